From an optimization exercise on the open Yosys and OpenROAD flow, aimed at small area, a short achievable clock period and few clock cycles per item; shortcuts taken in it are not production practice.
Where RTL was checked, it was by simulation tests only, not by an equivalence proof against the original.
Runs are listed by start time; runs that overlapped did not see each other's results, and the first one shown may already differ from the original design.
The series may have gaps, and a smaller design here may also do less where the tests do not look.
No functional check of the RTL was part of runs 2 to 10, 14 to 17, 27 and 28.
No activity file was given, so power comes from the tool's default toggle rates.

File: flow/design.v
package rhpm_pkg;
   localparam int MAX_PATTERN_DEF  = 16;
   localparam int WINDOW_DEPTH_DEF = 16;
   localparam int BYTE_W           = 8;
   localparam int VALUE_W          = 32;
   localparam int HASH_W           = 26;
   localparam int LEN_W            = 5;
   localparam int CSR_W            = 64;
   localparam int CSR_IDX_W        = 2;
   localparam int PAT_BYTES        = 16;
   localparam logic KIND_HASH = 1'b0;
   localparam logic KIND_POS  = 1'b1;
   typedef enum logic [CSR_IDX_W-1:0] {
      CSR_PATTERN_LENGTH = 2'd0,
      CSR_PATTERN_LOW    = 2'd1,
      CSR_PATTERN_HIGH   = 2'd2
   } csr_index_type;
endpackage
module rhpm_ram #(
   parameter int WIDTH = 8,
   parameter int DEPTH = 16
) (
   input  logic                     clock,
   input  logic                     wr_en,
   input  logic [$clog2(DEPTH)-1:0] wr_addr,
   input  logic [WIDTH-1:0]         wr_data,
   input  logic                     rd_en,
   input  logic [$clog2(DEPTH)-1:0] rd_addr,
   output logic [WIDTH-1:0]         rd_data
);
   logic [WIDTH-1:0] mem [DEPTH];
   logic [WIDTH-1:0] rd_data_ff;
   always_ff @(posedge clock) begin
      if (wr_en) begin
         mem[wr_addr] <= wr_data;
      end
      if (rd_en) begin
         rd_data_ff <= mem[rd_addr];
      end
   end
   assign rd_data = rd_data_ff;
endmodule
import rhpm_pkg::*;
module rolling_hash_pattern_matcher_top #(
   parameter int MAX_PATTERN  = MAX_PATTERN_DEF,
   parameter int WINDOW_DEPTH = WINDOW_DEPTH_DEF
) (
   input  logic                 clock,
   input  logic                 reset,
   input  logic                 req_valid,
   output logic                 req_ready,
   input  logic [BYTE_W-1:0]    req_text_byte,
   output logic                 rsp_valid,
   input  logic                 rsp_ready,
   output logic                 rsp_kind,
   output logic [VALUE_W-1:0]   rsp_value,
   output logic                 rsp_last,
   input  logic                 csr_we,
   input  logic [CSR_IDX_W-1:0] csr_index,
   input  logic [CSR_W-1:0]     csr_wdata
);
   function automatic logic [1:0] add3(input logic [1:0] a, input logic [1:0] b);
      logic [2:0] s;
      s = {1'b0, a} + {1'b0, b};
      add3 = (s >= 3'd3) ? s[1:0] + 2'd1 : s[1:0];
   endfunction
   function automatic logic [1:0] mod3(input logic [7:0] x);
      logic [1:0] r0, r1, r2, r3;
      r0 = (x[1:0] == 2'd3) ? 2'd0 : x[1:0];
      r1 = (x[3:2] == 2'd3) ? 2'd0 : x[3:2];
      r2 = (x[5:4] == 2'd3) ? 2'd0 : x[5:4];
      r3 = (x[7:6] == 2'd3) ? 2'd0 : x[7:6];
      mod3 = add3(add3(r0, r1), add3(r2, r3));
   endfunction
   localparam logic [31:0] CMAX = 32'hffff_ffff;
   logic [3:0]  nm1_ff;
   logic [7:0]  pat_ff [16];
   logic [7:0]  ring_ff [16];
   logic [3:0]  nm1_al_ff;
   logic [31:0] count_ff;
   logic        first_seen_ff;    
   logic        reported_ff;      
   logic        rdy_ff;
   logic        s1_v_ff;
   logic        s1_first_ff;
   logic        s2_v_ff, s2_hit_ff, s2_first_ff;
   logic [3:0]  s2_m1_ff;
   logic [5:0]  s2_e_ff;
   logic        j_v_ff;
   logic [3:0]  j_m1_ff;
   logic [5:0]  j_e_ff;
   logic        rsp_valid_ff, rsp_kind_ff, rsp_last_ff;
   logic [31:0] rsp_value_ff;
   logic [3:0]  rem_ff;
   logic [5:0]  e_out_ff;
   logic        hashing_ff;
   logic [3:0]  hidx_ff;
   assign req_ready = rdy_ff;
   assign rsp_valid = rsp_valid_ff;
   assign rsp_kind  = rsp_kind_ff;
   assign rsp_value = rsp_value_ff;
   assign rsp_last  = rsp_last_ff;
   logic [1:0]  dw [16];
   logic [1:0]  dp [16];
   logic [15:0] inwin;        
   logic [15:0] stop;         
   logic        dig_ok;
   logic        cnt_ok;
   logic        hit_c;
   logic [3:0]  m1_c;
   always_comb begin
      dig_ok = 1'b1;
      for (int k = 0; k < 16; k++) begin
         dw[k]    = mod3(ring_ff[k]);
         dp[k]    = mod3(pat_ff[k]);
         inwin[k] = (k <= nm1_ff);
         if (inwin[k] && dw[k] != dp[k]) dig_ok = 1'b0;
         stop[k]  = (ring_ff[k] != pat_ff[k]) || (k == nm1_ff);
      end
      m1_c = 4'd15;
      for (int k = 15; k >= 0; k--) begin
         if (stop[k]) m1_c = k;
      end
      cnt_ok = (count_ff[31:4] != 28'd0) || (count_ff[3:0] > nm1_ff);
      hit_c  = dig_ok && cnt_ok;
   end
   logic        accept, inc, len_wr, rot, aligned_n;
   logic        out_cont, out_load, load_j, load_s2;
   logic        s2_leave, s2_push, j_pop;
   logic        s1_move;
   logic        s2_v_n, s2_hit_n, j_v_n;
   logic [5:0]  s2_e_n, j_e_n, e_out_n;
   logic [5:0]  e_sel;
   logic [31:0] pos;
   logic [25:0] h3;
   logic [1:0]  hdig;
   logic        first_seen_n, reported_n;
   logic [3:0]  nm1_al_n;
   logic [3:0]  rem_n;
   assign accept = req_valid && rdy_ff;
   assign inc    = accept && (count_ff != CMAX);
   assign len_wr = csr_we && (csr_index == 2'd0);
   assign rot    = (nm1_al_ff != nm1_ff) && !s1_v_ff;
   always_comb begin
      out_cont = !hashing_ff && rsp_valid_ff && rsp_ready && (rem_ff != 4'd0);
      out_load = !hashing_ff && (!rsp_valid_ff || (rsp_ready && rem_ff == 4'd0));
      load_j   = out_load && j_v_ff;
      load_s2  = out_load && !j_v_ff && s2_v_ff && s2_hit_ff && !s2_first_ff;
      j_pop    = load_j;
      s2_push  = s2_v_ff && s2_hit_ff && !load_s2 && (!j_v_ff || j_pop);
      s2_leave = !s2_v_ff || !s2_hit_ff || s2_first_ff || load_s2 || s2_push;
      s1_move  = s1_v_ff && s2_leave;
      e_sel = load_j ? j_e_ff : (load_s2 ? s2_e_ff : e_out_ff);
      pos   = count_ff - {26'd0, e_sel};
      s2_v_n   = s1_move ? 1'b1 : (s2_v_ff && !s2_leave);
      s2_hit_n = s1_move ? hit_c : s2_hit_ff;
      s2_e_n   = s1_move ? ({2'b0, nm1_ff} + {5'd0, inc}) : (s2_e_ff + {5'd0, inc});
      j_v_n    = s2_push || (s2_v_ff && s2_first_ff && s2_hit_ff) || (j_v_ff && !j_pop);
      j_e_n    = s2_push ? (s2_e_ff + {5'd0, inc}) :
                 (s2_v_ff && s2_first_ff) ? (s2_e_ff + {5'd0, inc}) : (j_e_ff + {5'd0, inc});
      if (out_cont || load_j || load_s2) begin
         e_out_n = e_sel + {5'd0, inc} - 6'd1;
      end else begin
         e_out_n = e_out_ff + {5'd0, inc};
      end
      rem_n = out_cont ? rem_ff - 4'd1 :
              load_j ? j_m1_ff : load_s2 ? s2_m1_ff : rem_ff;
      first_seen_n = first_seen_ff || accept;
      reported_n   = reported_ff || (hashing_ff && hidx_ff == 4'd0);
      nm1_al_n     = rot ? nm1_al_ff - 4'd1 : nm1_al_ff;
      aligned_n    = (nm1_al_n == nm1_ff);
      hdig = dp[hidx_ff];
      h3   = rsp_value_ff[25:0] + {rsp_value_ff[24:0], 1'b0} + {24'd0, hdig};
   end
   always_ff @(posedge clock) begin
      if (reset) begin
         nm1_ff        <= 4'd0;
         for (int i = 0; i < 16; i++) pat_ff[i] <= 8'd0;
         nm1_al_ff     <= 4'd0;
         count_ff      <= 32'd0;
         first_seen_ff <= 1'b0;
         reported_ff   <= 1'b0;
         rdy_ff        <= 1'b1;
         s1_v_ff       <= 1'b0;
         s1_first_ff   <= 1'b0;
         s2_v_ff       <= 1'b0;
         s2_hit_ff     <= 1'b0;
         s2_first_ff   <= 1'b0;
         s2_m1_ff      <= 4'd0;
         s2_e_ff       <= 6'd0;
         j_v_ff        <= 1'b0;
         j_m1_ff       <= 4'd0;
         j_e_ff        <= 6'd0;
         rsp_valid_ff  <= 1'b0;
         rsp_kind_ff   <= 1'b0;
         rsp_last_ff   <= 1'b0;
         rsp_value_ff  <= 32'd0;
         rem_ff        <= 4'd0;
         e_out_ff      <= 6'd0;
         hashing_ff    <= 1'b0;
         hidx_ff       <= 4'd0;
      end else begin
         if (csr_we) begin
            case (csr_index)
               2'd0: begin
                  if (csr_wdata[4:0] == 5'd0)      nm1_ff <= 4'd0;
                  else if (csr_wdata[4] && csr_wdata[3:0] != 4'd0) nm1_ff <= 4'd15;
                  else                             nm1_ff <= csr_wdata[3:0] - 4'd1;
               end
               2'd1: for (int i = 0; i < 8; i++) pat_ff[i]     <= csr_wdata[8*i +: 8];
               2'd2: for (int i = 0; i < 8; i++) pat_ff[8 + i] <= csr_wdata[8*i +: 8];
               default: ;
            endcase
         end
         if (accept) begin
            for (int j = 0; j < 16; j++) begin
               ring_ff[j] <= (j == nm1_al_ff) ? req_text_byte : ring_ff[(j + 1) % 16];
            end
         end else if (rot) begin
            for (int j = 0; j < 16; j++) ring_ff[j] <= ring_ff[(j + 1) % 16];
         end
         nm1_al_ff <= nm1_al_n;
         if (inc) count_ff <= count_ff + 32'd1;
         first_seen_ff <= first_seen_n;
         reported_ff   <= reported_n;
         s1_v_ff     <= accept || (s1_v_ff && !s1_move);
         if (accept) s1_first_ff <= !first_seen_ff;
         s2_v_ff  <= s2_v_n;
         s2_hit_ff <= s2_hit_n;
         s2_e_ff  <= s2_e_n;
         if (s1_move) begin
            s2_first_ff <= s1_first_ff;
            s2_m1_ff    <= m1_c;
         end
         j_v_ff <= j_v_n;
         j_e_ff <= j_e_n;
         if (s2_push || (s2_v_ff && s2_first_ff)) j_m1_ff <= s2_m1_ff;
         e_out_ff <= e_out_n;
         rem_ff   <= rem_n;
         if (hashing_ff) begin
            rsp_value_ff <= {6'd0, h3};
            hidx_ff      <= hidx_ff - 4'd1;
            if (hidx_ff == 4'd0) begin
               hashing_ff   <= 1'b0;
               rsp_valid_ff <= 1'b1;
               rsp_kind_ff  <= KIND_HASH;
               rsp_last_ff  <= !j_v_ff;
               rem_ff       <= 4'd0;
            end
         end else if (out_cont) begin
            rsp_value_ff <= pos;
            rsp_last_ff  <= (rem_ff == 4'd1);
         end else if (load_j || load_s2) begin
            rsp_valid_ff <= 1'b1;
            rsp_kind_ff  <= KIND_POS;
            rsp_value_ff <= pos;
            rsp_last_ff  <= load_j ? (j_m1_ff == 4'd0) : (s2_m1_ff == 4'd0);
         end else if (out_load) begin
            rsp_valid_ff <= 1'b0;
            if (s2_v_ff && s2_first_ff) begin
               hashing_ff   <= 1'b1;
               hidx_ff      <= nm1_ff;
               rsp_value_ff <= 32'd0;
            end
         end
         rdy_ff <= !len_wr && aligned_n &&
                   !(first_seen_n && !reported_n) &&
                   !(s2_v_n && s2_hit_n && j_v_n) &&
                   !(s2_v_n && s2_e_n[5]) && !(j_v_n && j_e_n[5]) &&
                   !(rem_n != 4'd0 && e_out_n[5]);
      end
   end
endmodule
File: flow/run.sh
#!/bin/bash
# synth_recipe.tcl (not shown) runs the flow's synth.tcl, then flattens the netlist and writes it again
# the make line also repeats each setting of config.mk as NAME=value (left out here)
make -C /OpenROAD-flow-scripts/flow DESIGN_CONFIG=/design/flow/config.mk WORK_HOME=/design/flow/orfs CLKGATE_MAP_FILE= SYNTH_SCRIPT=/design/flow/synth_recipe.tcl finish
File: flow/config.mk
export PLATFORM = sky130hd
export DESIGN_NAME = rolling_hash_pattern_matcher_top
export DESIGN_NICKNAME = rolling_hash_pattern_matcher_top
export VERILOG_FILES = /design/flow/design.v
export SDC_FILE = /design/flow/constraint.sdc
export NUM_CORES = 4
export LEC_CHECK = 0
export CAP_MARGIN = 20
export CORE_MARGIN = 2
export CORE_UTILIZATION = 40
export SLEW_MARGIN = 20
File: flow/constraint.sdc
create_clock -name core_clock -period 9.5 [get_ports {clock}]
set_input_delay 1.9000 -clock core_clock [delete_from_list [all_inputs] [get_ports {clock}]]
set_output_delay 1.9000 -clock core_clock [all_outputs]
set_load 0.01 [all_outputs]
==> run_results.csv, run 1 <==
group,metric,value,unit
clock_network,ctsHoldBuffers,0,
pwr,cellLeakagePower,0.0135,uW
logic_synthesis,synth.distinct_cells,84,
pwr,combPwrFrac,0.558,
detailed_routing,wire_per_inst,20.1,um
setup_path,cp_max_fo,7,
min_path,holdCritPathClass,"reg2reg",
floorplanning,start_util,0.405,
setup_path,worstSetupPathType,"reg2reg",
clock_network,clkTransAtPathRegs,0.07,ns
logic_synthesis,synthCells,3426,
clock_network,clockRootBuffer,"clkbuf_16",
final_layout,nets,3953,
pwr,sw_frac_of_total,0.427,
clock_network,cts_buffers,47,
sta,timing.setup.tns,0,ns
placement,dp_hpwl,67.4,mm
detailed_routing,drtIter0Drc,1674,
sta,min_period,7.78,ns
pwr,peakVddDrop,0.182,mV
detailed_routing,ant_nets,0,
pwr,seq_power_share,0.241,
sta,fmax,128,MHz
placement,gp_congestion,0.918,
clock_network,cts_sinks,375,
clock_network,htree_num_levels,2,
clock_network,clock_latency,0.61,ns
grt,first_global_vias,23962,
sta,finalCritPeriodShare,0.819,
detailed_routing,drc,0,
logic_synthesis,seq_area_frac_synth,0.290,
placement,portBuffers,114,
grt,grt-ovfl-total,0,
grt,grt_pass1_wl,140,mm
clock_network,cts_tree,"done",
setup_path,arrival,8.25,ns
logic_synthesis,synth-seq-cells,375,
final_layout,layout-drive-gt1-share,0.0737,
final_layout,num-fill-cells,7242,
logic_synthesis,avgSynthCellArea,8.84,um2
run_status,outcome,"no timing/DRC/antenna violations",
logic_synthesis,synth_fp_nets,3877,
logic_synthesis,synth_enable_flop_cells,128,
pwr,power.share.clock,0.201,
pwr,power,9190,uW
sta,clock_skew,0.0124,ns
logic_synthesis,synthArstFlopShare,0,
min_path,holdPathStages,2,
setup_path,crit_top_cell,"ha_1",
floorplanning,die_h,279,um
floorplanning,rows,100,
sta,setup_viol,0,
logic_synthesis,yosysWarningCount,5,
detailed_routing,firstDrtPassIters,6,
floorplanning,die_area,0.0779,mm2
logic_synthesis,syn_area,0.0303,mm2
detailed_routing,via_count,25412,
pwr,p_per_area,271,mW/mm2
floorplanning,die_w,279,um
detailed_routing,wl,90.6,mm
final_layout,antenna_cells,0,
floorplanning,fp.coreArea,0.0747,mm2
flow_run,drv_cap,0,
setup_path,max_stage_delay,0.82,ns
sta,grt_setup_unrepaired,"false",
pwr,internal-power,5270,uW
grt,antenna_found_initial,3,
final_layout,area_growth_syn_to_layout,12.1,%
setup_path,endpoint_kind,"flop",
logic_synthesis,synthFlopType,"dfxtp_1",
sta,finalHoldViolations,0,
floorplanning,ioPinCount,115,
pwr,p_switching,3930,uW
clock_network,cts_setup_buffers,0,
setup_path,cp-start-kind,"flop",
grt,grt.total_usage,0.229,
sta,worst_pin_slew,1.15,ns
sta,drv_slew,0,
clock_network,ctsResizeCount,0,
final_layout,final_common_cell,"nand2_1",
setup_path,worstRegToRegCells,32,
setup_path,cp_data_required_time,9.97,ns
sta,slew_headroom,0.232,
clock_network,cts_buffer_depth,3,
detailed_routing,routed_via_density,5.63,
sta,hold_slack,0.460,ns
grt,grt_start_max_net_pins,94,
setup_path,cp_slowest_cell,"a2111oi_0",
final_layout,final_cell_mix,"nand2_1 (399), ha_1 (273), nor2b_1 (262)",
-- power groups by stage --
stage / Clock, uW / Combinational [uW] / Sequential [uW]
floorplan: 0 / 3970 / 2120
global placement: 0 / 4990 / 2240
detailed placement: 0 / 5030 / 2240
CTS: 1880 / 5080 / 2210
global route: 1950 / 5760 / 2230
finish: 1850 / 5130 / 2210
-- sequential cells by signal, summed over array words and instances (netlist names), 4 cells and up --
name          cells
hidx_ff           4
e_out_ff          6
count_ff         32
nm1_ff            4
s2_e_ff           6
j_m1_ff           4
rsp_value_ff     32
j_e_ff            6
rem_ff            4
nm1_al_ff         4
s2_m1_ff          4
ring_ff         128
pat_ff          128
-- per-stage QoR --
stage / cells / utilization / cell area [um2] / worst slack [ns]
global placement: 4422 / 0.433 / 32400 / 2.11
finish: 4510 / 0.454 / 33900 / 1.72
floorplan: 3426 / - / 30300 / 0.167
CTS: 4510 / 0.454 / 33900 / 1.93
global route: 4510 / 0.454 / 33900 / 1.18
detailed placement: 4422 / 0.433 / 32400 / 1.96
-- routing by layer --
metal | wire [um] | vias to the layer above | part of all wire | global-route usage
met3 | 5420 | 140 | 0.060 | 0.0341
met2 | 41800 | 656 | 0.46 | 0.382
met1 | 40400 | 12245 | 0.45 | 0.304
li1 | - | 12365 | - | -
met4 | 2970 | 6 | 0.033 | 0.0750
met5 | 70 | - | 0.00077 | 0.00438
-- Yosys cell counts, drive strengths merged, types with 77 or more instances --
library cell,number,area share
fa,99,0.065
o21ai,149,0.025
inv,186,0.023
a21oi,240,0.040
nand3,77,0.013
nand2b,97,0.020
xnor2,105,0.030
ha,273,0.11
edfxtp,128,0.13
dfxtp,247,0.16
nor2b,263,0.054
xor2,118,0.034
nor2,176,0.022
clkbuf,87,0.011
mux2,136,0.051
nand2,399,0.049
-- final timing paths --
kind | start | to | slack, ns
max | pat_ff[7][0]$_SDFFE_PP0P_ | rsp_value_ff[15]$_SDFFE_PP0P_ | 1.72
min | pat_ff[15][4]$_SDFFE_PP0P_ | pat_ff[15][4]$_SDFFE_PP0P_ | 0.46
max reg2reg | pat_ff[7][0]$_SDFFE_PP0P_ | rsp_value_ff[15]$_SDFFE_PP0P_ | 1.72
min reg2reg | pat_ff[15][4]$_SDFFE_PP0P_ | pat_ff[15][4]$_SDFFE_PP0P_ | 0.46
-- critical path, delay by kind of cell (launching register included) --
kind / cells / cell delay (ns)
AO/OA/AOI/OAI: 12 / 3.50
adder cells (fa/ha/maj): 9 / 2.39
AND/OR/NAND/NOR: 5 / 0.90
flip-flops: 1 / 0.38
buffers and inverters: 5 / 0.29
XOR/XNOR: 1 / 0.17
-- logic make-up (layout without fill, tap and decap cells) --
| logic type | after synthesis | in the layout | share of synthesized area |
|---|---|---|---|
| buf+inv | 295 | 410 | 0.0373 |
| compound gates | 661 | 661 | 0.138 |
| simple gates | 1336 | 1336 | 0.232 |
| mux | 164 | 164 | 0.0599 |
| fa+ha+maj | 372 | 372 | 0.178 |
| xor+xnor | 223 | 223 | 0.0645 |
| flops | 375 | 375 | 0.290 |
-- area by class of cell --
| type | count | area [um2] | area share |
|---|---|---|---|
| clock buffers | 63 | 1350 | 0.0398 |
| clock inverters | 25 | 231 | 0.00682 |
| inverters | 188 | 706 | 0.0208 |
| multi-input cells | 2756 | 20400 | 0.600 |
| flip-flops and latches | 375 | 8790 | 0.259 |
| well taps | 969 | 1210 | 0.0357 |
| repair buffers | 134 | 1290 | 0.0379 |
Testbench counts, summed over its fixed seeds: cycles 29,865, bytes 24,258.
==> run 2: changes to the inputs <==
==> flow/design.v (replaced) <==
package rhpm_pkg;
   localparam int MAX_PATTERN_DEF  = 16;
   localparam int WINDOW_DEPTH_DEF = 16;
   localparam int BYTE_W           = 8;
   localparam int VALUE_W          = 32;
   localparam int HASH_W           = 26;
   localparam int LEN_W            = 5;
   localparam int CSR_W            = 64;
   localparam int CSR_IDX_W        = 2;
   localparam int PAT_BYTES        = 16;
   localparam logic KIND_HASH = 1'b0;
   localparam logic KIND_POS  = 1'b1;
   typedef enum logic [CSR_IDX_W-1:0] {
      CSR_PATTERN_LENGTH = 2'd0,
      CSR_PATTERN_LOW    = 2'd1,
      CSR_PATTERN_HIGH   = 2'd2
   } csr_index_type;
endpackage
module rhpm_ram #(
   parameter int WIDTH = 8,
   parameter int DEPTH = 16
) (
   input  logic                     clock,
   input  logic                     wr_en,
   input  logic [$clog2(DEPTH)-1:0] wr_addr,
   input  logic [WIDTH-1:0]         wr_data,
   input  logic                     rd_en,
   input  logic [$clog2(DEPTH)-1:0] rd_addr,
   output logic [WIDTH-1:0]         rd_data
);
   logic [WIDTH-1:0] mem [DEPTH];
   logic [WIDTH-1:0] rd_data_ff;
   always_ff @(posedge clock) begin
      if (wr_en) begin
         mem[wr_addr] <= wr_data;
      end
      if (rd_en) begin
         rd_data_ff <= mem[rd_addr];
      end
   end
   assign rd_data = rd_data_ff;
endmodule
import rhpm_pkg::*;
module rolling_hash_pattern_matcher_top #(
   parameter int MAX_PATTERN  = MAX_PATTERN_DEF,
   parameter int WINDOW_DEPTH = WINDOW_DEPTH_DEF
) (
   input  logic                 clock,
   input  logic                 reset,
   input  logic                 req_valid,
   output logic                 req_ready,
   input  logic [BYTE_W-1:0]    req_text_byte,
   output logic                 rsp_valid,
   input  logic                 rsp_ready,
   output logic                 rsp_kind,
   output logic [VALUE_W-1:0]   rsp_value,
   output logic                 rsp_last,
   input  logic                 csr_we,
   input  logic [CSR_IDX_W-1:0] csr_index,
   input  logic [CSR_W-1:0]     csr_wdata
);
   function automatic logic [1:0] add3(input logic [1:0] a, input logic [1:0] b);
      logic [2:0] s;
      s = {1'b0, a} + {1'b0, b};
      add3 = (s >= 3'd3) ? s[1:0] + 2'd1 : s[1:0];
   endfunction
   function automatic logic [1:0] mod3(input logic [7:0] x);
      logic [1:0] r0, r1, r2, r3;
      r0 = (x[1:0] == 2'd3) ? 2'd0 : x[1:0];
      r1 = (x[3:2] == 2'd3) ? 2'd0 : x[3:2];
      r2 = (x[5:4] == 2'd3) ? 2'd0 : x[5:4];
      r3 = (x[7:6] == 2'd3) ? 2'd0 : x[7:6];
      mod3 = add3(add3(r0, r1), add3(r2, r3));
   endfunction
   localparam logic [31:0] CMAX = 32'hffff_ffff;
   logic [3:0]  nm1_ff;
   logic [7:0]  pat_ff [16];
   logic [1:0]  dp_ff [16];
   logic [1:0]  dpn_ff;           
   logic [7:0]  ring_ff [16];
   logic [1:0]  dw_ff [16];       
   logic [7:0]  last_ff;          
   logic [3:0]  nm1_al_ff;
   logic [31:0] count_ff;
   logic        first_seen_ff;    
   logic        reported_ff;      
   logic        rdy_ff;
   logic        s1_v_ff;
   logic        s1_first_ff;
   logic        s2_hit_ff, s2_first_ff;
   logic [3:0]  s2_m1_ff;
   logic [5:0]  s2_e_ff;
   logic        j_v_ff;
   logic [3:0]  j_m1_ff;
   logic [5:0]  j_e_ff;
   logic        rsp_valid_ff, rsp_kind_ff, rsp_last_ff;
   logic [31:0] rsp_value_ff;
   logic [3:0]  rem_ff;
   logic [5:0]  e_out_ff;
   logic        hashing_ff;
   logic [3:0]  hidx_ff;
   logic [2:0]  hchunk_ff;
   logic        hprev_ff, hcarry_ff;
   assign req_ready = rdy_ff;
   assign rsp_valid = rsp_valid_ff;
   assign rsp_kind  = rsp_kind_ff;
   assign rsp_value = rsp_value_ff;
   assign rsp_last  = rsp_last_ff;
   logic [1:0]  dnew;
   logic [1:0]  dcsr [8];
   logic [15:0] stop;         
   logic        dig_ok;
   logic        cnt_ok;
   logic        hit_c;
   logic [3:0]  m1_c;
   always_comb begin
      dnew   = mod3(last_ff);
      dig_ok = (dnew == dpn_ff);
      for (int k = 0; k < 16; k++) begin
         if (k < nm1_ff && dw_ff[k] != dp_ff[k]) dig_ok = 1'b0;
         stop[k] = (ring_ff[k] != pat_ff[k]) || (k == nm1_ff);
      end
      m1_c = 4'd15;
      for (int k = 15; k >= 0; k--) begin
         if (stop[k]) m1_c = k;
      end
      cnt_ok = (count_ff[31:4] != 28'd0) || (count_ff[3:0] > nm1_ff);
      hit_c  = s1_v_ff && dig_ok && cnt_ok;
      for (int i = 0; i < 8; i++) dcsr[i] = mod3(csr_wdata[8*i +: 8]);
   end
   logic        accept, inc, len_wr, rot, aligned_n;
   logic [3:0]  nm1_al_n, ins_d;
   logic        cont_p, have_next, can_adv, load, pop_j, take_s2, push_j, first_push;
   logic        s2_leave, s1_move;
   logic [5:0]  e_sel;
   logic [3:0]  m1_next, rem_next;
   logic        last_next;
   logic [31:0] pos;
   logic        s2_hit_n, j_v_n, rsp_valid_n;
   logic [5:0]  s2_e_n, j_e_n, e_out_n;
   logic [3:0]  rem_n;
   logic        first_seen_n, reported_n, hdone;
   logic [1:0]  hdig;
   logic [1:0]  hadd;
   logic [4:0]  hsum;
   assign accept = req_valid && rdy_ff;
   assign inc    = accept && (count_ff != CMAX);
   assign len_wr = csr_we && (csr_index == 2'd0);
   assign rot    = (nm1_al_ff != nm1_ff) && !s1_v_ff;
   assign ins_d  = nm1_al_ff - 4'd1;
   always_comb begin
      cont_p    = rsp_valid_ff && (rem_ff != 4'd0);
      have_next = cont_p || j_v_ff || s2_hit_ff && !s2_first_ff;
      e_sel     = cont_p ? e_out_ff : (j_v_ff ? j_e_ff : s2_e_ff);
      m1_next   = j_v_ff ? j_m1_ff : s2_m1_ff;
      rem_next  = cont_p ? rem_ff - 4'd1 : m1_next;
      last_next = cont_p ? (rem_ff == 4'd1) : (m1_next == 4'd0);
      pos       = count_ff - {26'd0, e_sel};
      can_adv  = !hashing_ff && (!rsp_valid_ff || rsp_ready);
      load     = can_adv && have_next;
      pop_j    = load && !cont_p && j_v_ff;
      take_s2  = load && !cont_p && !j_v_ff;
      first_push = s2_first_ff && s2_hit_ff;
      push_j   = s2_hit_ff && !s2_first_ff && !take_s2 && (!j_v_ff || pop_j);
      s2_leave = !s2_hit_ff || s2_first_ff || take_s2 || push_j;
      s1_move  = s1_v_ff && s2_leave;
      s2_hit_n = s1_move ? hit_c : (s2_hit_ff && !s2_leave);
      s2_e_n   = s1_move ? ({2'b0, nm1_ff} + {5'd0, inc}) : (s2_e_ff + {5'd0, inc});
      j_v_n    = push_j || first_push || (j_v_ff && !pop_j);
      j_e_n    = (push_j || first_push) ? (s2_e_ff + {5'd0, inc}) : (j_e_ff + {5'd0, inc});
      e_out_n  = load ? (e_sel + {5'd0, inc} - 6'd1) : (e_out_ff + {5'd0, inc});
      rem_n    = load ? rem_next : rem_ff;
      hdone    = hashing_ff && (hidx_ff == 4'd0) && (hchunk_ff == 3'd7);
      rsp_valid_n = hdone || load || (rsp_valid_ff && !can_adv);
      first_seen_n = first_seen_ff || accept;
      reported_n   = reported_ff || hdone;
      nm1_al_n     = rot ? nm1_al_ff - 4'd1 : nm1_al_ff;
      aligned_n    = (nm1_al_n == nm1_ff);
      hdig = dp_ff[hidx_ff];
      hadd = (hchunk_ff == 3'd0) ? hdig : {1'b0, hcarry_ff};
      hsum = {1'b0, rsp_value_ff[3:0]} + {1'b0, rsp_value_ff[2:0], hprev_ff} + {3'd0, hadd};
   end
   always_ff @(posedge clock) begin
      if (reset) begin
         nm1_ff <= 4'd0;
         for (int i = 0; i < 16; i++) begin
            pat_ff[i] <= 8'd0;
            dp_ff[i]  <= 2'd0;
         end
      end else if (csr_we) begin
         case (csr_index)
            2'd0: begin
               if (csr_wdata[4:0] == 5'd0)                       nm1_ff <= 4'd0;
               else if (csr_wdata[4] && csr_wdata[3:0] != 4'd0) nm1_ff <= 4'd15;
               else                                              nm1_ff <= csr_wdata[3:0] - 4'd1;
            end
            2'd1: for (int i = 0; i < 8; i++) begin
               pat_ff[i] <= csr_wdata[8*i +: 8];
               dp_ff[i]  <= dcsr[i];
            end
            2'd2: for (int i = 0; i < 8; i++) begin
               pat_ff[8 + i] <= csr_wdata[8*i +: 8];
               dp_ff[8 + i]  <= dcsr[i];
            end
            default: ;
         endcase
      end
      dpn_ff <= dp_ff[nm1_ff];
      if (accept) begin
         for (int j = 0; j < 16; j++) begin
            ring_ff[j] <= (j == nm1_al_ff) ? req_text_byte : ring_ff[(j + 1) % 16];
            dw_ff[j]   <= (j == ins_d) ? dnew : dw_ff[(j + 1) % 16];
         end
         last_ff <= req_text_byte;
      end else if (rot) begin
         for (int j = 0; j < 16; j++) begin
            ring_ff[j] <= ring_ff[(j + 1) % 16];
            dw_ff[j]   <= dw_ff[(j + 1) % 16];
         end
      end
      if (s1_move) begin
         s2_m1_ff <= m1_c;
      end
      s2_e_ff <= s2_e_n;
      if (push_j || first_push) j_m1_ff <= s2_m1_ff;
      j_e_ff   <= j_e_n;
      e_out_ff <= e_out_n;
      rem_ff   <= rem_n;
      if (accept) s1_first_ff <= !first_seen_ff;
      if (hashing_ff) begin
         rsp_value_ff <= {hsum[3:0], rsp_value_ff[31:4]};
         hprev_ff     <= rsp_value_ff[3];
         hcarry_ff    <= hsum[4];
         hchunk_ff    <= hchunk_ff + 3'd1;
         if (hchunk_ff == 3'd7) begin
            hidx_ff  <= hidx_ff - 4'd1;
            hprev_ff <= 1'b0;
         end
         if (hdone) begin
            rsp_kind_ff <= KIND_HASH;
            rsp_last_ff <= !j_v_ff;
            rem_ff      <= 4'd0;
         end
      end else if (load) begin
         rsp_kind_ff  <= KIND_POS;
         rsp_value_ff <= pos;
         rsp_last_ff  <= last_next;
      end else if (s2_first_ff) begin
         rsp_value_ff <= 32'd0;
         hidx_ff      <= nm1_ff;
         hchunk_ff    <= 3'd0;
         hprev_ff     <= 1'b0;
      end
      if (reset) begin
         nm1_al_ff     <= 4'd0;
         count_ff      <= 32'd0;
         first_seen_ff <= 1'b0;
         reported_ff   <= 1'b0;
         rdy_ff        <= 1'b1;
         s1_v_ff       <= 1'b0;
         s2_hit_ff     <= 1'b0;
         s2_first_ff   <= 1'b0;
         j_v_ff        <= 1'b0;
         rsp_valid_ff  <= 1'b0;
         hashing_ff    <= 1'b0;
      end else begin
         nm1_al_ff <= nm1_al_n;
         if (inc) count_ff <= count_ff + 32'd1;
         first_seen_ff <= first_seen_n;
         reported_ff   <= reported_n;
         s1_v_ff       <= accept || (s1_v_ff && !s1_move);
         s2_hit_ff     <= s2_hit_n;
         s2_first_ff   <= s1_move ? s1_first_ff : (s2_first_ff && !s2_leave);
         j_v_ff        <= j_v_n;
         rsp_valid_ff  <= rsp_valid_n;
         hashing_ff    <= hashing_ff ? !hdone : s2_first_ff;
         rdy_ff <= !len_wr && aligned_n &&
                   !(first_seen_n && !reported_n) &&
                   !(s2_hit_n && j_v_n) &&
                   !(s2_hit_n && s2_e_n[5]) && !(j_v_n && j_e_n[5]) &&
                   !(rsp_valid_n && rem_n != 4'd0 && e_out_n[5]);
      end
   end
endmodule
==> run_results.csv, run 2 <==
group,metric,value,unit
clock_network,clockRootBuffer,"clkbuf_16",
grt,grt.total_usage,0.222,
floorplanning,ioPinCount,115,
placement,portBuffers,114,
detailed_routing,wl,71.1,mm
sta,timing.setup.tns,0,ns
run_status,outcome,"no timing/DRC/antenna violations",
logic_synthesis,synth_enable_flop_cells,220,
setup_path,arrival,5.74,ns
detailed_routing,routed_via_density,5.52,
floorplanning,die_w,252,um
pwr,cellLeakagePower,0.0104,uW
floorplanning,die_h,252,um
placement,dp_hpwl,51.1,mm
sta,grt_setup_unrepaired,"false",
sta,clock_skew,0.0554,ns
logic_synthesis,yosysWarningCount,6,
grt,grt_start_max_net_pins,85,
clock_network,cts_buffer_depth,3,
clock_network,clock_latency,0.61,ns
detailed_routing,drtIter0Drc,1466,
logic_synthesis,syn_area,0.0246,mm2
setup_path,endpoint_kind,"flop",
final_layout,largest_register_ffs,128,
logic_synthesis,avgSynthCellArea,9.79,um2
final_layout,layout-drive-gt1-share,0.116,
sta,min_period,5.32,ns
logic_synthesis,synthFlopType,"dfxtp_1",
clock_network,ctsResizeCount,0,
final_layout,stdcell_count,3407,
logic_synthesis,synth_commonest_cells,"nand2_1 (347), dfxtp_1 (225), edfxtp_1 (220), nor2_1 (197), a21oi_1 (187)",
sta,setup_viol,0,
grt,first_global_vias,18364,
sta,hold_slack,0.454,ns
logic_synthesis,ys_top_cells_by_area,"edfxtp_1 (27%), dfxtp_1 (18%), mux2_2 (7.9%)",
pwr,p_per_area,262,mW/mm2
floorplanning,start_util,0.406,
final_layout,reg.largest.list,"ring_ff: 128 flops, pat_ff: 120 flops",
setup_path,cp-start-kind,"input port",
detailed_routing,ant_nets,0,
placement,gp_congestion,0.928,
final_layout,final_common_cell,"nand2_1",
sta,slew_headroom,0.200,
logic_synthesis,yosys.area.top_type,"edfxtp_1",
setup_path,crit_path_end,"dp_ff[8][1]$_SDFFE_PP0P_",
sta,finalCritPeriodShare,0.560,
setup_path,rrSetupSlack,4.48,ns
clock_network,cts_tree,"done",
sta,fmax,188,MHz
clock_network,clkTransAtPathRegs,0.06,ns
placement,placedInstanceArea,0.0264,mm2
clock_network,cts_buffers,50,
clock_network,cts_setup_buffers,0,
setup_path,critPathLaunch,"csr_wdata[4]",
sta,drv_slew,0,
pwr,peakVddDrop,0.146,mV
setup_path,timing.rr.end,"rdy_ff$_SDFF_PP1_",
sta,worst_pin_slew,1.20,ns
setup_path,cp_data_required_time,9.92,ns
setup_path,r2r_start,"last_ff[4]$_DFFE_PP_",
sta,finalHoldViolations,0,
final_layout,area_growth_syn_to_layout,14.3,%
clock_network,ctsHoldBuffers,0,
clock_network,cts_sinks,445,
final_layout,largest_register,"ring_ff",
logic_synthesis,synthMostInstantiatedCell,"nand2_1",
placement,post-place-cells,3311,
logic_synthesis,synth-seq-cells,445,
pwr,power,7380,uW
final_layout,nets,2790,
logic_synthesis,synthCells,2514,
detailed_routing,via_count,18815,
setup_path,worstRegToRegCells,18,
logic_synthesis,synth_fp_nets,2723,
floorplanning,rows,90,
logic_synthesis,seq_area_frac_synth,0.451,
min_path,holdCritPathClass,"reg2reg",
logic_synthesis,synthArstFlopShare,0,
detailed_routing,drc,0,
flow_run,drv_cap,0,
detailed_routing,firstDrtPassIters,6,
final_layout,fin_area,0.0281,mm2
grt,antenna_found_initial,6,
logic_synthesis,synth.distinct_cells,82,
final_layout,num-fill-cells,5692,
final_layout,final_cell_mix,"nand2_1 (347), dfxtp_1 (225), edfxtp_1 (220)",
floorplanning,die_area,0.0635,mm2
logic_synthesis,synth.top_cell.area_share,0.268,
floorplanning,fp.coreArea,0.0606,mm2
setup_path,cp_max_fo,10,
grt,grt_pass1_wl,109,mm
clock_network,htree_num_levels,2,
setup_path,worstSetupPathType,"in2reg",
grt,grt-ovfl-total,0,
detailed_routing,wire_per_inst,20.9,um
-- run 2: cell types whose count changed after synthesis, sizes merged, moves of 53 or more --
cell | previous run | this run
fa | 99 | 31
nand2b | 97 | 42
nor2b | 263 | 78
inv | 186 | 88
a21oi | 240 | 187
edfxtp | 128 | 220
ha | 273 | 99
-- run 2: worst max-delay path: stages --
cell	delay [ns]
clkdlybuf4s50_1	0.69
nor2b_1	0.19
ha_1	0.15
inv_1	0.04
fa_1	0.51
inv_1	0.06
ha_1	0.18
nor2b_1	0.24
nand3_1	0.12
o21ai_0	0.09
ha_1	0.17
inv_1	0.05
fa_1	0.51
inv_1	0.05
ha_1	0.26
o21ai_0	0.23
nor2_1	0.07
a21oi_1	0.15
nor2_1	0.05
-- run 2: report_power, final --
part	leakage, uW	switching, uW	internal (uW)	total [uW]
Sequential	0.00403	457	2730	3190
Clock	0.000850	830	1170	2000
Combinational	0.00555	1220	974	2200
Total	0.0104	2510	4870	7380
-- run 2: cell type report --
class	instances	area, um2	share of cell area
Antenna cell	3	7.51	0.000267
Clock buffer	69	1470	0.0521
Timing Repair Buffer	131	1270	0.0451
Tap cell	782	978	0.0348
Inverter	89	334	0.0119
Clock inverter	24	239	0.00849
Multi-Input combinational cell	1864	12700	0.452
Sequential cell	445	11100	0.395
-- run 2: stage by stage --
step,setup slack (ns),util
final,4.18,0.464
after global routing,3.81,0.464
after CTS,4.25,0.464
after detailed placement,3.62,0.436
after global placement,3.75,0.436
after floorplan,0.893,-
-- run 2: worst min-delay path by stage --
stage | from | to | slack, ns | cells past startpoint
2_1_floorplan | s2_m1_ff[0]$_SDFFCE_PP0P_ | j_m1_ff[0]$_DFFE_PN_ | 0.42 | 0
3_3_place_gp | first_seen_ff$_SDFF_PP0_ | s1_first_ff$_DFFE_PP_ | 0.43 | 1
4_1_cts | first_seen_ff$_SDFF_PP0_ | s1_first_ff$_DFFE_PP_ | 0.45 | 1
6_report | first_seen_ff$_SDFF_PP0_ | s1_first_ff$_DFFE_PP_ | 0.45 | 1
5_1_grt | s2_m1_ff[0]$_SDFFCE_PP0P_ | j_m1_ff[0]$_DFFE_PN_ | 0.48 | 0
3_5_place_dp | first_seen_ff$_SDFF_PP0_ | s1_first_ff$_DFFE_PP_ | 0.44 | 1
-- run 2: layer usage --
layer | part of all wire | vias to the layer above | GRT usage | routed length, um
met5 | 0.00042 | - | 0 | 30
met4 | 0.032 | 4 | 0.0724 | 2260
met3 | 0.068 | 134 | 0.0397 | 4840
met2 | 0.47 | 652 | 0.364 | 33300
met1 | 0.43 | 9080 | 0.296 | 30700
li1 | - | 8945 | - | -
-- run 2: logic make-up after synthesis --
logic type      share of synthesized area
compound gates                     0.0988
xor+xnor                           0.0847
fa+ha+maj                          0.0755
buf+inv                            0.0324
flops                               0.451
mux                                0.0862
simple gates                        0.171
==> run 3: changes to the inputs <==
--- a/flow/design.v
+++ b/flow/design.v
@@ -61,14 +61,16 @@
 );
    function automatic logic [1:0] add3(input logic [1:0] a, input logic [1:0] b);
-      logic [2:0] s;
-      s = {1'b0, a} + {1'b0, b};
-      add3 = (s >= 3'd3) ? s[1:0] + 2'd1 : s[1:0];
+      logic az, bz;
+      az = !a[0] && !a[1];
+      bz = !b[0] && !b[1];
+      add3[0] = (a[0] && bz) || (az && b[0]) || (a[1] && b[1]);
+      add3[1] = (a[1] && bz) || (az && b[1]) || (a[0] && b[0]);
    endfunction
    function automatic logic [1:0] mod3(input logic [7:0] x);
       logic [1:0] r0, r1, r2, r3;
-      r0 = (x[1:0] == 2'd3) ? 2'd0 : x[1:0];
-      r1 = (x[3:2] == 2'd3) ? 2'd0 : x[3:2];
-      r2 = (x[5:4] == 2'd3) ? 2'd0 : x[5:4];
-      r3 = (x[7:6] == 2'd3) ? 2'd0 : x[7:6];
+      r0 = {x[1] && !x[0], !x[1] && x[0]};
+      r1 = {x[3] && !x[2], !x[3] && x[2]};
+      r2 = {x[5] && !x[4], !x[5] && x[4]};
+      r3 = {x[7] && !x[6], !x[7] && x[6]};
       mod3 = add3(add3(r0, r1), add3(r2, r3));
    endfunction
@@ -129,5 +131,6 @@
       for (int i = 0; i < 8; i++) dcsr[i] = mod3(csr_wdata[8*i +: 8]);
    end
-   logic        accept, inc, len_wr, rot, aligned_n;
+   logic        accept, inc, len_wr, lo_wr, hi_wr, rot, aligned_n;
+   logic        rst_d_ff;
    logic [3:0]  nm1_al_n, ins_d;
    logic        cont_p, have_next, can_adv, load, pop_j, take_s2, push_j, first_push;
@@ -146,5 +149,7 @@
    assign accept = req_valid && rdy_ff;
    assign inc    = accept && (count_ff != CMAX);
-   assign len_wr = csr_we && (csr_index == 2'd0);
+   assign len_wr = csr_we && !reset && (csr_index == 2'd0);
+   assign lo_wr  = csr_we && !reset && (csr_index == 2'd1);
+   assign hi_wr  = csr_we && !reset && (csr_index == 2'd2);
    assign rot    = (nm1_al_ff != nm1_ff) && !s1_v_ff;
    assign ins_d  = nm1_al_ff - 4'd1;
@@ -182,29 +187,35 @@
    end
    always_ff @(posedge clock) begin
+      rst_d_ff <= reset;
       if (reset) begin
          nm1_ff <= 4'd0;
-         for (int i = 0; i < 16; i++) begin
+      end else if (len_wr) begin
+         if (csr_wdata[4:0] == 5'd0)                       nm1_ff <= 4'd0;
+         else if (csr_wdata[4] && csr_wdata[3:0] != 4'd0) nm1_ff <= 4'd15;
+         else                                              nm1_ff <= csr_wdata[3:0] - 4'd1;
+      end
+      if (lo_wr) begin
+         for (int i = 0; i < 8; i++) begin
+            pat_ff[i] <= csr_wdata[8*i +: 8];
+            dp_ff[i]  <= dcsr[i];
+         end
+      end else if (rst_d_ff) begin
+         for (int i = 0; i < 8; i++) begin
             pat_ff[i] <= 8'd0;
             dp_ff[i]  <= 2'd0;
          end
-      end else if (csr_we) begin
-         case (csr_index)
-            2'd0: begin
-               if (csr_wdata[4:0] == 5'd0)                       nm1_ff <= 4'd0;
-               else if (csr_wdata[4] && csr_wdata[3:0] != 4'd0) nm1_ff <= 4'd15;
-               else                                              nm1_ff <= csr_wdata[3:0] - 4'd1;
-            end
-            2'd1: for (int i = 0; i < 8; i++) begin
-               pat_ff[i] <= csr_wdata[8*i +: 8];
-               dp_ff[i]  <= dcsr[i];
-            end
-            2'd2: for (int i = 0; i < 8; i++) begin
-               pat_ff[8 + i] <= csr_wdata[8*i +: 8];
-               dp_ff[8 + i]  <= dcsr[i];
-            end
-            default: ;
-         endcase
-      end
-      dpn_ff <= dp_ff[nm1_ff];
+      end
+      if (hi_wr) begin
+         for (int i = 0; i < 8; i++) begin
+            pat_ff[8 + i] <= csr_wdata[8*i +: 8];
+            dp_ff[8 + i]  <= dcsr[i];
+         end
+      end else if (rst_d_ff) begin
+         for (int i = 0; i < 8; i++) begin
+            pat_ff[8 + i] <= 8'd0;
+            dp_ff[8 + i]  <= 2'd0;
+         end
+      end
+      dpn_ff <= rst_d_ff ? 2'd0 : dp_ff[nm1_ff];
       if (accept) begin
          for (int j = 0; j < 16; j++) begin
==> run_results.csv, run 3 <==
group,metric,value,unit
final_layout,layout-drive-gt1-share,0.129,
logic_synthesis,synthArstFlopShare,0,
setup_path,critPathLaunch,"rem_ff[0]$_DFF_P_",
detailed_routing,drtIter0Drc,1325,
sta,fin_ws,4.83,ns
setup_path,worstRegToRegCells,15,
logic_synthesis,synthFlopType,"edfxtp_1",
clock_network,clockRootBuffer,"clkbuf_16",
detailed_routing,via_count,16975,
logic_synthesis,synthSimpleGateAreaFrac,0.126,
logic_synthesis,synth_comb_area_leader,"simple AND/OR/NAND/NOR gates",
sta,drv_slew,0,
grt,grt_pass1_wl,101,mm
min_path,holdCritPathClass,"reg2reg",
pwr,p_per_area,253,mW/mm2
floorplanning,rows,89,
logic_synthesis,synth_mux_area_frac,0.0831,
logic_synthesis,synth_commonest_cells,"edfxtp_1 (372), nor2_1 (306), mux2_2 (165), nand2_1 (126), xnor2_1 (122)",
floorplanning,ioPinCount,115,
grt,grt.total_usage,0.212,
placement,portBuffers,114,
detailed_routing,ant_nets,0,
final_layout,largest_register_ffs,128,
clock_network,cts_buffer_depth,3,
placement,gp_congestion,0.938,
setup_path,arrival,5.00,ns
logic_synthesis,synth.distinct_cells,75,
setup_path,crit_path_end,"rsp_value_ff[28]$_DFFE_PP_",
logic_synthesis,synthAdderAreaFrac,0.0649,
setup_path,cp_data_required_time,9.82,ns
grt,antenna_found_initial,1,
floorplanning,die_w,249,um
sta,hold_slack,0.455,ns
final_layout,largest_register,"ring_ff",
final_layout,multi_input_area,0.0106,mm2
sta,finalCritPeriodShare,0.492,
detailed_routing,wl,66.7,mm
setup_path,cp-start-kind,"flop",
sta,fmax,214,MHz
clock_network,ctsResizeCount,0,
grt,first_global_vias,16928,
floorplanning,fp.coreArea,0.0592,mm2
grt,grt-ovfl-total,0,
final_layout,num-fill-cells,5435,
final_layout,antenna_cells,0,
detailed_routing,routed_via_density,5.59,
setup_path,worstSetupPathType,"reg2reg",
final_layout,area_growth_syn_to_layout,15.3,%
logic_synthesis,synthMostInstantiatedCell,"edfxtp_1",
detailed_routing,firstDrtPassIters,5,
final_layout,reg.largest.list,"ring_ff: 128 flops, pat_ff: 120 flops",
detailed_routing,wire_per_inst,22.0,um
floorplanning,die_area,0.0621,mm2
run_status,outcome,"no timing/DRC/antenna violations",
logic_synthesis,yosysWarningCount,6,
placement,dp_hpwl,47.9,mm
logic_synthesis,seq_area_frac_synth,0.526,
logic_synthesis,synth_enable_flop_cells,372,
final_layout,ff_latch_area,0.0127,mm2
setup_path,endpoint_kind,"flop",
floorplanning,start_util,0.406,
clock_network,cts_setup_buffers,0,
clock_network,cts_sinks,446,
pwr,peakVddDrop,0.220,mV
final_layout,final_common_cell,"edfxtp_1",
sta,clock_skew,0.0524,ns
placement,dp_slack,4.63,ns
setup_path,rrSetupSlack,4.83,ns
logic_synthesis,synth_fp_nets,2324,
logic_synthesis,avgSynthCellArea,11.3,um2
logic_synthesis,synth-xor-area-share,0.0881,
clock_network,cts_tree,"done",
logic_synthesis,synth-seq-cells,446,
clock_network,clkTransAtPathRegs,0.06,ns
logic_synthesis,synth.top_cell.area_share,0.465,
final_layout,nets,2419,
sta,slew_headroom,0.236,
floorplanning,die_h,249,um
final_layout,final_core_util,0.468,
sta,worst_pin_slew,1.14,ns
setup_path,timing.rr.end,"rsp_value_ff[28]$_DFFE_PP_",
logic_synthesis,yosys.area.top_type,"edfxtp_1",
sta,finalHoldViolations,0,
grt,grt_start_max_net_pins,81,
detailed_routing,drc,0,
sta,min_period,4.67,ns
flow_run,drv_cap,0,
final_layout,final_cell_mix,"edfxtp_1 (372), nor2_1 (306), mux2_2 (165)",
setup_path,cp_max_fo,12,
pwr,cellLeakagePower,0.0106,uW
sta,setup_viol,0,
sta,timing.setup.tns,0,ns
logic_synthesis,ys_top_cells_by_area,"edfxtp_1 (46%), mux2_2 (7.7%), dfxtp_1 (6.2%)",
logic_synthesis,synth_compound_area_frac,0.0780,
clock_network,cts_buffers,49,
logic_synthesis,syn_area,0.0240,mm2
clock_network,ctsHoldBuffers,0,
logic_synthesis,synthCells,2125,
clock_network,clock_latency,0.63,ns
pwr,power,7020,uW
clock_network,htree_num_levels,2,
sta,grt_setup_unrepaired,"false",
setup_path,r2r_start,"rem_ff[0]$_DFF_P_",
[run 3: cell type report]
cell class,count,area share
clock buffer,61,0.0477
tap,773,0.0349
sequential,446,0.456
timing repair buffer,135,0.0476
inverter,115,0.0156
clock inverter,31,0.0145
multi-input combinational,1473,0.383
[run 3: kinds of logic after synthesis]
family | count (synthesis)
adder cells (fa/ha/maj) | 123
multiplexers | 179
AND/OR/NAND/NOR | 660
AO/OA/AOI/OAI | 269
flip-flops | 446
XOR/XNOR | 242
buffers and inverters | 206
[run 3: how the worst min path moves through the flow]
stage | end | start | depth (start not counted) | slack (ns)
floorplan | j_m1_ff[3]$_DFFE_PN_ | s2_m1_ff[3]$_SDFFCE_PP0P_ | 0 | 0.42
global placement | s1_first_ff$_DFFE_PP_ | first_seen_ff$_SDFF_PP0_ | 1 | 0.43
detailed placement | s1_first_ff$_DFFE_PP_ | first_seen_ff$_SDFF_PP0_ | 1 | 0.44
CTS | s1_first_ff$_DFFE_PP_ | first_seen_ff$_SDFF_PP0_ | 1 | 0.45
global route | s1_first_ff$_DFFE_PP_ | first_seen_ff$_SDFF_PP0_ | 1 | 0.47
finish | s1_first_ff$_DFFE_PP_ | first_seen_ff$_SDFF_PP0_ | 1 | 0.45
[run 3: per-layer routing]
metal	wire, um	part of all wire	global-route usage
met3	3840	0.058	0.0338
met1	27900	0.42	0.271
met4	3370	0.051	0.105
met5	0	0	0
met2	31600	0.47	0.351
[run 3: worst max-delay path: stages (launching register included)]
cell and delay, ns:
dfxtp_1 0.41, inv_1 0.10, ha_1 0.20, nor3b_1 0.18, nor2_1 0.70, nor2_1 0.11
a21oi_1 0.29, ha_1 0.32, nor2b_1 0.14, o21ai_0 0.19, a21boi_0 0.16, o21ai_0 0.31
or4b_1 0.66, nor4_1 0.39, xnor2_1 0.16, o21ai_0 0.10
[run 3: per-stage QoR]
stage,cells,instance area (um2)
global placement,2936,25900
detailed placement,2938,26000
finish,3034,27700
CTS,3030,27700
global route,3034,27700
floorplan,2125,24000
[run 3: where the power goes]
| group | internal, uW | switching, uW |
|---|---|---|
| sequential | 2810 | 488 |
| clock | 1190 | 838 |
| combinational | 792 | 902 |
| total | 4790 | 2230 |
==> run 4: changes to the inputs <==
--- a/flow/config.mk
+++ b/flow/config.mk
@@ -9,3 +9,4 @@
 export CORE_MARGIN = 2
 export CORE_UTILIZATION = 40
+export SETUP_SLACK_MARGIN = 5
 export SLEW_MARGIN = 20
==> run_results.csv, run 4 <==
group,metric,value,unit
clock_network,clockRootBuffer,"clkbuf_16",
logic_synthesis,ys_top_cells_by_area,"edfxtp_1 (46%), mux2_2 (7.7%), dfxtp_1 (6.2%)",
detailed_routing,drtIter0Drc,1429,
placement,dp_slack,4.11,ns
setup_path,rrSetupSlack,5.42,ns
grt,grt_pass1_wl,101,mm
sta,drv_slew,0,
logic_synthesis,synth_enable_flop_cells,372,
final_layout,reg.largest.list,"ring_ff: 128 flops, pat_ff: 120 flops",
flow_run,drv_cap,0,
logic_synthesis,synthCells,2125,
sta,clock_skew,0.0467,ns
logic_synthesis,synth.distinct_cells,75,
placement,dp_hpwl,47.9,mm
logic_synthesis,syn_area,0.0240,mm2
final_layout,nets,2418,
final_layout,largest_register,"ring_ff",
setup_path,cp_data_required_time,9.72,ns
sta,slew_headroom,0.253,
setup_path,worstSetupPathType,"in2reg",
clock_network,htree_num_levels,2,
floorplanning,die_area,0.0621,mm2
sta,setup_viol,0,
final_layout,final_core_util,0.469,
logic_synthesis,synth.top_cell.area_share,0.465,
logic_synthesis,yosysWarningCount,6,
sta,min_period,4.29,ns
logic_synthesis,synth_commonest_cells,"edfxtp_1 (372), nor2_1 (306), mux2_2 (165), nand2_1 (126), xnor2_1 (122)",
detailed_routing,ant_nets,0,
pwr,internal-power,4870,uW
run_status,outcome,"no timing/DRC/antenna violations",
pwr,p_switching,2190,uW
logic_synthesis,synthMostInstantiatedCell,"edfxtp_1",
detailed_routing,wire_per_inst,21.8,um
sta,finalHoldViolations,0,
clock_network,cts_sinks,446,
sta,finalCritPeriodShare,0.452,
final_layout,largest_register_ffs,128,
setup_path,arrival,4.52,ns
logic_synthesis,synthArstFlopShare,0,
clock_network,clkTransAtPathRegs,0.06,ns
detailed_routing,firstDrtPassIters,8,
pwr,peakVddDrop,0.152,mV
floorplanning,die_w,249,um
sta,worst_pin_slew,1.12,ns
final_layout,area_growth_syn_to_layout,15.4,%
setup_path,endpoint_kind,"flop",
logic_synthesis,seq_area_frac_synth,0.526,
grt,grt.total_usage,0.209,
grt,antenna_found_initial,1,
detailed_routing,wl,66.1,mm
pwr,power.share.clock,0.292,
clock_network,cts_tree,"done",
setup_path,cp-start-kind,"input port",
grt,first_global_vias,16890,
grt,grt-ovfl-total,0,
logic_synthesis,yosys.area.top_type,"edfxtp_1",
final_layout,final_common_cell,"edfxtp_1",
sta,fmax,233,MHz
clock_network,cts_buffer_depth,3,
pwr,sw_frac_of_total,0.310,
floorplanning,start_util,0.406,
sta,timing.setup.tns,0,ns
grt,grt_start_max_net_pins,81,
final_layout,antenna_cells,0,
placement,gp_congestion,0.946,
clock_network,clock_latency,0.62,ns
min_path,holdCritPathClass,"reg2reg",
clock_network,ctsHoldBuffers,0,
logic_synthesis,synth_fp_nets,2324,
floorplanning,ioPinCount,115,
setup_path,cp_max_fo,57,
logic_synthesis,avgSynthCellArea,11.3,um2
detailed_routing,drc,0,
pwr,cellLeakagePower,0.0106,uW
placement,portBuffers,114,
clock_network,cts_setup_buffers,0,
floorplanning,rows,89,
floorplanning,die_h,249,um
floorplanning,fp.coreArea,0.0592,mm2
logic_synthesis,synth-seq-cells,446,
sta,grt_setup_unrepaired,"false",
clock_network,cts_buffers,48,
logic_synthesis,synthFlopType,"edfxtp_1",
pwr,p_per_area,254,mW/mm2
final_layout,final_cell_mix,"edfxtp_1 (372), nor2_1 (305), mux2_2 (165)",
sta,fin_ws,5.21,ns
detailed_routing,via_count,16885,
pwr,seq_power_share,0.466,
final_layout,layout-drive-gt1-share,0.130,
detailed_routing,routed_via_density,5.57,
pwr,combPwrFrac,0.242,
run 4: area by class of cell:
| type | instances | area (um2) |
|---|---|---|
| inverter | 115 | 432 |
| sequential | 446 | 12700 |
| fill | 5398 | 31500 |
| timing repair buffer | 134 | 1300 |
| clock inverter | 29 | 479 |
| clock buffer | 60 | 1280 |
| multi-input combinational | 1474 | 10700 |
| tap | 773 | 967 |
run 4: power groups by stage:
stage	clock network (uW)	logic, uW	registers, uW
5_1_grt	2170	1880	3310
3_3_place_gp	0	1620	3310
3_5_place_dp	0	1680	3300
6_report	2060	1710	3280
4_1_cts	2090	1700	3270
2_1_floorplan	0	1280	3070
run 4: worst paths after layout:
check	endpoint	cells past startpoint	from
setup / recovery	ring_ff[11][7]$_DFFE_PP_	6	req_valid
hold / removal	s1_first_ff$_DFFE_PP_	1	first_seen_ff$_SDFF_PP0_
setup reg to reg	rsp_value_ff[26]$_DFFE_PP_	16	rem_ff[0]$_DFF_P_
hold reg to reg	s1_first_ff$_DFFE_PP_	1	first_seen_ff$_SDFF_PP0_
run 4: repair_timing:
item | 4_1_cts | 5_1_grt
pin swaps | 0 | 0
gates cloned | 1 | 0
gates resized for setup | 2 | 6
endpoints found under the setup margin | 64 | 64
run 4: per-stage QoR:
| step | power (uW) | hold slack, ns | instance area [um2] | instances |
|---|---|---|---|---|
| detailed placement | 4980 | 0.440 | 26000 | 2938 |
| finish | 7050 | 0.445 | 27800 | 3031 |
| CTS | 7070 | 0.447 | 27700 | 3028 |
| global placement | 4930 | 0.434 | 25900 | 2936 |
| global route | 7360 | 0.469 | 27800 | 3031 |
| floorplan | 4350 | 0.418 | 24100 | 2125 |
run 4: kinds of logic after synthesis:
logic type | share of synthesized area
xor+xnor | 0.0881
simple gates | 0.126
mux | 0.0831
fa+ha+maj | 0.0649
flops | 0.526
buf+inv | 0.0334
compound gates | 0.0780
run 4: critical path, stage by stage:
cell and delay (ns):
clkdlybuf4s50_1 0.47, and2_1 0.14, buf_4 0.33, or2_4 0.47, buf_4 0.61, buf_6 0.51
run 4: routing by layer:
| layer | track usage | part of all wire |
|---|---|---|
| met1 | 0.269 | 0.41 |
| met2 | 0.359 | 0.49 |
| met3 | 0.0296 | 0.059 |
| met4 | 0.0752 | 0.034 |
| met5 | 0 | 0 |
==> run 5: changes to the inputs <==
--- a/flow/design.v
+++ b/flow/design.v
@@ -88,4 +88,6 @@
    logic        reported_ff;      
    logic        rdy_ff;
+   logic        in_v_ff, in_first_ff;
+   logic [7:0]  in_byte_ff;
    logic        s1_v_ff;
    logic        s1_first_ff;
@@ -131,5 +133,5 @@
       for (int i = 0; i < 8; i++) dcsr[i] = mod3(csr_wdata[8*i +: 8]);
    end
-   logic        accept, inc, len_wr, lo_wr, hi_wr, rot, aligned_n;
+   logic        accept, shift, inc, len_wr, lo_wr, hi_wr, rot, aligned_n;
    logic        rst_d_ff;
    logic [3:0]  nm1_al_n, ins_d;
@@ -148,9 +150,10 @@
    logic [4:0]  hsum;
    assign accept = req_valid && rdy_ff;
-   assign inc    = accept && (count_ff != CMAX);
+   assign shift  = in_v_ff && (!s1_v_ff || s2_leave);
+   assign inc    = shift && (count_ff != CMAX);
    assign len_wr = csr_we && !reset && (csr_index == 2'd0);
    assign lo_wr  = csr_we && !reset && (csr_index == 2'd1);
    assign hi_wr  = csr_we && !reset && (csr_index == 2'd2);
-   assign rot    = (nm1_al_ff != nm1_ff) && !s1_v_ff;
+   assign rot    = (nm1_al_ff != nm1_ff) && !s1_v_ff && !in_v_ff;
    assign ins_d  = nm1_al_ff - 4'd1;
    always_comb begin
@@ -167,6 +170,6 @@
       take_s2  = load && !cont_p && !j_v_ff;
       first_push = s2_first_ff && s2_hit_ff;
-      push_j   = s2_hit_ff && !s2_first_ff && !take_s2 && (!j_v_ff || pop_j);
-      s2_leave = !s2_hit_ff || s2_first_ff || take_s2 || push_j;
+      push_j   = s2_hit_ff && !s2_first_ff && !take_s2 && !j_v_ff;
+      s2_leave = !s2_hit_ff || s2_first_ff || !j_v_ff;
       s1_move  = s1_v_ff && s2_leave;
       s2_hit_n = s1_move ? hit_c : (s2_hit_ff && !s2_leave);
@@ -218,10 +221,14 @@
       end
       dpn_ff <= rst_d_ff ? 2'd0 : dp_ff[nm1_ff];
-      if (accept) begin
+      if (rdy_ff) begin
+         in_byte_ff  <= req_text_byte;
+         in_first_ff <= !first_seen_ff;
+      end
+      if (shift) begin
          for (int j = 0; j < 16; j++) begin
-            ring_ff[j] <= (j == nm1_al_ff) ? req_text_byte : ring_ff[(j + 1) % 16];
+            ring_ff[j] <= (j == nm1_al_ff) ? in_byte_ff : ring_ff[(j + 1) % 16];
             dw_ff[j]   <= (j == ins_d) ? dnew : dw_ff[(j + 1) % 16];
          end
-         last_ff <= req_text_byte;
+         last_ff <= in_byte_ff;
       end else if (rot) begin
          for (int j = 0; j < 16; j++) begin
@@ -238,5 +245,5 @@
       e_out_ff <= e_out_n;
       rem_ff   <= rem_n;
-      if (accept) s1_first_ff <= !first_seen_ff;
+      if (shift) s1_first_ff <= in_first_ff;
       if (hashing_ff) begin
          rsp_value_ff <= {hsum[3:0], rsp_value_ff[31:4]};
@@ -270,4 +277,5 @@
          rdy_ff        <= 1'b1;
          s1_v_ff       <= 1'b0;
+         in_v_ff       <= 1'b0;
          s2_hit_ff     <= 1'b0;
          s2_first_ff   <= 1'b0;
@@ -280,5 +288,6 @@
          first_seen_ff <= first_seen_n;
          reported_ff   <= reported_n;
-         s1_v_ff       <= accept || (s1_v_ff && !s1_move);
+         in_v_ff       <= accept || (in_v_ff && !shift);
+         s1_v_ff       <= shift || (s1_v_ff && !s1_move);
          s2_hit_ff     <= s2_hit_n;
          s2_first_ff   <= s1_move ? s1_first_ff : (s2_first_ff && !s2_leave);
==> flow/flow/run.sh (new file) <==
#!/bin/bash
# Standard ORFS layout with a tighter setup repair target (slack margin in ns).
set -euo pipefail
bash standard.sh SETUP_SLACK_MARGIN=7.0 finish > standard_make.log 2>&1
==> flow/standard.sh (new file) <==
#!/bin/bash
# synth_recipe.tcl (not shown) runs the flow's synth.tcl, then flattens the netlist and writes it again
# the make line also repeats each setting of config.mk as NAME=value (left out here)
make -C /OpenROAD-flow-scripts/flow DESIGN_CONFIG=/design/flow/config.mk WORK_HOME=/design/flow/orfs CLKGATE_MAP_FILE= SYNTH_SCRIPT=/design/flow/synth_recipe.tcl "${@:-finish}"
--- a/flow/config.mk
+++ b/flow/config.mk
@@ -9,4 +9,3 @@
 export CORE_MARGIN = 2
 export CORE_UTILIZATION = 40
-export SETUP_SLACK_MARGIN = 5
 export SLEW_MARGIN = 20
removed: flow/run.sh
==> run_results.csv, run 5 <==
group,metric,value,unit
detailed_routing,wire_per_inst,25.2,um
logic_synthesis,ys_top_cells_by_area,"edfxtp_1 (47%), mux2_2 (7.8%), dfxtp_1 (6.2%)",
clock_network,clock_latency,0.63,ns
floorplanning,rows,90,
detailed_routing,routed_via_density,5.79,
sta,drv_slew,0,
pwr,power,7660,uW
sta,grt_setup_unrepaired,"true",
logic_synthesis,yosysWarningCount,6,
detailed_routing,drtIter0Drc,2143,
setup_path,cp_max_fo,7,
detailed_routing,wl,85.2,mm
pwr,p_per_area,221,mW/mm2
grt,grt_pass1_wl,120,mm
setup_path,cp_data_required_time,9.88,ns
grt,first_global_vias,19171,
clock_network,cts_buffers,50,
floorplanning,ioPinCount,115,
logic_synthesis,synth-xor-area-share,0.0872,
setup_path,arrival,3.70,ns
logic_synthesis,syn_area,0.0243,mm2
clock_network,cts_buffer_depth,3,
setup_path,endpoint_kind,"flop",
logic_synthesis,avgSynthCellArea,11.5,um2
logic_synthesis,synthAdderAreaFrac,0.0643,
grt,grt_start_max_net_pins,73,
logic_synthesis,synth_comb_area_leader,"simple AND/OR/NAND/NOR gates",
pwr,cellLeakagePower,0.0135,uW
sta,hold_slack,0.430,ns
placement,dp_slack,4.20,ns
final_layout,reg.largest.list,"ring_ff: 128 flops, pat_ff: 120 flops",
clock_network,clkTransAtPathRegs,0.06,ns
logic_synthesis,synth_compound_area_frac,0.0737,
sta,fmax,301,MHz
placement,dp_hpwl,47.9,mm
final_layout,final_cell_mix,"edfxtp_1 (381), buf_4 (234), nor2_1 (175)",
logic_synthesis,synth_mux_area_frac,0.0872,
floorplanning,fp.coreArea,0.0602,mm2
floorplanning,die_area,0.0627,mm2
final_layout,largest_register_ffs,128,
logic_synthesis,synthFlopType,"edfxtp_1",
setup_path,cp_slowest_cell,"or3b_4",
setup_path,worstSetupPathType,"reg2reg",
sta,finalHoldViolations,0,
logic_synthesis,synth.top_cell.area_share,0.471,
setup_path,max_stage_delay,0.43,ns
sta,clock_skew,0.0557,ns
setup_path,path_cells,"inv_2 > ha_4 > or3b_4 > nand2_8 > mux2i_4 > ha_4 > nor2b_2 > o21ai_2 > a21boi_2 > o21ai_4 > nand3_4 > or3_1 > xor2_1 > o21ai_1",
setup_path,crit_top_cell,"ha_4",
sta,fin_ws,6.18,ns
logic_synthesis,synth_commonest_cells,"edfxtp_1 (381), nor2_1 (294), mux2_2 (168), nand2_1 (141), xor2_1 (122)",
logic_synthesis,synth-seq-cells,456,
grt,antenna_found_initial,3,
clock_network,cts_tree,"done",
logic_synthesis,synth_enable_flop_cells,381,
final_layout,layout-drive-gt1-share,0.449,
final_layout,final_common_cell,"edfxtp_1",
sta,finalCritPeriodShare,0.349,
grt,grt-ovfl-total,0,
clock_network,htree_num_levels,2,
placement,portBuffers,114,
sta,setup_viol,0,
logic_synthesis,yosys.area.top_type,"edfxtp_1",
setup_path,critPathBufInv,1,
sta,slew_headroom,0.182,
logic_synthesis,synthMostInstantiatedCell,"edfxtp_1",
min_path,holdCritPathClass,"reg2reg",
flow_run,drv_cap,0,
final_layout,largest_register,"ring_ff",
final_layout,area_growth_syn_to_layout,42.9,%
detailed_routing,via_count,19582,
grt,grt.total_usage,0.255,
setup_path,cp-start-kind,"flop",
logic_synthesis,seq_area_frac_synth,0.533,
detailed_routing,ant_nets,0,
logic_synthesis,synthSimpleGateAreaFrac,0.124,
clock_network,cts_sinks,456,
detailed_routing,drc,0,
sta,worst_pin_slew,1.22,ns
pwr,peakVddDrop,0.184,mV
sta,timing.setup.tns,0,ns
floorplanning,start_util,0.403,
logic_synthesis,synth.distinct_cells,78,
final_layout,num-fill-cells,4722,
final_layout,nets,2759,
floorplanning,die_h,250,um
logic_synthesis,synth_fp_nets,2320,
sta,min_period,3.32,ns
setup_path,path_delay_family,"simple AND/OR/NAND/NOR gates",
run_status,outcome,"no timing/DRC/antenna violations",
clock_network,clockRootBuffer,"clkbuf_16",
detailed_routing,firstDrtPassIters,7,
placement,gp_congestion,0.916,
logic_synthesis,synthArstFlopShare,0,
logic_synthesis,synthCells,2121,
floorplanning,die_w,250,um
==> run 5: changes by cell type in the layout (fill, tap and decap cells not counted), sizes merged, moves of 6 or more <==
cell / change
o21ai: -6
bufinv: -8
inv: -7
nand2b: +19
nor4b: -7
clkbuf: +14
buf: +411
edfxtp: +9
clkdlybuf4s50: -103
and2: +6
nor2: -12
nand2: +20
==> run 5: timing repair <==
item,4_1_cts,5_1_grt
hold buffers,0,0
gates resized for setup,879,313
pin swaps,128,125
endpoints found under the setup margin,798,612
cloned,52,13
setup buffers,208,71
==> run 5: through the flow <==
stage	instances	utilization	instance area, um2
global placement	2945	0.452	27200
finish	3384	0.577	34700
CTS	3298	0.544	32800
global route	3383	0.576	34700
floorplan	2121	-	25500
detailed placement	2945	0.452	27200
==> run 5: power breakdown <==
group / switching [uW] / leakage [uW] / internal, uW / total, uW
registers: 511 / 0.00466 / 2880 / 3390
clock network: 859 / 0.000801 / 1120 / 1980
logic: 1200 / 0.00805 / 1090 / 2290
total: 2570 / 0.0135 / 5090 / 7660
==> run 5: layout make-up <==
class	count	area [um2]	area share
timing repair buffer	449	4940	0.142
sequential	456	13000	0.374
inverter	111	702	0.0202
antenna	1	2.50	0.0000720
tap	782	978	0.0282
clock inverter	21	235	0.00677
clock buffer	72	1410	0.0405
multi-input combinational	1492	13500	0.388
==> run 5: worst paths after layout <==
check / startpoint / endpoint / cells after the start / slack, ns
worst max-delay path: rem_ff[1]$_DFF_P_ / rsp_value_ff[20]$_DFFE_PP_ / 14 / 6.18
worst min-delay path: in_first_ff$_DFFE_PP_ / s1_first_ff$_DFFE_PP_ / 0 / 0.43
worst max register to register: rem_ff[1]$_DFF_P_ / rsp_value_ff[20]$_DFFE_PP_ / 14 / 6.18
worst min register to register: in_first_ff$_DFFE_PP_ / s1_first_ff$_DFFE_PP_ / 0 / 0.43
==> run 5: per-layer routing <==
metal  up-vias  wire (um)  GRT usage
met2       852      42200      0.443
li1       8632          -          -
met1      9875      33100      0.319
met4         4       4060      0.114
met5         -         18          0
met3       219       5770     0.0318
==> run 5: kinds of logic after synthesis <==
| kind of cell | after synthesis |
|---|---|
| AO/OA/AOI/OAI | 253 |
| XOR/XNOR | 242 |
| adder cells (fa/ha/maj) | 123 |
| buffers and inverters | 198 |
| flip-flops | 456 |
| multiplexers | 187 |
| AND/OR/NAND/NOR | 662 |
==> run 6: changes to the inputs <==
==> flow/flow/run.sh (replaced) <==
#!/bin/bash
# Standard ORFS layout with a tighter setup repair target (slack margin in ns).
set -euo pipefail
bash standard.sh SETUP_SLACK_MARGIN=6.0 finish > standard_make.log 2>&1
==> run_results.csv, run 6 <==
group,metric,value,unit
setup_path,cp-start-kind,"flop",
final_layout,final_common_cell,"edfxtp_1",
grt,grt.total_usage,0.216,
pwr,internal-power,4870,uW
logic_synthesis,seq_area_frac_synth,0.533,
clock_network,cts_tree,"done",
placement,portBuffers,114,
flow_run,drv_cap,0,
sta,finalCritPeriodShare,0.369,
final_layout,final_cell_mix,"edfxtp_1 (381), nor2_1 (288), mux2_2 (168)",
floorplanning,start_util,0.403,
clock_network,clock_latency,0.60,ns
logic_synthesis,synthSimpleGateAreaFrac,0.124,
grt,antenna_found_initial,2,
logic_synthesis,synth-xor-area-share,0.0872,
final_layout,final_core_util,0.479,
logic_synthesis,yosysWarningCount,6,
sta,timing.setup.tns,0,ns
logic_synthesis,ys_top_cells_by_area,"edfxtp_1 (47%), mux2_2 (7.8%), dfxtp_1 (6.2%)",
floorplanning,die_area,0.0627,mm2
placement,dp_slack,4.22,ns
run_status,outcome,"no timing/DRC/antenna violations",
setup_path,cp_max_fo,8,
pwr,combPwrFrac,0.251,
min_path,holdPathStages,0,
clock_network,cts_sinks,456,
min_path,holdCritPathClass,"reg2reg",
final_layout,nets,2487,
setup_path,path_cells,"clkdlybuf4s50_1",
setup_path,max_stage_delay,0.57,ns
clock_network,clkTransAtPathRegs,0.06,ns
sta,fin_ws,5.99,ns
detailed_routing,drtIter0Drc,1698,
grt,grt_pass1_wl,104,mm
final_layout,antenna_cells,0,
pwr,sw_frac_of_total,0.316,
final_layout,layout-drive-gt1-share,0.173,
detailed_routing,routed_via_density,5.60,
pwr,p_switching,2260,uW
floorplanning,rows,90,
setup_path,timing.rr.end,"rsp_value_ff[20]$_DFFE_PP_",
sta,worst_pin_slew,1.18,ns
logic_synthesis,synth.distinct_cells,78,
sta,setup_viol,0,
setup_path,cp_slowest_cell,"clkdlybuf4s50_1",
clock_network,clockRootBuffer,"clkbuf_16",
placement,placedInstanceArea,0.0263,mm2
setup_path,critPathBufInv,1,
min_path,min_from,"in_first_ff$_DFFE_PP_",
sta,finalHoldViolations,0,
setup_path,cp_data_required_time,7.60,ns
logic_synthesis,synth_mux_area_frac,0.0872,
logic_synthesis,synth.top_cell.area_share,0.471,
logic_synthesis,synthFlopType,"edfxtp_1",
pwr,p_per_area,247,mW/mm2
pwr,power.share.clock,0.277,
clock_network,cts_buffers,51,
final_layout,largest_register,"ring_ff",
detailed_routing,via_count,17427,
sta,drv_slew,0,
pwr,peakVddDrop,0.201,mV
logic_synthesis,synthAdderAreaFrac,0.0643,
final_layout,reg.largest.list,"ring_ff: 128 flops, pat_ff: 120 flops",
min_path,holdPathEnd,"s1_first_ff$_DFFE_PP_",
final_layout,largest_register_ffs,128,
placement,gp_congestion,0.910,
setup_path,path_delay_family,"buffers and inverters",
logic_synthesis,synthCells,2121,
logic_synthesis,synthArstFlopShare,0,
logic_synthesis,syn_area,0.0243,mm2
clock_network,htree_num_levels,2,
floorplanning,die_w,250,um
setup_path,worstRegToRegCells,15,
pwr,power,7130,uW
pwr,cellLeakagePower,0.0112,uW
sta,clock_skew,0.0190,ns
logic_synthesis,synth-seq-cells,456,
floorplanning,ioPinCount,115,
logic_synthesis,synth_compound_area_frac,0.0737,
grt,grt_start_max_net_pins,104,
detailed_routing,drc,0,
sta,fmax,285,MHz
detailed_routing,ant_nets,0,
grt,grt-ovfl-total,0,
clock_network,ctsHoldBuffers,0,
setup_path,r2r_start,"rem_ff[0]$_DFF_P_",
setup_path,rrSetupSlack,6.10,ns
logic_synthesis,synthMostInstantiatedCell,"edfxtp_1",
pwr,seq_power_share,0.472,
sta,grt_setup_unrepaired,"true",
final_layout,area_growth_syn_to_layout,18.8,%
logic_synthesis,synth_fp_nets,2320,
placement,dp_hpwl,47.0,mm
detailed_routing,firstDrtPassIters,7,
detailed_routing,wire_per_inst,22.2,um
logic_synthesis,synth_enable_flop_cells,381,
sta,slew_headroom,0.211,
setup_path,arrival,1.61,ns
setup_path,endpoint_kind,"output pin",
sta,min_period,3.51,ns
logic_synthesis,synth_comb_area_leader,"simple AND/OR/NAND/NOR gates",
clock_network,cts_buffer_depth,3,
final_layout,fin_area,0.0289,mm2
detailed_routing,wl,69.0,mm
logic_synthesis,yosys.area.top_type,"edfxtp_1",
floorplanning,die_h,250,um
logic_synthesis,avgSynthCellArea,11.5,um2
grt,first_global_vias,17381,
logic_synthesis,synth_commonest_cells,"edfxtp_1 (381), nor2_1 (294), mux2_2 (168), nand2_1 (141), xor2_1 (122)",
floorplanning,fp.coreArea,0.0602,mm2
setup_path,worstSetupPathType,"reg2out",
[run 6: cell counts after synthesis]
No cell type changed its count.
[run 6: cell type report]
cell class / count / area, um2
clock buffers: 75 / 1440
clock inverters: 20 / 215
fillers: 5365 / 31400
inverters: 111 / 417
multi-input cells: 1473 / 11000
flip-flops and latches: 456 / 13000
well taps: 782 / 978
repair buffers: 195 / 1860
[run 6: power by group through the flow]
stage / logic (uW) / clock network [uW] / registers, uW
final: 1790 / 1970 / 3370
after global routing: 1960 / 2080 / 3400
after detailed placement: 1660 / 0 / 3370
after global placement: 1620 / 0 / 3380
after floorplan: 1250 / 0 / 3170
after CTS: 1700 / 2000 / 3350
[run 6: kinds of logic after synthesis]
kind of cell / count (synthesis)
AOI/OAI and AO/OA: 253
adders and majority gates: 123
xor gates and xnor gates: 242
buffers and inverters: 198
DFF: 456
and+or+nand+nor: 662
muxes: 187
[run 6: per-layer routing]
layer | share of wire | track usage | vias to the layer above
met4 | 0.032 | 0.0715 | 0
li1 | - | - | 8015
met2 | 0.49 | 0.370 | 640
met3 | 0.063 | 0.0300 | 122
met1 | 0.42 | 0.282 | 8650
met5 | 0 | 0 | -
[run 6: stage by stage]
stage               hold slack, ns  instances
floorplan                    0.400       2121
global placement             0.404       2947
detailed placement           0.409       2947
CTS                          0.421       3065
global route                 0.452       3112
finish                       0.422       3112
[run 6: repair_timing]
item / 4_1_cts / 5_1_grt
hold endpoints to repair: 0 / 0
cloned: 6 / 1
pin swaps: 9 / 28
resized for setup: 34 / 52
setup buffers: 17 / 46
setup endpoints to repair: 368 / 219
[run 6: worst max path at each step]
stage | from | to | slack (ns) | depth (start not counted)
after floorplan | reset | dp_ff[10][0]$_SDFFCE_PN0P_ | 5.83 | 5
after global placement | reset | pat_ff[4][3]$_SDFFCE_PN0P_ | 4.31 | 6
after detailed placement | reset | pat_ff[4][7]$_SDFFCE_PN0P_ | 4.22 | 6
after CTS | rem_ff[1]$_DFF_P_ | rsp_value_ff[31]$_DFFE_PP_ | 5.86 | 15
after global routing | rem_ff[0]$_DFF_P_ | rsp_value_ff[12]$_DFFE_PP_ | 5.93 | 17
final | rsp_valid_ff$_SDFF_PP0_ | rsp_valid | 5.99 | 1
==> run 7: changes to the inputs <==
--- a/flow/design.v
+++ b/flow/design.v
@@ -101,5 +101,5 @@
    logic [31:0] rsp_value_ff;
    logic [3:0]  rem_ff;
-   logic [5:0]  e_out_ff;
+   logic [5:0]  e_nx_ff;         
    logic        hashing_ff;
    logic [3:0]  hidx_ff;
@@ -138,10 +138,9 @@
    logic        cont_p, have_next, can_adv, load, pop_j, take_s2, push_j, first_push;
    logic        s2_leave, s1_move;
-   logic [5:0]  e_sel;
    logic [3:0]  m1_next, rem_next;
    logic        last_next;
    logic [31:0] pos;
    logic        s2_hit_n, j_v_n, rsp_valid_n;
-   logic [5:0]  s2_e_n, j_e_n, e_out_n;
+   logic [5:0]  s2_e_n, j_e_n, e_nx_n, e_head_n;
    logic [3:0]  rem_n;
    logic        first_seen_n, reported_n, hdone;
@@ -160,9 +159,8 @@
       cont_p    = rsp_valid_ff && (rem_ff != 4'd0);
       have_next = cont_p || j_v_ff || s2_hit_ff && !s2_first_ff;
-      e_sel     = cont_p ? e_out_ff : (j_v_ff ? j_e_ff : s2_e_ff);
       m1_next   = j_v_ff ? j_m1_ff : s2_m1_ff;
       rem_next  = cont_p ? rem_ff - 4'd1 : m1_next;
       last_next = cont_p ? (rem_ff == 4'd1) : (m1_next == 4'd0);
-      pos       = count_ff - {26'd0, e_sel};
+      pos       = count_ff - {26'd0, e_nx_ff};
       can_adv  = !hashing_ff && (!rsp_valid_ff || rsp_ready);
       load     = can_adv && have_next;
@@ -177,5 +175,10 @@
       j_v_n    = push_j || first_push || (j_v_ff && !pop_j);
       j_e_n    = (push_j || first_push) ? (s2_e_ff + {5'd0, inc}) : (j_e_ff + {5'd0, inc});
-      e_out_n  = load ? (e_sel + {5'd0, inc} - 6'd1) : (e_out_ff + {5'd0, inc});
+      e_head_n = j_v_n ? j_e_n : s2_e_n;
+      if (load ? (rem_next != 4'd0) : cont_p) begin
+         e_nx_n = e_nx_ff + {5'd0, inc} - {5'd0, load};
+      end else begin
+         e_nx_n = e_head_n;
+      end
       rem_n    = load ? rem_next : rem_ff;
       hdone    = hashing_ff && (hidx_ff == 4'd0) && (hchunk_ff == 3'd7);
@@ -243,5 +246,5 @@
       if (push_j || first_push) j_m1_ff <= s2_m1_ff;
       j_e_ff   <= j_e_n;
-      e_out_ff <= e_out_n;
+      e_nx_ff  <= e_nx_n;
       rem_ff   <= rem_n;
       if (shift) s1_first_ff <= in_first_ff;
@@ -299,5 +302,5 @@
                    !(s2_hit_n && j_v_n) &&
                    !(s2_hit_n && s2_e_n[5]) && !(j_v_n && j_e_n[5]) &&
-                   !(rsp_valid_n && rem_n != 4'd0 && e_out_n[5]);
+                   !(rsp_valid_n && rem_n != 4'd0 && e_nx_n[5]);
       end
    end
==> flow/flow/run.sh (replaced) <==
#!/bin/bash
# Standard ORFS layout with a tighter setup repair target (slack margin in ns).
set -euo pipefail
bash standard.sh SETUP_SLACK_MARGIN=6.2 finish > standard_make.log 2>&1
==> run_results.csv, run 7 <==
group,metric,value,unit
run_status,outcome,"no timing/DRC/antenna violations",
setup_path,critPathLaunch,"rsp_ready",
min_path,min_from,"in_first_ff$_DFFE_PP_",
detailed_routing,routed_via_density,5.60,
clock_network,cts_tree,"done",
logic_synthesis,synth_fp_nets,2323,
final_layout,layout-drive-gt1-share,0.222,
grt,grt_busiest_layer,"met2",
setup_path,worstRegToRegCells,11,
detailed_routing,via_count,17551,
sta,drv_slew,0,
grt,grt.total_usage,0.216,
final_layout,area_growth_syn_to_layout,20.9,%
logic_synthesis,synth_comb_area_leader,"simple AND/OR/NAND/NOR gates",
clock_network,clockRootBuffer,"clkbuf_16",
sta,fmax,296,MHz
floorplanning,ioPinCount,115,
detailed_routing,drc,0,
flow_run,drv_cap,0,
logic_synthesis,synth_mux_area_frac,0.0852,
sta,finalCritPeriodShare,0.355,
final_layout,antenna_cells,0,
setup_path,arrival,3.85,ns
logic_synthesis,yosys.area.top_type,"edfxtp_1",
placement,gp_congestion,0.928,
final_layout,reg.largest.list,"ring_ff: 128 flops, pat_ff: 120 flops",
logic_synthesis,yosysWarningCount,6,
logic_synthesis,synth_commonest_cells,"edfxtp_1 (381), nor2_1 (277), mux2_2 (166), xnor2_1 (136), inv_1 (119)",
clock_network,cts_buffers,51,
floorplanning,rows,90,
min_path,holdPathStages,0,
final_layout,largest_register,"ring_ff",
grt,met2_usage,0.374,
logic_synthesis,seq_area_frac_synth,0.529,
sta,clock_skew,0.0182,ns
final_layout,nets,2512,
sta,grt_setup_unrepaired,"true",
placement,portBuffers,114,
pwr,cellLeakagePower,0.0117,uW
min_path,holdCritPathClass,"reg2reg",
setup_path,cp_data_required_time,9.98,ns
logic_synthesis,synth.top_cell.area_share,0.468,
grt,antenna_found_initial,0,
logic_synthesis,synthSimpleGateAreaFrac,0.123,
sta,slew_headroom,0.257,
logic_synthesis,synthMostInstantiatedCell,"edfxtp_1",
final_layout,fin_area,0.0296,mm2
logic_synthesis,synthArstFlopShare,0,
setup_path,cp_max_fo,3,
grt,grt-ovfl-total,0,
final_layout,largest_register_ffs,128,
floorplanning,die_w,251,um
clock_network,ctsHoldBuffers,0,
logic_synthesis,synthCells,2121,
placement,placedInstanceArea,0.0265,mm2
pwr,p_per_area,248,mW/mm2
detailed_routing,drtIter0Drc,1671,
setup_path,endpoint_kind,"flop",
logic_synthesis,synthAdderAreaFrac,0.0657,
logic_synthesis,synth-xor-area-share,0.0852,
detailed_routing,wl,69.5,mm
final_layout,final_common_cell,"edfxtp_1",
floorplanning,fp.coreArea,0.0604,mm2
logic_synthesis,syn_area,0.0245,mm2
sta,worst_pin_slew,1.11,ns
placement,dp_hpwl,47.7,mm
detailed_routing,wire_per_inst,22.2,um
pwr,peakVddDrop,0.199,mV
clock_network,cts_buffer_depth,3,
logic_synthesis,synthFlopType,"edfxtp_1",
detailed_routing,ant_nets,0,
setup_path,worstSetupPathType,"in2reg",
floorplanning,start_util,0.405,
grt,use_met1,0.275,
logic_synthesis,avgSynthCellArea,11.5,um2
grt,grt_pass1_wl,104,mm
setup_path,r2r_start,"hidx_ff[0]$_DFFE_PP_",
grt,met3_usage,0.0247,
logic_synthesis,synth-seq-cells,456,
final_layout,final_cell_mix,"edfxtp_1 (381), nor2_1 (268), mux2_2 (166)",
clock_network,clkTransAtPathRegs,0.06,ns
grt,grt_start_max_net_pins,87,
floorplanning,die_area,0.0632,mm2
sta,timing.setup.tns,0,ns
floorplanning,die_h,251,um
clock_network,htree_num_levels,2,
detailed_routing,firstDrtPassIters,6,
grt,first_global_vias,17657,
setup_path,cp-start-kind,"input port",
clock_network,cts_sinks,456,
clock_network,clock_latency,0.60,ns
logic_synthesis,synth_enable_flop_cells,381,
logic_synthesis,synth.distinct_cells,86,
logic_synthesis,ys_top_cells_by_area,"edfxtp_1 (47%), mux2_2 (7.6%), dfxtp_1 (6.1%)",
sta,setup_viol,0,
sta,finalHoldViolations,0,
sta,min_period,3.37,ns
logic_synthesis,synth_compound_area_frac,0.0795,
-- run 7: per-layer routing --
layer	vias to the layer above	wire [um]
li1	8105	-
met1	8708	28800
met2	594	34300
met3	144	3610
met4	0	2810
met5	-	0
-- run 7: cells by family after synthesis --
| group | count (synthesis) |
|---|---|
| buffers and inverters | 207 |
| multiplexers | 185 |
| flip-flops | 456 |
| AO/OA/AOI/OAI | 266 |
| AND/OR/NAND/NOR | 643 |
| adder cells (fa/ha/maj) | 126 |
| XOR/XNOR | 238 |
-- run 7: area by class of cell --
type,count,area [um2]
fill,5388,30800
sequential,456,13000
multi-input combinational,1464,11500
timing repair buffer,214,2010
clock buffer,69,1370
tap,782,978
inverter,123,477
clock inverter,24,285
-- run 7: worst paths after layout --
| path | endpoint | slack [ns] |
|---|---|---|
| max | rdy_ff$_SDFF_PP1_ | 6.13 |
| min | s1_first_ff$_DFFE_PP_ | 0.42 |
| max reg2reg | rsp_value_ff[30]$_DFFE_PP_ | 6.24 |
| min reg2reg | s1_first_ff$_DFFE_PP_ | 0.42 |
-- run 7: through the flow --
stage	hold WS [ns]	setup WS, ns	power, uW	cells	util
finish	0.424	6.13	7330	3132	0.490
global placement	0.409	4.80	5170	2950	0.440
CTS	0.427	6.08	7280	3107	0.480
detailed placement	0.412	4.77	5220	2950	0.440
floorplan	0.400	5.72	4550	2121	-
global route	0.435	6.05	7640	3132	0.490
-- run 7: worst max-delay path: stages --
cell and delay, ns:
buf_6 0.09, o21a_1 0.19, nand2b_1 0.14, inv_4 0.06, ha_4 0.26, inv_2 0.04, ha_4 0.15, a21o_1 0.18
a21oi_2 0.14, o21bai_1 0.10, a21oi_2 0.18, xnor2_2 0.15, o221ai_2 0.12, o211a_1 0.13
-- run 7: timing repair --
action                                  in CTS  in global routing
cloned                                       6                  0
resized for setup                          131                135
pin swaps                                   57                 62
endpoints found under the setup margin     358                204
setup buffers                               58                 23
-- run 7: report_power, final --
part           switching, uW  internal (uW)
Sequential               466           2880
Clock                    808           1180
Combinational           1070            928
Total                   2350           4980
==> run 8: changes to the inputs <==
==> flow/flow/run.sh (replaced) <==
#!/bin/bash
# Standard ORFS layout with a tighter setup repair target (slack margin in ns).
set -euo pipefail
bash standard.sh SETUP_SLACK_MARGIN=6.6 finish > standard_make.log 2>&1
==> run_results.csv, run 8 <==
group,metric,value,unit
final_layout,final_cell_mix,"edfxtp_1 (381), nor2_1 (262), mux2_2 (164)",
logic_synthesis,synth.top_cell.area_share,0.468,
setup_path,timing.rr.end,"rsp_value_ff[30]$_DFFE_PP_",
sta,finalCritPeriodShare,0.347,
final_layout,largest_register,"ring_ff",
logic_synthesis,synth_enable_flop_cells,381,
logic_synthesis,synthArstFlopShare,0,
floorplanning,ioPinCount,115,
final_layout,final_common_cell,"edfxtp_1",
clock_network,cts_sinks,456,
floorplanning,rows,90,
grt,grt_start_max_net_pins,82,
detailed_routing,via_count,17859,
sta,drv_slew,0,
sta,finalHoldViolations,0,
setup_path,endpoint_kind,"flop",
detailed_routing,wl,72.6,mm
placement,dp_hpwl,48.5,mm
logic_synthesis,synthFlopType,"edfxtp_1",
floorplanning,die_area,0.0632,mm2
clock_network,cts_tree,"done",
placement,gp_congestion,0.904,
logic_synthesis,ys_top_cells_by_area,"edfxtp_1 (47%), mux2_2 (7.6%), dfxtp_1 (6.1%)",
clock_network,ctsHoldBuffers,0,
setup_path,arrival,3.81,ns
clock_network,clock_latency,0.63,ns
detailed_routing,ant_nets,0,
sta,min_period,3.29,ns
logic_synthesis,synth_fp_nets,2323,
detailed_routing,top_layer_used,"met4",
logic_synthesis,synth_commonest_cells,"edfxtp_1 (381), nor2_1 (277), mux2_2 (166), xnor2_1 (136), inv_1 (119)",
grt,grt-ovfl-total,0,
setup_path,rrSetupSlack,6.26,ns
final_layout,fin_area,0.0307,mm2
detailed_routing,dr_wl_met3,4.17,mm
final_layout,reg.largest.list,"ring_ff: 128 flops, pat_ff: 120 flops",
min_path,holdPathStages,0,
logic_synthesis,seq_area_frac_synth,0.529,
detailed_routing,firstDrtPassIters,6,
setup_path,cp-start-kind,"input port",
sta,worst_pin_slew,1.19,ns
clock_network,clkTransAtPathRegs,0.06,ns
floorplanning,die_h,251,um
logic_synthesis,yosys.area.top_type,"edfxtp_1",
sta,fmax,304,MHz
floorplanning,fp.coreArea,0.0604,mm2
clock_network,clockRootBuffer,"clkbuf_16",
placement,portBuffers,114,
min_path,holdCritPathClass,"reg2reg",
sta,grt_setup_unrepaired,"true",
sta,setup_viol,0,
logic_synthesis,synthCells,2121,
clock_network,cts_buffer_depth,3,
pwr,peakVddDrop,0.166,mV
detailed_routing,drc,0,
detailed_routing,wire_per_inst,22.6,um
sta,timing.setup.tns,0,ns
sta,slew_headroom,0.206,
logic_synthesis,yosysWarningCount,6,
grt,antenna_found_initial,3,
logic_synthesis,synth.distinct_cells,86,
setup_path,critPathLaunch,"rsp_ready",
flow_run,drv_cap,0,
grt,first_global_vias,18108,
logic_synthesis,avgSynthCellArea,11.5,um2
sta,clock_skew,0.0541,ns
final_layout,largest_register_ffs,128,
clock_network,cts_buffers,50,
setup_path,cp_max_fo,3,
logic_synthesis,synth-seq-cells,456,
final_layout,area_growth_syn_to_layout,25.4,%
detailed_routing,wl_met1,29.6,mm
logic_synthesis,syn_area,0.0245,mm2
floorplanning,start_util,0.405,
floorplanning,die_w,251,um
placement,placedInstanceArea,0.0272,mm2
min_path,min_from,"in_first_ff$_DFFE_PP_",
final_layout,layout-drive-gt1-share,0.318,
final_layout,nets,2585,
detailed_routing,drtIter0Drc,1447,
setup_path,r2r_start,"hidx_ff[3]$_DFFE_PP_",
setup_path,worstSetupPathType,"in2reg",
grt,grt.total_usage,0.225,
setup_path,worstRegToRegCells,9,
clock_network,htree_num_levels,2,
detailed_routing,wl_met2,35.6,mm
pwr,cellLeakagePower,0.0119,uW
pwr,p_per_area,240,mW/mm2
grt,grt_pass1_wl,107,mm
setup_path,crit_path_end,"rdy_ff$_SDFF_PP1_",
logic_synthesis,synthMostInstantiatedCell,"edfxtp_1",
detailed_routing,routed_via_density,5.57,
setup_path,cp_data_required_time,10.01,ns
run_status,outcome,"no timing/DRC/antenna violations",
## run 8: cell counts after synthesis
No cell type changed its count.
## run 8: layout make-up
| class | count | area (um2) |
|---|---|---|
| inverter | 123 | 651 |
| antenna | 1 | 2.50 |
| sequential | 456 | 13000 |
| tap | 782 | 978 |
| fill | 5298 | 29700 |
| timing repair buffer | 290 | 2530 |
| clock inverter | 30 | 320 |
| multi-input combinational | 1462 | 11900 |
| clock buffer | 61 | 1310 |
## run 8: worst min-delay path by stage
stage	endpoint	slack [ns]
after global routing	s1_first_ff$_DFFE_PP_	0.43
after detailed placement	s1_first_ff$_DFFE_PP_	0.41
after CTS	s1_first_ff$_DFFE_PP_	0.41
final	s1_first_ff$_DFFE_PP_	0.41
after global placement	s1_first_ff$_DFFE_PP_	0.41
after floorplan	s1_first_ff$_DFFE_PP_	0.40
## run 8: cell families after synthesis
group	share of synthesized area
muxes	0.0852
buffers and inverters	0.0329
adders and majority gates	0.0657
and+or+nand+nor	0.123
AOI/OAI and AO/OA	0.0795
xor gates and xnor gates	0.0852
DFF	0.529
## run 8: routing by layer
metal / up-vias / track usage
met5: - / 0
met4: 0 / 0.0888
met3: 173 / 0.0354
met2: 566 / 0.391
met1: 8860 / 0.280
li1: 8260 / -
## run 8: worst max-delay path, stage by stage
cell and delay, ns:
buf_6 0.09, o21a_1 0.18, nand2b_1 0.14, inv_4 0.06, ha_4 0.26, inv_2 0.04, ha_4 0.14, a21o_1 0.18
a21oi_2 0.15, o21bai_1 0.09, a21oi_2 0.17, xnor2_2 0.13, o221ai_1 0.12, o211a_1 0.14
## run 8: where the power goes
group	internal, uW	leakage (uW)	switching [uW]	total [uW]
logic	977	0.00643	1080	2060
registers	2880	0.00465	479	3350
clock network	1130	0.000801	825	1950
## run 8: what timing repair did
item	CTS	global route
setup endpoints to repair	611	223
cloned	12	3
pin swaps	80	64
endpoints found under the hold margin	0	0
setup buffers	113	36
resized for setup	411	172
## run 8: stage by stage
step	worst slack [ns]	std cells	util	power, uW	hold slack, ns
after CTS	6.20	3165	0.502	7290	0.413
after global routing	6.15	3204	0.508	7670	0.433
after global placement	4.71	2949	0.451	5190	0.405
final	6.21	3205	0.508	7360	0.413
after detailed placement	4.64	2949	0.451	5230	0.405
after floorplan	5.72	2121	-	4580	0.400
==> run 9: changes to the inputs <==
--- a/flow/design.v
+++ b/flow/design.v
@@ -79,8 +79,7 @@
    logic [7:0]  pat_ff [16];
    logic [1:0]  dp_ff [16];
-   logic [1:0]  dpn_ff;           
+   logic        zlo_ff, zhi_ff;   
    logic [7:0]  ring_ff [16];
    logic [1:0]  dw_ff [16];       
-   logic [7:0]  last_ff;          
    logic [3:0]  nm1_al_ff;
    logic [31:0] count_ff;
@@ -90,4 +89,5 @@
    logic        in_v_ff, in_first_ff;
    logic [7:0]  in_byte_ff;
+   logic [1:0]  in_d_ff;
    logic        s1_v_ff;
    logic        s1_first_ff;
@@ -111,5 +111,6 @@
    assign rsp_value = rsp_value_ff;
    assign rsp_last  = rsp_last_ff;
-   logic [1:0]  dnew;
+   logic [1:0]  din;
+   logic        zk, dig_eq, byte_eq;
    logic [1:0]  dcsr [8];
    logic [15:0] stop;         
@@ -119,9 +120,11 @@
    logic [3:0]  m1_c;
    always_comb begin
-      dnew   = mod3(last_ff);
-      dig_ok = (dnew == dpn_ff);
+      dig_ok = 1'b1;
       for (int k = 0; k < 16; k++) begin
-         if (k < nm1_ff && dw_ff[k] != dp_ff[k]) dig_ok = 1'b0;
-         stop[k] = (ring_ff[k] != pat_ff[k]) || (k == nm1_ff);
+         zk = (k < 8) ? zlo_ff : zhi_ff;
+         dig_eq  = zk ? (dw_ff[k] == 2'd0) : (dw_ff[k] == dp_ff[k]);
+         byte_eq = zk ? (ring_ff[k] == 8'd0) : (ring_ff[k] == pat_ff[k]);
+         if (k <= nm1_ff && !dig_eq) dig_ok = 1'b0;
+         stop[k] = !byte_eq || (k == nm1_ff);
       end
       m1_c = 4'd15;
@@ -132,8 +135,8 @@
       hit_c  = s1_v_ff && dig_ok && cnt_ok;
       for (int i = 0; i < 8; i++) dcsr[i] = mod3(csr_wdata[8*i +: 8]);
+      din = mod3(req_text_byte);
    end
    logic        accept, shift, inc, len_wr, lo_wr, hi_wr, rot, aligned_n;
-   logic        rst_d_ff;
-   logic [3:0]  nm1_al_n, ins_d;
+   logic [3:0]  nm1_al_n;
    logic        cont_p, have_next, can_adv, load, pop_j, take_s2, push_j, first_push;
    logic        s2_leave, s1_move;
@@ -155,5 +158,4 @@
    assign hi_wr  = csr_we && !reset && (csr_index == 2'd2);
    assign rot    = (nm1_al_ff != nm1_ff) && !s1_v_ff && !in_v_ff;
-   assign ins_d  = nm1_al_ff - 4'd1;
    always_comb begin
       cont_p    = rsp_valid_ff && (rem_ff != 4'd0);
@@ -188,10 +190,16 @@
       nm1_al_n     = rot ? nm1_al_ff - 4'd1 : nm1_al_ff;
       aligned_n    = (nm1_al_n == nm1_ff);
-      hdig = dp_ff[hidx_ff];
+      hdig = ((hidx_ff[3] ? zhi_ff : zlo_ff) ? 2'd0 : dp_ff[hidx_ff]);
       hadd = (hchunk_ff == 3'd0) ? hdig : {1'b0, hcarry_ff};
       hsum = {1'b0, rsp_value_ff[3:0]} + {1'b0, rsp_value_ff[2:0], hprev_ff} + {3'd0, hadd};
    end
    always_ff @(posedge clock) begin
-      rst_d_ff <= reset;
+      if (reset) begin
+         zlo_ff <= 1'b1;
+         zhi_ff <= 1'b1;
+      end else begin
+         if (lo_wr) zlo_ff <= 1'b0;
+         if (hi_wr) zhi_ff <= 1'b0;
+      end
       if (reset) begin
          nm1_ff <= 4'd0;
@@ -206,9 +214,4 @@
             dp_ff[i]  <= dcsr[i];
          end
-      end else if (rst_d_ff) begin
-         for (int i = 0; i < 8; i++) begin
-            pat_ff[i] <= 8'd0;
-            dp_ff[i]  <= 2'd0;
-         end
       end
       if (hi_wr) begin
@@ -217,13 +220,8 @@
             dp_ff[8 + i]  <= dcsr[i];
          end
-      end else if (rst_d_ff) begin
-         for (int i = 0; i < 8; i++) begin
-            pat_ff[8 + i] <= 8'd0;
-            dp_ff[8 + i]  <= 2'd0;
-         end
       end
-      dpn_ff <= rst_d_ff ? 2'd0 : dp_ff[nm1_ff];
       if (rdy_ff) begin
          in_byte_ff  <= req_text_byte;
+         in_d_ff     <= din;
          in_first_ff <= !first_seen_ff;
       end
@@ -231,7 +229,6 @@
          for (int j = 0; j < 16; j++) begin
             ring_ff[j] <= (j == nm1_al_ff) ? in_byte_ff : ring_ff[(j + 1) % 16];
-            dw_ff[j]   <= (j == ins_d) ? dnew : dw_ff[(j + 1) % 16];
+            dw_ff[j]   <= (j == nm1_al_ff) ? in_d_ff : dw_ff[(j + 1) % 16];
          end
-         last_ff <= in_byte_ff;
       end else if (rot) begin
          for (int j = 0; j < 16; j++) begin
==> flow/flow/run.sh (replaced) <==
#!/bin/bash
# Standard ORFS layout with a tighter setup repair target (slack margin in ns).
set -euo pipefail
bash standard.sh SETUP_SLACK_MARGIN=6.2 finish > standard_make.log 2>&1
==> run_results.csv, run 9 <==
group,metric,value,unit
run_status,outcome,"no timing/DRC/antenna violations",
detailed_routing,drtIter0Drc,1295,
sta,grt_setup_unrepaired,"true",
logic_synthesis,synth_commonest_cells,"edfxtp_1 (375), xnor2_1 (168), mux2_2 (167), nor2_1 (137), inv_1 (122)",
min_path,min_from,"in_first_ff$_DFFE_PP_",
final_layout,ff_latch_area,0.0128,mm2
sta,fmax,280,MHz
sta,finalHoldViolations,0,
detailed_routing,routed_via_density,5.55,
flow_run,drv_cap,0,
final_layout,final_common_cell,"edfxtp_1",
logic_synthesis,synth-seq-cells,449,
sta,timing.setup.tns,0,ns
sta,setup_viol,0,
logic_synthesis,synthSimpleGateAreaFrac,0.112,
logic_synthesis,synth_mux_area_frac,0.0842,
final_layout,reg.largest.list,"ring_ff: 128 flops, pat_ff: 120 flops",
logic_synthesis,synth.top_cell.area_share,0.476,
logic_synthesis,avgSynthCellArea,12.1,um2
clock_network,cts_tree,"done",
setup_path,endpoint_kind,"flop",
setup_path,crit_top_cell,"ha_4",
clock_network,clkTransAtPathRegs,0.06,ns
final_layout,final_cell_mix,"edfxtp_1 (375), mux2_2 (167), xnor2_1 (164)",
setup_path,r2r_start,"count_ff[4]$_SDFFE_PP0P_",
floorplanning,die_h,247,um
clock_network,clockRootBuffer,"clkbuf_16",
grt,grt_start_max_net_pins,85,
floorplanning,start_util,0.403,
pwr,cellLeakagePower,0.0107,uW
logic_synthesis,synth_enable_flop_cells,375,
floorplanning,rows,89,
setup_path,rrSetupSlack,6.13,ns
final_layout,num-fill-cells,5179,
setup_path,cp-start-kind,"input port",
logic_synthesis,seq_area_frac_synth,0.539,
logic_synthesis,synth_comb_area_leader,"simple AND/OR/NAND/NOR gates",
sta,min_period,3.57,ns
pwr,peakVddDrop,0.155,mV
detailed_routing,drc,0,
logic_synthesis,synth.distinct_cells,71,
grt,grt.total_usage,0.212,
clock_network,cts_buffer_depth,3,
setup_path,critPathBufInv,4,
placement,portBuffers,114,
min_path,holdPathEnd,"s1_first_ff$_DFFE_PP_",
logic_synthesis,yosysWarningCount,6,
floorplanning,die_w,247,um
detailed_routing,via_count,16487,
floorplanning,ioPinCount,115,
final_layout,area_growth_syn_to_layout,21.0,%
logic_synthesis,synthFlopType,"edfxtp_1",
final_layout,layout-drive-gt1-share,0.196,
grt,grt-ovfl-total,0,
floorplanning,fp.coreArea,0.0587,mm2
setup_path,cp_max_fo,2,
logic_synthesis,synthArstFlopShare,0,
sta,slew_headroom,0.281,
placement,dp_hpwl,45.2,mm
setup_path,timing.rr.end,"rdy_ff$_SDFF_PP1_",
clock_network,htree_num_levels,2,
logic_synthesis,synthAdderAreaFrac,0.0688,
logic_synthesis,synth-xor-area-share,0.0837,
final_layout,largest_register,"ring_ff",
detailed_routing,wire_per_inst,22.0,um
sta,finalCritPeriodShare,0.376,
detailed_routing,wl,65.4,mm
logic_synthesis,yosys.area.top_type,"edfxtp_1",
final_layout,multi_input_area,0.0107,mm2
setup_path,path_delay_family,"compound AO/OA/AOI/OAI gates",
setup_path,path_cells,"buf_8 > nor2b_4 > nor2_4 > o31ai_4 > buf_12 > clkinvlp_4 > ha_4 > inv_2 > ha_4 > a21o_1 > a21oi_2 > o21bai_1 > a21oi_1 > xnor2_1 > mux2i_1 > a221oi_2",
setup_path,arrival,4.06,ns
logic_synthesis,synth_fp_nets,2160,
min_path,holdCritPathClass,"reg2reg",
pwr,p_per_area,250,mW/mm2
grt,first_global_vias,16624,
sta,drv_slew,0,
logic_synthesis,syn_area,0.0236,mm2
setup_path,cp_slowest_cell,"a221oi_2",
setup_path,max_stage_delay,0.29,ns
placement,dp_slack,4.29,ns
clock_network,clock_latency,0.62,ns
setup_path,worstSetupPathType,"in2reg",
clock_network,cts_sinks,449,
final_layout,largest_register_ffs,128,
detailed_routing,firstDrtPassIters,7,
grt,antenna_found_initial,0,
min_path,holdPathStages,0,
detailed_routing,ant_nets,0,
logic_synthesis,ys_top_cells_by_area,"edfxtp_1 (48%), mux2_2 (8.0%), dfxtp_1 (6.3%)",
floorplanning,die_area,0.0611,mm2
logic_synthesis,synthMostInstantiatedCell,"edfxtp_1",
setup_path,worstRegToRegCells,14,
sta,clock_skew,0.0474,ns
sta,worst_pin_slew,1.07,ns
placement,gp_congestion,0.878,
logic_synthesis,synthCells,1958,
setup_path,cp_data_required_time,9.99,ns
sta,fin_ws,5.93,ns
clock_network,cts_buffers,49,
final_layout,antenna_cells,0,
final_layout,nets,2358,
grt,grt_pass1_wl,98.4,mm
logic_synthesis,synth_compound_area_frac,0.0816,
run 9: cell types whose count changed after synthesis, sizes merged, moves of 14 or more:
cell / delta
nand3: -19
o221ai: +17
xnor2: +32
or4: +14
xor2: -44
nor3: -21
nor2: -140
run 9: layout make-up:
class,instances,share of cell area
well taps,773,0.0338
inverters,124,0.0165
clock buffers,60,0.0453
flip-flops and latches,449,0.446
multi-input cells,1318,0.374
repair buffers,214,0.0724
clock inverters,32,0.0128
run 9: metrics by stage:
step                      total power [uW]  std cells  cell area, um2  utilization  hold WS (ns)
after floorplan                       4480       1958           23900            -         0.400
after global placement                5030       2795           25800        0.439         0.434
after detailed placement              5070       2796           25800        0.439         0.447
after CTS                             7150       2953           28300        0.482         0.460
after global routing                  7480       2970           28600        0.488         0.464
final                                 7160       2970           28600        0.488         0.456
run 9: metal layers:
metal	up-vias	global-route usage	part of all wire	routed length, um
met5	-	0	0	0
met4	0	0.0804	0.034	2260
met3	132	0.0319	0.048	3160
met2	475	0.375	0.50	32900
met1	8148	0.260	0.41	27100
li1	7732	-	-	-
run 9: worst max path at each step:
stage	startpoint	cells past startpoint	slack, ns	end
6_report	rsp_ready	16	5.93	rdy_ff$_SDFF_PP1_
3_3_place_gp	rsp_ready	10	4.39	rdy_ff$_SDFF_PP1_
4_1_cts	rsp_ready	16	5.91	rdy_ff$_SDFF_PP1_
2_1_floorplan	reset	1	4.47	dp_ff[0][0]$_DFFE_PP_
5_1_grt	rsp_ready	16	5.84	rdy_ff$_SDFF_PP1_
3_5_place_dp	rsp_ready	16	4.29	rdy_ff$_SDFF_PP1_
run 9: logic make-up after synthesis:
group	after synthesis
DFF	449
muxes	178
xor gates and xnor gates	226
buffers and inverters	191
AOI/OAI and AO/OA	276
and+or+nand+nor	510
adders and majority gates	128
run 9: what timing repair did:
item,4_1_cts,5_1_grt
pin swaps,52,52
endpoints found under the setup margin,286,114
setup buffers,63,17
gates resized for setup,123,68
hold buffers,0,0
gates cloned,2,0
run 9: report_power, final:
group | internal (uW) | switching [uW] | leakage [uW]
Combinational | 916 | 849 | 0.00579
Clock | 1140 | 815 | 0.000797
Sequential | 2850 | 590 | 0.00416
==> run 10: changes to the inputs <==
--- a/flow/config.mk
+++ b/flow/config.mk
@@ -9,3 +9,5 @@
 export CORE_MARGIN = 2
 export CORE_UTILIZATION = 40
+export CTS_CLUSTER_DIAMETER = 100
+export CTS_CLUSTER_SIZE = 30
 export SLEW_MARGIN = 20
==> run_results.csv, run 10 <==
group,metric,value,unit
min_path,holdCritPathClass,"reg2reg",
clock_network,cts_tree,"done",
floorplanning,die_h,247,um
logic_synthesis,synth.top_cell.area_share,0.476,
clock_network,cts_sinks,449,
flow_run,drv_cap,0,
logic_synthesis,ys_top_cells_by_area,"edfxtp_1 (48%), mux2_2 (8.0%), dfxtp_1 (6.3%)",
setup_path,cp_max_fo,2,
min_path,min_from,"first_seen_ff$_SDFF_PP0_",
floorplanning,ioPinCount,115,
pwr,cellLeakagePower,0.0104,uW
final_layout,antenna_cells,0,
setup_path,cp-start-kind,"input port",
final_layout,stdcell_count,2926,
sta,clock_skew,0.0501,ns
detailed_routing,via_count,16290,
detailed_routing,ant_nets,0,
grt,first_global_vias,16312,
setup_path,arrival,4.06,ns
pwr,peakVddDrop,0.128,mV
logic_synthesis,synth_commonest_cells,"edfxtp_1 (375), xnor2_1 (168), mux2_2 (167), nor2_1 (137), inv_1 (122)",
detailed_routing,drtIter0Drc,1370,
sta,setup_viol,0,
detailed_routing,wire_per_inst,22.0,um
detailed_routing,routed_via_density,5.57,
setup_path,rrSetupSlack,6.20,ns
logic_synthesis,synth_fp_nets,2160,
setup_path,crit_top_cell,"ha_4",
placement,post-place-cells,2796,
grt,grt_pass1_wl,96.6,mm
floorplanning,rows,89,
logic_synthesis,yosysWarningCount,6,
clock_network,cts_buffers,21,
logic_synthesis,synthCells,1958,
clock_network,ctsHoldBuffers,0,
sta,finalHoldViolations,0,
clock_network,clockRootBuffer,"clkbuf_16",
grt,grt_start_max_net_pins,85,
floorplanning,fp.coreArea,0.0587,mm2
detailed_routing,firstDrtPassIters,6,
sta,drv_slew,0,
sta,finalCritPeriodShare,0.377,
clock_network,htree_num_levels,1,
setup_path,worstRegToRegCells,13,
logic_synthesis,seq_area_frac_synth,0.539,
logic_synthesis,synth_enable_flop_cells,375,
logic_synthesis,syn_area,0.0236,mm2
setup_path,max_stage_delay,0.29,ns
logic_synthesis,synthMostInstantiatedCell,"edfxtp_1",
pwr,p_per_area,227,mW/mm2
sta,worst_pin_slew,1.09,ns
grt,antenna_found_initial,0,
setup_path,r2r_start,"hidx_ff[0]$_DFFE_PP_",
final_layout,largest_register_ffs,128,
detailed_routing,wl,64.3,mm
sta,slew_headroom,0.274,
sta,fmax,279,MHz
setup_path,path_delay_family,"compound AO/OA/AOI/OAI gates",
final_layout,num-fill-cells,5260,
grt,grt-ovfl-total,0,
final_layout,layout-drive-gt1-share,0.190,
placement,dp_hpwl,45.2,mm
logic_synthesis,synthFlopType,"edfxtp_1",
logic_synthesis,synthArstFlopShare,0,
floorplanning,start_util,0.403,
final_layout,nets,2345,
min_path,holdPathEnd,"in_first_ff$_DFFE_PP_",
logic_synthesis,yosys.area.top_type,"edfxtp_1",
placement,gp_congestion,0.878,
setup_path,cp_slowest_cell,"a221oi_2",
final_layout,final_common_cell,"edfxtp_1",
final_layout,fin_area,0.0277,mm2
final_layout,multi_input_area,0.0107,mm2
sta,hold_slack,0.472,ns
floorplanning,die_w,247,um
logic_synthesis,avgSynthCellArea,12.1,um2
grt,grt.total_usage,0.207,
sta,grt_setup_unrepaired,"true",
final_layout,final_cell_mix,"edfxtp_1 (375), mux2_2 (167), xnor2_1 (164)",
logic_synthesis,synth-seq-cells,449,
floorplanning,die_area,0.0611,mm2
run_status,outcome,"no timing/DRC/antenna violations",
setup_path,critPathBufInv,4,
final_layout,largest_register,"ring_ff",
placement,portBuffers,114,
clock_network,cts_buffer_depth,3,
final_layout,final_core_util,0.473,
final_layout,reg.largest.list,"ring_ff: 128 flops, pat_ff: 120 flops",
final_layout,area_growth_syn_to_layout,17.3,%
setup_path,endpoint_kind,"flop",
sta,min_period,3.58,ns
setup_path,timing.rr.end,"rsp_value_ff[31]$_DFFE_PP_",
min_path,holdPathStages,1,
final_layout,ff_latch_area,0.0128,mm2
setup_path,cp_data_required_time,9.98,ns
detailed_routing,drc,0,
clock_network,clock_latency,0.59,ns
setup_path,worstSetupPathType,"in2reg",
logic_synthesis,synth.distinct_cells,71,
placement,placedInstanceArea,0.0258,mm2
setup_path,path_cells,"buf_8 > nor2b_4 > nor2_4 > o31ai_4 > buf_12 > clkinvlp_4 > ha_4 > inv_2 > ha_4 > a21o_1 > a21oi_2 > o21bai_1 > a21oi_1 > xnor2_1 > mux2i_1 > a221oi_2",
clock_network,clkTransAtPathRegs,0.12,ns
sta,timing.setup.tns,0,ns
-- run 10: cell counts after synthesis --
No cell type changed its count.
-- run 10: how the worst max path moves through the flow --
stage                                  to  cells past startpoint       from
floorplan           dp_ff[0][0]$_DFFE_PP_                      1      reset
global placement        rdy_ff$_SDFF_PP1_                     10  rsp_ready
detailed placement      rdy_ff$_SDFF_PP1_                     16  rsp_ready
CTS                     rdy_ff$_SDFF_PP1_                     16  rsp_ready
global route            rdy_ff$_SDFF_PP1_                     16  rsp_ready
finish                  rdy_ff$_SDFF_PP1_                     16  rsp_ready
-- run 10: timing repair --
action	in CTS	in global routing
setup buffers	74	21
setup endpoints to repair	288	57
pin swaps	55	53
hold endpoints to repair	0	0
gates resized for setup	125	78
gates cloned	2	0
-- run 10: kinds of logic (layout without fill, tap and decap cells) --
group                      count (synthesis)  count (layout)  share of synthesized area
buffers and inverters                    191             386                     0.0312
adders and majority gates                128             128                     0.0688
muxes                                    178             178                     0.0842
DFF                                      449             449                      0.539
xor gates and xnor gates                 226             226                     0.0837
AOI/OAI and AO/OA                        276             276                     0.0816
and+or+nand+nor                          510             510                      0.112
-- run 10: worst register-to-register path, stage by stage (launching register included) --
cell	delay (ns)
edfxtp_1	0.50
buf_6	0.17
ha_4	0.18
a222oi_1	0.36
a21oi_1	0.13
o21ai_1	0.17
a21oi_2	0.12
fa_1	0.54
ha_4	0.14
inv_2	0.04
fa_2	0.33
xnor2_1	0.13
a32oi_1	0.16
nand3_1	0.09
-- run 10: power breakdown --
group / internal, uW / total (uW) / leakage, uW / switching (uW)
Clock: 459 / 1110 / 0.000332 / 655
Sequential: 2840 / 3430 / 0.00416 / 586
Combinational: 920 / 1770 / 0.00586 / 847
-- run 10: stage by stage --
step / total power, uW / setup slack (ns)
after floorplan: 4480 / 4.47
after global placement: 5030 / 4.39
after detailed placement: 5070 / 4.29
after CTS: 6290 / 5.91
after global routing: 6620 / 5.84
final: 6310 / 5.92
-- run 10: final cells by class --
| class | instances | share of cell area |
|---|---|---|
| Timing Repair Buffer | 229 | 0.0781 |
| Clock inverter | 11 | 0.00532 |
| Tap cell | 773 | 0.0349 |
| Sequential cell | 449 | 0.460 |
| Clock buffer | 22 | 0.0191 |
| Inverter | 124 | 0.0170 |
| Multi-Input combinational cell | 1318 | 0.386 |
-- run 10: routing by layer --
layer,share of wire,vias to the layer above,global-route usage
met4,0.033,0,0.0682
li1,-,7645,-
met1,0.41,8083,0.258
met3,0.046,116,0.0271
met2,0.51,446,0.370
met5,0,-,0
==> run 11: changes to the inputs <==
--- a/flow/design.v
+++ b/flow/design.v
@@ -298,6 +298,6 @@
                    !(first_seen_n && !reported_n) &&
                    !(s2_hit_n && j_v_n) &&
-                   !(s2_hit_n && s2_e_n[5]) && !(j_v_n && j_e_n[5]) &&
-                   !(rsp_valid_n && rem_n != 4'd0 && e_nx_n[5]);
+                   !(s2_hit_ff && s2_e_ff[5]) && !(j_v_ff && j_e_ff[5]) &&
+                   !(rsp_valid_ff && e_nx_ff[5]);
       end
    end
--- a/flow/config.mk
+++ b/flow/config.mk
@@ -9,5 +9,3 @@
 export CORE_MARGIN = 2
 export CORE_UTILIZATION = 40
-export CTS_CLUSTER_DIAMETER = 100
-export CTS_CLUSTER_SIZE = 30
 export SLEW_MARGIN = 20
==> run_results.csv, run 11 <==
group,metric,value,unit
run_status,outcome,"no timing/DRC/antenna violations",
clock_network,cts_buffer_depth,3,
grt,first_global_vias,16528,
setup_path,cp-start-kind,"input port",
clock_network,cts_sinks,449,
grt,grt_pass1_wl,98.5,mm
final_layout,layout-drive-gt1-share,0.193,
sta,clock_skew,0.0328,ns
pwr,internal-power,4820,uW
sta,drv_slew,0,
min_path,holdCritPathClass,"reg2reg",
grt,grt_busiest_layer,"met2",
floorplanning,ioPinCount,115,
detailed_routing,firstDrtPassIters,5,
flow_run,drv_cap,0,
sta,fmax,303,MHz
sta,worst_pin_slew,1.07,ns
placement,gp_congestion,0.883,
logic_synthesis,yosys.area.top_type,"edfxtp_1",
logic_synthesis,synth_enable_flop_cells,375,
sta,slew_headroom,0.290,
clock_network,htree_num_levels,2,
min_path,holdPathStages,0,
logic_synthesis,synth_fp_nets,2139,
sta,setup_viol,0,
sta,min_period,3.30,ns
logic_synthesis,synth.distinct_cells,80,
clock_network,clockRootBuffer,"clkbuf_16",
final_layout,nets,2333,
final_layout,final_common_cell,"edfxtp_1",
logic_synthesis,yosysWarningCount,6,
setup_path,arrival,3.71,ns
floorplanning,rows,89,
detailed_routing,routed_via_density,5.62,
logic_synthesis,synthMostInstantiatedCell,"edfxtp_1",
min_path,min_from,"in_first_ff$_DFFE_PP_",
clock_network,cts_tree,"done",
pwr,combPwrFrac,0.248,
setup_path,timing.rr.end,"rsp_value_ff[30]$_DFFE_PP_",
floorplanning,die_area,0.0612,mm2
min_path,holdPathEnd,"s1_first_ff$_DFFE_PP_",
grt,antenna_found_initial,1,
final_layout,antenna_cells,0,
sta,finalHoldViolations,0,
setup_path,worstRegToRegCells,10,
sta,grt_setup_unrepaired,"true",
detailed_routing,drc,0,
clock_network,cts_buffers,49,
grt,met3_usage,0.0298,
grt,grt_start_max_net_pins,83,
logic_synthesis,synth-seq-cells,449,
setup_path,cp_data_required_time,9.91,ns
logic_synthesis,avgSynthCellArea,12.2,um2
floorplanning,die_h,247,um
grt,grt-ovfl-total,0,
logic_synthesis,synthFlopType,"edfxtp_1",
floorplanning,start_util,0.403,
logic_synthesis,synthCells,1937,
setup_path,cp_max_fo,3,
grt,grt.total_usage,0.212,
logic_synthesis,synthArstFlopShare,0,
detailed_routing,ant_nets,0,
logic_synthesis,synth_commonest_cells,"edfxtp_1 (375), xnor2_1 (169), mux2_2 (167), nor2_1 (149), inv_1 (120)",
setup_path,worstSetupPathType,"in2reg",
sta,timing.setup.tns,0,ns
pwr,power.share.clock,0.263,
logic_synthesis,synth.top_cell.area_share,0.476,
clock_network,clock_latency,0.61,ns
sta,finalCritPeriodShare,0.347,
pwr,cellLeakagePower,0.0107,uW
setup_path,r2r_start,"hidx_ff[1]$_DFFE_PP_",
final_layout,largest_register,"ring_ff",
setup_path,endpoint_kind,"flop",
logic_synthesis,seq_area_frac_synth,0.538,
final_layout,reg.largest.list,"ring_ff: 128 flops, pat_ff: 120 flops",
clock_network,ctsHoldBuffers,0,
grt,met2_usage,0.371,
floorplanning,die_w,247,um
placement,dp_hpwl,45.7,mm
final_layout,area_growth_syn_to_layout,19.8,%
placement,portBuffers,114,
pwr,peakVddDrop,0.155,mV
logic_synthesis,ys_top_cells_by_area,"edfxtp_1 (48%), mux2_2 (7.9%), dfxtp_1 (6.3%)",
final_layout,largest_register_ffs,128,
detailed_routing,wl,65.7,mm
detailed_routing,wire_per_inst,22.3,um
logic_synthesis,syn_area,0.0237,mm2
final_layout,final_cell_mix,"edfxtp_1 (375), xnor2_1 (169), mux2_2 (167)",
setup_path,rrSetupSlack,6.22,ns
pwr,sw_frac_of_total,0.323,
floorplanning,fp.coreArea,0.0588,mm2
pwr,p_per_area,251,mW/mm2
grt,use_met1,0.270,
final_layout,final_core_util,0.482,
clock_network,clkTransAtPathRegs,0.06,ns
final_layout,num-fill-cells,5252,
pwr,seq_power_share,0.489,
detailed_routing,drtIter0Drc,1235,
pwr,p_switching,2300,uW
detailed_routing,via_count,16559,
-- run 11: changes by cell type after synthesis, sizes merged, moves of 8 or more --
cell    delta
xor2       +8
clkbuf     -9
nor4       +9
mux2i     +11
o21ai     -19
a21oi     -15
buf        +9
nor2      +12
nand4     -14
nor2b      -8
-- run 11: power groups by stage --
stage          combinational (uW)  clock, uW  sequential [uW]
2_1_floorplan                1320          0             3230
3_3_place_gp                 1640          0             3500
3_5_place_dp                 1680          0             3500
4_1_cts                      1740       1900             3470
5_1_grt                      1950       1970             3520
6_report                     1770       1870             3480
-- run 11: worst max-delay path, stage by stage --
cell and delay, ns:
clkdlybuf4s50_1 0.52, inv_1 0.06, ha_1 0.31, a222oi_1 0.49
nand2_1 0.19, o221ai_2 0.24
-- run 11: through the flow --
stage,instance area (um2),total power (uW),hold WS [ns],worst slack [ns],cells
3_5_place_dp,25700,5180,0.420,4.75,2774
2_1_floorplan,23800,4540,0.400,4.32,1937
5_1_grt,28400,7450,0.439,6.12,2945
3_3_place_gp,25700,5140,0.403,4.79,2774
6_report,28400,7120,0.419,6.20,2945
4_1_cts,28000,7110,0.414,6.15,2923
-- run 11: cells by family after synthesis --
family	Yosys count	synth area share
XOR/XNOR	235	0.0869
AO/OA/AOI/OAI	247	0.0770
flip-flops	449	0.538
AND/OR/NAND/NOR	501	0.108
buffers and inverters	190	0.0330
multiplexers	189	0.0887
adder cells (fa/ha/maj)	126	0.0678
-- run 11: worst max path at each step --
stage / startpoint / endpoint / slack, ns / cells past startpoint
floorplan: reset / dp_ff[0][0]$_DFFE_PP_ / 4.32 / 2
global placement: rsp_ready / e_nx_ff[5]$_DFF_P_ / 4.79 / 15
detailed placement: rsp_ready / e_nx_ff[5]$_DFF_P_ / 4.75 / 15
CTS: rsp_ready / e_nx_ff[5]$_DFF_P_ / 6.15 / 15
global route: req_text_byte[2] / in_d_ff[1]$_DFFE_PP_ / 6.12 / 6
finish: req_text_byte[2] / in_d_ff[0]$_DFFE_PP_ / 6.20 / 6
-- run 11: repair_timing --
action,4_1_cts,5_1_grt
cloned,2,1
pin swaps,36,37
setup buffers,55,21
setup endpoints to repair,223,95
resized for setup,94,62
endpoints found under the hold margin,0,0
-- run 11: area by class of cell --
class | instances | area, um2 | share of cell area
clock inverters | 27 | 263 | 0.00926
flip-flops and latches | 449 | 12700 | 0.449
well taps | 773 | 967 | 0.0341
inverters | 123 | 487 | 0.0172
clock buffers | 65 | 1320 | 0.0464
repair buffers | 210 | 2000 | 0.0703
multi-input cells | 1298 | 10600 | 0.373
-- run 11: metal layers --
metal / share of wire / routed length (um)
met1: 0.43 / 28100
met2: 0.49 / 32300
met3: 0.046 / 3030
met4: 0.035 / 2320
met5: 0.00038 / 25
Testbench counts for the RTL of run 11, summed over its fixed seeds: cycles 29,864, bytes 24,258.
==> run 12: changes to the inputs <==
--- a/flow/config.mk
+++ b/flow/config.mk
@@ -9,3 +9,5 @@
 export CORE_MARGIN = 2
 export CORE_UTILIZATION = 40
+export CTS_CLUSTER_DIAMETER = 80
+export CTS_CLUSTER_SIZE = 20
 export SLEW_MARGIN = 20
==> run_results.csv, run 12 <==
group,metric,value,unit
final_layout,reg.largest.list,"ring_ff: 128 flops, pat_ff: 120 flops",
final_layout,largest_register,"ring_ff",
logic_synthesis,avgSynthCellArea,12.2,um2
flow_run,drv_cap,0,
setup_path,crit_cells,11,
setup_path,cp-start-kind,"flop",
setup_path,worstSetupPathType,"reg2reg",
floorplanning,die_h,247,um
sta,min_period,3.29,ns
final_layout,final_cell_mix,"edfxtp_1 (375), xnor2_1 (169), mux2_2 (167)",
setup_path,endpoint_kind,"flop",
setup_path,arrival,3.62,ns
setup_path,cp_max_fo,7,
grt,grt_start_max_net_pins,83,
placement,portBuffers,114,
grt,use_met1,0.271,
floorplanning,die_area,0.0612,mm2
logic_synthesis,yosys.area.top_type,"edfxtp_1",
clock_network,htree_num_levels,1,
detailed_routing,wl,65.2,mm
logic_synthesis,synthMostInstantiatedCell,"edfxtp_1",
setup_path,path_delay_family,"adder cells",
sta,finalHoldViolations,0,
logic_synthesis,synthCells,1937,
logic_synthesis,synthArstFlopShare,0,
placement,gp_congestion,0.883,
logic_synthesis,synth.distinct_cells,80,
pwr,cellLeakagePower,0.0102,uW
logic_synthesis,synth_fp_nets,2139,
final_layout,antenna_cells,0,
sta,drv_slew,0,
setup_path,cp_data_required_time,9.83,ns
logic_synthesis,yosysWarningCount,6,
grt,grt-ovfl-total,0,
sta,setup_viol,0,
min_path,holdPathStages,0,
sta,finalCritPeriodShare,0.347,
final_layout,stdcell_count,2905,
floorplanning,rows,89,
grt,grt_busiest_layer,"met2",
setup_path,critPathBufInv,2,
grt,grt.total_usage,0.210,
detailed_routing,via_count,16425,
floorplanning,ioPinCount,115,
clock_network,clockRootBuffer,"clkbuf_16",
detailed_routing,routed_via_density,5.65,
detailed_routing,ant_nets,0,
pwr,p_per_area,238,mW/mm2
final_layout,num-fill-cells,5295,
logic_synthesis,synth-seq-cells,449,
setup_path,path_cells,"buf_4 > ha_4 > a221o_1 > a222oi_1 > a21oi_2 > fa_1 > ha_2 > inv_2 > fa_2 > xor2_1 > o22ai_1",
grt,first_global_vias,16221,
detailed_routing,firstDrtPassIters,8,
final_layout,layout-drive-gt1-share,0.180,
logic_synthesis,seq_area_frac_synth,0.538,
floorplanning,die_w,247,um
logic_synthesis,synthFlopType,"edfxtp_1",
final_layout,largest_register_ffs,128,
sta,hold_slack,0.447,ns
sta,fmax,304,MHz
clock_network,clock_latency,0.61,ns
sta,clock_skew,0.0175,ns
clock_network,cts_buffer_depth,3,
final_layout,area_growth_syn_to_layout,16.9,%
sta,timing.setup.tns,0,ns
floorplanning,fp.coreArea,0.0588,mm2
placement,dp_hpwl,45.7,mm
pwr,power,6590,uW
logic_synthesis,synth_commonest_cells,"edfxtp_1 (375), xnor2_1 (169), mux2_2 (167), nor2_1 (149), inv_1 (120)",
detailed_routing,drc,0,
grt,antenna_found_initial,0,
logic_synthesis,synth_enable_flop_cells,375,
grt,met3_usage,0.0228,
clock_network,cts_buffers,30,
final_layout,final_common_cell,"edfxtp_1",
clock_network,clkTransAtPathRegs,0.08,ns
sta,grt_setup_unrepaired,"true",
min_path,holdCritPathClass,"reg2reg",
sta,worst_pin_slew,1.08,ns
final_layout,final_core_util,0.471,
setup_path,worstRegToRegCells,11,
final_layout,nets,2310,
clock_network,cts_tree,"done",
logic_synthesis,synth.top_cell.area_share,0.476,
run_status,outcome,"no timing/DRC/antenna violations",
setup_path,cp_slowest_cell,"fa_1",
logic_synthesis,ys_top_cells_by_area,"edfxtp_1 (48%), mux2_2 (7.9%), dfxtp_1 (6.3%)",
setup_path,max_stage_delay,0.52,ns
floorplanning,start_util,0.403,
detailed_routing,drtIter0Drc,1383,
grt,grt_pass1_wl,97.4,mm
logic_synthesis,syn_area,0.0237,mm2
grt,met2_usage,0.368,
clock_network,cts_sinks,449,
sta,slew_headroom,0.282,
detailed_routing,wire_per_inst,22.4,um
placement,post-place-cells,2774,
pwr,peakVddDrop,0.172,mV
[run 12: area by class of cell]
type                            instances  area [um2]  area share
Multi-Input combinational cell       1298       10600       0.383
Clock inverter                         10         104     0.00375
Clock buffer                           46         853      0.0308
Tap cell                              773         967      0.0349
Sequential cell                       449       12800       0.461
Timing Repair Buffer                  206        1920      0.0695
Inverter                              123         487      0.0176
[run 12: final timing paths]
path | start | end | slack, ns
worst min-delay path | in_first_ff$_DFFE_PP_ | s1_first_ff$_DFFE_PP_ | 0.45
worst max register to register | hidx_ff[1]$_DFFE_PP_ | rsp_value_ff[31]$_DFFE_PP_ | 6.21
worst min register to register | in_first_ff$_DFFE_PP_ | s1_first_ff$_DFFE_PP_ | 0.45
worst max-delay path | hidx_ff[1]$_DFFE_PP_ | rsp_value_ff[31]$_DFFE_PP_ | 6.21
[run 12: where the power goes]
part	leakage (uW)	internal, uW	switching, uW
logic	0.00559	873	892
clock network	0.000452	641	707
registers	0.00416	2880	599
total	0.0102	4390	2200
[run 12: logic make-up (layout without fill, tap and decap cells)]
kind of cell | after synthesis | in the layout | synth area share
flip-flops | 449 | 449 | 0.538
multiplexers | 189 | 189 | 0.0887
AND/OR/NAND/NOR | 501 | 501 | 0.108
XOR/XNOR | 235 | 235 | 0.0869
adder cells (fa/ha/maj) | 126 | 126 | 0.0678
buffers and inverters | 190 | 385 | 0.0330
AO/OA/AOI/OAI | 247 | 247 | 0.0770
[run 12: layer usage]
layer / wire (um) / vias to the layer above
met1: 27700 / 8214
met5: 0 / -
met4: 2210 / 0
li1: - / 7544
met2: 32200 / 543
met3: 3150 / 124
[run 12: per-stage QoR]
step	setup WS (ns)	instance area, um2
floorplan	4.32	23800
finish	6.21	27700
CTS	6.13	27300
global placement	4.79	25700
global route	6.10	27700
detailed placement	4.75	25700
[run 12: repair_timing]
action | CTS | global route
cloned | 2 | 1
pin swaps | 35 | 33
setup endpoints to repair | 223 | 92
gates resized for setup | 99 | 39
hold buffers | 0 | 0
setup buffers | 53 | 19
==> run 13: changes to the inputs <==
--- a/flow/config.mk
+++ b/flow/config.mk
@@ -8,5 +8,5 @@
 export CAP_MARGIN = 20
 export CORE_MARGIN = 2
-export CORE_UTILIZATION = 40
+export CORE_UTILIZATION = 60
 export CTS_CLUSTER_DIAMETER = 80
 export CTS_CLUSTER_SIZE = 20
==> run_results.csv, run 13 <==
group,metric,value,unit
run_status,outcome,"no timing/DRC/antenna violations",
min_path,holdCritPathClass,"reg2reg",
detailed_routing,via_count,16544,
logic_synthesis,yosys.area.top_type,"edfxtp_1",
setup_path,worstSetupPathType,"reg2reg",
final_layout,multi_input_area,0.0106,mm2
final_layout,final_common_cell,"edfxtp_1",
detailed_routing,drtIter0Drc,1528,
logic_synthesis,synth-seq-cells,449,
min_path,min_from,"in_first_ff$_DFFE_PP_",
final_layout,final_cell_mix,"edfxtp_1 (375), xnor2_1 (169), mux2_2 (167)",
final_layout,nets,2312,
clock_network,clockRootBuffer,"clkbuf_16",
detailed_routing,routed_via_density,6.26,
final_layout,num-fill-cells,2846,
sta,min_period,3.38,ns
logic_synthesis,synthMostInstantiatedCell,"edfxtp_1",
logic_synthesis,synth_fp_nets,2139,
setup_path,critPathLaunch,"hidx_ff[0]$_DFFE_PP_",
pwr,peakVddDrop,0.181,mV
sta,setup_viol,0,
placement,portBuffers,114,
floorplanning,fp.coreArea,0.0388,mm2
setup_path,r2r_start,"hidx_ff[0]$_DFFE_PP_",
sta,finalCritPeriodShare,0.355,
final_layout,ff_latch_area,0.0127,mm2
sta,timing.setup.tns,0,ns
final_layout,layout-drive-gt1-share,0.181,
logic_synthesis,seq_area_frac_synth,0.538,
grt,antenna_found_initial,1,
sta,grt_setup_unrepaired,"true",
setup_path,crit_cells,10,
setup_path,timing.rr.end,"rsp_value_ff[30]$_DFFE_PP_",
setup_path,cp_max_fo,9,
setup_path,rrSetupSlack,6.12,ns
setup_path,cp-start-kind,"flop",
detailed_routing,wl,64.0,mm
logic_synthesis,synthArstFlopShare,0,
setup_path,path_cells,"buf_4 > ha_4 > a221o_1 > a222oi_1 > a21oi_2 > fa_1 > ha_2 > inv_1 > fa_2 > o22ai_2",
final_layout,largest_register_ffs,128,
placement,gp_congestion,0.929,
final_layout,largest_register,"ring_ff",
setup_path,arrival,3.73,ns
logic_synthesis,synth.distinct_cells,80,
sta,clock_skew,0.0169,ns
setup_path,cp_data_required_time,9.85,ns
logic_synthesis,synth.top_cell.area_share,0.476,
setup_path,crit_path_end,"rsp_value_ff[30]$_DFFE_PP_",
logic_synthesis,synthFlopType,"edfxtp_1",
detailed_routing,firstDrtPassIters,6,
floorplanning,ioPinCount,115,
final_layout,antenna_cells,0,
clock_network,cts_sinks,449,
final_layout,reg.largest.list,"ring_ff: 128 flops, pat_ff: 120 flops",
pwr,p_per_area,240,mW/mm2
logic_synthesis,ys_top_cells_by_area,"edfxtp_1 (48%), mux2_2 (7.9%), dfxtp_1 (6.3%)",
grt,first_global_vias,16241,
final_layout,area_growth_syn_to_layout,15.6,%
detailed_routing,drc,0,
grt,grt.total_usage,0.305,
logic_synthesis,synthCells,1937,
sta,worst_pin_slew,0.974,ns
clock_network,cts_buffers,29,
logic_synthesis,synth_commonest_cells,"edfxtp_1 (375), xnor2_1 (169), mux2_2 (167), nor2_1 (149), inv_1 (120)",
setup_path,cp_slowest_cell,"fa_2",
setup_path,path_delay_family,"adder cells",
sta,finalHoldViolations,0,
logic_synthesis,yosysWarningCount,6,
grt,grt_start_max_net_pins,90,
detailed_routing,ant_nets,0,
flow_run,drv_cap,0,
clock_network,htree_num_levels,1,
placement,dp_hpwl,43.5,mm
sta,drv_slew,0,
floorplanning,die_area,0.0411,mm2
clock_network,clock_latency,0.60,ns
setup_path,max_stage_delay,0.55,ns
setup_path,endpoint_kind,"flop",
grt,grt-ovfl-total,0,
placement,placedInstanceArea,0.0254,mm2
setup_path,worstRegToRegCells,10,
pwr,cellLeakagePower,0.0103,uW
floorplanning,die_w,203,um
logic_synthesis,syn_area,0.0237,mm2
floorplanning,start_util,0.610,
setup_path,critPathBufInv,2,
logic_synthesis,synth_enable_flop_cells,375,
floorplanning,die_h,203,um
clock_network,cts_tree,"done",
final_layout,fin_area,0.0274,mm2
grt,grt_pass1_wl,95.6,mm
clock_network,clkTransAtPathRegs,0.09,ns
logic_synthesis,avgSynthCellArea,12.2,um2
detailed_routing,wire_per_inst,24.2,um
sta,fmax,296,MHz
clock_network,cts_buffer_depth,3,
sta,slew_headroom,0.344,
pwr,power,6560,uW
clock_network,ctsHoldBuffers,0,
floorplanning,rows,72,
-- run 13: where the power goes --
group | internal (uW) | total [uW] | switching, uW
clock network | 615 | 1300 | 685
logic | 877 | 1790 | 915
registers | 2880 | 3470 | 593
total | 4370 | 6560 | 2190
-- run 13: logic make-up (layout without fill, tap and decap cells) --
logic type / after synthesis / in the layout / synth area share
AND/OR/NAND/NOR: 501 / 501 / 0.108
flip-flops: 449 / 449 / 0.538
AO/OA/AOI/OAI: 247 / 247 / 0.0770
XOR/XNOR: 235 / 235 / 0.0869
buffers and inverters: 190 / 377 / 0.0330
multiplexers: 189 / 189 / 0.0887
adder cells (fa/ha/maj): 126 / 126 / 0.0678
-- run 13: through the flow --
step           utilization  worst slack (ns)  hold slack [ns]  std cells
5_1_grt              0.705              6.09            0.445       2642
4_1_cts              0.695              6.18            0.445       2621
3_5_place_dp         0.654              4.76            0.426       2516
3_3_place_gp         0.654              4.81            0.425       2516
2_1_floorplan            -              4.32            0.400       1937
6_report             0.705              6.12            0.445       2642
-- run 13: what timing repair did --
item,4_1_cts,5_1_grt
gates cloned,3,1
setup buffers,57,20
hold endpoints to repair,0,0
setup endpoints to repair,262,96
pin swaps,42,44
gates resized for setup,99,52
-- run 13: layout make-up --
type                            instances  share of cell area
Inverter                              123              0.0179
Clock inverter                         10             0.00430
Sequential cell                       449               0.466
Tap cell                              518              0.0237
Clock buffer                           35              0.0281
Multi-Input combinational cell       1298               0.386
Timing Repair Buffer                  209              0.0738
-- run 13: worst min path at each step --
stage / to / slack (ns) / cells past startpoint
floorplan: s1_first_ff$_DFFE_PP_ / 0.40 / 0
global placement: s1_first_ff$_DFFE_PP_ / 0.42 / 0
detailed placement: s1_first_ff$_DFFE_PP_ / 0.43 / 0
CTS: s1_first_ff$_DFFE_PP_ / 0.45 / 0
global route: s1_first_ff$_DFFE_PP_ / 0.44 / 0
finish: s1_first_ff$_DFFE_PP_ / 0.45 / 0
-- run 13: per-layer routing --
metal | wire length, um | vias up | track usage
met3 | 3830 | 173 | 0.0392
met4 | 3070 | 0 | 0.128
met5 | 0 | - | 0
met2 | 31600 | 648 | 0.527
met1 | 25400 | 8166 | 0.389
li1 | - | 7557 | -
==> run 14: changes to the inputs <==
--- a/flow/design.v
+++ b/flow/design.v
@@ -137,5 +137,5 @@
       din = mod3(req_text_byte);
    end
-   logic        accept, shift, inc, len_wr, lo_wr, hi_wr, rot, aligned_n;
+   logic        accept, shift, inc, len_wr, lo_wr, hi_wr, rot, aligned, aligned_n, in_v_n;
    logic [3:0]  nm1_al_n;
    logic        cont_p, have_next, can_adv, load, pop_j, take_s2, push_j, first_push;
@@ -152,10 +152,11 @@
    logic [4:0]  hsum;
    assign accept = req_valid && rdy_ff;
-   assign shift  = in_v_ff && (!s1_v_ff || s2_leave);
+   assign aligned = (nm1_al_ff == nm1_ff);
+   assign shift  = in_v_ff && aligned && (!s1_v_ff || s2_leave);
    assign inc    = shift && (count_ff != CMAX);
    assign len_wr = csr_we && !reset && (csr_index == 2'd0);
    assign lo_wr  = csr_we && !reset && (csr_index == 2'd1);
    assign hi_wr  = csr_we && !reset && (csr_index == 2'd2);
-   assign rot    = (nm1_al_ff != nm1_ff) && !s1_v_ff && !in_v_ff;
+   assign rot    = !aligned && !s1_v_ff;
    always_comb begin
       cont_p    = rsp_valid_ff && (rem_ff != 4'd0);
@@ -190,4 +191,5 @@
       nm1_al_n     = rot ? nm1_al_ff - 4'd1 : nm1_al_ff;
       aligned_n    = (nm1_al_n == nm1_ff);
+      in_v_n       = accept || (in_v_ff && !shift);
       hdig = ((hidx_ff[3] ? zhi_ff : zlo_ff) ? 2'd0 : dp_ff[hidx_ff]);
       hadd = (hchunk_ff == 3'd0) ? hdig : {1'b0, hcarry_ff};
@@ -285,8 +287,8 @@
       end else begin
          nm1_al_ff <= nm1_al_n;
-         if (inc) count_ff <= count_ff + 32'd1;
+         count_ff <= count_ff + {31'd0, inc};
          first_seen_ff <= first_seen_n;
          reported_ff   <= reported_n;
-         in_v_ff       <= accept || (in_v_ff && !shift);
+         in_v_ff       <= in_v_n;
          s1_v_ff       <= shift || (s1_v_ff && !s1_move);
          s2_hit_ff     <= s2_hit_n;
@@ -295,5 +297,5 @@
          rsp_valid_ff  <= rsp_valid_n;
          hashing_ff    <= hashing_ff ? !hdone : s2_first_ff;
-         rdy_ff <= !len_wr && aligned_n &&
+         rdy_ff <= (aligned_n || !in_v_n) &&
                    !(first_seen_n && !reported_n) &&
                    !(s2_hit_n && j_v_n) &&
--- a/flow/config.mk
+++ b/flow/config.mk
@@ -8,5 +8,5 @@
 export CAP_MARGIN = 20
 export CORE_MARGIN = 2
-export CORE_UTILIZATION = 60
+export CORE_UTILIZATION = 40
 export CTS_CLUSTER_DIAMETER = 80
 export CTS_CLUSTER_SIZE = 20
==> run_results.csv, run 14 <==
group,metric,value,unit
flow_run,drv_cap,0,
detailed_routing,ant_nets,0,
detailed_routing,wl,64.0,mm
clock_network,cts_buffers,29,
setup_path,worstRegToRegCells,14,
final_layout,multi_input_area,0.0107,mm2
logic_synthesis,synthMostInstantiatedCell,"edfxtp_1",
pwr,internal-power,4390,uW
pwr,seq_power_share,0.531,
setup_path,cp_slowest_cell,"fa_2",
pwr,power,6610,uW
floorplanning,ioPinCount,115,
logic_synthesis,yosys.area.top_type,"edfxtp_1",
clock_network,cts_buffer_depth,3,
final_layout,largest_register,"ring_ff",
setup_path,cp_data_required_time,9.84,ns
final_layout,antenna_cells,0,
setup_path,endpoint_kind,"flop",
final_layout,final_common_cell,"edfxtp_1",
grt,grt_pass1_wl,96.4,mm
floorplanning,fp.coreArea,0.0587,mm2
floorplanning,start_util,0.403,
clock_network,clock_latency,0.61,ns
min_path,holdPathStages,0,
final_layout,layout-drive-gt1-share,0.193,
sta,worst_pin_slew,0.971,ns
setup_path,cp_max_fo,7,
setup_path,cp-start-kind,"flop",
sta,min_period,3.53,ns
logic_synthesis,synth_mux_area_frac,0.0881,
final_layout,area_growth_syn_to_layout,17.9,%
sta,timing.setup.tns,0,ns
final_layout,largest_register_ffs,128,
logic_synthesis,synth.distinct_cells,73,
detailed_routing,routed_via_density,5.61,
grt,grt.total_usage,0.207,
logic_synthesis,seq_area_frac_synth,0.539,
logic_synthesis,avgSynthCellArea,12.2,um2
placement,gp_congestion,0.878,
final_layout,stdcell_count,2910,
setup_path,max_stage_delay,0.55,ns
final_layout,reg.largest.list,"ring_ff: 128 flops, pat_ff: 120 flops",
pwr,p_per_area,237,mW/mm2
logic_synthesis,synth.top_cell.area_share,0.476,
placement,portBuffers,114,
pwr,peakVddDrop,0.139,mV
grt,first_global_vias,16175,
setup_path,path_cells,"inv_2 > ha_4 > a222oi_1 > o21a_1 > nor2_1 > a221oi_2 > a31oi_1 > a21oi_1 > nor2_1 > fa_2 > ha_4 > inv_2 > fa_2 > o22ai_1",
final_layout,nets,2326,
logic_synthesis,synthArstFlopShare,0,
floorplanning,die_area,0.0610,mm2
pwr,combPwrFrac,0.269,
placement,placedInstanceArea,0.0257,mm2
logic_synthesis,syn_area,0.0236,mm2
min_path,holdCritPathClass,"reg2reg",
detailed_routing,wire_per_inst,22.0,um
sta,finalCritPeriodShare,0.372,
logic_synthesis,synthAdderAreaFrac,0.0689,
setup_path,worstSetupPathType,"reg2reg",
sta,slew_headroom,0.353,
grt,grt-ovfl-total,0,
final_layout,final_cell_mix,"edfxtp_1 (375), mux2_2 (168), xnor2_1 (157)",
logic_synthesis,synth_commonest_cells,"edfxtp_1 (375), mux2_2 (168), xnor2_1 (157), nor2_1 (148), ha_1 (119)",
final_layout,ff_latch_area,0.0128,mm2
grt,antenna_found_initial,2,
logic_synthesis,ys_top_cells_by_area,"edfxtp_1 (48%), mux2_2 (8.0%), ha_1 (6.3%)",
detailed_routing,top_layer_used,"met4",
floorplanning,rows,89,
final_layout,fin_area,0.0279,mm2
pwr,sw_frac_of_total,0.336,
run_status,outcome,"no timing/DRC/antenna violations",
logic_synthesis,synthFlopType,"edfxtp_1",
logic_synthesis,synthSimpleGateAreaFrac,0.108,
pwr,power.share.clock,0.200,
detailed_routing,dr_wl_met3,3.44,mm
clock_network,htree_num_levels,1,
sta,finalHoldViolations,0,
final_layout,num-fill-cells,5191,
clock_network,cts_sinks,449,
detailed_routing,via_count,16314,
logic_synthesis,synth_comb_area_leader,"simple AND/OR/NAND/NOR gates",
detailed_routing,wl_met2,31.9,mm
sta,fmax,283,MHz
detailed_routing,wl_met1,26.7,mm
detailed_routing,firstDrtPassIters,5,
clock_network,clockRootBuffer,"clkbuf_16",
logic_synthesis,synthCells,1942,
clock_network,ctsHoldBuffers,0,
clock_network,clkTransAtPathRegs,0.09,ns
grt,grt_start_max_net_pins,56,
clock_network,cts_tree,"done",
placement,dp_hpwl,44.8,mm
placement,post-place-cells,2782,
sta,drv_slew,0,
sta,clock_skew,0.0241,ns
detailed_routing,drc,0,
logic_synthesis,yosysWarningCount,6,
pwr,cellLeakagePower,0.0101,uW
logic_synthesis,synth_enable_flop_cells,375,
pwr,p_switching,2220,uW
logic_synthesis,synth_fp_nets,2145,
logic_synthesis,synth-xor-area-share,0.0830,
logic_synthesis,synth-seq-cells,449,
detailed_routing,drtIter0Drc,1375,
sta,setup_viol,0,
floorplanning,die_h,247,um
floorplanning,die_w,247,um
logic_synthesis,synth_compound_area_frac,0.0823,
sta,grt_setup_unrepaired,"true",
setup_path,arrival,3.87,ns
==> run 14: cell types whose count changed after synthesis, sizes merged, moves of 8 or more <==
cell    previous run  this run
a21oi             40        51
buf               19        10
clkbuf            48        56
nand2            112        92
nand2b             3        13
o21ai             47        58
or3                6        15
xnor2            169       157
==> run 14: cells by family (layout without fill, tap and decap cells) <==
| kind of cell | Yosys count | after routing |
|---|---|---|
| buffers and inverters | 185 | 379 |
| muxes | 187 | 187 |
| xor gates and xnor gates | 224 | 224 |
| DFF | 449 | 449 |
| and+or+nand+nor | 495 | 496 |
| adders and majority gates | 128 | 128 |
| AOI/OAI and AO/OA | 274 | 274 |
==> run 14: through the flow <==
step / util / setup WS (ns) / hold WS, ns
after floorplan: - / 4.32 / 0.400
after global placement: 0.438 / 4.72 / 0.406
final: 0.475 / 5.97 / 0.422
after detailed placement: 0.438 / 4.67 / 0.409
after global routing: 0.475 / 5.80 / 0.437
after CTS: 0.466 / 6.00 / 0.425
==> run 14: what timing repair did <==
| action | 4_1_cts | 5_1_grt |
|---|---|---|
| resized for setup | 113 | 83 |
| endpoints found under the setup margin | 498 | 202 |
| pin swaps | 44 | 43 |
| setup buffers | 59 | 22 |
| gates cloned | 2 | 0 |
==> run 14: path summary, 6_finish.rpt <==
check / start / to / slack, ns
max: hidx_ff[1]$_DFFE_PP_ / rsp_value_ff[30]$_DFFE_PP_ / 5.97
min reg2reg: in_first_ff$_DFFE_PP_ / s1_first_ff$_DFFE_PP_ / 0.42
min: in_first_ff$_DFFE_PP_ / s1_first_ff$_DFFE_PP_ / 0.42
max reg2reg: hidx_ff[1]$_DFFE_PP_ / rsp_value_ff[30]$_DFFE_PP_ / 5.97
==> run 14: power by group through the flow <==
stage,combinational [uW],clock (uW),sequential (uW)
floorplan,1310,0,3230
global placement,1620,0,3530
detailed placement,1650,0,3530
CTS,1750,1340,3500
global route,1970,1410,3550
finish,1780,1320,3510
==> run 14: layout make-up <==
class	count	area share
inverters	119	0.0169
well taps	773	0.0347
repair buffers	215	0.0725
flip-flops and latches	449	0.458
multi-input cells	1309	0.385
clock inverters	12	0.00575
clock buffers	33	0.0269
==> run 14: routing by layer <==
layer / GRT usage / up-vias
met5: 0 / -
li1: - / 7588
met3: 0.0264 / 110
met4: 0.0656 / 0
met2: 0.364 / 479
met1: 0.263 / 8137
==> run 14: critical path, delay by kind of cell, from the launching register on <==
family	cells	cell delay (ns)
adders and majority gates	4	1.40
DFF	1	0.48
AOI/OAI and AO/OA	6	1.10
buffers and inverters	2	0.15
and+or+nand+nor	2	0.13
==> run 15: changes to the inputs <==
==> flow/flow/run.sh (replaced) <==
#!/bin/bash
# Standard ORFS layout with a tighter setup repair target (slack margin in ns).
set -euo pipefail
bash standard.sh SETUP_SLACK_MARGIN=6.45 finish > standard_make.log 2>&1
==> run_results.csv, run 15 <==
group,metric,value,unit
clock_network,cts_tree,"done",
detailed_routing,drc,0,
grt,antenna_found_initial,1,
placement,dp_slack,4.67,ns
setup_path,path_delay_family,"adder cells",
final_layout,largest_register_ffs,128,
final_layout,final_core_util,0.488,
placement,gp_congestion,0.914,
floorplanning,die_area,0.0610,mm2
setup_path,critPathLaunch,"hidx_ff[0]$_DFFE_PP_",
detailed_routing,wire_per_inst,22.4,um
min_path,holdCritPathClass,"reg2reg",
sta,setup_viol,0,
logic_synthesis,synthArstFlopShare,0,
sta,min_period,3.56,ns
setup_path,worstSetupPathType,"reg2reg",
sta,clock_skew,0.0297,ns
logic_synthesis,synth.distinct_cells,73,
detailed_routing,wl,66.1,mm
sta,finalHoldViolations,0,
sta,slew_headroom,0.282,
grt,first_global_vias,16439,
floorplanning,rows,89,
sta,finalCritPeriodShare,0.374,
floorplanning,die_w,247,um
placement,portBuffers,114,
grt,grt_start_max_net_pins,89,
clock_network,cts_buffers,29,
setup_path,cp_data_required_time,9.84,ns
logic_synthesis,syn_area,0.0236,mm2
setup_path,cp_slowest_cell,"fa_1",
grt,grt-ovfl-total,0,
grt,grt_pass1_wl,98.5,mm
clock_network,clkTransAtPathRegs,0.08,ns
flow_run,drv_cap,0,
sta,grt_setup_unrepaired,"true",
sta,drv_slew,0,
logic_synthesis,avgSynthCellArea,12.2,um2
logic_synthesis,seq_area_frac_synth,0.539,
final_layout,final_common_cell,"edfxtp_1",
placement,dp_hpwl,44.8,mm
logic_synthesis,synth_enable_flop_cells,375,
floorplanning,die_h,247,um
logic_synthesis,synthCells,1942,
clock_network,htree_num_levels,1,
sta,timing.setup.tns,0,ns
grt,grt.total_usage,0.212,
logic_synthesis,synth_fp_nets,2145,
pwr,p_per_area,231,mW/mm2
detailed_routing,routed_via_density,5.61,
sta,fin_ws,5.94,ns
pwr,peakVddDrop,0.155,mV
logic_synthesis,yosys.area.top_type,"edfxtp_1",
final_layout,largest_register,"ring_ff",
placement,placedInstanceArea,0.0263,mm2
sta,fmax,281,MHz
final_layout,final_cell_mix,"edfxtp_1 (375), mux2_2 (168), xnor2_1 (156)",
logic_synthesis,synth-seq-cells,449,
detailed_routing,ant_nets,0,
logic_synthesis,synthMostInstantiatedCell,"edfxtp_1",
setup_path,cp_max_fo,9,
floorplanning,start_util,0.403,
setup_path,arrival,3.90,ns
setup_path,endpoint_kind,"flop",
clock_network,clockRootBuffer,"clkbuf_16",
logic_synthesis,synth.top_cell.area_share,0.476,
run_status,outcome,"no timing/DRC/antenna violations",
sta,worst_pin_slew,1.08,ns
setup_path,max_stage_delay,0.53,ns
setup_path,path_cells,"inv_2 > buf_4 > ha_4 > o21ai_0 > nor4b_2 > a221oi_2 > a31oi_1 > a21oi_1 > nor2_1 > fa_1 > ha_4 > inv_2 > fa_2 > o22ai_1",
final_layout,fin_area,0.0287,mm2
detailed_routing,drtIter0Drc,1474,
logic_synthesis,synth_commonest_cells,"edfxtp_1 (375), mux2_2 (168), xnor2_1 (157), nor2_1 (148), ha_1 (119)",
setup_path,cp-start-kind,"flop",
logic_synthesis,ys_top_cells_by_area,"edfxtp_1 (48%), mux2_2 (8.0%), ha_1 (6.3%)",
detailed_routing,firstDrtPassIters,7,
clock_network,cts_sinks,449,
detailed_routing,via_count,16560,
clock_network,clock_latency,0.62,ns
clock_network,cts_buffer_depth,3,
final_layout,layout-drive-gt1-share,0.283,
sta,hold_slack,0.439,ns
final_layout,nets,2368,
logic_synthesis,yosysWarningCount,6,
setup_path,r2r_start,"hidx_ff[0]$_DFFE_PP_",
floorplanning,ioPinCount,115,
final_layout,antenna_cells,0,
logic_synthesis,synthFlopType,"edfxtp_1",
min_path,min_from,"in_first_ff$_DFFE_PP_",
pwr,cellLeakagePower,0.0102,uW
setup_path,critPathBufInv,3,
final_layout,area_growth_syn_to_layout,21.3,%
final_layout,reg.largest.list,"ring_ff: 128 flops, pat_ff: 120 flops",
floorplanning,fp.coreArea,0.0587,mm2
[run 15: cell type report]
class / count / area (um2)
timing repair buffer: 256 / 2160
clock inverter: 10 / 92.6
multi-input combinational: 1310 / 11300
inverter: 119 / 552
fill: 5131 / 30000
tap: 773 / 967
clock buffer: 36 / 795
sequential: 449 / 12800
[run 15: report_power, final]
part           switching [uW]  leakage, uW  total, uW  internal [uW]
clock network             698     0.000432       1300            604
logic                     910      0.00564       1820            909
registers                 642      0.00418       3510           2870
total                    2250       0.0102       6630           4380
[run 15: repair_timing]
| action | 4_1_cts | 5_1_grt |
|---|---|---|
| setup buffers | 97 | 24 |
| endpoints found under the setup margin | 611 | 288 |
| hold buffers | 0 | 0 |
| gates resized for setup | 322 | 112 |
| pin swaps | 47 | 33 |
| gates cloned | 4 | 3 |
[run 15: cell families after synthesis]
logic type / share of synthesized area
AO/OA/AOI/OAI: 0.0823
XOR/XNOR: 0.0830
adder cells (fa/ha/maj): 0.0689
buffers and inverters: 0.0304
flip-flops: 0.539
multiplexers: 0.0881
AND/OR/NAND/NOR: 0.108
[run 15: path summary, 6_finish.rpt]
check                           slack, ns  depth (start not counted)                         end
worst min register to register       0.44                          0       s1_first_ff$_DFFE_PP_
worst max register to register       5.94                         14  rsp_value_ff[30]$_DFFE_PP_
worst min-delay path                 0.44                          0       s1_first_ff$_DFFE_PP_
worst max-delay path                 5.94                         14  rsp_value_ff[30]$_DFFE_PP_
[run 15: metal layers]
layer  global-route usage  part of all wire  vias up
met5                    0                 0        -
met4               0.0774             0.038        0
met3               0.0231             0.042      129
met2                0.373              0.50      445
met1                0.268              0.42     8289
li1                     -                 -     7697
[run 15: through the flow]
step                total power, uW  std cells
floorplan                      4550       1942
finish                         6630       2953
global placement               5170       2779
global route                   6950       2953
detailed placement             5210       2779
CTS                            6620       2926
==> run 16: changes to the inputs <==
==> flow/flow/run.sh (replaced) <==
#!/bin/bash
# Standard ORFS layout with a tighter setup repair target, port buffers of
# a plain buffer cell, and free gate sizing.
set -euo pipefail
bash standard.sh 'SETUP_SLACK_MARGIN=6.2' 'MATCH_CELL_FOOTPRINT=0' 'BUFFER_PORTS_ARGS=-buffer_cell sky130_fd_sc_hd__buf_4' finish > standard_make.log 2>&1
==> run_results.csv, run 16 <==
group,metric,value,unit
setup_path,max_stage_delay,0.53,ns
logic_synthesis,synth_comb_area_leader,"simple AND/OR/NAND/NOR gates",
setup_path,critPathLaunch,"hidx_ff[0]$_DFFE_PP_",
logic_synthesis,seq_area_frac_synth,0.539,
setup_path,crit_path_end,"rsp_value_ff[30]$_DFFE_PP_",
sta,worst_pin_slew,1.15,ns
sta,min_period,3.58,ns
pwr,cellLeakagePower,0.00962,uW
floorplanning,die_area,0.0610,mm2
logic_synthesis,synth_mux_area_frac,0.0881,
sta,timing.setup.tns,0,ns
logic_synthesis,yosys.area.top_type,"edfxtp_1",
logic_synthesis,syn_area,0.0236,mm2
logic_synthesis,synth_enable_flop_cells,375,
final_layout,area_growth_syn_to_layout,13.3,%
logic_synthesis,synthSimpleGateAreaFrac,0.108,
grt,grt-ovfl-total,0,
setup_path,r2r_start,"hidx_ff[0]$_DFFE_PP_",
final_layout,antenna_cells,0,
grt,antenna_found_initial,1,
logic_synthesis,synth.distinct_cells,73,
floorplanning,die_h,247,um
final_layout,stdcell_count,2851,
sta,grt_setup_unrepaired,"true",
detailed_routing,ant_nets,0,
clock_network,ctsHoldBuffers,0,
detailed_routing,drtIter0Drc,1443,
detailed_routing,top_layer_used,"met4",
clock_network,clock_latency,0.61,ns
final_layout,ff_latch_area,0.0128,mm2
setup_path,timing.rr.end,"rsp_value_ff[30]$_DFFE_PP_",
final_layout,largest_register_ffs,128,
grt,grt_pass1_wl,94.8,mm
clock_network,clkTransAtPathRegs,0.09,ns
sta,setup_viol,0,
setup_path,worstSetupPathType,"reg2reg",
setup_path,worstRegToRegCells,14,
grt,grt.total_usage,0.202,
setup_path,cp_max_fo,5,
flow_run,drv_cap,0,
final_layout,reg.largest.list,"ring_ff: 128 flops, pat_ff: 120 flops",
detailed_routing,routed_via_density,5.64,
logic_synthesis,avgSynthCellArea,12.2,um2
pwr,p_switching,2150,uW
sta,drv_slew,0,
clock_network,cts_tree,"done",
sta,fmax,279,MHz
floorplanning,start_util,0.403,
logic_synthesis,synthAdderAreaFrac,0.0689,
detailed_routing,wl_met2,31.6,mm
setup_path,arrival,3.92,ns
clock_network,cts_buffer_depth,3,
placement,post-place-cells,2778,
pwr,sw_frac_of_total,0.335,
placement,dp_hpwl,44.4,mm
floorplanning,rows,89,
detailed_routing,wire_per_inst,21.9,um
setup_path,cp_slowest_cell,"fa_1",
setup_path,cp-start-kind,"flop",
setup_path,path_cells,"inv_2 > ha_4 > a222oi_1 > o21a_1 > nor2_2 > a221oi_2 > a31oi_1 > a21oi_1 > nor2_1 > fa_1 > ha_4 > inv_2 > fa_2 > o22ai_2",
sta,finalHoldViolations,0,
grt,first_global_vias,15956,
logic_synthesis,synth-xor-area-share,0.0830,
pwr,power.share.clock,0.188,
grt,grt_start_max_net_pins,88,
logic_synthesis,synth_commonest_cells,"edfxtp_1 (375), mux2_2 (168), xnor2_1 (157), nor2_1 (148), ha_1 (119)",
pwr,seq_power_share,0.546,
detailed_routing,via_count,16080,
logic_synthesis,synthMostInstantiatedCell,"edfxtp_1",
detailed_routing,wl_met1,26.3,mm
final_layout,final_common_cell,"edfxtp_1",
placement,portBuffers,114,
pwr,internal-power,4260,uW
min_path,holdPathStages,0,
setup_path,endpoint_kind,"flop",
detailed_routing,drc,0,
clock_network,htree_num_levels,1,
pwr,peakVddDrop,0.163,mV
sta,slew_headroom,0.233,
logic_synthesis,synthCells,1942,
logic_synthesis,synth_compound_area_frac,0.0823,
detailed_routing,wl,62.5,mm
sta,clock_skew,0.0257,ns
min_path,min_from,"in_first_ff$_DFFE_PP_",
final_layout,nets,2268,
sta,finalCritPeriodShare,0.377,
logic_synthesis,ys_top_cells_by_area,"edfxtp_1 (48%), mux2_2 (8.0%), ha_1 (6.3%)",
floorplanning,fp.coreArea,0.0587,mm2
clock_network,cts_buffers,28,
detailed_routing,firstDrtPassIters,8,
final_layout,layout-drive-gt1-share,0.212,
pwr,p_per_area,239,mW/mm2
sta,hold_slack,0.426,ns
logic_synthesis,synthFlopType,"edfxtp_1",
clock_network,cts_sinks,449,
placement,gp_congestion,0.884,
final_layout,final_cell_mix,"edfxtp_1 (375), mux2_2 (168), xnor2_1 (157)",
logic_synthesis,yosysWarningCount,6,
clock_network,clockRootBuffer,"clkbuf_16",
floorplanning,die_w,247,um
min_path,holdCritPathClass,"reg2reg",
final_layout,multi_input_area,0.0105,mm2
pwr,combPwrFrac,0.266,
setup_path,cp_data_required_time,9.84,ns
logic_synthesis,synthArstFlopShare,0,
logic_synthesis,synth-seq-cells,449,
final_layout,num-fill-cells,5299,
setup_path,rrSetupSlack,5.92,ns
detailed_routing,dr_wl_met3,2.84,mm
final_layout,largest_register,"ring_ff",
logic_synthesis,synth_fp_nets,2145,
run_status,outcome,"no timing/DRC/antenna violations",
floorplanning,ioPinCount,115,
logic_synthesis,synth.top_cell.area_share,0.476,
## run 16: cell counts after synthesis
No cell type changed its count.
## run 16: layout make-up
type | count | share of cell area
Clock buffer | 34 | 0.0270
Clock inverter | 9 | 0.00290
Inverter | 119 | 0.0175
Multi-Input combinational cell | 1309 | 0.392
Sequential cell | 449 | 0.477
Tap cell | 773 | 0.0361
Timing Repair Buffer | 158 | 0.0473
## run 16: stage by stage
stage	setup WS [ns]	total power [uW]	utilization	instance area [um2]
2_1_floorplan	4.34	4530	-	23800
3_3_place_gp	5.27	5120	0.433	25400
3_5_place_dp	5.21	5160	0.433	25400
4_1_cts	5.99	6390	0.451	26500
5_1_grt	5.74	6720	0.456	26800
6_report	5.92	6410	0.456	26800
## run 16: repair_timing
item / 4_1_cts / 5_1_grt
cloned: 2 / 0
setup endpoints to repair: 336 / 251
pin swaps: 8 / 24
setup buffers: 12 / 16
gates resized for setup: 33 / 50
## run 16: cell families (layout without fill, tap and decap cells)
kind of cell | count (synthesis) | in the layout
xor+xnor | 224 | 224
buf+inv | 185 | 320
flops | 449 | 449
mux | 187 | 187
compound gates | 274 | 274
simple gates | 495 | 496
fa+ha+maj | 128 | 128
## run 16: how the worst min path moves through the flow
stage / to / slack [ns]
after floorplan: s1_first_ff$_DFFE_PP_ / 0.40
after global placement: s1_first_ff$_DFFE_PP_ / 0.41
after detailed placement: s1_first_ff$_DFFE_PP_ / 0.41
after CTS: s1_first_ff$_DFFE_PP_ / 0.43
after global routing: s1_first_ff$_DFFE_PP_ / 0.45
final: s1_first_ff$_DFFE_PP_ / 0.43
## run 16: layer usage
metal | global-route usage | vias up
li1 | - | 7481
met1 | 0.259 | 8053
met2 | 0.355 | 452
met3 | 0.0228 | 94
met4 | 0.0641 | 0
met5 | 0 | -
## run 16: critical path, delay by kind of cell, from the launching register on
kind | cells | cell delay, ns
flops | 1 | 0.52
buf+inv | 2 | 0.14
fa+ha+maj | 4 | 1.39
compound gates | 6 | 1.16
simple gates | 2 | 0.12
## run 16: power groups by stage
stage | clock [uW] | combinational (uW) | sequential [uW]
after CTS | 1230 | 1680 | 3480
after floorplan | 0 | 1310 | 3230
after global placement | 0 | 1600 | 3520
after detailed placement | 0 | 1640 | 3520
final | 1210 | 1700 | 3500
after global routing | 1300 | 1880 | 3540
==> run 17: changes to the inputs <==
==> flow/flow/run.sh (replaced) <==
#!/bin/bash
# Standard ORFS layout with a tighter setup repair target, port buffers of
# a plain buffer cell, and free gate sizing.
set -euo pipefail
bash standard.sh 'SETUP_SLACK_MARGIN=6.5' 'MATCH_CELL_FOOTPRINT=0' 'BUFFER_PORTS_ARGS=-buffer_cell sky130_fd_sc_hd__buf_4' finish > standard_make.log 2>&1
==> run_results.csv, run 17 <==
group,metric,value,unit
logic_synthesis,synthMostInstantiatedCell,"edfxtp_1",
sta,worst_pin_slew,0.971,ns
final_layout,final_cell_mix,"edfxtp_1 (375), buf_4 (185), mux2_2 (168)",
sta,clock_skew,0.0245,ns
clock_network,clock_latency,0.62,ns
detailed_routing,routed_via_density,5.62,
clock_network,cts_sinks,449,
floorplanning,rows,89,
logic_synthesis,yosysWarningCount,6,
detailed_routing,drc,0,
final_layout,final_common_cell,"edfxtp_1",
setup_path,crit_cells,14,
clock_network,clkTransAtPathRegs,0.09,ns
min_path,holdPathStages,0,
final_layout,num-fill-cells,5126,
grt,antenna_found_initial,0,
pwr,p_per_area,230,mW/mm2
sta,timing.setup.tns,0,ns
final_layout,antenna_cells,0,
final_layout,nets,2353,
run_status,outcome,"no timing/DRC/antenna violations",
clock_network,cts_buffer_depth,3,
logic_synthesis,yosys.area.top_type,"edfxtp_1",
flow_run,drv_cap,0,
setup_path,critPathBufInv,2,
detailed_routing,via_count,16519,
grt,first_global_vias,16495,
clock_network,htree_num_levels,1,
final_layout,largest_register_ffs,128,
final_layout,reg.largest.list,"ring_ff: 128 flops, pat_ff: 120 flops",
detailed_routing,ant_nets,0,
floorplanning,start_util,0.403,
setup_path,endpoint_kind,"flop",
sta,drv_slew,0,
logic_synthesis,synthCells,1942,
clock_network,cts_tree,"done",
detailed_routing,drtIter0Drc,1230,
grt,grt_start_max_net_pins,82,
final_layout,stdcell_count,2938,
clock_network,cts_buffers,28,
logic_synthesis,seq_area_frac_synth,0.539,
min_path,holdCritPathClass,"reg2reg",
grt,grt-ovfl-total,0,
sta,fmax,283,MHz
pwr,peakVddDrop,0.152,mV
floorplanning,die_w,247,um
logic_synthesis,synth.distinct_cells,73,
setup_path,path_delay_family,"adder cells",
floorplanning,die_h,247,um
sta,grt_setup_unrepaired,"true",
logic_synthesis,avgSynthCellArea,12.2,um2
setup_path,rrSetupSlack,5.97,ns
setup_path,arrival,3.88,ns
final_layout,ff_latch_area,0.0128,mm2
final_layout,area_growth_syn_to_layout,21.2,%
final_layout,multi_input_area,0.0113,mm2
logic_synthesis,synth_enable_flop_cells,375,
setup_path,path_cells,"buf_6 > ha_4 > a222oi_1 > o21a_1 > nor2_1 > a221oi_2 > a31oi_1 > a21oi_2 > nor2_2 > fa_2 > ha_4 > inv_2 > fa_2 > o22ai_1",
sta,hold_slack,0.421,ns
logic_synthesis,syn_area,0.0236,mm2
logic_synthesis,synth_commonest_cells,"edfxtp_1 (375), mux2_2 (168), xnor2_1 (157), nor2_1 (148), ha_1 (119)",
setup_path,cp_max_fo,6,
setup_path,cp_data_required_time,9.85,ns
clock_network,clockRootBuffer,"clkbuf_16",
detailed_routing,wl,64.8,mm
setup_path,cp-start-kind,"flop",
sta,finalHoldViolations,0,
grt,grt.total_usage,0.207,
floorplanning,fp.coreArea,0.0587,mm2
sta,min_period,3.53,ns
setup_path,max_stage_delay,0.57,ns
logic_synthesis,synthFlopType,"edfxtp_1",
logic_synthesis,ys_top_cells_by_area,"edfxtp_1 (48%), mux2_2 (8.0%), ha_1 (6.3%)",
setup_path,worstSetupPathType,"reg2reg",
logic_synthesis,synthArstFlopShare,0,
sta,setup_viol,0,
detailed_routing,firstDrtPassIters,6,
final_layout,largest_register,"ring_ff",
placement,dp_hpwl,44.6,mm
logic_synthesis,synth-seq-cells,449,
logic_synthesis,synth.top_cell.area_share,0.476,
floorplanning,die_area,0.0610,mm2
detailed_routing,wire_per_inst,22.1,um
setup_path,cp_slowest_cell,"fa_2",
setup_path,worstRegToRegCells,14,
placement,portBuffers,114,
placement,gp_congestion,0.891,
sta,slew_headroom,0.352,
placement,placedInstanceArea,0.0261,mm2
floorplanning,ioPinCount,115,
pwr,cellLeakagePower,0.0102,uW
logic_synthesis,synth_fp_nets,2145,
grt,grt_pass1_wl,97.5,mm
placement,post-place-cells,2777,
final_layout,fin_area,0.0286,mm2
final_layout,layout-drive-gt1-share,0.305,
sta,finalCritPeriodShare,0.371,
==> run 17: changes by cell type in the layout (fill, tap and decap cells not counted), moves of 14 or more <==
cell    change
inv_6      +15
buf_4      +36
inv_2      +21
buf_6      +40
nor2_1     -14
ha_4       +37
ha_1       -41
inv_1      -42
==> run 17: cell type report <==
type	instances	share of cell area
inverters	119	0.0200
flip-flops and latches	449	0.447
well taps	773	0.0338
clock buffers	36	0.0263
clock inverters	9	0.00310
multi-input cells	1310	0.395
repair buffers	242	0.0757
==> run 17: what timing repair did <==
item / 4_1_cts / 5_1_grt
setup endpoints to repair: 518 / 458
gates resized for setup: 126 / 71
cloned: 2 / 2
setup buffers: 60 / 52
hold buffers: 0 / 0
endpoints found under the hold margin: 0 / 0
pin swaps: 37 / 33
==> run 17: power by group <==
group	internal, uW	switching (uW)
Clock	569	674
Combinational	943	904
Sequential	2860	645
Total	4380	2220
==> run 17: stage by stage <==
step	power, uW	utilization	setup WS, ns
floorplan	4550	-	4.34
global placement	5160	0.444	5.24
detailed placement	5200	0.444	5.20
CTS	6540	0.476	6.00
global route	6930	0.488	5.84
finish	6600	0.488	5.97
==> run 17: routing by layer <==
layer,part of all wire,track usage
met3,0.045,0.0231
met2,0.50,0.362
met1,0.42,0.266
met4,0.034,0.0675
met5,0,0
==> run 17: logic make-up (layout without fill, tap and decap cells) <==
logic type / Yosys count / in the layout / share of synthesized area
XOR/XNOR: 224 / 224 / 0.0830
buffers and inverters: 185 / 406 / 0.0304
adder cells (fa/ha/maj): 128 / 128 / 0.0689
AND/OR/NAND/NOR: 495 / 497 / 0.108
AO/OA/AOI/OAI: 274 / 274 / 0.0823
flip-flops: 449 / 449 / 0.539
multiplexers: 187 / 187 / 0.0881
==> run 17: path summary, 6_finish.rpt <==
kind,endpoint,startpoint
hold reg to reg,s1_first_ff$_DFFE_PP_,in_first_ff$_DFFE_PP_
setup / recovery,rsp_value_ff[30]$_DFFE_PP_,hidx_ff[0]$_DFFE_PP_
hold / removal,s1_first_ff$_DFFE_PP_,in_first_ff$_DFFE_PP_
setup reg to reg,rsp_value_ff[30]$_DFFE_PP_,hidx_ff[0]$_DFFE_PP_
==> run 18: changes to the inputs <==
--- a/flow/design.v
+++ b/flow/design.v
@@ -106,4 +106,6 @@
    logic [2:0]  hchunk_ff;
    logic        hprev_ff, hcarry_ff;
+   logic [1:0]  hd_ff;            
+   logic        hlast_ff;         
    assign req_ready = rdy_ff;
    assign rsp_valid = rsp_valid_ff;
@@ -185,5 +187,5 @@
       end
       rem_n    = load ? rem_next : rem_ff;
-      hdone    = hashing_ff && (hidx_ff == 4'd0) && (hchunk_ff == 3'd7);
+      hdone    = hashing_ff && hlast_ff && (hchunk_ff == 3'd7);
       rsp_valid_n = hdone || load || (rsp_valid_ff && !can_adv);
       first_seen_n = first_seen_ff || accept;
@@ -193,5 +195,5 @@
       in_v_n       = accept || (in_v_ff && !shift);
       hdig = ((hidx_ff[3] ? zhi_ff : zlo_ff) ? 2'd0 : dp_ff[hidx_ff]);
-      hadd = (hchunk_ff == 3'd0) ? hdig : {1'b0, hcarry_ff};
+      hadd = (hchunk_ff == 3'd0) ? hd_ff : {1'b0, hcarry_ff};
       hsum = {1'b0, rsp_value_ff[3:0]} + {1'b0, rsp_value_ff[2:0], hprev_ff} + {3'd0, hadd};
    end
@@ -253,6 +255,10 @@
          hcarry_ff    <= hsum[4];
          hchunk_ff    <= hchunk_ff + 3'd1;
-         if (hchunk_ff == 3'd7) begin
+         hd_ff        <= hdig;
+         if (hchunk_ff == 3'd0) begin
             hidx_ff  <= hidx_ff - 4'd1;
+            hlast_ff <= (hidx_ff == 4'd0);
+         end
+         if (hchunk_ff == 3'd7) begin
             hprev_ff <= 1'b0;
          end
@@ -269,6 +275,8 @@
          rsp_value_ff <= 32'd0;
          hidx_ff      <= nm1_ff;
-         hchunk_ff    <= 3'd0;
+         hchunk_ff    <= 3'd1;
          hprev_ff     <= 1'b0;
+         hcarry_ff    <= 1'b0;
+         hlast_ff     <= 1'b0;
       end
       if (reset) begin
==> flow/flow/run.sh (replaced) <==
#!/bin/bash
# Standard ORFS layout with a tighter setup repair target, port buffers of
# a plain buffer cell, and free gate sizing.
set -euo pipefail
bash standard.sh 'SETUP_SLACK_MARGIN=6.3' 'MATCH_CELL_FOOTPRINT=0' 'BUFFER_PORTS_ARGS=-buffer_cell sky130_fd_sc_hd__buf_4' finish > standard_make.log 2>&1
==> run_results.csv, run 18 <==
group,metric,value,unit
sta,clock_skew,0.0261,ns
logic_synthesis,avgSynthCellArea,12.3,um2
floorplanning,die_w,247,um
run_status,outcome,"no timing/DRC/antenna violations",
logic_synthesis,synthArstFlopShare,0,
sta,fmax,308,MHz
setup_path,worstSetupPathType,"in2reg",
detailed_routing,dr_wl_met3,2.95,mm
final_layout,nets,2231,
detailed_routing,ant_nets,0,
setup_path,cp_data_required_time,9.94,ns
clock_network,clock_latency,0.60,ns
detailed_routing,firstDrtPassIters,7,
logic_synthesis,syn_area,0.0236,mm2
floorplanning,die_h,247,um
final_layout,fin_area,0.0266,mm2
final_layout,final_cell_mix,"edfxtp_1 (378), mux2_2 (164), xnor2_1 (150)",
clock_network,clockRootBuffer,"clkbuf_16",
sta,fin_ws,6.26,ns
min_path,holdCritPathClass,"reg2reg",
pwr,cellLeakagePower,0.00979,uW
sta,worst_pin_slew,1.02,ns
placement,dp_slack,5.23,ns
floorplanning,ioPinCount,115,
logic_synthesis,yosys.area.top_type,"edfxtp_1",
final_layout,area_growth_syn_to_layout,12.9,%
detailed_routing,wire_per_inst,22.1,um
sta,drv_slew,0,
placement,gp_congestion,0.908,
final_layout,antenna_cells,0,
clock_network,cts_tree,"done",
logic_synthesis,seq_area_frac_synth,0.545,
logic_synthesis,synth.top_cell.area_share,0.482,
grt,grt_start_max_net_pins,94,
grt,antenna_found_initial,0,
floorplanning,fp.coreArea,0.0579,mm2
floorplanning,rows,88,
logic_synthesis,synth_commonest_cells,"edfxtp_1 (378), mux2_2 (164), xnor2_1 (153), nor2_1 (130), inv_1 (121)",
grt,grt_pass1_wl,93.5,mm
final_layout,largest_register,"ring_ff",
detailed_routing,wl_met2,30.5,mm
grt,grt.total_usage,0.200,
detailed_routing,wl,61.9,mm
clock_network,clkTransAtPathRegs,0.08,ns
final_layout,largest_register_ffs,128,
floorplanning,start_util,0.407,
clock_network,htree_num_levels,1,
setup_path,cp-start-kind,"input port",
final_layout,final_common_cell,"edfxtp_1",
logic_synthesis,synth_fp_nets,2126,
logic_synthesis,ys_top_cells_by_area,"edfxtp_1 (48%), mux2_2 (7.8%), ha_1 (6.3%)",
placement,dp_hpwl,44.1,mm
clock_network,cts_buffer_depth,3,
pwr,peakVddDrop,0.193,mV
setup_path,endpoint_kind,"flop",
detailed_routing,routed_via_density,5.63,
clock_network,ctsHoldBuffers,0,
sta,min_period,3.24,ns
detailed_routing,top_layer_used,"met4",
sta,grt_setup_unrepaired,"true",
grt,first_global_vias,15818,
logic_synthesis,synthCells,1923,
setup_path,arrival,3.69,ns
sta,finalHoldViolations,0,
sta,hold_slack,0.431,ns
sta,setup_viol,0,
final_layout,num-fill-cells,5293,
flow_run,drv_cap,0,
final_layout,layout-drive-gt1-share,0.200,
final_layout,reg.largest.list,"ring_ff: 128 flops, pat_ff: 120 flops",
grt,grt-ovfl-total,0,
clock_network,cts_buffers,29,
logic_synthesis,synthFlopType,"edfxtp_1",
placement,portBuffers,114,
sta,timing.setup.tns,0,ns
pwr,p_per_area,241,mW/mm2
detailed_routing,drc,0,
logic_synthesis,synth-seq-cells,452,
logic_synthesis,synthMostInstantiatedCell,"edfxtp_1",
sta,slew_headroom,0.314,
clock_network,cts_sinks,452,
placement,placedInstanceArea,0.0254,mm2
detailed_routing,drtIter0Drc,1232,
setup_path,cp_max_fo,2,
detailed_routing,via_count,15796,
logic_synthesis,synth.distinct_cells,67,
pwr,power,6420,uW
logic_synthesis,yosysWarningCount,6,
sta,finalCritPeriodShare,0.341,
logic_synthesis,synth_enable_flop_cells,378,
detailed_routing,wl_met1,26.3,mm
floorplanning,die_area,0.0609,mm2
[run 18: kinds of logic (layout without fill, tap and decap cells)]
family                   after synthesis  after routing  synth area share
AND/OR/NAND/NOR                      473            473             0.102
adder cells (fa/ha/maj)              128            128            0.0691
buffers and inverters                190            308            0.0307
multiplexers                         184            184            0.0869
XOR/XNOR                             225            225            0.0836
AO/OA/AOI/OAI                        271            271            0.0827
flip-flops                           452            452             0.545
[run 18: what timing repair did]
item | CTS | global route
setup buffers | 7 | 8
setup endpoints to repair | 368 | 227
pin swaps | 4 | 6
resized for setup | 30 | 17
endpoints found under the hold margin | 0 | 0
cloned | 2 | 0
[run 18: area by class of cell]
cell class                      count  area [um2]  share of cell area
Sequential cell                   452       12900               0.483
Multi-Input combinational cell   1281       10300               0.387
Timing Repair Buffer              143        1160              0.0438
Tap cell                          765         957              0.0360
Clock buffer                       35         748              0.0281
Inverter                          121         474              0.0178
Clock inverter                      9         114             0.00428
[run 18: worst paths after layout]
| check | end | start | slack [ns] | depth (start not counted) |
|---|---|---|---|---|
| setup reg to reg | ring_ff[1][2]$_DFFE_PP_ | nm1_al_ff[2]$_SDFF_PP0_ | 6.40 | 7 |
| hold / removal | s1_first_ff$_DFFE_PP_ | in_first_ff$_DFFE_PP_ | 0.43 | 0 |
| setup / recovery | e_nx_ff[4]$_DFF_P_ | rsp_ready | 6.26 | 16 |
| hold reg to reg | s1_first_ff$_DFFE_PP_ | in_first_ff$_DFFE_PP_ | 0.43 | 0 |
[run 18: per-stage QoR]
stage / instances / util
after floorplan: 1923 / -
after global placement: 2745 / 0.439
after detailed placement: 2745 / 0.439
after CTS: 2798 / 0.457
after global routing: 2806 / 0.459
final: 2806 / 0.459
[run 18: per-layer routing]
layer / vias to the layer above / GRT usage
met5: - / 0
met4: 0 / 0.0726
met3: 121 / 0.0216
met2: 480 / 0.347
met1: 7843 / 0.258
li1: 7352 / -
[run 18: worst max-delay path: stages]
cell and delay (ns):
buf_8 0.08, inv_8 0.03, a21oi_4 0.17, o31ai_4 0.11, buf_12 0.16, clkinv_8 0.04
ha_4 0.18, inv_2 0.06, ha_4 0.12, inv_2 0.03, fa_2 0.34, inv_2 0.05
a21o_1 0.12, a21oi_2 0.06, xor2_1 0.15, mux2i_1 0.08
[run 18: where the power goes]
group / switching, uW / leakage (uW) / internal [uW]
logic: 831 / 0.00517 / 829
registers: 609 / 0.00420 / 2870
clock network: 683 / 0.000420 / 598
Testbench counts for the RTL of run 18, summed over its fixed seeds: cycles 29,785, bytes 24,258.
==> run 19: changes to the inputs <==
--- a/flow/design.v
+++ b/flow/design.v
@@ -147,5 +147,6 @@
    logic [31:0] pos;
    logic        s2_hit_n, j_v_n, rsp_valid_n;
-   logic [5:0]  s2_e_n, j_e_n, e_nx_n, e_head_n;
+   logic [5:0]  s2_e_n, j_e_n, e_nx_n, e_inc, e_dec, s2_e_inc, j_e_inc;
+   logic [5:0]  e_head0, e_head1, e_nx_n0, e_nx_n1;
    logic [3:0]  rem_n;
    logic        first_seen_n, reported_n, hdone;
@@ -158,6 +159,6 @@
    assign inc    = shift && (count_ff != CMAX);
    assign len_wr = csr_we && !reset && (csr_index == 2'd0);
-   assign lo_wr  = csr_we && !reset && (csr_index == 2'd1);
-   assign hi_wr  = csr_we && !reset && (csr_index == 2'd2);
+   assign lo_wr  = csr_we && (csr_index == 2'd1);
+   assign hi_wr  = csr_we && (csr_index == 2'd2);
    assign rot    = !aligned && !s1_v_ff;
    always_comb begin
@@ -180,10 +181,14 @@
       j_v_n    = push_j || first_push || (j_v_ff && !pop_j);
       j_e_n    = (push_j || first_push) ? (s2_e_ff + {5'd0, inc}) : (j_e_ff + {5'd0, inc});
-      e_head_n = j_v_n ? j_e_n : s2_e_n;
-      if (load ? (rem_next != 4'd0) : cont_p) begin
-         e_nx_n = e_nx_ff + {5'd0, inc} - {5'd0, load};
-      end else begin
-         e_nx_n = e_head_n;
-      end
+      e_inc    = e_nx_ff + {5'd0, inc};
+      e_dec    = e_inc - 6'd1;
+      s2_e_inc = s2_e_ff + {5'd0, inc};
+      j_e_inc  = j_e_ff + {5'd0, inc};
+      e_head0  = j_v_ff ? j_e_inc : (first_push || s2_hit_ff && !s2_first_ff) ? s2_e_inc : s2_e_n;
+      e_head1  = (cont_p && j_v_ff) ? j_e_inc :
+                 (first_push || cont_p && s2_hit_ff && !s2_first_ff) ? s2_e_inc : s2_e_n;
+      e_nx_n0  = cont_p ? e_inc : e_head0;
+      e_nx_n1  = (rem_next != 4'd0) ? e_dec : e_head1;
+      e_nx_n   = load ? e_nx_n1 : e_nx_n0;
       rem_n    = load ? rem_next : rem_ff;
       hdone    = hashing_ff && hlast_ff && (hchunk_ff == 3'd7);
==> flow/flow/run.sh (replaced) <==
#!/bin/bash
# Standard ORFS layout with a tighter setup repair target, port buffers of
# a plain buffer cell, and free gate sizing.
set -euo pipefail
bash standard.sh 'SETUP_SLACK_MARGIN=6.4' 'MATCH_CELL_FOOTPRINT=0' 'BUFFER_PORTS_ARGS=-buffer_cell sky130_fd_sc_hd__buf_4' finish > standard_make.log 2>&1
==> run_results.csv, run 19 <==
group,metric,value,unit
sta,timing.setup.tns,0,ns
floorplanning,ioPinCount,115,
clock_network,ctsHoldBuffers,0,
logic_synthesis,ys_top_cells_by_area,"edfxtp_1 (48%), mux2_2 (7.7%), dfxtp_1 (6.2%)",
clock_network,cts_sinks,452,
setup_path,crit_path_end,"rsp_value_ff[28]$_DFFE_PP_",
logic_synthesis,synth_compound_area_frac,0.0876,
sta,finalCritPeriodShare,0.327,
run_status,outcome,"no timing/DRC/antenna violations",
flow_run,drv_cap,0,
clock_network,htree_num_levels,1,
logic_synthesis,seq_area_frac_synth,0.539,
logic_synthesis,synth_fp_nets,2181,
placement,gp_congestion,0.910,
setup_path,timing.rr.end,"rsp_value_ff[28]$_DFFE_PP_",
logic_synthesis,syn_area,0.0238,mm2
setup_path,cp-start-kind,"flop",
sta,setup_viol,0,
sta,grt_setup_unrepaired,"true",
clock_network,clockRootBuffer,"clkbuf_16",
final_layout,reg.largest.list,"ring_ff: 128 flops, pat_ff: 120 flops",
sta,finalHoldViolations,0,
logic_synthesis,yosys.area.top_type,"edfxtp_1",
setup_path,cp_slowest_cell,"or3_4",
setup_path,endpoint_kind,"flop",
setup_path,worstSetupPathType,"reg2reg",
detailed_routing,wire_per_inst,22.0,um
detailed_routing,drc,0,
setup_path,worstRegToRegCells,13,
logic_synthesis,synth.top_cell.area_share,0.477,
pwr,p_per_area,240,mW/mm2
final_layout,antenna_cells,0,
floorplanning,rows,89,
detailed_routing,firstDrtPassIters,9,
logic_synthesis,synthFlopType,"edfxtp_1",
detailed_routing,ant_nets,0,
placement,post-place-cells,2817,
setup_path,cp_max_fo,3,
setup_path,cp_data_required_time,9.84,ns
sta,worst_pin_slew,1.05,ns
grt,antenna_found_initial,2,
logic_synthesis,synth_enable_flop_cells,378,
setup_path,critPathLaunch,"count_ff[0]$_SDFF_PP0_",
final_layout,num-fill-cells,5223,
clock_network,cts_tree,"done",
logic_synthesis,synthSimpleGateAreaFrac,0.109,
placement,portBuffers,114,
floorplanning,die_area,0.0615,mm2
final_layout,final_common_cell,"edfxtp_1",
clock_network,cts_buffer_depth,3,
grt,first_global_vias,16058,
grt,grt_pass1_wl,97.1,mm
logic_synthesis,synthMostInstantiatedCell,"edfxtp_1",
logic_synthesis,synth.distinct_cells,76,
final_layout,layout-drive-gt1-share,0.262,
detailed_routing,via_count,16586,
detailed_routing,wl,64.8,mm
grt,grt_start_max_net_pins,94,
logic_synthesis,synth_commonest_cells,"edfxtp_1 (378), mux2_2 (163), xnor2_1 (139), nor2_1 (137), nand2_1 (127)",
final_layout,largest_register,"ring_ff",
setup_path,path_cells,"inv_2 > ha_4 > inv_2 > fa_2 > a21o_1 > a21oi_2 > o21bai_1 > a211o_2 > or2_4 > or3_4 > or3_4 > xor2_2 > o22ai_2",
placement,dp_hpwl,45.6,mm
final_layout,nets,2353,
grt,grt.total_usage,0.207,
logic_synthesis,synthAdderAreaFrac,0.0652,
detailed_routing,routed_via_density,5.62,
logic_synthesis,synthCells,1982,
floorplanning,fp.coreArea,0.0589,mm2
logic_synthesis,avgSynthCellArea,12.0,um2
sta,min_period,3.11,ns
pwr,cellLeakagePower,0.0102,uW
setup_path,max_stage_delay,0.35,ns
final_layout,area_growth_syn_to_layout,17.1,%
logic_synthesis,yosysWarningCount,6,
logic_synthesis,synth_comb_area_leader,"simple AND/OR/NAND/NOR gates",
logic_synthesis,synth-seq-cells,452,
logic_synthesis,synth_mux_area_frac,0.0847,
setup_path,rrSetupSlack,6.39,ns
floorplanning,die_h,248,um
clock_network,clock_latency,0.62,ns
min_path,holdCritPathClass,"reg2reg",
setup_path,arrival,3.45,ns
grt,grt-ovfl-total,0,
clock_network,cts_buffers,29,
final_layout,final_cell_mix,"edfxtp_1 (378), buf_4 (170), mux2_2 (163)",
logic_synthesis,synth-xor-area-share,0.0839,
setup_path,r2r_start,"count_ff[0]$_SDFF_PP0_",
floorplanning,start_util,0.404,
sta,slew_headroom,0.300,
detailed_routing,drtIter0Drc,1343,
final_layout,stdcell_count,2950,
sta,drv_slew,0,
clock_network,clkTransAtPathRegs,0.08,ns
logic_synthesis,synthArstFlopShare,0,
floorplanning,die_w,248,um
sta,fmax,322,MHz
final_layout,largest_register_ffs,128,
sta,clock_skew,0.0164,ns
pwr,peakVddDrop,0.186,mV
run 19: cell families after synthesis:
| kind of cell | after synthesis |
|---|---|
| compound gates | 305 |
| xor+xnor | 228 |
| fa+ha+maj | 122 |
| buf+inv | 182 |
| flops | 452 |
| mux | 181 |
| simple gates | 512 |
run 19: per-stage QoR:
step,worst slack (ns),util,hold WS [ns],total power [uW],instance area (um2)
detailed placement,5.27,0.439,0.420,5230,25800
CTS,6.32,0.463,0.456,6650,27300
global placement,5.45,0.439,0.439,5200,25800
finish,6.39,0.473,0.450,6700,27900
floorplan,6.06,-,0.400,4570,24200
global route,6.28,0.473,0.468,7020,27900
run 19: layout make-up:
type / count / area, um2 / area share
clock buffer: 44 / 792 / 0.0284
multi-input combinational: 1350 / 10900 / 0.392
sequential: 452 / 12900 / 0.462
tap: 773 / 967 / 0.0347
timing repair buffer: 205 / 1700 / 0.0609
clock inverter: 10 / 150 / 0.00539
inverter: 116 / 450 / 0.0162
run 19: metal layers:
metal  wire length [um]  vias up  track usage
met3               3070      121       0.0234
met4               2170        2       0.0631
li1                   -     7710            -
met1              27500     8260        0.272
met2              32100      493        0.358
met5                 13        -            0
run 19: timing repair:
item	in CTS	in global routing
resized for setup	69	60
endpoints found under the setup margin	393	164
pin swaps	9	18
cloned	1	1
setup buffers	34	43
run 19: report_power, final:
group          internal [uW]  switching (uW)  leakage [uW]
Combinational            907             930       0.00552
Clock                    649             699      0.000449
Sequential              2880             635       0.00423
Total                   4430            2260        0.0102
run 19: how the worst min path moves through the flow:
stage,depth (start not counted),startpoint,to
finish,0,in_first_ff$_DFFE_PP_,s1_first_ff$_DFFE_PP_
global route,0,in_first_ff$_DFFE_PP_,s1_first_ff$_DFFE_PP_
CTS,0,in_first_ff$_DFFE_PP_,s1_first_ff$_DFFE_PP_
detailed placement,0,in_first_ff$_DFFE_PP_,s1_first_ff$_DFFE_PP_
global placement,0,in_first_ff$_DFFE_PP_,s1_first_ff$_DFFE_PP_
floorplan,0,in_first_ff$_DFFE_PP_,s1_first_ff$_DFFE_PP_
run 19: critical path, delay by kind of cell (launching register included):
family                     cells  cell delay [ns]
AOI/OAI and AO/OA              5             0.83
xor gates and xnor gates       1             0.15
adders and majority gates      2             0.47
buffers and inverters          2             0.12
DFF                            1             0.33
and+or+nand+nor                3             0.93
Testbench counts for the RTL of run 19, summed over its fixed seeds: cycles 29,785, bytes 24,258.
==> run 20: changes to the inputs <==
==> flow/flow/run.sh (replaced) <==
#!/bin/bash
# Standard ORFS layout with a tighter setup repair target, port buffers of
# a plain buffer cell, and free gate sizing.
set -euo pipefail
bash standard.sh 'SETUP_SLACK_MARGIN=6.6' 'MATCH_CELL_FOOTPRINT=0' 'BUFFER_PORTS_ARGS=-buffer_cell sky130_fd_sc_hd__buf_4' finish > standard_make.log 2>&1
==> run_results.csv, run 20 <==
group,metric,value,unit
detailed_routing,firstDrtPassIters,7,
logic_synthesis,yosys.area.top_type,"edfxtp_1",
min_path,min_from,"in_first_ff$_DFFE_PP_",
clock_network,cts_sinks,452,
logic_synthesis,synth_commonest_cells,"edfxtp_1 (378), mux2_2 (163), xnor2_1 (139), nor2_1 (137), nand2_1 (127)",
sta,finalCritPeriodShare,0.330,
floorplanning,die_h,248,um
sta,fmax,319,MHz
logic_synthesis,ys_top_cells_by_area,"edfxtp_1 (48%), mux2_2 (7.7%), dfxtp_1 (6.2%)",
logic_synthesis,synth.distinct_cells,76,
detailed_routing,ant_nets,0,
setup_path,arrival,3.45,ns
floorplanning,rows,89,
setup_path,critPathLaunch,"count_ff[0]$_SDFF_PP0_",
run_status,outcome,"no timing/DRC/antenna violations",
setup_path,cp-start-kind,"flop",
floorplanning,fp.coreArea,0.0589,mm2
final_layout,largest_register,"ring_ff",
sta,grt_setup_unrepaired,"true",
sta,clock_skew,0.0329,ns
placement,dp_hpwl,46.6,mm
sta,worst_pin_slew,1.04,ns
setup_path,worstSetupPathType,"reg2reg",
grt,first_global_vias,16732,
logic_synthesis,seq_area_frac_synth,0.539,
clock_network,clock_latency,0.63,ns
logic_synthesis,yosysWarningCount,6,
floorplanning,start_util,0.404,
final_layout,nets,2396,
pwr,p_per_area,236,mW/mm2
placement,gp_congestion,0.905,
placement,post-place-cells,2816,
final_layout,area_growth_syn_to_layout,21.2,%
logic_synthesis,synth_fp_nets,2181,
sta,drv_slew,0,
clock_network,ctsHoldBuffers,0,
logic_synthesis,synth.top_cell.area_share,0.477,
sta,setup_viol,0,
grt,grt-ovfl-total,0,
final_layout,final_cell_mix,"edfxtp_1 (378), buf_4 (206), mux2_2 (163)",
final_layout,antenna_cells,0,
logic_synthesis,synth-seq-cells,452,
setup_path,cp_max_fo,2,
floorplanning,die_area,0.0615,mm2
clock_network,cts_tree,"done",
final_layout,num-fill-cells,5222,
grt,grt.total_usage,0.212,
detailed_routing,wl,66.3,mm
detailed_routing,via_count,16927,
setup_path,rrSetupSlack,6.36,ns
floorplanning,ioPinCount,115,
floorplanning,die_w,248,um
clock_network,htree_num_levels,1,
detailed_routing,routed_via_density,5.66,
sta,timing.setup.tns,0,ns
final_layout,stdcell_count,2992,
detailed_routing,drtIter0Drc,1590,
setup_path,r2r_start,"count_ff[0]$_SDFF_PP0_",
setup_path,cp_data_required_time,9.82,ns
sta,slew_headroom,0.308,
clock_network,clkTransAtPathRegs,0.09,ns
setup_path,endpoint_kind,"flop",
logic_synthesis,syn_area,0.0238,mm2
logic_synthesis,synthCells,1982,
clock_network,cts_buffers,29,
final_layout,final_common_cell,"edfxtp_1",
logic_synthesis,synthFlopType,"edfxtp_1",
clock_network,clockRootBuffer,"clkbuf_16",
logic_synthesis,synthMostInstantiatedCell,"edfxtp_1",
grt,antenna_found_initial,1,
logic_synthesis,synth_enable_flop_cells,378,
pwr,cellLeakagePower,0.0105,uW
final_layout,layout-drive-gt1-share,0.311,
detailed_routing,wire_per_inst,22.2,um
final_layout,reg.largest.list,"ring_ff: 128 flops, pat_ff: 120 flops",
detailed_routing,drc,0,
min_path,holdCritPathClass,"reg2reg",
grt,grt_start_max_net_pins,98,
placement,portBuffers,114,
flow_run,drv_cap,0,
pwr,peakVddDrop,0.180,mV
logic_synthesis,avgSynthCellArea,12.0,um2
clock_network,cts_buffer_depth,3,
logic_synthesis,synthArstFlopShare,0,
sta,min_period,3.14,ns
grt,grt_pass1_wl,99.9,mm
final_layout,largest_register_ffs,128,
sta,finalHoldViolations,0,
[run 20: area by class of cell]
class                      instances  area [um2]  area share
sequential                       452       12900       0.447
multi-input combinational       1348       11500       0.398
clock buffer                      43         778      0.0270
inverter                         116         533      0.0185
tap                              773         967      0.0335
timing repair buffer             250        2090      0.0724
clock inverter                    10         106     0.00369
[run 20: through the flow]
step / util / area [um2] / power [uW] / hold WS (ns) / worst slack, ns
floorplan: - / 24500 / 4580 / 0.400 / 6.06
global placement: 0.443 / 26100 / 5230 / 0.433 / 5.44
detailed placement: 0.444 / 26100 / 5260 / 0.416 / 5.54
CTS: 0.477 / 28100 / 6710 / 0.451 / 6.32
global route: 0.490 / 28800 / 7140 / 0.452 / 6.29
finish: 0.490 / 28800 / 6810 / 0.438 / 6.36
[run 20: worst max-delay path: stages (launching register included)]
cell	delay, ns
dfxtp_2	0.33
inv_2	0.08
ha_4	0.13
inv_2	0.04
fa_2	0.33
a21o_1	0.17
a21oi_2	0.16
o21bai_1	0.12
a211o_2	0.32
or2_4	0.24
or3_4	0.34
or3_4	0.35
xor2_2	0.14
o22ai_2	0.09
[run 20: layer usage]
metal	vias up	wire, um	track usage
met5	-	0	0
met4	0	2400	0.0704
met3	120	2910	0.0238
met2	482	33200	0.368
met1	8525	27900	0.275
li1	7800	-	-
[run 20: kinds of logic (layout without fill, tap and decap cells)]
family          count (synthesis)  count (layout)  share of synthesized area
compound gates                305             305                     0.0876
fa+ha+maj                     122             122                     0.0652
mux                           181             181                     0.0847
buf+inv                       182             419                     0.0303
simple gates                  512             512                      0.109
flops                         452             452                      0.539
xor+xnor                      228             228                     0.0839
[run 20: what timing repair did]
action | CTS | global route
resized for setup | 126 | 80
endpoints found under the setup margin | 416 | 304
pin swaps | 19 | 49
setup buffers | 76 | 47
[run 20: final timing paths]
| check | to | cells past startpoint |
|---|---|---|
| worst max-delay path | rsp_value_ff[28]$_DFFE_PP_ | 13 |
| worst min-delay path | s1_first_ff$_DFFE_PP_ | 0 |
| worst max register to register | rsp_value_ff[28]$_DFFE_PP_ | 13 |
| worst min register to register | s1_first_ff$_DFFE_PP_ | 0 |
[run 20: where the power goes]
| part | leakage (uW) | internal, uW | switching [uW] | total [uW] |
|---|---|---|---|---|
| Sequential | 0.00423 | 2880 | 647 | 3520 |
| Clock | 0.000428 | 587 | 706 | 1290 |
| Combinational | 0.00581 | 1020 | 977 | 2000 |
==> run 21: changes to the inputs <==
--- a/flow/design.v
+++ b/flow/design.v
@@ -147,6 +147,5 @@
    logic [31:0] pos;
    logic        s2_hit_n, j_v_n, rsp_valid_n;
-   logic [5:0]  s2_e_n, j_e_n, e_nx_n, e_inc, e_dec, s2_e_inc, j_e_inc;
-   logic [5:0]  e_head0, e_head1, e_nx_n0, e_nx_n1;
+   logic [5:0]  s2_e_n, j_e_n, e_nx_n, e_head_n;
    logic [3:0]  rem_n;
    logic        first_seen_n, reported_n, hdone;
@@ -159,6 +158,6 @@
    assign inc    = shift && (count_ff != CMAX);
    assign len_wr = csr_we && !reset && (csr_index == 2'd0);
-   assign lo_wr  = csr_we && (csr_index == 2'd1);
-   assign hi_wr  = csr_we && (csr_index == 2'd2);
+   assign lo_wr  = csr_we && !reset && (csr_index == 2'd1);
+   assign hi_wr  = csr_we && !reset && (csr_index == 2'd2);
    assign rot    = !aligned && !s1_v_ff;
    always_comb begin
@@ -181,14 +180,10 @@
       j_v_n    = push_j || first_push || (j_v_ff && !pop_j);
       j_e_n    = (push_j || first_push) ? (s2_e_ff + {5'd0, inc}) : (j_e_ff + {5'd0, inc});
-      e_inc    = e_nx_ff + {5'd0, inc};
-      e_dec    = e_inc - 6'd1;
-      s2_e_inc = s2_e_ff + {5'd0, inc};
-      j_e_inc  = j_e_ff + {5'd0, inc};
-      e_head0  = j_v_ff ? j_e_inc : (first_push || s2_hit_ff && !s2_first_ff) ? s2_e_inc : s2_e_n;
-      e_head1  = (cont_p && j_v_ff) ? j_e_inc :
-                 (first_push || cont_p && s2_hit_ff && !s2_first_ff) ? s2_e_inc : s2_e_n;
-      e_nx_n0  = cont_p ? e_inc : e_head0;
-      e_nx_n1  = (rem_next != 4'd0) ? e_dec : e_head1;
-      e_nx_n   = load ? e_nx_n1 : e_nx_n0;
+      e_head_n = j_v_n ? j_e_n : s2_e_n;
+      if (load ? (rem_next != 4'd0) : cont_p) begin
+         e_nx_n = e_nx_ff + {5'd0, inc} - {5'd0, load};
+      end else begin
+         e_nx_n = e_head_n;
+      end
       rem_n    = load ? rem_next : rem_ff;
       hdone    = hashing_ff && hlast_ff && (hchunk_ff == 3'd7);
==> flow/flow/run.sh (replaced) <==
#!/bin/bash
# Standard ORFS layout with a tighter setup repair target, port buffers of
# a plain buffer cell, and free gate sizing.
set -euo pipefail
bash standard.sh 'SETUP_SLACK_MARGIN=6.3' 'MATCH_CELL_FOOTPRINT=0' 'BUFFER_PORTS_ARGS=-buffer_cell sky130_fd_sc_hd__buf_4' finish > standard_make.log 2>&1
--- a/flow/config.mk
+++ b/flow/config.mk
@@ -6,4 +6,5 @@
 export NUM_CORES = 4
 export LEC_CHECK = 0
+export ABC_AREA = 1
 export CAP_MARGIN = 20
 export CORE_MARGIN = 2
==> run_results.csv, run 21 <==
group,metric,value,unit
pwr,sw_frac_of_total,0.361,
grt,antenna_found_initial,0,
floorplanning,rows,89,
detailed_routing,wl,67.3,mm
final_layout,reg.largest.list,"ring_ff: 128 flops, pat_ff: 120 flops",
logic_synthesis,synthFlopType,"edfxtp_1",
placement,portBuffers,114,
detailed_routing,via_count,18441,
clock_network,cts_sinks,452,
logic_synthesis,synth_mux_area_frac,0.00167,
flow_run,drv_cap,0,
logic_synthesis,avgSynthCellArea,9.37,um2
grt,grt_start_max_net_pins,87,
setup_path,critPathBufInv,6,
detailed_routing,drc,0,
logic_synthesis,synth_compound_area_frac,0.102,
setup_path,rrSetupSlack,6.37,ns
detailed_routing,routed_via_density,5.32,
floorplanning,die_h,249,um
clock_network,ctsHoldBuffers,0,
pwr,peakVddDrop,0.191,mV
detailed_routing,ant_nets,0,
setup_path,worstRegToRegCells,8,
setup_path,max_stage_delay,0.21,ns
final_layout,largest_register,"ring_ff",
sta,min_period,3.16,ns
logic_synthesis,synth_commonest_cells,"nand2_1 (574), edfxtp_1 (378), inv_1 (313), o21ai_0 (256), nor2_1 (198)",
placement,dp_hpwl,49.3,mm
logic_synthesis,synthArstFlopShare,0,
setup_path,endpoint_kind,"flop",
placement,gp_congestion,0.900,
sta,finalCritPeriodShare,0.332,
clock_network,clock_latency,0.63,ns
floorplanning,ioPinCount,115,
clock_network,htree_num_levels,1,
final_layout,area_growth_syn_to_layout,12.9,%
setup_path,cp-start-kind,"input port",
logic_synthesis,syn_area,0.0240,mm2
min_path,min_from,"in_first_ff$_DFFE_PP_",
clock_network,clockRootBuffer,"clkbuf_16",
clock_network,cts_tree,"done",
final_layout,final_common_cell,"nand2_1",
pwr,combPwrFrac,0.287,
logic_synthesis,synth.top_cell.area_share,0.472,
setup_path,timing.rr.end,"ring_ff[15][6]$_DFFE_PP_",
setup_path,r2r_start,"nm1_ff[2]$_SDFFE_PP0P_",
detailed_routing,wire_per_inst,19.4,um
pwr,cellLeakagePower,0.0111,uW
logic_synthesis,yosys.area.top_type,"edfxtp_1",
logic_synthesis,synthSimpleGateAreaFrac,0.182,
setup_path,path_delay_family,"compound AO/OA/AOI/OAI gates",
setup_path,critPathLaunch,"rsp_ready",
sta,setup_viol,0,
final_layout,layout-drive-gt1-share,0.110,
logic_synthesis,synth_fp_nets,2767,
pwr,p_switching,2370,uW
logic_synthesis,synthAdderAreaFrac,0.0661,
floorplanning,start_util,0.406,
floorplanning,die_w,249,um
setup_path,arrival,3.64,ns
grt,grt.total_usage,0.213,
logic_synthesis,synthMostInstantiatedCell,"nand2_1",
setup_path,cp_data_required_time,9.99,ns
logic_synthesis,synth_comb_area_leader,"simple AND/OR/NAND/NOR gates",
sta,hold_slack,0.428,ns
sta,drv_slew,0,
logic_synthesis,seq_area_frac_synth,0.534,
final_layout,nets,2882,
sta,finalHoldViolations,0,
detailed_routing,drtIter0Drc,1649,
detailed_routing,firstDrtPassIters,6,
pwr,p_per_area,242,mW/mm2
pwr,power.share.clock,0.196,
pwr,internal-power,4200,uW
logic_synthesis,synth.distinct_cells,61,
grt,first_global_vias,17930,
setup_path,crit_path_end,"e_nx_ff[5]$_DFF_P_",
pwr,seq_power_share,0.517,
floorplanning,die_area,0.0621,mm2
setup_path,cp_slowest_cell,"a31oi_4",
setup_path,path_cells,"buf_8 > o21ai_4 > a31oi_4 > buf_12 > ha_4 > inv_2 > ha_4 > a21oi_4 > inv_2 > a31oi_4 > nor2_1 > nor2_1 > inv_1 > a21oi_2 > inv_1 > nor2_1 > nor2_1 > o2bb2ai_1",
floorplanning,fp.coreArea,0.0592,mm2
sta,worst_pin_slew,0.912,ns
grt,grt_pass1_wl,104,mm
sta,fmax,317,MHz
logic_synthesis,ys_top_cells_by_area,"edfxtp_1 (47%), nand2_1 (9.0%), ha_1 (6.2%)",
sta,clock_skew,0.0346,ns
logic_synthesis,yosysWarningCount,6,
clock_network,clkTransAtPathRegs,0.08,ns
run_status,outcome,"no timing/DRC/antenna violations",
final_layout,antenna_cells,0,
sta,grt_setup_unrepaired,"true",
sta,timing.setup.tns,0,ns
final_layout,largest_register_ffs,128,
clock_network,cts_buffers,29,
setup_path,cp_max_fo,3,
clock_network,cts_buffer_depth,3,
logic_synthesis,synth_enable_flop_cells,378,
sta,slew_headroom,0.391,
final_layout,final_cell_mix,"nand2_1 (568), edfxtp_1 (378), inv_1 (303)",
logic_synthesis,synth-xor-area-share,0.0543,
logic_synthesis,synthCells,2564,
setup_path,crit_top_cell,"nor2_1",
setup_path,crit_cells,18,
min_path,holdCritPathClass,"reg2reg",
logic_synthesis,synth-seq-cells,452,
setup_path,worstSetupPathType,"in2reg",
grt,grt-ovfl-total,0,
==> run 21: final cells by class <==
cell class | instances | area, um2
clock buffer | 31 | 733
inverter | 315 | 1190
timing repair buffer | 152 | 1210
timing repair inverter | 1 | 5.00
fill | 5605 | 32100
clock inverter | 12 | 136
multi-input combinational | 1728 | 10000
sequential | 452 | 12900
tap | 773 | 967
==> run 21: through the flow <==
step / utilization / power, uW / cells / instance area [um2] / setup slack [ns]
6_report: 0.458 / 6570 / 3464 / 27100 / 6.34
5_1_grt: 0.458 / 6960 / 3464 / 27100 / 6.16
4_1_cts: 0.453 / 6540 / 3446 / 26900 / 6.30
3_5_place_dp: 0.435 / 5230 / 3392 / 25800 / 5.25
3_3_place_gp: 0.435 / 5190 / 3392 / 25800 / 5.30
2_1_floorplan: - / 4560 / 2564 / 24200 / 4.88
==> run 21: cell families after synthesis <==
kind of cell / after synthesis
simple gates: 1017
flops: 452
compound gates: 434
buf+inv: 384
xor+xnor: 149
fa+ha+maj: 124
mux: 4
==> run 21: what timing repair did <==
item,in CTS,in global routing
gates resized for setup,29,49
pin swaps,12,15
setup buffers,9,18
setup endpoints to repair,268,88
cloned,2,0
==> run 21: power by group through the flow <==
stage	registers [uW]	clock network, uW	logic, uW
after floorplan	3230	0	1330
after global placement	3420	0	1760
after detailed placement	3420	0	1810
after CTS	3390	1310	1840
after global routing	3440	1380	2140
final	3400	1290	1880
==> run 21: routing by layer <==
metal  vias to the layer above  wire length, um  GRT usage
met5                         -                0          0
met4                         0             2110     0.0637
met3                       116             3560     0.0241
met2                       592            33200      0.374
met1                      8838            28500      0.277
li1                       8895                -          -
==> run 21: worst min-delay path by stage <==
stage / endpoint / slack (ns) / cells after the start
floorplan: s1_first_ff$_DFFE_PP_ / 0.40 / 0
global placement: s1_first_ff$_DFFE_PP_ / 0.41 / 0
detailed placement: s1_first_ff$_DFFE_PP_ / 0.41 / 0
CTS: s1_first_ff$_DFFE_PP_ / 0.43 / 0
global route: s1_first_ff$_DFFE_PP_ / 0.45 / 0
finish: s1_first_ff$_DFFE_PP_ / 0.43 / 0
Testbench counts for the RTL of run 21, summed over its fixed seeds: cycles 29,785, bytes 24,258.
==> run 22: changes to the inputs <==
--- a/flow/design.v
+++ b/flow/design.v
@@ -147,5 +147,6 @@
    logic [31:0] pos;
    logic        s2_hit_n, j_v_n, rsp_valid_n;
-   logic [5:0]  s2_e_n, j_e_n, e_nx_n, e_head_n;
+   logic [5:0]  s2_e_n, j_e_n, e_nx_n, e_inc, e_dec, s2_e_inc, j_e_inc;
+   logic [5:0]  e_head0, e_head1, e_nx_n0, e_nx_n1;
    logic [3:0]  rem_n;
    logic        first_seen_n, reported_n, hdone;
@@ -158,6 +159,6 @@
    assign inc    = shift && (count_ff != CMAX);
    assign len_wr = csr_we && !reset && (csr_index == 2'd0);
-   assign lo_wr  = csr_we && !reset && (csr_index == 2'd1);
-   assign hi_wr  = csr_we && !reset && (csr_index == 2'd2);
+   assign lo_wr  = csr_we && (csr_index == 2'd1);
+   assign hi_wr  = csr_we && (csr_index == 2'd2);
    assign rot    = !aligned && !s1_v_ff;
    always_comb begin
@@ -180,10 +181,14 @@
       j_v_n    = push_j || first_push || (j_v_ff && !pop_j);
       j_e_n    = (push_j || first_push) ? (s2_e_ff + {5'd0, inc}) : (j_e_ff + {5'd0, inc});
-      e_head_n = j_v_n ? j_e_n : s2_e_n;
-      if (load ? (rem_next != 4'd0) : cont_p) begin
-         e_nx_n = e_nx_ff + {5'd0, inc} - {5'd0, load};
-      end else begin
-         e_nx_n = e_head_n;
-      end
+      e_inc    = e_nx_ff + {5'd0, inc};
+      e_dec    = e_inc - 6'd1;
+      s2_e_inc = s2_e_ff + {5'd0, inc};
+      j_e_inc  = j_e_ff + {5'd0, inc};
+      e_head0  = j_v_ff ? j_e_inc : (first_push || s2_hit_ff && !s2_first_ff) ? s2_e_inc : s2_e_n;
+      e_head1  = (cont_p && j_v_ff) ? j_e_inc :
+                 (first_push || cont_p && s2_hit_ff && !s2_first_ff) ? s2_e_inc : s2_e_n;
+      e_nx_n0  = cont_p ? e_inc : e_head0;
+      e_nx_n1  = (rem_next != 4'd0) ? e_dec : e_head1;
+      e_nx_n   = load ? e_nx_n1 : e_nx_n0;
       rem_n    = load ? rem_next : rem_ff;
       hdone    = hashing_ff && hlast_ff && (hchunk_ff == 3'd7);
==> run_results.csv, run 22 <==
group,metric,value,unit
logic_synthesis,avgSynthCellArea,9.30,um2
grt,met3_usage,0.0246,
run_status,outcome,"no timing/DRC/antenna violations",
logic_synthesis,syn_area,0.0243,mm2
setup_path,cp_data_required_time,7.60,ns
placement,gp_congestion,1.00,
grt,grt_busiest_layer,"met2",
setup_path,cp_slowest_cell,"edfxtp_1",
floorplanning,fp.coreArea,0.0601,mm2
floorplanning,die_h,250,um
sta,grt_setup_unrepaired,"true",
pwr,p_per_area,246,mW/mm2
clock_network,htree_num_levels,1,
final_layout,area_growth_syn_to_layout,12.4,%
floorplanning,die_w,250,um
grt,first_global_vias,18177,
grt,use_met1,0.293,
placement,portBuffers,114,
logic_synthesis,synthMostInstantiatedCell,"nand2_1",
setup_path,endpoint_kind,"output pin",
setup_path,critPathBufInv,1,
detailed_routing,drc,0,
floorplanning,start_util,0.404,
clock_network,clockRootBuffer,"clkbuf_16",
logic_synthesis,yosys.area.top_type,"edfxtp_1",
setup_path,cp_max_fo,2,
sta,min_period,3.15,ns
logic_synthesis,synth_enable_flop_cells,378,
clock_network,cts_sinks,452,
logic_synthesis,synthFlopType,"edfxtp_1",
floorplanning,rows,90,
setup_path,arrival,1.25,ns
placement,dp_slack,5.37,ns
final_layout,final_common_cell,"nand2_1",
logic_synthesis,synth.top_cell.area_share,0.468,
logic_synthesis,synth.distinct_cells,66,
floorplanning,ioPinCount,115,
logic_synthesis,synth_commonest_cells,"nand2_1 (586), edfxtp_1 (378), inv_1 (302), o21ai_0 (271), nor2_1 (184)",
min_path,holdPathStages,0,
logic_synthesis,ys_top_cells_by_area,"edfxtp_1 (47%), nand2_1 (9.1%), dfxtp_1 (6.1%)",
final_layout,nets,2907,
placement,dp_hpwl,52.8,mm
final_layout,layout-drive-gt1-share,0.105,
setup_path,cp-start-kind,"flop",
final_layout,reg.largest.list,"ring_ff: 128 flops, pat_ff: 120 flops",
detailed_routing,drtIter0Drc,1751,
grt,grt-ovfl-total,0,
logic_synthesis,seq_area_frac_synth,0.529,
logic_synthesis,synth-seq-cells,452,
sta,finalCritPeriodShare,0.332,
sta,clock_skew,0.0264,ns
setup_path,path_delay_family,"flip-flops",
setup_path,timing.rr.end,"count_ff[30]$_SDFF_PP0_",
flow_run,drv_cap,0,
logic_synthesis,synthArstFlopShare,0,
detailed_routing,via_count,18958,
clock_network,clkTransAtPathRegs,0.09,ns
sta,drv_slew,0,
clock_network,cts_buffer_depth,3,
detailed_routing,routed_via_density,5.41,
final_layout,stdcell_count,3504,
clock_network,cts_buffers,31,
grt,grt_pass1_wl,108,mm
setup_path,worstSetupPathType,"reg2out",
clock_network,cts_tree,"done",
setup_path,rrSetupSlack,6.42,ns
setup_path,r2r_start,"nm1_ff[0]$_SDFFE_PP0P_",
sta,fmax,317,MHz
grt,antenna_found_initial,1,
min_path,holdCritPathClass,"reg2reg",
grt,met2_usage,0.389,
final_layout,largest_register,"ring_ff",
logic_synthesis,synthCells,2610,
min_path,holdPathEnd,"s1_first_ff$_DFFE_PP_",
sta,fin_ws,6.35,ns
sta,finalHoldViolations,0,
logic_synthesis,yosysWarningCount,6,
setup_path,worstRegToRegCells,19,
final_layout,final_cell_mix,"nand2_1 (579), edfxtp_1 (378), inv_1 (298)",
clock_network,clock_latency,0.62,ns
min_path,min_from,"in_first_ff$_DFFE_PP_",
detailed_routing,wire_per_inst,20.2,um
placement,post-place-cells,3444,
detailed_routing,firstDrtPassIters,6,
sta,timing.setup.tns,0,ns
sta,setup_viol,0,
grt,grt.total_usage,0.223,
setup_path,max_stage_delay,0.47,ns
logic_synthesis,synth_fp_nets,2809,
pwr,cellLeakagePower,0.0111,uW
final_layout,largest_register_ffs,128,
final_layout,antenna_cells,0,
setup_path,path_cells,"buf_4",
floorplanning,die_area,0.0627,mm2
sta,slew_headroom,0.368,
sta,worst_pin_slew,0.940,ns
detailed_routing,wl,71.0,mm
grt,grt_start_max_net_pins,161,
detailed_routing,ant_nets,0,
pwr,peakVddDrop,0.403,mV
==> run 22: changes by cell type after synthesis, moves of 7 or more <==
cell / change
clkbuf_1: +7
nand2_1: +12
nor2_1: -14
nor3_1: +15
o21ai_0: +15
inv_2: +10
inv_1: -11
==> run 22: per-layer routing <==
metal / up-vias / share of wire
met4: 2 / 0.030
met5: - / 0.00017
met3: 119 / 0.057
li1: 9050 / -
met1: 9152 / 0.42
met2: 635 / 0.49
==> run 22: logic make-up after synthesis <==
family / synth area share
muxes: 0.00165
and+or+nand+nor: 0.187
xor gates and xnor gates: 0.0538
DFF: 0.529
AOI/OAI and AO/OA: 0.106
adders and majority gates: 0.0631
buffers and inverters: 0.0604
==> run 22: through the flow <==
| stage | power (uW) | utilization | hold WS (ns) | instance area [um2] |
|---|---|---|---|---|
| 2_1_floorplan | 4610 | - | 0.400 | 24400 |
| 3_3_place_gp | 5270 | 0.433 | 0.405 | 26000 |
| 3_5_place_dp | 5310 | 0.433 | 0.418 | 26000 |
| 4_1_cts | 6690 | 0.450 | 0.438 | 27100 |
| 5_1_grt | 7070 | 0.454 | 0.441 | 27300 |
| 6_report | 6710 | 0.454 | 0.436 | 27300 |
==> run 22: power by group <==
| part | leakage (uW) | total [uW] | internal [uW] | switching, uW |
|---|---|---|---|---|
| clock network | 0.000461 | 1370 | 639 | 730 |
| logic | 0.00642 | 1850 | 691 | 1160 |
| registers | 0.00422 | 3490 | 2910 | 573 |
==> run 22: worst max path at each step <==
stage	start	end	slack [ns]	cells past startpoint
after floorplan	nm1_ff[0]$_SDFFE_PP0P_	dw_ff[0][0]$_DFFE_PP_	5.62	6
after detailed placement	csr_index[1]	pat_ff[11][4]$_DFFE_PP_	5.37	4
final	rsp_value_ff[13]$_DFFE_PP_	rsp_value[13]	6.35	1
after global placement	csr_index[1]	pat_ff[11][4]$_DFFE_PP_	5.42	4
after CTS	nm1_ff[0]$_SDFFE_PP0P_	count_ff[30]$_SDFF_PP0_	6.27	19
after global routing	nm1_ff[0]$_SDFFE_PP0P_	count_ff[30]$_SDFF_PP0_	6.19	19
==> run 22: timing repair <==
| action | in CTS | in global routing |
|---|---|---|
| setup endpoints to repair | 88 | 114 |
| gates resized for setup | 16 | 41 |
| pin swaps | 4 | 9 |
| setup buffers | 7 | 5 |
| cloned | 1 | 0 |
| hold buffers | 0 | 0 |
==> run 22: layout make-up <==
class,count,area [um2]
Tap cell,782,978
Clock inverter,14,168
Inverter,313,1190
Fill cell,5798,32800
Timing Repair Buffer,137,1060
Sequential cell,452,12800
Clock buffer,33,783
Multi-Input combinational cell,1773,10300
Testbench counts for the RTL of run 22, summed over its fixed seeds: cycles 29,785, bytes 24,258.
==> run 23: changes to the inputs <==
==> flow/flow/run.sh (replaced) <==
#!/bin/bash
# Standard ORFS layout with a tighter setup repair target, port buffers of
# a plain buffer cell, and free gate sizing.
set -euo pipefail
bash standard.sh 'SETUP_SLACK_MARGIN=6.35' 'MATCH_CELL_FOOTPRINT=0' 'BUFFER_PORTS_ARGS=-buffer_cell sky130_fd_sc_hd__buf_4' finish > standard_make.log 2>&1
--- a/flow/config.mk
+++ b/flow/config.mk
@@ -10,5 +10,5 @@
 export CORE_MARGIN = 2
 export CORE_UTILIZATION = 40
-export CTS_CLUSTER_DIAMETER = 80
-export CTS_CLUSTER_SIZE = 20
+export CTS_CLUSTER_DIAMETER = 100
+export CTS_CLUSTER_SIZE = 26
 export SLEW_MARGIN = 20
==> run_results.csv, run 23 <==
group,metric,value,unit
logic_synthesis,synth-seq-cells,452,
final_layout,reg.largest.list,"ring_ff: 128 flops, pat_ff: 120 flops",
floorplanning,fp.coreArea,0.0601,mm2
setup_path,path_cells,"buf_4",
final_layout,antenna_cells,0,
flow_run,drv_cap,0,
pwr,cellLeakagePower,0.0111,uW
grt,first_global_vias,18242,
pwr,combPwrFrac,0.290,
sta,fmax,320,MHz
logic_synthesis,yosys.area.top_type,"edfxtp_1",
placement,gp_congestion,0.964,
clock_network,clkTransAtPathRegs,0.11,ns
logic_synthesis,synth_fp_nets,2809,
setup_path,cp_max_fo,2,
final_layout,final_cell_mix,"nand2_1 (575), edfxtp_1 (378), inv_1 (297)",
clock_network,clockRootBuffer,"clkbuf_16",
detailed_routing,firstDrtPassIters,5,
sta,grt_setup_unrepaired,"true",
logic_synthesis,synthFlopType,"edfxtp_1",
logic_synthesis,syn_area,0.0243,mm2
setup_path,endpoint_kind,"output pin",
logic_synthesis,seq_area_frac_synth,0.529,
placement,dp_hpwl,52.5,mm
sta,finalCritPeriodShare,0.329,
floorplanning,rows,90,
min_path,holdCritPathClass,"reg2reg",
setup_path,critPathBufInv,1,
sta,worst_pin_slew,0.946,ns
sta,slew_headroom,0.363,
detailed_routing,via_count,18854,
sta,timing.setup.tns,0,ns
floorplanning,die_area,0.0627,mm2
setup_path,path_delay_family,"flip-flops",
detailed_routing,routed_via_density,5.37,
grt,grt.total_usage,0.220,
detailed_routing,wl,70.1,mm
setup_path,arrival,1.23,ns
floorplanning,die_h,250,um
sta,setup_viol,0,
floorplanning,die_w,250,um
logic_synthesis,synthMostInstantiatedCell,"nand2_1",
logic_synthesis,synth.distinct_cells,66,
logic_synthesis,avgSynthCellArea,9.30,um2
placement,placedInstanceArea,0.0260,mm2
final_layout,largest_register_ffs,128,
final_layout,largest_register,"ring_ff",
detailed_routing,drc,0,
pwr,internal-power,4110,uW
logic_synthesis,synthCells,2610,
placement,portBuffers,114,
setup_path,max_stage_delay,0.47,ns
logic_synthesis,synthArstFlopShare,0,
floorplanning,start_util,0.404,
sta,drv_slew,0,
detailed_routing,drtIter0Drc,1750,
clock_network,htree_num_levels,1,
logic_synthesis,ys_top_cells_by_area,"edfxtp_1 (47%), nand2_1 (9.1%), dfxtp_1 (6.1%)",
final_layout,nets,2911,
sta,clock_skew,0.0374,ns
clock_network,cts_sinks,452,
pwr,sw_frac_of_total,0.371,
detailed_routing,wire_per_inst,20.0,um
pwr,seq_power_share,0.533,
clock_network,cts_tree,"done",
sta,min_period,3.13,ns
pwr,peakVddDrop,0.195,mV
setup_path,cp_slowest_cell,"edfxtp_1",
clock_network,clock_latency,0.58,ns
clock_network,cts_buffers,23,
logic_synthesis,synth_enable_flop_cells,378,
grt,antenna_found_initial,0,
run_status,outcome,"no timing/DRC/antenna violations",
final_layout,fin_area,0.0272,mm2
logic_synthesis,yosysWarningCount,6,
detailed_routing,ant_nets,0,
grt,grt_start_max_net_pins,83,
grt,grt-ovfl-total,0,
sta,finalHoldViolations,0,
final_layout,layout-drive-gt1-share,0.109,
clock_network,cts_buffer_depth,3,
setup_path,worstSetupPathType,"reg2out",
final_layout,final_common_cell,"nand2_1",
logic_synthesis,synth.top_cell.area_share,0.468,
pwr,p_switching,2420,uW
pwr,power.share.clock,0.177,
setup_path,cp-start-kind,"flop",
setup_path,cp_data_required_time,7.60,ns
sta,fin_ws,6.37,ns
final_layout,area_growth_syn_to_layout,12.2,%
floorplanning,ioPinCount,115,
placement,dp_slack,5.39,ns
grt,grt_pass1_wl,107,mm
logic_synthesis,synth_commonest_cells,"nand2_1 (586), edfxtp_1 (378), inv_1 (302), o21ai_0 (271), nor2_1 (184)",
pwr,p_per_area,240,mW/mm2
-- run 23: repair_timing --
action                                  CTS  global route
cloned                                    0             0
pin swaps                                 2            11
hold buffers                              0             0
setup buffers                             8            13
endpoints found under the setup margin  240            45
resized for setup                        30            58
-- run 23: power groups by stage --
stage | registers (uW) | clock network (uW) | logic [uW]
after floorplan | 3280 | 0 | 1330
after global placement | 3510 | 0 | 1760
after detailed placement | 3510 | 0 | 1800
after CTS | 3470 | 1170 | 1840
after global routing | 3520 | 1240 | 2140
final | 3480 | 1160 | 1900
-- run 23: layer usage --
layer	wire, um	vias to the layer above	global-route usage
met4	2260	0	0.0712
met1	30000	9107	0.289
met3	3810	114	0.0231
met5	0	-	0
met2	34100	584	0.383
li1	-	9049	-
-- run 23: logic make-up after synthesis --
logic type                 share of synthesized area
and+or+nand+nor                                0.187
adders and majority gates                     0.0631
xor gates and xnor gates                      0.0538
DFF                                            0.529
muxes                                        0.00165
AOI/OAI and AO/OA                              0.106
buffers and inverters                         0.0604
-- run 23: per-stage QoR --
step	instances	util	total power [uW]	hold slack, ns
3_5_place_dp	3447	0.433	5310	0.418
6_report	3509	0.453	6530	0.440
4_1_cts	3495	0.448	6480	0.443
2_1_floorplan	2610	-	4610	0.400
5_1_grt	3509	0.453	6900	0.461
3_3_place_gp	3447	0.433	5270	0.406
-- run 23: final timing paths --
| path | endpoint | from | depth (start not counted) | slack, ns |
|---|---|---|---|---|
| min reg2reg | s1_first_ff$_DFFE_PP_ | in_first_ff$_DFFE_PP_ | 0 | 0.44 |
| min | s1_first_ff$_DFFE_PP_ | in_first_ff$_DFFE_PP_ | 0 | 0.44 |
| max reg2reg | count_ff[30]$_SDFF_PP0_ | nm1_ff[0]$_SDFFE_PP0P_ | 19 | 6.50 |
| max | rsp_value[13] | rsp_value_ff[13]$_DFFE_PP_ | 1 | 6.37 |
-- run 23: cell type report --
cell class,instances,area (um2)
Fill cell,5751,32900
Sequential cell,452,12900
Multi-Input combinational cell,1772,10300
Inverter,313,1190
Timing Repair Buffer,150,1190
Tap cell,782,978
Clock buffer,35,634
Clock inverter,5,78.8
==> run 24: changes to the inputs <==
==> flow/flow/run.sh (replaced) <==
#!/bin/bash
# Standard ORFS layout with a tighter setup repair target, port buffers of
# a plain buffer cell, and free gate sizing.
set -euo pipefail
bash standard.sh 'SETUP_SLACK_MARGIN=6.45' 'MATCH_CELL_FOOTPRINT=0' 'BUFFER_PORTS_ARGS=-buffer_cell sky130_fd_sc_hd__buf_4' finish > standard_make.log 2>&1
--- a/flow/config.mk
+++ b/flow/config.mk
@@ -10,5 +10,5 @@
 export CORE_MARGIN = 2
 export CORE_UTILIZATION = 40
-export CTS_CLUSTER_DIAMETER = 100
-export CTS_CLUSTER_SIZE = 26
+export CTS_CLUSTER_DIAMETER = 90
+export CTS_CLUSTER_SIZE = 24
 export SLEW_MARGIN = 20
==> run_results.csv, run 24 <==
group,metric,value,unit
logic_synthesis,seq_area_frac_synth,0.529,
clock_network,clockRootBuffer,"clkbuf_16",
pwr,p_per_area,239,mW/mm2
sta,drv_slew,0,
logic_synthesis,avgSynthCellArea,9.30,um2
grt,grt.total_usage,0.221,
logic_synthesis,synthMostInstantiatedCell,"nand2_1",
placement,portBuffers,114,
floorplanning,ioPinCount,115,
detailed_routing,firstDrtPassIters,9,
sta,setup_viol,0,
detailed_routing,ant_nets,0,
setup_path,path_cells,"buf_6",
detailed_routing,wire_per_inst,20.0,um
final_layout,final_common_cell,"nand2_1",
clock_network,clkTransAtPathRegs,0.10,ns
min_path,min_from,"in_first_ff$_DFFE_PP_",
final_layout,largest_register_ffs,128,
flow_run,drv_cap,0,
final_layout,stdcell_count,3546,
sta,grt_setup_unrepaired,"true",
sta,clock_skew,0.0355,ns
setup_path,arrival,1.22,ns
clock_network,htree_num_levels,1,
logic_synthesis,yosys.area.top_type,"edfxtp_1",
clock_network,ctsHoldBuffers,0,
logic_synthesis,synthArstFlopShare,0,
clock_network,clock_latency,0.60,ns
logic_synthesis,synth_commonest_cells,"nand2_1 (586), edfxtp_1 (378), inv_1 (302), o21ai_0 (271), nor2_1 (184)",
detailed_routing,via_count,19086,
floorplanning,die_h,250,um
logic_synthesis,synthFlopType,"edfxtp_1",
logic_synthesis,synth.distinct_cells,66,
floorplanning,die_area,0.0627,mm2
placement,dp_hpwl,52.7,mm
clock_network,cts_tree,"done",
final_layout,final_cell_mix,"nand2_1 (572), edfxtp_1 (378), inv_1 (295)",
logic_synthesis,yosysWarningCount,6,
detailed_routing,wl,71.0,mm
detailed_routing,drc,0,
logic_synthesis,syn_area,0.0243,mm2
detailed_routing,routed_via_density,5.38,
logic_synthesis,synth-seq-cells,452,
sta,fmax,320,MHz
logic_synthesis,ys_top_cells_by_area,"edfxtp_1 (47%), nand2_1 (9.1%), dfxtp_1 (6.1%)",
sta,worst_pin_slew,0.973,ns
clock_network,cts_sinks,452,
logic_synthesis,synth_fp_nets,2809,
placement,gp_congestion,0.984,
final_layout,num-fill-cells,5682,
setup_path,cp_slowest_cell,"edfxtp_1",
clock_network,cts_buffers,26,
grt,grt-ovfl-total,0,
logic_synthesis,synthCells,2610,
final_layout,layout-drive-gt1-share,0.138,
final_layout,largest_register,"ring_ff",
setup_path,max_stage_delay,0.48,ns
floorplanning,fp.coreArea,0.0601,mm2
sta,timing.setup.tns,0,ns
setup_path,r2r_start,"nm1_ff[2]$_SDFFE_PP0P_",
pwr,peakVddDrop,0.149,mV
sta,min_period,3.12,ns
sta,hold_slack,0.432,ns
final_layout,area_growth_syn_to_layout,15.0,%
sta,finalHoldViolations,0,
setup_path,critPathLaunch,"rsp_value_ff[13]$_DFFE_PP_",
grt,grt_start_max_net_pins,90,
min_path,holdCritPathClass,"reg2reg",
sta,slew_headroom,0.346,
final_layout,reg.largest.list,"ring_ff: 128 flops, pat_ff: 120 flops",
grt,grt_pass1_wl,108,mm
setup_path,critPathBufInv,1,
logic_synthesis,synth_enable_flop_cells,378,
grt,first_global_vias,18522,
pwr,cellLeakagePower,0.0114,uW
setup_path,endpoint_kind,"output pin",
setup_path,cp_max_fo,2,
setup_path,cp_data_required_time,7.60,ns
placement,post-place-cells,3449,
final_layout,nets,2950,
pwr,power,6670,uW
logic_synthesis,synth.top_cell.area_share,0.468,
floorplanning,rows,90,
run_status,outcome,"no timing/DRC/antenna violations",
setup_path,cp-start-kind,"flop",
setup_path,worstSetupPathType,"reg2out",
grt,antenna_found_initial,2,
setup_path,path_delay_family,"flip-flops",
detailed_routing,drtIter0Drc,1718,
floorplanning,die_w,250,um
floorplanning,start_util,0.404,
sta,finalCritPeriodShare,0.329,
clock_network,cts_buffer_depth,3,
-- run 24: cell counts after synthesis --
No cell type changed its count.
-- run 24: per-layer routing --
layer  global-route usage  wire length [um]  up-vias
met3               0.0236              3600      110
met2                0.390             35200      587
met1                0.285             29800     9254
met4               0.0691              2350        0
met5                    0                 0        -
li1                     -                 -     9135
-- run 24: cell type report --
| cell class | count | area, um2 | area share |
|---|---|---|---|
| antenna | 1 | 2.50 | 0.0000896 |
| clock buffer | 32 | 726 | 0.0260 |
| multi-input combinational | 1772 | 10500 | 0.375 |
| sequential | 452 | 12900 | 0.461 |
| timing repair buffer | 186 | 1580 | 0.0565 |
| clock inverter | 8 | 109 | 0.00390 |
| tap | 782 | 978 | 0.0350 |
| inverter | 313 | 1200 | 0.0429 |
-- run 24: logic make-up after synthesis --
logic type | share of synthesized area
AND/OR/NAND/NOR | 0.187
AO/OA/AOI/OAI | 0.106
flip-flops | 0.529
buffers and inverters | 0.0604
XOR/XNOR | 0.0538
adder cells (fa/ha/maj) | 0.0631
multiplexers | 0.00165
-- run 24: path summary, 6_finish.rpt --
kind	slack [ns]	depth (start not counted)	endpoint
max	6.38	1	rsp_value[13]
min reg2reg	0.43	0	s1_first_ff$_DFFE_PP_
min	0.43	0	s1_first_ff$_DFFE_PP_
max reg2reg	6.56	12	e_nx_ff[5]$_DFF_P_
-- run 24: per-stage QoR --
stage	area [um2]	worst slack, ns	utilization
after floorplan	24400	5.62	-
after global placement	26000	5.56	0.433
after detailed placement	26000	5.48	0.433
after CTS	27500	6.34	0.457
after global routing	27900	6.36	0.464
final	27900	6.38	0.464
-- run 24: where the power goes --
part	leakage (uW)	internal (uW)	total [uW]	switching (uW)
Combinational	0.00679	737	1930	1190
Sequential	0.00423	2910	3490	577
Clock	0.000406	564	1250	687
-- run 24: timing repair --
item                       in CTS  in global routing
setup endpoints to repair     368                166
setup buffers                  37                 18
pin swaps                      10                 23
resized for setup              91                 80
==> run 25: changes to the inputs <==
==> flow/flow/run.sh (replaced) <==
#!/bin/bash
# Standard ORFS layout with a tighter setup repair target, port buffers of
# a plain buffer cell, and free gate sizing.
set -euo pipefail
bash standard.sh 'SETUP_SLACK_MARGIN=6.4' 'MATCH_CELL_FOOTPRINT=0' 'BUFFER_PORTS_ARGS=-buffer_cell sky130_fd_sc_hd__buf_4' finish > standard_make.log 2>&1
--- a/flow/config.mk
+++ b/flow/config.mk
@@ -9,6 +9,6 @@
 export CAP_MARGIN = 20
 export CORE_MARGIN = 2
-export CORE_UTILIZATION = 40
-export CTS_CLUSTER_DIAMETER = 90
-export CTS_CLUSTER_SIZE = 24
+export CORE_UTILIZATION = 55
+export CTS_CLUSTER_DIAMETER = 100
+export CTS_CLUSTER_SIZE = 26
 export SLEW_MARGIN = 20
==> run_results.csv, run 25 <==
group,metric,value,unit
run_status,outcome,"no timing/DRC/antenna violations",
final_layout,area_growth_syn_to_layout,11.4,%
sta,worst_pin_slew,1.03,ns
setup_path,path_cells,"buf_4",
clock_network,cts_buffer_depth,3,
logic_synthesis,synthArstFlopShare,0,
logic_synthesis,synth-seq-cells,452,
final_layout,largest_register_ffs,128,
logic_synthesis,syn_area,0.0243,mm2
sta,timing.setup.tns,0,ns
logic_synthesis,synthCells,2610,
logic_synthesis,synth_fp_nets,2809,
pwr,peakVddDrop,0.167,mV
min_path,min_from,"in_first_ff$_DFFE_PP_",
sta,finalCritPeriodShare,0.324,
setup_path,cp_slowest_cell,"edfxtp_1",
detailed_routing,routed_via_density,5.76,
clock_network,clockRootBuffer,"clkbuf_16",
detailed_routing,firstDrtPassIters,10,
logic_synthesis,yosysWarningCount,6,
detailed_routing,wire_per_inst,20.8,um
sta,drv_slew,0,
setup_path,worstRegToRegCells,16,
min_path,holdPathStages,0,
final_layout,antenna_cells,0,
sta,setup_viol,0,
clock_network,htree_num_levels,1,
logic_synthesis,avgSynthCellArea,9.30,um2
logic_synthesis,seq_area_frac_synth,0.529,
logic_synthesis,synth.top_cell.area_share,0.468,
grt,grt_start_max_net_pins,65,
setup_path,worstSetupPathType,"reg2out",
final_layout,largest_register,"ring_ff",
floorplanning,rows,76,
clock_network,clkTransAtPathRegs,0.11,ns
floorplanning,ioPinCount,115,
setup_path,cp_data_required_time,7.60,ns
clock_network,clock_latency,0.58,ns
pwr,power,6470,uW
sta,slew_headroom,0.311,
setup_path,critPathBufInv,1,
final_layout,layout-drive-gt1-share,0.117,
final_layout,reg.largest.list,"ring_ff: 128 flops, pat_ff: 120 flops",
grt,antenna_found_initial,0,
final_layout,final_common_cell,"nand2_1",
logic_synthesis,yosys.area.top_type,"edfxtp_1",
detailed_routing,wl,69.2,mm
setup_path,max_stage_delay,0.44,ns
setup_path,r2r_start,"nm1_ff[2]$_SDFFE_PP0P_",
floorplanning,die_area,0.0458,mm2
clock_network,cts_sinks,452,
detailed_routing,drc,0,
pwr,p_per_area,239,mW/mm2
sta,fmax,325,MHz
floorplanning,die_w,214,um
logic_synthesis,synthFlopType,"edfxtp_1",
grt,grt.total_usage,0.298,
sta,grt_setup_unrepaired,"true",
floorplanning,start_util,0.560,
pwr,cellLeakagePower,0.0111,uW
placement,dp_hpwl,50.7,mm
floorplanning,die_h,214,um
logic_synthesis,synth.distinct_cells,66,
clock_network,cts_tree,"done",
detailed_routing,via_count,19115,
placement,placedInstanceArea,0.0258,mm2
clock_network,cts_buffers,21,
logic_synthesis,ys_top_cells_by_area,"edfxtp_1 (47%), nand2_1 (9.1%), dfxtp_1 (6.1%)",
placement,gp_congestion,1.07,
detailed_routing,drtIter0Drc,2121,
setup_path,rrSetupSlack,6.43,ns
placement,portBuffers,114,
setup_path,path_delay_family,"flip-flops",
final_layout,fin_area,0.0270,mm2
logic_synthesis,synth_enable_flop_cells,378,
sta,min_period,3.08,ns
setup_path,arrival,1.18,ns
setup_path,cp-start-kind,"flop",
grt,first_global_vias,18162,
sta,finalHoldViolations,0,
logic_synthesis,synthMostInstantiatedCell,"nand2_1",
min_path,holdPathEnd,"s1_first_ff$_DFFE_PP_",
setup_path,timing.rr.end,"count_ff[31]$_SDFF_PP0_",
setup_path,endpoint_kind,"output pin",
grt,grt-ovfl-total,0,
min_path,holdCritPathClass,"reg2reg",
floorplanning,fp.coreArea,0.0434,mm2
final_layout,final_cell_mix,"nand2_1 (576), edfxtp_1 (378), inv_1 (296)",
logic_synthesis,synth_commonest_cells,"nand2_1 (586), edfxtp_1 (378), inv_1 (302), o21ai_0 (271), nor2_1 (184)",
final_layout,nets,2926,
setup_path,cp_max_fo,2,
sta,hold_slack,0.448,ns
flow_run,drv_cap,0,
detailed_routing,ant_nets,0,
grt,grt_pass1_wl,106,mm
final_layout,final_core_util,0.624,
sta,clock_skew,0.0178,ns
==> run 25: what timing repair did <==
item                                   CTS  global route
endpoints found under the hold margin    0             0
gates resized for setup                 47            67
hold buffers                             0             0
setup buffers                           19            17
pin swaps                               12            20
setup endpoints to repair              299           156
cloned                                   3             0
==> run 25: layer usage <==
layer	global-route usage	part of all wire	vias to the layer above
met5	0	0	-
met1	0.399	0.41	9116
met3	0.0279	0.064	152
met4	0.122	0.046	0
li1	-	-	9085
met2	0.501	0.48	762
==> run 25: through the flow <==
stage                     worst slack, ns  instances
after floorplan                      5.62       2610
after global placement               5.44       3250
after detailed placement             5.31       3250
after CTS                            6.34       3302
after global routing                 6.20       3319
final                                6.42       3319
==> run 25: cell families (layout without fill, tap and decap cells) <==
family	Yosys count	in the layout	share of synthesized area
and+or+nand+nor	1046	1048	0.187
AOI/OAI and AO/OA	453	454	0.106
DFF	452	452	0.529
buffers and inverters	386	507	0.0604
xor gates and xnor gates	149	149	0.0538
adders and majority gates	120	120	0.0631
muxes	4	4	0.00165
==> run 25: layout make-up <==
| type | count | area (um2) |
|---|---|---|
| fill | 3687 | 16300 |
| multi-input combinational | 1775 | 10400 |
| clock buffer | 27 | 558 |
| tap | 585 | 732 |
| inverter | 313 | 1190 |
| timing repair buffer | 164 | 1290 |
| clock inverter | 3 | 26.3 |
| sequential | 452 | 12900 |
==> run 25: report_power, final <==
part / switching [uW] / internal (uW) / total (uW)
clock network: 629 / 422 / 1050
registers: 564 / 2910 / 3470
logic: 1200 / 744 / 1940
total: 2390 / 4070 / 6470
==> run 25: how the worst max path moves through the flow <==
stage / start / endpoint / slack, ns / cells after the start
3_5_place_dp: nm1_ff[1]$_SDFFE_PP0P_ / count_ff[29]$_SDFF_PP0_ / 5.31 / 19
3_3_place_gp: csr_index[1] / pat_ff[2][5]$_DFFE_PP_ / 5.44 / 5
2_1_floorplan: nm1_ff[0]$_SDFFE_PP0P_ / dw_ff[0][0]$_DFFE_PP_ / 5.62 / 6
4_1_cts: nm1_ff[0]$_SDFFE_PP0P_ / count_ff[29]$_SDFF_PP0_ / 6.34 / 19
5_1_grt: nm1_ff[0]$_SDFFE_PP0P_ / count_ff[31]$_SDFF_PP0_ / 6.20 / 18
6_report: rsp_value_ff[19]$_DFFE_PP_ / rsp_value[19] / 6.42 / 1
==> run 26: changes to the inputs <==
==> flow/flow/run.sh (replaced) <==
#!/bin/bash
# Standard ORFS layout with a tighter setup repair target, port buffers of
# a plain buffer cell, and free gate sizing.
set -euo pipefail
bash standard.sh 'SETUP_SLACK_MARGIN=6.35' 'MATCH_CELL_FOOTPRINT=0' 'BUFFER_PORTS_ARGS=-buffer_cell sky130_fd_sc_hd__buf_4' finish > standard_make.log 2>&1
--- a/flow/config.mk
+++ b/flow/config.mk
@@ -9,5 +9,5 @@
 export CAP_MARGIN = 20
 export CORE_MARGIN = 2
-export CORE_UTILIZATION = 55
+export CORE_UTILIZATION = 35
 export CTS_CLUSTER_DIAMETER = 100
 export CTS_CLUSTER_SIZE = 26
==> run_results.csv, run 26 <==
group,metric,value,unit
logic_synthesis,synthFlopType,"edfxtp_1",
logic_synthesis,synth.top_cell.area_share,0.468,
floorplanning,die_w,267,um
flow_run,drv_cap,0,
clock_network,cts_buffer_depth,3,
floorplanning,fp.coreArea,0.0686,mm2
setup_path,arrival,1.25,ns
final_layout,final_common_cell,"nand2_1",
logic_synthesis,synthArstFlopShare,0,
final_layout,stdcell_count,3664,
logic_synthesis,synth_enable_flop_cells,378,
placement,post-place-cells,3593,
detailed_routing,routed_via_density,5.09,
setup_path,cp-start-kind,"flop",
min_path,holdCritPathClass,"reg2reg",
setup_path,cp_data_required_time,7.60,ns
clock_network,cts_tree,"done",
detailed_routing,ant_nets,0,
grt,grt-ovfl-total,0,
logic_synthesis,ys_top_cells_by_area,"edfxtp_1 (47%), nand2_1 (9.1%), dfxtp_1 (6.1%)",
clock_network,cts_buffers,22,
floorplanning,ioPinCount,115,
floorplanning,start_util,0.354,
sta,finalHoldViolations,0,
sta,finalCritPeriodShare,0.332,
sta,grt_setup_unrepaired,"true",
setup_path,critPathBufInv,1,
placement,dp_slack,5.28,ns
placement,dp_hpwl,49.7,mm
logic_synthesis,yosys.area.top_type,"edfxtp_1",
logic_synthesis,synthMostInstantiatedCell,"nand2_1",
sta,worst_pin_slew,1.01,ns
clock_network,cts_sinks,452,
sta,min_period,3.15,ns
logic_synthesis,synthCells,2610,
run_status,outcome,"no timing/DRC/antenna violations",
grt,grt_start_max_net_pins,87,
placement,portBuffers,114,
setup_path,cp_slowest_cell,"edfxtp_1",
setup_path,endpoint_kind,"output pin",
final_layout,reg.largest.list,"ring_ff: 128 flops, pat_ff: 120 flops",
setup_path,path_cells,"buf_4",
logic_synthesis,avgSynthCellArea,9.30,um2
pwr,peakVddDrop,0.193,mV
clock_network,htree_num_levels,1,
floorplanning,die_h,267,um
logic_synthesis,synth.distinct_cells,66,
final_layout,final_cell_mix,"nand2_1 (574), edfxtp_1 (378), inv_1 (295)",
sta,clock_skew,0.0328,ns
logic_synthesis,synth_commonest_cells,"nand2_1 (586), edfxtp_1 (378), inv_1 (302), o21ai_0 (271), nor2_1 (184)",
setup_path,cp_max_fo,2,
final_layout,layout-drive-gt1-share,0.115,
grt,grt_pass1_wl,103,mm
detailed_routing,drtIter0Drc,1935,
floorplanning,rows,96,
logic_synthesis,synth-seq-cells,452,
grt,first_global_vias,17340,
clock_network,clkTransAtPathRegs,0.11,ns
logic_synthesis,synth_fp_nets,2809,
pwr,p_per_area,233,mW/mm2
detailed_routing,drc,0,
setup_path,path_delay_family,"flip-flops",
floorplanning,die_area,0.0715,mm2
final_layout,area_growth_syn_to_layout,13.4,%
final_layout,largest_register,"ring_ff",
sta,fmax,317,MHz
detailed_routing,firstDrtPassIters,6,
detailed_routing,via_count,18663,
sta,hold_slack,0.435,ns
sta,fin_ws,6.35,ns
setup_path,worstSetupPathType,"reg2out",
sta,drv_slew,0,
sta,timing.setup.tns,0,ns
final_layout,nets,2924,
sta,setup_viol,0,
setup_path,max_stage_delay,0.48,ns
placement,gp_congestion,0.924,
detailed_routing,wl,68.5,mm
clock_network,clock_latency,0.61,ns
final_layout,antenna_cells,0,
final_layout,largest_register_ffs,128,
grt,grt.total_usage,0.188,
grt,antenna_found_initial,1,
logic_synthesis,syn_area,0.0243,mm2
sta,slew_headroom,0.326,
detailed_routing,wire_per_inst,18.7,um
logic_synthesis,yosysWarningCount,6,
logic_synthesis,seq_area_frac_synth,0.529,
pwr,cellLeakagePower,0.0111,uW
clock_network,clockRootBuffer,"clkbuf_16",
==> run 26: cell counts after synthesis <==
No cell type changed its count.
==> run 26: area by class of cell <==
cell class              instances  area, um2
inverters                     313       1190
repair inverters                1       5.00
clock buffers                  26        566
multi-input cells            1773      10400
fillers                      6859      41100
well taps                     931       1160
clock inverters                 6       80.1
repair buffers                162       1270
flip-flops and latches        452      12900
==> run 26: what timing repair did <==
action	4_1_cts	5_1_grt
pin swaps	3	18
hold buffers	0	0
resized for setup	30	71
cloned	1	1
setup buffers	17	20
endpoints found under the setup margin	247	167
==> run 26: path summary, 6_finish.rpt <==
path | start | endpoint | slack, ns | cells after the start
max | rsp_value_ff[10]$_DFFE_PP_ | rsp_value[10] | 6.35 | 1
min | in_first_ff$_DFFE_PP_ | s1_first_ff$_DFFE_PP_ | 0.43 | 0
max reg2reg | nm1_ff[0]$_SDFFE_PP0P_ | count_ff[29]$_SDFF_PP0_ | 6.40 | 20
min reg2reg | in_first_ff$_DFFE_PP_ | s1_first_ff$_DFFE_PP_ | 0.43 | 0
==> run 26: per-layer routing <==
metal / part of all wire / global-route usage / wire length (um)
met1: 0.43 / 0.250 / 29600
met2: 0.48 / 0.324 / 32800
met3: 0.060 / 0.0216 / 4120
met4: 0.027 / 0.0498 / 1870
met5: 0 / 0 / 0
==> run 26: logic make-up (layout without fill, tap and decap cells) <==
group / Yosys count / in the layout / share of synthesized area
buffers and inverters: 386 / 508 / 0.0604
muxes: 4 / 4 / 0.00165
and+or+nand+nor: 1046 / 1047 / 0.187
AOI/OAI and AO/OA: 453 / 453 / 0.106
DFF: 452 / 452 / 0.529
xor gates and xnor gates: 149 / 149 / 0.0538
adders and majority gates: 120 / 120 / 0.0631
==> run 26: per-stage QoR <==
stage               total power, uW  area (um2)  utilization
finish                         6420       27500        0.401
global route                   6800       27500        0.401
CTS                            6390       27100        0.395
detailed placement             5270       26200        0.382
global placement               5270       26200        0.382
floorplan                      4610       24400            -
==> run 26: report_power, final <==
group          switching (uW)  internal (uW)
Combinational            1150            714
Clock                     657            442
Sequential                552           2910
==> run 27: changes to the inputs <==
--- a/flow/design.v
+++ b/flow/design.v
@@ -87,7 +87,4 @@
    logic        reported_ff;      
    logic        rdy_ff;
-   logic        in_v_ff, in_first_ff;
-   logic [7:0]  in_byte_ff;
-   logic [1:0]  in_d_ff;
    logic        s1_v_ff;
    logic        s1_first_ff;
@@ -139,5 +136,5 @@
       din = mod3(req_text_byte);
    end
-   logic        accept, shift, inc, len_wr, lo_wr, hi_wr, rot, aligned, aligned_n, in_v_n;
+   logic        accept, inc, len_wr, lo_wr, hi_wr, rot, aligned, aligned_n;
    logic [3:0]  nm1_al_n;
    logic        cont_p, have_next, can_adv, load, pop_j, take_s2, push_j, first_push;
@@ -156,6 +153,5 @@
    assign accept = req_valid && rdy_ff;
    assign aligned = (nm1_al_ff == nm1_ff);
-   assign shift  = in_v_ff && aligned && (!s1_v_ff || s2_leave);
-   assign inc    = shift && (count_ff != CMAX);
+   assign inc    = accept && (count_ff != CMAX);
    assign len_wr = csr_we && !reset && (csr_index == 2'd0);
    assign lo_wr  = csr_we && (csr_index == 2'd1);
@@ -198,5 +194,4 @@
       nm1_al_n     = rot ? nm1_al_ff - 4'd1 : nm1_al_ff;
       aligned_n    = (nm1_al_n == nm1_ff);
-      in_v_n       = accept || (in_v_ff && !shift);
       hdig = ((hidx_ff[3] ? zhi_ff : zlo_ff) ? 2'd0 : dp_ff[hidx_ff]);
       hadd = (hchunk_ff == 3'd0) ? hd_ff : {1'b0, hcarry_ff};
@@ -230,13 +225,8 @@
          end
       end
-      if (rdy_ff) begin
-         in_byte_ff  <= req_text_byte;
-         in_d_ff     <= din;
-         in_first_ff <= !first_seen_ff;
-      end
-      if (shift) begin
+      if (accept) begin
          for (int j = 0; j < 16; j++) begin
-            ring_ff[j] <= (j == nm1_al_ff) ? in_byte_ff : ring_ff[(j + 1) % 16];
-            dw_ff[j]   <= (j == nm1_al_ff) ? in_d_ff : dw_ff[(j + 1) % 16];
+            ring_ff[j] <= (j == nm1_al_ff) ? req_text_byte : ring_ff[(j + 1) % 16];
+            dw_ff[j]   <= (j == nm1_al_ff) ? din : dw_ff[(j + 1) % 16];
          end
       end else if (rot) begin
@@ -254,5 +244,5 @@
       e_nx_ff  <= e_nx_n;
       rem_ff   <= rem_n;
-      if (shift) s1_first_ff <= in_first_ff;
+      if (accept) s1_first_ff <= !first_seen_ff;
       if (hashing_ff) begin
          rsp_value_ff <= {hsum[3:0], rsp_value_ff[31:4]};
@@ -292,5 +282,4 @@
          rdy_ff        <= 1'b1;
          s1_v_ff       <= 1'b0;
-         in_v_ff       <= 1'b0;
          s2_hit_ff     <= 1'b0;
          s2_first_ff   <= 1'b0;
@@ -303,6 +292,5 @@
          first_seen_ff <= first_seen_n;
          reported_ff   <= reported_n;
-         in_v_ff       <= in_v_n;
-         s1_v_ff       <= shift || (s1_v_ff && !s1_move);
+         s1_v_ff       <= accept || (s1_v_ff && !s1_move);
          s2_hit_ff     <= s2_hit_n;
          s2_first_ff   <= s1_move ? s1_first_ff : (s2_first_ff && !s2_leave);
@@ -310,5 +298,5 @@
          rsp_valid_ff  <= rsp_valid_n;
          hashing_ff    <= hashing_ff ? !hdone : s2_first_ff;
-         rdy_ff <= (aligned_n || !in_v_n) &&
+         rdy_ff <= !len_wr && aligned_n &&
                    !(first_seen_n && !reported_n) &&
                    !(s2_hit_n && j_v_n) &&
--- a/flow/config.mk
+++ b/flow/config.mk
@@ -9,5 +9,5 @@
 export CAP_MARGIN = 20
 export CORE_MARGIN = 2
-export CORE_UTILIZATION = 35
+export CORE_UTILIZATION = 40
 export CTS_CLUSTER_DIAMETER = 100
 export CTS_CLUSTER_SIZE = 26
==> run_results.csv, run 27 <==
group,metric,value,unit
clock_network,ctsHoldBuffers,0,
detailed_routing,drc,0,
detailed_routing,wire_per_inst,20.6,um
run_status,outcome,"no timing/DRC/antenna violations",
final_layout,largest_register_ffs,128,
setup_path,endpoint_kind,"flop",
sta,drv_slew,0,
detailed_routing,routed_via_density,5.41,
logic_synthesis,yosys.area.top_type,"edfxtp_1",
setup_path,path_cells,"buf_8 > nand2_8 > a41oi_4 > buf_6 > ha_4 > nand3_4 > or2_4 > nor3_4 > nand2_2 > nor3_4 > nand4_2 > buf_4 > buf_6 > nor2_4 > nand3_2 > a221oi_2",
logic_synthesis,syn_area,0.0242,mm2
sta,setup_viol,0,
pwr,cellLeakagePower,0.0114,uW
logic_synthesis,synthAdderAreaFrac,0.0633,
sta,clock_skew,0.0331,ns
grt,first_global_vias,18841,
logic_synthesis,yosysWarningCount,6,
floorplanning,start_util,0.403,
detailed_routing,drtIter0Drc,1789,
pwr,power,6550,uW
logic_synthesis,synthArstFlopShare,0,
logic_synthesis,synthSimpleGateAreaFrac,0.192,
sta,finalHoldViolations,0,
sta,slew_headroom,0.260,
grt,grt.total_usage,0.229,
logic_synthesis,synth-seq-cells,440,
setup_path,critPathBufInv,4,
setup_path,max_stage_delay,0.28,ns
detailed_routing,via_count,19655,
logic_synthesis,synth_fp_nets,2870,
floorplanning,die_area,0.0625,mm2
clock_network,clkTransAtPathRegs,0.10,ns
clock_network,cts_buffers,22,
final_layout,final_cell_mix,"nand2_1 (531), edfxtp_1 (367), inv_1 (361)",
final_layout,final_common_cell,"nand2_1",
setup_path,arrival,4.12,ns
floorplanning,die_h,250,um
grt,antenna_found_initial,0,
min_path,holdCritPathClass,"reg2reg",
placement,portBuffers,114,
clock_network,clockRootBuffer,"clkbuf_16",
detailed_routing,ant_nets,0,
logic_synthesis,ys_top_cells_by_area,"edfxtp_1 (46%), nand2_1 (8.6%), dfxtp_1 (6.0%)",
logic_synthesis,seq_area_frac_synth,0.516,
clock_network,cts_sinks,440,
setup_path,cp_data_required_time,9.98,ns
logic_synthesis,synth_enable_flop_cells,367,
clock_network,cts_buffer_depth,3,
floorplanning,fp.coreArea,0.0600,mm2
final_layout,nets,3036,
logic_synthesis,synth-xor-area-share,0.0438,
clock_network,clock_latency,0.60,ns
final_layout,largest_register,"ring_ff",
setup_path,cp-start-kind,"input port",
setup_path,worstSetupPathType,"in2reg",
logic_synthesis,synthCells,2671,
floorplanning,ioPinCount,115,
final_layout,layout-drive-gt1-share,0.158,
pwr,p_per_area,231,mW/mm2
logic_synthesis,synth.top_cell.area_share,0.456,
final_layout,num-fill-cells,5600,
flow_run,drv_cap,0,
grt,grt_pass1_wl,111,mm
clock_network,htree_num_levels,1,
placement,gp_congestion,0.939,
detailed_routing,wl,74.9,mm
logic_synthesis,synth_mux_area_frac,0.00450,
logic_synthesis,synth.distinct_cells,66,
sta,min_period,3.64,ns
logic_synthesis,synthFlopType,"edfxtp_1",
grt,grt-ovfl-total,0,
setup_path,cp_max_fo,3,
logic_synthesis,synth_comb_area_leader,"simple AND/OR/NAND/NOR gates",
floorplanning,die_w,250,um
sta,worst_pin_slew,1.11,ns
final_layout,area_growth_syn_to_layout,17.2,%
placement,dp_hpwl,53.0,mm
logic_synthesis,avgSynthCellArea,9.06,um2
sta,grt_setup_unrepaired,"true",
sta,finalCritPeriodShare,0.383,
final_layout,antenna_cells,0,
pwr,peakVddDrop,0.157,mV
floorplanning,rows,90,
detailed_routing,firstDrtPassIters,5,
clock_network,cts_tree,"done",
logic_synthesis,synth_compound_area_frac,0.108,
logic_synthesis,synth_commonest_cells,"nand2_1 (551), inv_1 (379), edfxtp_1 (367), o21ai_0 (232), nor2_1 (222)",
sta,fmax,275,MHz
logic_synthesis,synthMostInstantiatedCell,"nand2_1",
grt,grt_start_max_net_pins,74,
sta,timing.setup.tns,0,ns
final_layout,reg.largest.list,"ring_ff: 128 flops, pat_ff: 120 flops",
setup_path,cp_slowest_cell,"a221oi_2",
setup_path,path_delay_family,"simple AND/OR/NAND/NOR gates",
==> run 27: changes by cell type after synthesis, sizes merged, moves of 14 or more <==
cell	before	now
a21oi	71	109
inv	312	384
or2	18	32
nor3	53	38
o21ai	280	237
nand2	592	557
nor2	197	231
xnor2	89	68
==> run 27: worst register-to-register path: cells and delay by family, from the launching register on <==
family | cells | cell delay (ns)
flops | 1 | 0.41
xor+xnor | 2 | 0.42
fa+ha+maj | 2 | 0.40
simple gates | 6 | 1.10
compound gates | 4 | 0.47
buf+inv | 3 | 0.44
==> run 27: cell type report <==
class / instances / area, um2 / area share
clock buffers: 26 / 608 / 0.0215
repair buffers: 205 / 1770 / 0.0624
clock inverters: 9 / 77.6 / 0.00274
multi-input cells: 1778 / 10900 / 0.383
inverters: 389 / 1560 / 0.0549
flip-flops and latches: 440 / 12500 / 0.441
repair inverters: 1 / 5.00 / 0.000177
well taps: 782 / 978 / 0.0345
==> run 27: worst paths after layout <==
path / startpoint / to / slack (ns) / cells after the start
worst max-delay path: req_valid / count_ff[17]$_SDFF_PP0_ / 5.86 / 16
worst max register to register: count_ff[17]$_SDFF_PP0_ / e_nx_ff[5]$_DFF_P_ / 6.19 / 17
worst min-delay path: s2_m1_ff[1]$_SDFFCE_PP0P_ / j_m1_ff[1]$_DFFE_PP_ / 0.47 / 0
worst min register to register: s2_m1_ff[1]$_SDFFCE_PP0P_ / j_m1_ff[1]$_DFFE_PP_ / 0.47 / 0
==> run 27: stage by stage <==
step / hold slack (ns) / cell area, um2 / std cells / setup WS, ns / utilization
3_5_place_dp: 0.448 / 26100 / 3502 / 5.09 / 0.435
6_report: 0.470 / 28300 / 3630 / 5.86 / 0.472
5_1_grt: 0.484 / 28300 / 3630 / 5.77 / 0.472
3_3_place_gp: 0.449 / 26100 / 3502 / 5.11 / 0.435
4_1_cts: 0.474 / 27500 / 3581 / 5.95 / 0.458
2_1_floorplan: 0.421 / 24600 / 2671 / 5.52 / -
==> run 27: cells by family after synthesis <==
logic type	count (synthesis)
AND/OR/NAND/NOR	1059
flip-flops	440
buffers and inverters	463
adder cells (fa/ha/maj)	120
AO/OA/AOI/OAI	458
XOR/XNOR	121
multiplexers	10
==> run 27: timing repair <==
item / 4_1_cts / 5_1_grt
gates resized for setup: 75 / 117
pin swaps: 14 / 37
endpoints found under the setup margin: 289 / 216
hold endpoints to repair: 0 / 0
setup buffers: 40 / 42
gates cloned: 4 / 7
==> run 27: layer usage <==
layer	vias up	track usage	wire length, um
li1	9312	-	-
met1	9443	0.299	30900
met5	-	0	0
met4	0	0.0881	3350
met2	736	0.395	36100
met3	164	0.0198	4560
==> run 27: power by group <==
group,internal [uW],switching [uW],total [uW]
sequential,2820,427,3240
clock,471,657,1130
combinational,784,1390,2170
==> run 28: changes to the inputs <==
==> flow/flow/run.sh (replaced) <==
#!/bin/bash
# Standard ORFS layout with a tighter setup repair target, port buffers of
# a plain buffer cell, and free gate sizing.
set -euo pipefail
bash standard.sh 'SETUP_SLACK_MARGIN=6.3' 'MATCH_CELL_FOOTPRINT=0' 'BUFFER_PORTS_ARGS=-buffer_cell sky130_fd_sc_hd__buf_4' finish > standard_make.log 2>&1
--- a/flow/config.mk
+++ b/flow/config.mk
@@ -10,5 +10,5 @@
 export CORE_MARGIN = 2
 export CORE_UTILIZATION = 40
-export CTS_CLUSTER_DIAMETER = 100
-export CTS_CLUSTER_SIZE = 26
+export CTS_CLUSTER_DIAMETER = 80
+export CTS_CLUSTER_SIZE = 20
 export SLEW_MARGIN = 20
==> run_results.csv, run 28 <==
group,metric,value,unit
clock_network,cts_tree,"done",
logic_synthesis,avgSynthCellArea,9.06,um2
detailed_routing,firstDrtPassIters,6,
pwr,p_per_area,239,mW/mm2
logic_synthesis,ys_top_cells_by_area,"edfxtp_1 (46%), nand2_1 (8.6%), dfxtp_1 (6.0%)",
setup_path,worstSetupPathType,"in2reg",
grt,grt_pass1_wl,110,mm
sta,grt_setup_unrepaired,"true",
detailed_routing,drc,0,
logic_synthesis,synth.distinct_cells,66,
sta,setup_viol,0,
final_layout,final_cell_mix,"nand2_1 (536), edfxtp_1 (367), inv_1 (363)",
setup_path,cp_max_fo,2,
logic_synthesis,synth.top_cell.area_share,0.456,
min_path,holdCritPathClass,"reg2reg",
min_path,holdPathStages,0,
final_layout,area_growth_syn_to_layout,17.7,%
clock_network,htree_num_levels,1,
setup_path,endpoint_kind,"flop",
detailed_routing,wl,73.8,mm
detailed_routing,ant_nets,0,
sta,clock_skew,0.0202,ns
detailed_routing,dr_wl_met3,3.77,mm
placement,post-place-cells,3506,
clock_network,ctsHoldBuffers,0,
placement,dp_hpwl,52.8,mm
detailed_routing,via_count,19455,
clock_network,clkTransAtPathRegs,0.08,ns
setup_path,crit_cells,18,
pwr,cellLeakagePower,0.0116,uW
clock_network,clockRootBuffer,"clkbuf_16",
final_layout,antenna_cells,0,
final_layout,nets,3026,
flow_run,drv_cap,0,
final_layout,largest_register_ffs,128,
sta,finalCritPeriodShare,0.378,
run_status,outcome,"no timing/DRC/antenna violations",
detailed_routing,drtIter0Drc,1564,
setup_path,cp_slowest_cell,"or2_4",
logic_synthesis,synthMostInstantiatedCell,"nand2_1",
detailed_routing,wire_per_inst,20.3,um
clock_network,cts_buffer_depth,3,
detailed_routing,top_layer_used,"met4",
logic_synthesis,synthFlopType,"edfxtp_1",
clock_network,cts_sinks,440,
grt,grt_start_max_net_pins,92,
floorplanning,die_h,250,um
logic_synthesis,synthCells,2671,
sta,min_period,3.59,ns
setup_path,max_stage_delay,0.27,ns
logic_synthesis,seq_area_frac_synth,0.516,
setup_path,critPathBufInv,8,
final_layout,stdcell_count,3626,
detailed_routing,wl_met1,30.9,mm
sta,fmax,278,MHz
final_layout,largest_register,"ring_ff",
logic_synthesis,syn_area,0.0242,mm2
logic_synthesis,synth-seq-cells,440,
final_layout,multi_input_area,0.0108,mm2
setup_path,worstRegToRegCells,17,
detailed_routing,wl_met2,36.3,mm
floorplanning,ioPinCount,115,
floorplanning,rows,90,
sta,slew_headroom,0.388,
final_layout,num-fill-cells,5597,
placement,portBuffers,114,
pwr,peakVddDrop,0.165,mV
sta,finalHoldViolations,0,
setup_path,cp-start-kind,"input port",
final_layout,final_common_cell,"nand2_1",
grt,grt.total_usage,0.227,
sta,fin_ws,5.91,ns
logic_synthesis,yosys.area.top_type,"edfxtp_1",
setup_path,arrival,4.12,ns
setup_path,crit_top_cell,"buf_6",
logic_synthesis,yosysWarningCount,6,
floorplanning,start_util,0.403,
placement,gp_congestion,0.907,
sta,drv_slew,0,
logic_synthesis,synth_enable_flop_cells,367,
sta,worst_pin_slew,0.917,ns
final_layout,ff_latch_area,0.0125,mm2
logic_synthesis,synth_fp_nets,2870,
floorplanning,fp.coreArea,0.0600,mm2
detailed_routing,routed_via_density,5.37,
setup_path,cp_data_required_time,10.03,ns
floorplanning,die_w,250,um
final_layout,layout-drive-gt1-share,0.154,
placement,dp_slack,5.05,ns
logic_synthesis,synthArstFlopShare,0,
clock_network,clock_latency,0.61,ns
final_layout,reg.largest.list,"ring_ff: 128 flops, pat_ff: 120 flops",
setup_path,path_cells,"buf_8 > nand2_8 > a41oi_4 > ha_4 > nand3_2 > or2_4 > nor3_4 > nand2_2 > nor3_4 > buf_4 > buf_6 > buf_6 > buf_6 > buf_6 > buf_6 > buf_6 > a31oi_1 > nor3_1",
sta,timing.setup.tns,0,ns
logic_synthesis,synth_commonest_cells,"nand2_1 (551), inv_1 (379), edfxtp_1 (367), o21ai_0 (232), nor2_1 (222)",
floorplanning,die_area,0.0625,mm2
setup_path,path_delay_family,"simple AND/OR/NAND/NOR gates",
clock_network,cts_buffers,30,
grt,antenna_found_initial,0,
grt,grt-ovfl-total,0,
grt,first_global_vias,18863,
## run 28: final timing paths
kind                            slack, ns                      start                 endpoint
worst max-delay path                 5.91                  req_valid  count_ff[13]$_SDFF_PP0_
worst min-delay path                 0.47  s2_m1_ff[2]$_SDFFCE_PP0P_     j_m1_ff[2]$_DFFE_PP_
worst max register to register       6.11     count_ff[1]$_SDFF_PP0_       e_nx_ff[2]$_DFF_P_
worst min register to register       0.47  s2_m1_ff[2]$_SDFFCE_PP0P_     j_m1_ff[2]$_DFFE_PP_
## run 28: cell type report
cell class              instances  area share
clock inverters                15     0.00712
multi-input cells            1772       0.379
inverters                     389      0.0535
well taps                     782      0.0344
repair buffers                194      0.0598
clock buffers                  34      0.0276
flip-flops and latches        440       0.439
## run 28: cells by family (layout without fill, tap and decap cells)
kind of cell,count (synthesis),after routing,synth area share
AO/OA/AOI/OAI,458,459,0.108
XOR/XNOR,121,121,0.0438
adder cells (fa/ha/maj),120,120,0.0633
buffers and inverters,463,632,0.0724
flip-flops,440,440,0.516
multiplexers,10,10,0.00450
AND/OR/NAND/NOR,1059,1062,0.192
## run 28: per-layer routing
metal | vias to the layer above | global-route usage
li1 | 9311 | -
met1 | 9362 | 0.289
met2 | 652 | 0.399
met3 | 130 | 0.0265
met4 | 0 | 0.0824
met5 | - | 0
## run 28: what timing repair did
item | in CTS | in global routing
endpoints found under the hold margin | 0 | 0
endpoints found under the setup margin | 263 | 224
pin swaps | 30 | 27
setup buffers | 45 | 21
cloned | 2 | 2
gates resized for setup | 101 | 73
## run 28: report_power, final
part           switching (uW)  internal, uW
Clock                     709           690
Sequential                433          2820
Combinational            1350           798
Total                    2490          4310
## run 28: metrics by stage
stage,utilization,hold WS (ns),power [uW],area (um2)
2_1_floorplan,-,0.421,4470,24500
5_1_grt,0.474,0.481,7160,28500
3_3_place_gp,0.435,0.446,5150,26100
6_report,0.474,0.473,6800,28500
3_5_place_dp,0.436,0.447,5200,26200
4_1_cts,0.465,0.471,6700,27900

what the ideal ports hide:
Ports are ideal in the flow. The routed layouts listed here were re-timed in OpenROAD. Step 1, drivers: a clkbuf_16 drives clock and a buf_2 each remaining input, both assumed. Step 2 times the ports against the registers' clock, not the clock port: input delays grow and output delays shrink by t, the midpoint of the rising clock arrivals with the driver on. a / b / c = ideal ports / drivers / drivers and shift; a / b = the first two.
run	t (ns)	setup WS [ns]	slew at the worst register clock pin (ns)	worst data-port slew with drivers (ns)
run 1	0.673	1.717 / 1.716 / 1.716	0.07 / 0.07	0.08
run 2	0.646	4.183 / 4.146 / 3.500	0.07 / 0.07	0.10
run 3	0.666	4.827 / 4.827 / 4.517	0.07 / 0.07	0.05
run 4	0.661	5.208 / 5.243 / 4.583	0.06 / 0.06	0.05
run 5	0.660	6.181 / 6.181 / 5.919	0.07 / 0.07	0.17
run 6	0.653	5.990 / 5.929 / 5.415	0.06 / 0.06	0.04
run 7	0.647	6.126 / 6.152 / 5.505	0.06 / 0.06	0.04
run 8	0.661	6.208 / 6.233 / 5.572	0.06 / 0.06	0.08
run 9	0.655	5.933 / 5.928 / 5.272	0.07 / 0.07	0.09
run 10	0.629	5.922 / 5.916 / 5.287	0.12 / 0.12	0.09
run 11	0.651	6.202 / 6.189 / 5.587	0.06 / 0.06	0.05
run 12	0.659	6.206 / 6.192 / 5.589	0.09 / 0.09	0.05
run 13	0.644	6.123 / 6.123 / 5.604	0.09 / 0.09	0.05
run 14	0.659	5.971 / 5.971 / 5.619	0.09 / 0.09	0.05
run 15	0.662	5.945 / 5.945 / 5.654	0.09 / 0.09	0.05
run 16	0.655	5.922 / 5.922 / 5.606	0.09 / 0.09	0.06
run 17	0.666	5.972 / 5.972 / 5.625	0.09 / 0.09	0.05
run 18	0.649	6.256 / 6.264 / 5.614	0.09 / 0.09	0.05
run 19	0.676	6.394 / 6.333 / 5.766	0.09 / 0.09	0.05
run 20	0.674	6.363 / 6.315 / 5.883	0.09 / 0.09	0.04
run 21	0.668	6.344 / 6.302 / 5.688	0.09 / 0.09	0.07
run 22	0.667	6.345 / 6.284 / 5.848	0.09 / 0.09	0.05
run 23	0.627	6.370 / 6.309 / 5.860	0.11 / 0.11	0.05
run 24	0.638	6.378 / 6.319 / 5.919	0.10 / 0.10	0.05
run 25	0.636	6.423 / 6.361 / 5.902	0.11 / 0.11	0.04
run 26	0.655	6.345 / 6.281 / 5.867	0.11 / 0.11	0.06
run 27	0.651	5.863 / 5.873 / 5.223	0.11 / 0.11	0.11
run 28	0.665	5.907 / 5.915 / 5.251	0.09 / 0.09	0.09
After both steps setup and hold are still met in every run listed. For run 2, which loses most, drivers alone change the setup slack by -0.037 ns; drivers and shift together by -0.683 ns.
